This is an optimization exercise on Yosys and OpenROAD, whose aim is a short achievable clock period and few clock cycles, not a production implementation.
Only simulation tests tie the RTL to the original design; equivalence was not proved.
Runs are listed by start time; runs that overlapped did not see each other's results, and the first one shown may already differ from the original design.
Not every run is shown, and edits may drop behaviour that the tests do not exercise.

**design/flow/design.v**
```verilog
package flashCtrlPkg;
  localparam int hostAddrW  = 7;                          
  localparam int hostDataW  = 16;                         
  localparam int ramAddrW   = 6;                          
  localparam int flashAddrW = 18;                         
  localparam int flashDataW = 32;                         
  localparam logic [flashDataW-1:0] csrProtectNone = 32'hFFFF_FFFF;  
  localparam logic [flashDataW-1:0] csrUnprotCfm1  = 32'hFBFF_FFFF;  
  localparam logic [flashDataW-1:0] csrEraseCfm1   = 32'hFBCF_FFFF;  
  localparam logic [flashDataW-1:0] csrUnprotCfm2  = 32'hFDFF_FFFF;  
  localparam logic [flashDataW-1:0] csrEraseCfm2   = 32'hFDBF_FFFF;  
  localparam logic [flashDataW-1:0] csrUnprotBoth  = 32'hF9FF_FFFF;  
  localparam int statusBusyLsb    = 0;                    
  localparam int statusWriteOkBit = 3;                    
  localparam int statusEraseOkBit = 4;                    
  typedef enum logic [5:0] {
    monSet, monLat, monStr, monVal,
    erPrep,
    er1ClrProt, er1SelErase, er1BusySet, er1BusyLat, er1BusyStr,
    er1WaitBusy, er1WaitIdle, er1Check, er1Protect,
    er2ClrProt, er2SelErase, er2BusySet, er2BusyLat, er2BusyStr,
    er2WaitBusy, er2WaitIdle, er2Check, er2Protect,
    wrPrep, wrUnprot, wrLoad, wrCommit, wrReqHigh, wrReqLow,
    wrIdleSet, wrIdleStr, wrWaitIdle, wrCheck, wrProtect
  } seqState;
endpackage
`timescale 1ns/1ps
module flashStageRam
(
  input  logic                  Clock,
  input  logic                  arstN,
  input  logic [flashCtrlPkg::hostAddrW-1:0]  FlashMemWrAddress,     
  input  logic [flashCtrlPkg::hostDataW-1:0]  FlashMemWrData,        
  input  logic                  FlashMemWrEn,          
  input  logic [flashCtrlPkg::ramAddrW-1:0]   ramRdAddr,             
  output logic [flashCtrlPkg::flashDataW-1:0] ramRdData              
);
  logic [flashCtrlPkg::hostDataW-1:0]  upperHalf;                    
  logic                  ramWe;                        
  logic [flashCtrlPkg::flashDataW-1:0] ram [0:(1 << flashCtrlPkg::ramAddrW)-1];    
  always_ff @(posedge Clock or negedge arstN)
  begin
    if (!arstN)
      upperHalf <= '0;
    else if (FlashMemWrEn)
      upperHalf <= FlashMemWrData;
  end
  assign ramWe = FlashMemWrEn & FlashMemWrAddress[0];  
  always_ff @(posedge Clock)
  begin
    if (ramWe)
      ram[FlashMemWrAddress[flashCtrlPkg::hostAddrW-1:1]] <= {upperHalf, FlashMemWrData};
  end
  always_ff @(posedge Clock)
  begin
    ramRdData <= ram[ramRdAddr];
  end
endmodule
`timescale 1ns/1ps
module flashWriteCursor
(
  input  logic                  Clock,
  input  logic                  arstN,
  input  logic                  writePrep,             
  input  logic                  writeDone,             
  input  logic [flashCtrlPkg::flashAddrW-1:0] FlashOpAddr,           
  input  logic [flashCtrlPkg::ramAddrW-1:0]   FlashOpLen,            
  output logic [flashCtrlPkg::ramAddrW-1:0]   ramRdAddr,             
  output logic [flashCtrlPkg::flashAddrW-1:0] flashWrAddr,           
  output logic [flashCtrlPkg::ramAddrW-1:0]   wordsLeft              
);
  always_ff @(posedge Clock or negedge arstN)
  begin
    if (!arstN)
      ramRdAddr <= '0;
    else if (writePrep)
      ramRdAddr <= '0;
    else if (writeDone)
      ramRdAddr <= ramRdAddr + 1'b1;                   
  end
  always_ff @(posedge Clock or negedge arstN)
  begin
    if (!arstN)
      flashWrAddr <= '0;
    else if (writePrep)
      flashWrAddr <= FlashOpAddr;                      
    else if (writeDone)
      flashWrAddr <= flashWrAddr + 1'b1;
  end
  always_ff @(posedge Clock or negedge arstN)
  begin
    if (!arstN)
      wordsLeft <= '0;
    else if (writePrep)
      wordsLeft <= FlashOpLen;
    else if (writeDone && (wordsLeft != '0))
      wordsLeft <= wordsLeft - 1'b1;
  end
endmodule
`timescale 1ns/1ps
module flashSequencer
(
  input  logic                  Clock,
  input  logic                  arstN,
  input  logic                  FlashOpUnlock,         
  input  logic                  FlashOpWr,             
  input  logic                  FlashOpEr,             
  output logic                  FlashCmdAck,           
  output logic                  FlashBusy,             
  output logic                  FlashError,            
  input  logic [flashCtrlPkg::flashAddrW-1:0] flashWrAddr,           
  input  logic [flashCtrlPkg::flashDataW-1:0] ramRdData,             
  input  logic [flashCtrlPkg::ramAddrW-1:0]   wordsLeft,             
  output logic                  writePrep,             
  output logic                  writeDone,             
  output logic                  csrAddr,               
  output logic                  csrRead,
  output logic [flashCtrlPkg::flashDataW-1:0] csrWriteData,
  output logic                  csrWrite,
  input  logic [flashCtrlPkg::flashDataW-1:0] csrReadData,           
  output logic [flashCtrlPkg::flashAddrW-1:0] dataAddr,
  output logic [flashCtrlPkg::flashDataW-1:0] dataWriteData,
  output logic                  dataWrite,
  input  logic                  dataWaitReq            
);
  flashCtrlPkg::seqState               state, stateNext;
  logic                  statusIdle;                   
  logic                  statusWriteOk;                
  logic                  statusEraseOk;                
  logic                  storeStatus;                  
  logic                  cmdAckNext;
  logic                  busyClr;                      
  logic                  errorSet;                     
  logic                  csrAddrNext;
  logic                  csrReadNext;
  logic [flashCtrlPkg::flashDataW-1:0] csrWriteDataNext;
  logic                  csrWriteNext;
  logic [flashCtrlPkg::flashAddrW-1:0] dataAddrNext;
  logic [flashCtrlPkg::flashDataW-1:0] dataWriteDataNext;
  logic                  dataWriteNext;
  always_ff @(posedge Clock or negedge arstN)
  begin
    if (!arstN)
    begin
      statusIdle    <= 1'b0;
      statusWriteOk <= 1'b0;
      statusEraseOk <= 1'b0;
    end
    else if (storeStatus)
    begin
      statusIdle    <= (csrReadData[flashCtrlPkg::statusBusyLsb +: 2] == 2'b00);
      statusWriteOk <= csrReadData[flashCtrlPkg::statusWriteOkBit];
      statusEraseOk <= csrReadData[flashCtrlPkg::statusEraseOkBit];
    end
  end
  always_ff @(posedge Clock or negedge arstN)
  begin
    if (!arstN)
      state <= flashCtrlPkg::monSet;
    else
      state <= stateNext;
  end
  always_comb
  begin
    stateNext = state;                                 
    case (state)
      flashCtrlPkg::monSet      : stateNext = flashCtrlPkg::monLat;
      flashCtrlPkg::monLat      : stateNext = flashCtrlPkg::monStr;
      flashCtrlPkg::monStr      : stateNext = flashCtrlPkg::monVal;
      flashCtrlPkg::monVal      :
        if (statusIdle && FlashOpUnlock && FlashOpWr)
          stateNext = flashCtrlPkg::wrPrep;                          
        else if (statusIdle && FlashOpUnlock && FlashOpEr)
          stateNext = flashCtrlPkg::erPrep;
      flashCtrlPkg::erPrep      : stateNext = flashCtrlPkg::er1ClrProt;
      flashCtrlPkg::er1ClrProt  : stateNext = flashCtrlPkg::er1SelErase;
      flashCtrlPkg::er1SelErase : stateNext = flashCtrlPkg::er1BusySet;
      flashCtrlPkg::er1BusySet  : stateNext = flashCtrlPkg::er1BusyLat;
      flashCtrlPkg::er1BusyLat  : stateNext = flashCtrlPkg::er1BusyStr;
      flashCtrlPkg::er1BusyStr  : stateNext = flashCtrlPkg::er1WaitBusy;
      flashCtrlPkg::er1WaitBusy : if (!statusIdle) stateNext = flashCtrlPkg::er1WaitIdle;    
      flashCtrlPkg::er1WaitIdle : if (statusIdle) stateNext = flashCtrlPkg::er1Check;        
      flashCtrlPkg::er1Check    : stateNext = flashCtrlPkg::er1Protect;
      flashCtrlPkg::er1Protect  : stateNext = flashCtrlPkg::er2ClrProt;
      flashCtrlPkg::er2ClrProt  : stateNext = flashCtrlPkg::er2SelErase;
      flashCtrlPkg::er2SelErase : stateNext = flashCtrlPkg::er2BusySet;
      flashCtrlPkg::er2BusySet  : stateNext = flashCtrlPkg::er2BusyLat;
      flashCtrlPkg::er2BusyLat  : stateNext = flashCtrlPkg::er2BusyStr;
      flashCtrlPkg::er2BusyStr  : stateNext = flashCtrlPkg::er2WaitBusy;
      flashCtrlPkg::er2WaitBusy : if (!statusIdle) stateNext = flashCtrlPkg::er2WaitIdle;
      flashCtrlPkg::er2WaitIdle : if (statusIdle) stateNext = flashCtrlPkg::er2Check;
      flashCtrlPkg::er2Check    : stateNext = flashCtrlPkg::er2Protect;
      flashCtrlPkg::er2Protect  : stateNext = flashCtrlPkg::monSet;
      flashCtrlPkg::wrPrep      : stateNext = flashCtrlPkg::wrUnprot;
      flashCtrlPkg::wrUnprot    : stateNext = flashCtrlPkg::wrLoad;
      flashCtrlPkg::wrLoad      : stateNext = flashCtrlPkg::wrCommit;              
      flashCtrlPkg::wrCommit    : stateNext = flashCtrlPkg::wrReqHigh;
      flashCtrlPkg::wrReqHigh   : if (dataWaitReq) stateNext = flashCtrlPkg::wrReqLow;   
      flashCtrlPkg::wrReqLow    : if (!dataWaitReq) stateNext = flashCtrlPkg::wrIdleSet;
      flashCtrlPkg::wrIdleSet   : stateNext = flashCtrlPkg::wrIdleStr;
      flashCtrlPkg::wrIdleStr   : stateNext = flashCtrlPkg::wrWaitIdle;
      flashCtrlPkg::wrWaitIdle  : if (statusIdle) stateNext = flashCtrlPkg::wrCheck;
      flashCtrlPkg::wrCheck     :
        if (wordsLeft > flashCtrlPkg::ramAddrW'(1))
          stateNext = flashCtrlPkg::wrLoad;                          
        else
          stateNext = flashCtrlPkg::wrProtect;
      flashCtrlPkg::wrProtect   : stateNext = flashCtrlPkg::monSet;
      default     : stateNext = flashCtrlPkg::monSet;
    endcase
  end
  always_comb
  begin
    csrAddrNext       = 1'b0;
    csrReadNext       = 1'b0;
    csrWriteNext      = 1'b0;
    dataAddrNext      = '0;
    dataWriteDataNext = '0;
    dataWriteNext     = 1'b0;
    storeStatus       = 1'b0;
    cmdAckNext        = 1'b0;
    busyClr           = 1'b0;
    errorSet          = 1'b0;
    writePrep         = 1'b0;
    writeDone         = 1'b0;
    case (state)
      flashCtrlPkg::monSet, flashCtrlPkg::monLat, flashCtrlPkg::er1BusySet, flashCtrlPkg::er1BusyLat, flashCtrlPkg::er2BusySet, flashCtrlPkg::er2BusyLat :
        csrReadNext = 1'b1;                            
      flashCtrlPkg::monStr, flashCtrlPkg::er1BusyStr, flashCtrlPkg::er1WaitBusy, flashCtrlPkg::er1WaitIdle, flashCtrlPkg::er2BusyStr, flashCtrlPkg::er2WaitBusy,
      flashCtrlPkg::er2WaitIdle, flashCtrlPkg::wrIdleSet, flashCtrlPkg::wrIdleStr, flashCtrlPkg::wrWaitIdle :
      begin
        csrReadNext = 1'b1;
        storeStatus = 1'b1;                            
      end
      flashCtrlPkg::monVal :
      begin
        csrReadNext = 1'b1;
        storeStatus = 1'b1;
        busyClr     = 1'b1;                            
      end
      flashCtrlPkg::erPrep :
        cmdAckNext = 1'b1;
      flashCtrlPkg::er1ClrProt, flashCtrlPkg::er1SelErase, flashCtrlPkg::er1Protect, flashCtrlPkg::er2ClrProt, flashCtrlPkg::er2SelErase, flashCtrlPkg::er2Protect,
      flashCtrlPkg::wrUnprot, flashCtrlPkg::wrProtect :
      begin
        csrAddrNext  = 1'b1;                           
        csrWriteNext = 1'b1;
      end
      flashCtrlPkg::er1Check, flashCtrlPkg::er2Check :
        errorSet = !statusEraseOk;
      flashCtrlPkg::wrPrep :
      begin
        cmdAckNext = 1'b1;
        writePrep  = 1'b1;                             
      end
      flashCtrlPkg::wrLoad :
      begin
        dataAddrNext      = flashWrAddr;               
        dataWriteDataNext = ramRdData;
      end
      flashCtrlPkg::wrCommit, flashCtrlPkg::wrReqHigh, flashCtrlPkg::wrReqLow :
      begin
        dataAddrNext      = flashWrAddr;
        dataWriteDataNext = ramRdData;
        dataWriteNext     = (state != flashCtrlPkg::wrReqLow) || dataWaitReq;   
        csrReadNext       = 1'b1;                      
      end
      flashCtrlPkg::wrCheck :
      begin
        errorSet  = !statusWriteOk;
        writeDone = 1'b1;                              
      end
      default :
        csrReadNext = 1'b0;
    endcase
  end
  always_comb
  begin
    case (state)
      flashCtrlPkg::er1ClrProt  : csrWriteDataNext = flashCtrlPkg::csrUnprotCfm1;
      flashCtrlPkg::er1SelErase : csrWriteDataNext = flashCtrlPkg::csrEraseCfm1;
      flashCtrlPkg::er2ClrProt  : csrWriteDataNext = flashCtrlPkg::csrUnprotCfm2;
      flashCtrlPkg::er2SelErase : csrWriteDataNext = flashCtrlPkg::csrEraseCfm2;
      flashCtrlPkg::wrUnprot    : csrWriteDataNext = flashCtrlPkg::csrUnprotBoth;
      flashCtrlPkg::er1Protect, flashCtrlPkg::er2Protect, flashCtrlPkg::wrProtect :
        csrWriteDataNext = flashCtrlPkg::csrProtectNone;             
      default     : csrWriteDataNext = '0;
    endcase
  end
  always_ff @(posedge Clock or negedge arstN)
  begin
    if (!arstN)
    begin
      csrAddr   <= 1'b0;
      csrRead   <= 1'b0;
      csrWrite  <= 1'b0;
      dataWrite <= 1'b0;
    end
    else
    begin
      csrAddr   <= csrAddrNext;
      csrRead   <= csrReadNext;
      csrWrite  <= csrWriteNext;
      dataWrite <= dataWriteNext;
    end
  end
  always_ff @(posedge Clock)
  begin
    csrWriteData  <= csrWriteDataNext;
    dataAddr      <= dataAddrNext;
    dataWriteData <= dataWriteDataNext;
  end
  always_ff @(posedge Clock or negedge arstN)
  begin
    if (!arstN)
    begin
      FlashCmdAck <= 1'b0;
      FlashBusy   <= 1'b0;
      FlashError  <= 1'b0;
    end
    else
    begin
      FlashCmdAck <= cmdAckNext;
      if (cmdAckNext)
        FlashBusy <= 1'b1;                             
      else if (busyClr)
        FlashBusy <= 1'b0;
      if (cmdAckNext)
        FlashError <= 1'b0;                            
      else if (errorSet)
        FlashError <= 1'b1;
    end
  end
endmodule
`timescale 1ns/1ps
module flashUpdateCtrl
(
  input  logic                  Clock,
  input  logic                  arstN,
  input  logic [flashCtrlPkg::hostAddrW-1:0]  FlashMemWrAddress,
  input  logic [flashCtrlPkg::hostDataW-1:0]  FlashMemWrData,
  input  logic                  FlashMemWrEn,
  input  logic [flashCtrlPkg::flashAddrW-1:0] FlashOpAddr,
  input  logic [flashCtrlPkg::ramAddrW-1:0]   FlashOpLen,
  input  logic                  FlashOpUnlock,
  input  logic                  FlashOpWr,
  input  logic                  FlashOpEr,
  output logic                  FlashCmdAck,
  output logic                  FlashBusy,
  output logic                  FlashError,
  output logic                  csrAddr,
  output logic                  csrRead,
  output logic [flashCtrlPkg::flashDataW-1:0] csrWriteData,
  output logic                  csrWrite,
  input  logic [flashCtrlPkg::flashDataW-1:0] csrReadData,
  output logic [flashCtrlPkg::flashAddrW-1:0] dataAddr,
  output logic [flashCtrlPkg::flashDataW-1:0] dataWriteData,
  output logic                  dataWrite,
  input  logic                  dataWaitReq
);
  logic [flashCtrlPkg::ramAddrW-1:0]   ramRdAddr;                    
  logic [flashCtrlPkg::flashDataW-1:0] ramRdData;                    
  logic [flashCtrlPkg::flashAddrW-1:0] flashWrAddr;                  
  logic [flashCtrlPkg::ramAddrW-1:0]   wordsLeft;
  logic                  writePrep;                    
  logic                  writeDone;
  flashStageRam flashStageRam_i (
    .Clock             (Clock),
    .arstN             (arstN),
    .FlashMemWrAddress (FlashMemWrAddress),
    .FlashMemWrData    (FlashMemWrData),
    .FlashMemWrEn      (FlashMemWrEn),
    .ramRdAddr         (ramRdAddr),
    .ramRdData         (ramRdData)
  );
  flashWriteCursor flashWriteCursor_i (
    .Clock       (Clock),
    .arstN       (arstN),
    .writePrep   (writePrep),
    .writeDone   (writeDone),
    .FlashOpAddr (FlashOpAddr),
    .FlashOpLen  (FlashOpLen),
    .ramRdAddr   (ramRdAddr),
    .flashWrAddr (flashWrAddr),
    .wordsLeft   (wordsLeft)
  );
  flashSequencer flashSequencer_i (
    .Clock         (Clock),
    .arstN         (arstN),
    .FlashOpUnlock (FlashOpUnlock),
    .FlashOpWr     (FlashOpWr),
    .FlashOpEr     (FlashOpEr),
    .FlashCmdAck   (FlashCmdAck),
    .FlashBusy     (FlashBusy),
    .FlashError    (FlashError),
    .flashWrAddr   (flashWrAddr),
    .ramRdData     (ramRdData),
    .wordsLeft     (wordsLeft),
    .writePrep     (writePrep),
    .writeDone     (writeDone),
    .csrAddr       (csrAddr),
    .csrRead       (csrRead),
    .csrWriteData  (csrWriteData),
    .csrWrite      (csrWrite),
    .csrReadData   (csrReadData),
    .dataAddr      (dataAddr),
    .dataWriteData (dataWriteData),
    .dataWrite     (dataWrite),
    .dataWaitReq   (dataWaitReq)
  );
endmodule
```
**design/flow/run.sh**
```bash
#!/bin/bash
# synth_recipe.tcl (not shown) runs the flow's synth.tcl, then flattens the netlist and writes it again
# the make line also repeats each setting of config.mk as NAME=value (left out here)
make -C /OpenROAD-flow-scripts/flow DESIGN_CONFIG=/design/flow/config.mk WORK_HOME=/design/flow/orfs CLKGATE_MAP_FILE= SYNTH_SCRIPT=/design/flow/synth_recipe.tcl finish
```
**design/flow/config.mk**
```make
export PLATFORM = sky130hd
export DESIGN_NAME = flashUpdateCtrl
export DESIGN_NICKNAME = flashUpdateCtrl
export VERILOG_FILES = /design/flow/design.v
export SDC_FILE = /design/flow/constraint.sdc
export NUM_CORES = 4
export LEC_CHECK = 0
export CAP_MARGIN = 20
export CORE_MARGIN = 2
export CORE_UTILIZATION = 40
export SLEW_MARGIN = 20
```
**design/flow/constraint.sdc**
```tcl
create_clock -name core_clock -period 4.5 [get_ports {Clock}]
set_input_delay 0.9000 -clock core_clock [delete_from_list [all_inputs] [get_ports {Clock}]]
set_output_delay 0.9000 -clock core_clock [all_outputs]
set_load 0.01 [all_outputs]
```
==> flow_metrics.py, run 1 <==
metrics = {
    "setup_path": {
        "worstSetupPathType": "reg2reg",
        "cpPeakStageDelay_ns": 0.86,
        "critPathRequiredTime_ns": 5.17,
        "worstSetupEndpointType": "register",
        "critical_path.startpoint": "flashWriteCursor_i.ramRdAddr[0]",
        "critPathMaxFanout": 22,
        "worst_ep_arrival_time_ns": 4.22,
        "crit_chain": "buf_12 > buf_4 > mux4_2 > mux2_2 > a221oi_1 > o21ai_0",
        "crit_path_start_kind": "register",
        "worst_r2r_startpoint": "flashWriteCursor_i.ramRdAddr[0]",
        "critical_path.slowest_cell": "sky130_fd_sc_hd__dfrtp_4",
    },
    "global_route": {
        "grt_max_degree": 74,
        "via_count_of_the_first_global_routing_pass": 41466,
        "grt_pass1_wl_um": 313000,
        "antenna_found_initial": 10,
        "grt_remaining_overflow": 0,
        "track_usage_pct": 20.4,
    },
    "drt": {
        "wl_um": 223000,
        "drt-initial-drc-count": 5112,
        "route.detailed.wl_per_inst_um": 29.9,
        "1st_pass_router_iterations": 5,
        "dr_total_vias": 42189,
        "postRouteAntennaNets": 0,
        "drc": 0,
        "vias_per_cell": 5.67,
    },
    "yosys": {
        "netlist-cell-type-count": 70,
        "dominant_combinational_cell_family_by_area_after_synthesis": "multiplexers",
        "ys_ff_latch": 2196,
        "synth_commonest_cells": "sky130_fd_sc_hd__edfxtp_1, sky130_fd_sc_hd__mux4_2, sky130_fd_sc_hd__mux2i_1",
        "synth_enable_flop_cells": 2048,
        "synth_area_leaders": "sky130_fd_sc_hd__edfxtp_1, sky130_fd_sc_hd__mux4_2, sky130_fd_sc_hd__mux2i_1, sky130_fd_sc_hd__dfxtp_1, sky130_fd_sc_hd__dfrtp_1",
        "synthSimpleGateAreaFrac_pct": 2.40,
        "synth_area_per_cell_um2": 20.5,
        "synth-warning-count": 3,
        "synthMostInstantiatedCell": "sky130_fd_sc_hd__edfxtp_1",
        "synth.area.mux_share_pct": 15.0,
        "synth_cells": 4116,
        "synth_top_cell_by_area": "sky130_fd_sc_hd__edfxtp_1",
        "synth_xor_area_share_pct": 0.280,
        "synth_compound_gate_area_share_pct": 3.72,
        "synth_flop_cell": "sky130_fd_sc_hd__edfxtp_1",
        "synth-adder-area-share_pct": 0.0740,
        "portion_of_synthesized_cell_area_occupied_by_the_leading_cell_type_pct": 72.7,
        "postSynth.asyncResetShare_pct": 2.78,
        "seq_area_frac_synth_pct": 76.6,
        "mappedNetlistArea_um2": 84500,
    },
    "sta": {
        "max_freq_mhz": 281,
        "post-route-min-period_ns": 3.56,
        "relSlewSlack_pct": 17.8,
        "finalSetupTns_ns": 0,
        "report.final.setup_viol": 0,
        "rsz0062_at_grt": "no",
        "number_of_pins_exceeding_their_max_slew_limit_in_the_final_report": 0,
        "period_share_pct": 79.1,
        "tightest_pin_transition_ns": 1.23,
        "timing.final.hold_violations": 0,
        "timing.clock.skew_ns": 0.0475,
    },
    "die": {
        "fp-row-count": 168,
        "floorplan.die.height_um": 464,
        "floorplan.initialDensity_pct": 40.3,
        "design.core.area_um2": 210000,
        "fp.dieArea_um2": 215000,
        "io_pins": 175,
        "die-width_um": 464,
    },
    "clock_network": {
        "htreeDepth": 4,
        "clock_tree_from_tritoncts": "built",
        "clock-sinks": 2196,
        "clkLatencyLatePin_ns": 0.88,
        "cts_buffers": 215,
        "postCtsSetupBuffers": 0,
        "cts.path.max_buffers": 3,
        "post_cts_hold_buffer_count": 0,
        "clock_transition_at_path_regs_ns": 0.06,
        "clockRootBuffer": "sky130_fd_sc_hd__clkbuf_16",
        "post_cts_resize_count": 0,
    },
    "final_layout": {
        "post_route_cells_drive_above_1_share_pct": 23.2,
        "area_growth_syn_to_layout_pct": 15.8,
        "num-nets-final": 4530,
    },
    "placement": {
        "routability_congestion_estimate_from_global_placement": 0.813,
        "buffer_ports.inserted": 146,
        "detailed_placement_hpwl_um": 133000,
    },
    "run_status": {
        "run_status": "no timing/DRC/antenna violations",
    },
    "run": {
        "max_cap_violations": 0,
    },
    "hold_path": {
        "hold_class": "in2async",
    },
}
per-layer routing:
metal	part of all wire (%)	up-vias	track usage (%)
met1	42	22478	28.9
met2	47	1737	32.1
met3	7.9	301	3.92
met4	2.8	0	5.92
li1	-	17673	-
met5	0	-	0
logic make-up after synthesis:
| kind of cell | count (synthesis) |
|---|---|
| DFF | 2196 |
| muxes | 749 |
| AOI/OAI and AO/OA | 446 |
| and+or+nand+nor | 404 |
| buffers and inverters | 289 |
| xor gates and xnor gates | 27 |
| adders and majority gates | 5 |
flip-flops by register name (all words and copies together), names as in the netlist, 5 cells and up:
name and flops:
flashSequencer_i.csrWriteData 5, flashSequencer_i.dataAddr 18, flashSequencer_i.dataWriteData 32, flashSequencer_i.state 6, flashStageRam_i.ram 2048, flashStageRam_i.ramRdData 32, flashStageRam_i.upperHalf 16, flashWriteCursor_i.flashWrAddr 18
flashWriteCursor_i.ramRdAddr 6, flashWriteCursor_i.wordsLeft 6
layout make-up:
cell class                      instances  area, um2
Antenna cell                           12       30.0
Fill cell                           17480     112000
Inverter                               15       56.3
Clock inverter                         98        981
Sequential cell                      2196      64800
Timing Repair Buffer                  380       3820
Multi-Input combinational cell       1631      18700
Clock buffer                          305       5930
Tap cell                             2805       3510
metrics by stage:
| step | util [%] | std cells | hold WS, ns | setup WS, ns | cell area, um2 |
|---|---|---|---|---|---|
| finish | 46.7 | 7442 | 0.0677 | 0.942 | 97900 |
| global route | 46.6 | 7433 | 0.0830 | 0.839 | 97800 |
| CTS | 46.6 | 7430 | 0.241 | 1.03 | 97800 |
| floorplan | - | 4116 | 0.406 | 0.552 | 84500 |
| global placement | 43.3 | 7027 | 0.409 | 0.685 | 90900 |
| detailed placement | 43.3 | 7027 | 0.411 | 0.627 | 90900 |
cell usage in the layout (no fill, tap or decap), types with 51 or more instances in the layout:
cell type | netlist | routed
sky130_fd_sc_hd__a21oi_1 | 60 | 60
sky130_fd_sc_hd__buf_4 | 67 | 184
sky130_fd_sc_hd__nor2_4 | 0 | 63
sky130_fd_sc_hd__clkdlybuf4s50_1 | 1 | 129
sky130_fd_sc_hd__dfxtp_1 | 87 | 87
sky130_fd_sc_hd__nand2_1 | 108 | 108
sky130_fd_sc_hd__edfxtp_1 | 2048 | 2048
sky130_fd_sc_hd__a221oi_1 | 51 | 51
sky130_fd_sc_hd__buf_12 | 3 | 54
sky130_fd_sc_hd__clkbuf_16 | 0 | 215
sky130_fd_sc_hd__a22oi_1 | 64 | 64
sky130_fd_sc_hd__and2_1 | 55 | 54
sky130_fd_sc_hd__mux4_2 | 373 | 373
sky130_fd_sc_hd__o21ai_0 | 79 | 74
sky130_fd_sc_hd__mux2i_1 | 305 | 305
sky130_fd_sc_hd__clkbuf_1 | 95 | 69
critical path, delay by kind of cell, from the launching register on:
family                 cells  cell delay [ns]
AO/OA/AOI/OAI              2             0.93
flip-flops                 1             0.86
multiplexers               2             0.83
buffers and inverters      2             0.67
worst paths after layout:
| check | end | depth (start not counted) | slack [ns] |
|---|---|---|---|
| max reg2reg | flashStageRam_i.ramRdData[2] | 6 | 0.94 |
| max in group asynchronous | flashWriteCursor_i.ramRdAddr[4] | 2 | 3.65 |
| max | flashStageRam_i.ramRdData[2] | 6 | 0.94 |
| min | flashWriteCursor_i.flashWrAddr[14] | 1 | 0.07 |
| min reg2reg | flashSequencer_i.dataWriteData[13] | 1 | 0.42 |
| min in group core_clock | flashSequencer_i.dataWriteData[13] | 1 | 0.42 |
Testbench counts, summed over its fixed seeds: cycles 38,467.
Power of run 1 is not shown: the default activity estimate is doubtful for this run.
==> run 2: changes to the inputs <==
==> design/flow/design.v (replaced) <==
package flashCtrlPkg;
  localparam int hostAddrW  = 7;                          
  localparam int hostDataW  = 16;                         
  localparam int ramAddrW   = 6;                          
  localparam int flashAddrW = 18;                         
  localparam int flashDataW = 32;                         
  localparam logic [flashDataW-1:0] csrProtectNone = 32'hFFFF_FFFF;  
  localparam logic [flashDataW-1:0] csrUnprotCfm1  = 32'hFBFF_FFFF;  
  localparam logic [flashDataW-1:0] csrEraseCfm1   = 32'hFBCF_FFFF;  
  localparam logic [flashDataW-1:0] csrUnprotCfm2  = 32'hFDFF_FFFF;  
  localparam logic [flashDataW-1:0] csrEraseCfm2   = 32'hFDBF_FFFF;  
  localparam logic [flashDataW-1:0] csrUnprotBoth  = 32'hF9FF_FFFF;  
  localparam int statusBusyLsb    = 0;                    
  localparam int statusWriteOkBit = 3;                    
  localparam int statusEraseOkBit = 4;                    
  typedef enum logic [3:0] {
    sIdle,                                                
    wUnprot,                                              
    wFirst,                                               
    wHold,                                                
    wArm,                                                 
    wArmLast,                                             
    e1Unprot, e1Erase, e1Arm, e1Protect,
    e2Unprot, e2Erase, e2Arm,
    sProtect
  } seqState;
endpackage
`timescale 1ns/1ps
module flashStageRam
(
  input  logic                  Clock,
  input  logic                  arstN,
  input  logic [flashCtrlPkg::hostAddrW-1:0]  FlashMemWrAddress,     
  input  logic [flashCtrlPkg::hostDataW-1:0]  FlashMemWrData,        
  input  logic                  FlashMemWrEn,          
  input  logic [flashCtrlPkg::ramAddrW-1:0]   ramRdAddr,             
  output logic [flashCtrlPkg::flashDataW-1:0] ramRdData,             
  output logic [flashCtrlPkg::flashDataW-1:0] ramWord0               
);
  logic [flashCtrlPkg::hostDataW-1:0]  upperHalf;                    
  logic                  ramWe;                        
  logic [flashCtrlPkg::flashDataW-1:0] ram [0:(1 << flashCtrlPkg::ramAddrW)-1];    
  always_ff @(posedge Clock or negedge arstN)
  begin
    if (!arstN)
      upperHalf <= '0;
    else if (FlashMemWrEn)
      upperHalf <= FlashMemWrData;
  end
  assign ramWe = FlashMemWrEn & FlashMemWrAddress[0];  
  always_ff @(posedge Clock)
  begin
    if (ramWe)
      ram[FlashMemWrAddress[flashCtrlPkg::hostAddrW-1:1]] <= {upperHalf, FlashMemWrData};
  end
  always_ff @(posedge Clock)
  begin
    ramRdData <= ram[ramRdAddr];
  end
  assign ramWord0 = ram[0];
endmodule
`timescale 1ns/1ps
module flashWriteCursor
(
  input  logic                  Clock,
  input  logic                  arstN,
  input  logic                  writePrep,             
  input  logic                  writeDone,             
  input  logic [flashCtrlPkg::ramAddrW-1:0]   FlashOpLen,            
  output logic [flashCtrlPkg::ramAddrW-1:0]   ramRdAddr,             
  output logic                  lastWord               
);
  logic [flashCtrlPkg::ramAddrW-1:0] wordsLeft;        
  always_ff @(posedge Clock or negedge arstN)
  begin
    if (!arstN)
    begin
      ramRdAddr <= flashCtrlPkg::ramAddrW'(1);
      wordsLeft <= '0;
    end
    else if (writePrep)
    begin
      ramRdAddr <= flashCtrlPkg::ramAddrW'(1);         
      wordsLeft <= (FlashOpLen == '0) ? '0 : FlashOpLen - 1'b1;
    end
    else if (writeDone)
    begin
      ramRdAddr <= ramRdAddr + 1'b1;
      wordsLeft <= wordsLeft - 1'b1;
    end
  end
  assign lastWord = (wordsLeft == '0);
endmodule
`timescale 1ns/1ps
module flashSequencer
(
  input  logic                  Clock,
  input  logic                  arstN,
  input  logic                  FlashOpUnlock,         
  input  logic                  FlashOpWr,             
  input  logic                  FlashOpEr,             
  input  logic [flashCtrlPkg::flashAddrW-1:0] FlashOpAddr,           
  output logic                  FlashCmdAck,           
  output logic                  FlashBusy,             
  output logic                  FlashError,            
  input  logic [flashCtrlPkg::flashDataW-1:0] ramRdData,             
  input  logic [flashCtrlPkg::flashDataW-1:0] ramWord0,              
  input  logic                  lastWord,              
  output logic                  writePrep,             
  output logic                  writeDone,             
  output logic                  csrAddr,               
  output logic                  csrRead,
  output logic [flashCtrlPkg::flashDataW-1:0] csrWriteData,
  output logic                  csrWrite,
  input  logic [flashCtrlPkg::flashDataW-1:0] csrReadData,           
  output logic [flashCtrlPkg::flashAddrW-1:0] dataAddr,
  output logic [flashCtrlPkg::flashDataW-1:0] dataWriteData,
  output logic                  dataWrite,
  input  logic                  dataWaitReq            
);
  flashCtrlPkg::seqState state, stateNext;
  logic                  rdValid;                      
  logic                  knownIdle;                    
  logic                  go;                           
  logic                  accept;                       
  logic                  dataHold;                     
  logic                  dataStart;                    
  logic                  csrReadNext;
  logic                  csrWriteNext;
  logic [flashCtrlPkg::flashDataW-1:0] csrWriteDataNext;
  assign go        = rdValid && (csrReadData[flashCtrlPkg::statusBusyLsb +: 2] == 2'b00);
  assign accept    = (state == flashCtrlPkg::sIdle) && FlashOpUnlock && (FlashOpWr || FlashOpEr) &&
                     (knownIdle || go);
  assign dataStart = (state == flashCtrlPkg::wArm) && go;
  assign dataWrite = dataHold || dataStart;
  assign writePrep = (state == flashCtrlPkg::sIdle);
  assign writeDone = (state == flashCtrlPkg::wHold) && !dataWaitReq;
  always_comb
  begin
    stateNext = state;
    case (state)
      flashCtrlPkg::sIdle     :
        if (accept)
          stateNext = FlashOpWr ? flashCtrlPkg::wUnprot : flashCtrlPkg::e1Unprot;   
      flashCtrlPkg::wUnprot   : stateNext = flashCtrlPkg::wFirst;
      flashCtrlPkg::wFirst    : stateNext = flashCtrlPkg::wHold;
      flashCtrlPkg::wHold     :
        if (!dataWaitReq)
          stateNext = lastWord ? flashCtrlPkg::wArmLast : flashCtrlPkg::wArm;
      flashCtrlPkg::wArm      : if (go) stateNext = flashCtrlPkg::wHold;
      flashCtrlPkg::wArmLast  : if (go) stateNext = flashCtrlPkg::sProtect;
      flashCtrlPkg::e1Unprot  : stateNext = flashCtrlPkg::e1Erase;
      flashCtrlPkg::e1Erase   : stateNext = flashCtrlPkg::e1Arm;
      flashCtrlPkg::e1Arm     : if (go) stateNext = flashCtrlPkg::e1Protect;
      flashCtrlPkg::e1Protect : stateNext = flashCtrlPkg::e2Unprot;
      flashCtrlPkg::e2Unprot  : stateNext = flashCtrlPkg::e2Erase;
      flashCtrlPkg::e2Erase   : stateNext = flashCtrlPkg::e2Arm;
      flashCtrlPkg::e2Arm     : if (go) stateNext = flashCtrlPkg::sProtect;
      flashCtrlPkg::sProtect  : stateNext = flashCtrlPkg::sIdle;
      default                 : stateNext = flashCtrlPkg::sIdle;
    endcase
  end
  always_comb
  begin
    csrWriteNext = 1'b0;
    csrReadNext  = 1'b0;
    case (stateNext)
      flashCtrlPkg::wUnprot, flashCtrlPkg::e1Unprot, flashCtrlPkg::e1Erase, flashCtrlPkg::e1Protect,
      flashCtrlPkg::e2Unprot, flashCtrlPkg::e2Erase, flashCtrlPkg::sProtect :
        csrWriteNext = 1'b1;
      flashCtrlPkg::wFirst :
        csrReadNext  = 1'b0;                           
      default :
        csrReadNext  = 1'b1;                           
    endcase
    case (state)
      flashCtrlPkg::sIdle     : csrWriteDataNext = FlashOpWr ? flashCtrlPkg::csrUnprotBoth : flashCtrlPkg::csrUnprotCfm1;
      flashCtrlPkg::e1Unprot  : csrWriteDataNext = flashCtrlPkg::csrEraseCfm1;
      flashCtrlPkg::e1Erase, flashCtrlPkg::e1Arm, flashCtrlPkg::e2Erase, flashCtrlPkg::e2Arm, flashCtrlPkg::wArmLast :
        csrWriteDataNext = flashCtrlPkg::csrProtectNone;
      flashCtrlPkg::e1Protect : csrWriteDataNext = flashCtrlPkg::csrUnprotCfm2;
      flashCtrlPkg::e2Unprot  : csrWriteDataNext = flashCtrlPkg::csrEraseCfm2;
      default                 : csrWriteDataNext = '0;
    endcase
  end
  always_ff @(posedge Clock or negedge arstN)
  begin
    if (!arstN)
    begin
      state       <= flashCtrlPkg::sIdle;
      rdValid     <= 1'b0;
      knownIdle   <= 1'b0;
      csrRead     <= 1'b0;
      csrWrite    <= 1'b0;
      csrAddr     <= 1'b0;
      dataHold    <= 1'b0;
      FlashCmdAck <= 1'b0;
      FlashBusy   <= 1'b0;
      FlashError  <= 1'b0;
    end
    else
    begin
      state       <= stateNext;
      rdValid     <= csrRead && !dataStart;            
      if ((state == flashCtrlPkg::sIdle) && go)
        knownIdle <= 1'b1;
      csrRead     <= csrReadNext;
      csrWrite    <= csrWriteNext;
      csrAddr     <= csrWriteNext;
      dataHold    <= (stateNext == flashCtrlPkg::wFirst) || (stateNext == flashCtrlPkg::wHold);
      FlashCmdAck <= accept;
      if (accept)
        FlashBusy <= 1'b1;
      else if (state == flashCtrlPkg::sProtect)
        FlashBusy <= 1'b0;
      if (accept)
        FlashError <= 1'b0;                            
      else if (go && ((state == flashCtrlPkg::wArm) || (state == flashCtrlPkg::wArmLast)) &&
               !csrReadData[flashCtrlPkg::statusWriteOkBit])
        FlashError <= 1'b1;
      else if (go && ((state == flashCtrlPkg::e1Arm) || (state == flashCtrlPkg::e2Arm)) &&
               !csrReadData[flashCtrlPkg::statusEraseOkBit])
        FlashError <= 1'b1;
    end
  end
  always_ff @(posedge Clock)
  begin
    csrWriteData <= csrWriteDataNext;
    if (state == flashCtrlPkg::sIdle)
      dataAddr <= FlashOpAddr;                         
    else if (writeDone)
      dataAddr <= dataAddr + 1'b1;
    if ((state == flashCtrlPkg::sIdle) || (state == flashCtrlPkg::wUnprot))
      dataWriteData <= ramWord0;
    else if (writeDone)
      dataWriteData <= ramRdData;
  end
endmodule
`timescale 1ns/1ps
module flashUpdateCtrl
(
  input  logic                  Clock,
  input  logic                  arstN,
  input  logic [flashCtrlPkg::hostAddrW-1:0]  FlashMemWrAddress,
  input  logic [flashCtrlPkg::hostDataW-1:0]  FlashMemWrData,
  input  logic                  FlashMemWrEn,
  input  logic [flashCtrlPkg::flashAddrW-1:0] FlashOpAddr,
  input  logic [flashCtrlPkg::ramAddrW-1:0]   FlashOpLen,
  input  logic                  FlashOpUnlock,
  input  logic                  FlashOpWr,
  input  logic                  FlashOpEr,
  output logic                  FlashCmdAck,
  output logic                  FlashBusy,
  output logic                  FlashError,
  output logic                  csrAddr,
  output logic                  csrRead,
  output logic [flashCtrlPkg::flashDataW-1:0] csrWriteData,
  output logic                  csrWrite,
  input  logic [flashCtrlPkg::flashDataW-1:0] csrReadData,
  output logic [flashCtrlPkg::flashAddrW-1:0] dataAddr,
  output logic [flashCtrlPkg::flashDataW-1:0] dataWriteData,
  output logic                  dataWrite,
  input  logic                  dataWaitReq
);
  logic [flashCtrlPkg::ramAddrW-1:0]   ramRdAddr;                    
  logic [flashCtrlPkg::flashDataW-1:0] ramRdData;                    
  logic [flashCtrlPkg::flashDataW-1:0] ramWord0;
  logic                  lastWord;                     
  logic                  writePrep;                    
  logic                  writeDone;
  flashStageRam flashStageRam_i (
    .Clock             (Clock),
    .arstN             (arstN),
    .FlashMemWrAddress (FlashMemWrAddress),
    .FlashMemWrData    (FlashMemWrData),
    .FlashMemWrEn      (FlashMemWrEn),
    .ramRdAddr         (ramRdAddr),
    .ramRdData         (ramRdData),
    .ramWord0          (ramWord0)
  );
  flashWriteCursor flashWriteCursor_i (
    .Clock       (Clock),
    .arstN       (arstN),
    .writePrep   (writePrep),
    .writeDone   (writeDone),
    .FlashOpLen  (FlashOpLen),
    .ramRdAddr   (ramRdAddr),
    .lastWord    (lastWord)
  );
  flashSequencer flashSequencer_i (
    .Clock         (Clock),
    .arstN         (arstN),
    .FlashOpUnlock (FlashOpUnlock),
    .FlashOpWr     (FlashOpWr),
    .FlashOpEr     (FlashOpEr),
    .FlashOpAddr   (FlashOpAddr),
    .FlashCmdAck   (FlashCmdAck),
    .FlashBusy     (FlashBusy),
    .FlashError    (FlashError),
    .ramRdData     (ramRdData),
    .ramWord0      (ramWord0),
    .lastWord      (lastWord),
    .writePrep     (writePrep),
    .writeDone     (writeDone),
    .csrAddr       (csrAddr),
    .csrRead       (csrRead),
    .csrWriteData  (csrWriteData),
    .csrWrite      (csrWrite),
    .csrReadData   (csrReadData),
    .dataAddr      (dataAddr),
    .dataWriteData (dataWriteData),
    .dataWrite     (dataWrite),
    .dataWaitReq   (dataWaitReq)
  );
endmodule
==> flow_metrics.py, run 2 <==
metrics = {
    "drt": {
        "vias_per_cell": 5.67,
        "wl_um": 213000,
        "postRouteAntennaNets": 0,
        "route.detailed.wl_per_inst_um": 29.6,
        "drc": 0,
        "1st_pass_router_iterations": 5,
        "drt-initial-drc-count": 4381,
        "dr_total_vias": 40786,
    },
    "yosys": {
        "postSynth.asyncResetShare_pct": 1.84,
        "seq_area_frac_synth_pct": 77.0,
        "mappedNetlistArea_um2": 84100,
        "synth_commonest_cells": "sky130_fd_sc_hd__edfxtp_1, sky130_fd_sc_hd__mux4_2, sky130_fd_sc_hd__mux2i_1",
        "ys_ff_latch": 2175,
        "synth_area_per_cell_um2": 21.5,
        "synth_top_cell_by_area": "sky130_fd_sc_hd__edfxtp_1",
        "synth_enable_flop_cells": 2098,
        "portion_of_synthesized_cell_area_occupied_by_the_leading_cell_type_pct": 74.9,
        "synth_flop_cell": "sky130_fd_sc_hd__edfxtp_1",
        "netlist-cell-type-count": 67,
        "synth_area_leaders": "sky130_fd_sc_hd__edfxtp_1, sky130_fd_sc_hd__mux4_2, sky130_fd_sc_hd__mux2i_1, sky130_fd_sc_hd__dfrtp_1, sky130_fd_sc_hd__dfxtp_1",
        "synthMostInstantiatedCell": "sky130_fd_sc_hd__edfxtp_1",
        "synth-warning-count": 3,
        "synth_cells": 3917,
    },
    "sta": {
        "relSlewSlack_pct": 35.5,
        "finalSetupTns_ns": 0,
        "post-route-min-period_ns": 3.46,
        "report.final.setup_viol": 0,
        "rsz0062_at_grt": "no",
        "period_share_pct": 76.9,
        "tightest_pin_transition_ns": 0.943,
        "number_of_pins_exceeding_their_max_slew_limit_in_the_final_report": 0,
        "timing.clock.skew_ns": 0.0344,
        "timing.final.hold_violations": 0,
        "max_freq_mhz": 289,
    },
    "clock_network": {
        "clock_transition_at_path_regs_ns": 0.06,
        "postCtsSetupBuffers": 0,
        "post_cts_resize_count": 0,
        "post_cts_hold_buffer_count": 0,
        "clockRootBuffer": "sky130_fd_sc_hd__clkbuf_16",
        "cts_buffers": 214,
        "htreeDepth": 4,
        "clock_tree_from_tritoncts": "built",
        "cts.path.max_buffers": 3,
        "clkLatencyLatePin_ns": 0.87,
        "clock-sinks": 2175,
    },
    "global_route": {
        "grt_max_degree": 113,
        "antenna_found_initial": 9,
        "via_count_of_the_first_global_routing_pass": 41258,
        "grt_pass1_wl_um": 305000,
        "track_usage_pct": 19.8,
        "grt_remaining_overflow": 0,
    },
    "setup_path": {
        "worst_ep_arrival_time_ns": 2.56,
        "worstSetupEndpointType": "output pin",
        "worst_r2r_startpoint": "flashWriteCursor_i.ramRdAddr[0]",
        "crit_path_start_kind": "register",
        "reg2regPathDepth": 7,
        "critPathMaxFanout": 16,
        "critical_path.startpoint": "flashSequencer_i.state[1]",
        "worstSetupPathType": "reg2out",
        "critPathRequiredTime_ns": 3.60,
    },
    "die": {
        "io_pins": 175,
        "fp.dieArea_um2": 214000,
        "fp-row-count": 168,
        "floorplan.initialDensity_pct": 40.2,
        "design.core.area_um2": 209000,
        "die-width_um": 462,
        "floorplan.die.height_um": 462,
    },
    "placement": {
        "routability_congestion_estimate_from_global_placement": 0.750,
        "detailed_placement_hpwl_um": 117000,
        "buffer_ports.inserted": 146,
    },
    "final_layout": {
        "area_growth_syn_to_layout_pct": 15.7,
        "post_route_cells_drive_above_1_share_pct": 25.4,
        "num-nets-final": 4296,
        "largest_register_ffs": 2048,
        "layout_common_cells": "sky130_fd_sc_hd__edfxtp_1, sky130_fd_sc_hd__mux4_2, sky130_fd_sc_hd__mux2i_1",
        "mostFrequentLayoutCell": "sky130_fd_sc_hd__edfxtp_1",
    },
    "run": {
        "max_cap_violations": 0,
    },
    "run_status": {
        "run_status": "no timing/DRC/antenna violations",
    },
    "hold_path": {
        "hold_class": "in2async",
    },
}
[run 2: changes by cell type after synthesis, moves of 38 or more]
cell,delta
sky130_fd_sc_hd__nand2_1,-39
sky130_fd_sc_hd__a22oi_1,-48
sky130_fd_sc_hd__edfxtp_1,+50
sky130_fd_sc_hd__o22ai_1,+38
sky130_fd_sc_hd__mux4_2,+78
sky130_fd_sc_hd__dfxtp_1,-50
sky130_fd_sc_hd__a221oi_1,-41
sky130_fd_sc_hd__and2_1,-51
[run 2: critical path, stage by stage, from the launching register on]
cell	delay, ns
sky130_fd_sc_hd__dfrtp_1	0.56
sky130_fd_sc_hd__nor2_1	0.38
sky130_fd_sc_hd__nand3_1	0.15
sky130_fd_sc_hd__nand2b_1	0.09
sky130_fd_sc_hd__clkdlybuf4s50_1	0.54
[run 2: area by class of cell]
| type | count | area, um2 |
|---|---|---|
| fillers | 17196 | 112000 |
| flip-flops and latches | 2175 | 64800 |
| multi-input cells | 1480 | 18200 |
| clock buffers | 287 | 5820 |
| repair buffers | 319 | 3620 |
| well taps | 2805 | 3510 |
| clock inverters | 113 | 1220 |
| inverters | 11 | 41.3 |
| diodes | 2 | 5.00 |
[run 2: through the flow]
step / cell area, um2 / util, % / hold slack, ns / setup slack (ns) / std cells
3_5_place_dp: 90200 / 43.1 / 0.485 / 0.556 / 6790
4_1_cts: 97200 / 46.5 / 0.224 / 0.974 / 7190
3_3_place_gp: 90200 / 43.1 / 0.471 / 0.572 / 6790
6_report: 97300 / 46.5 / 0.0683 / 1.04 / 7192
5_1_grt: 97300 / 46.5 / 0.0650 / 0.875 / 7191
2_1_floorplan: 84100 / - / 0.450 / 0.161 / 3917
[run 2: kinds of logic (layout without fill, tap and decap cells)]
group	count (synthesis)	count (layout)	synth area share, %
and+or+nand+nor	300	300	1.66
other	0	2	0
buffers and inverters	262	730	1.91
muxes	785	785	16.2
adders and majority gates	9	9	0.134
AOI/OAI and AO/OA	356	356	2.77
xor gates and xnor gates	30	30	0.313
DFF	2175	2175	77.0
[run 2: metal layers]
metal	vias to the layer above	wire length [um]	track usage [%]
met4	6	4720	5.13
met5	-	33	0
li1	16933	-	-
met3	266	15100	3.40
met1	22061	89500	27.5
met2	1520	104000	32.4
[run 2: worst paths after layout]
| kind | to | slack (ns) |
|---|---|---|
| max | dataWrite | 1.04 |
| min | flashWriteCursor_i.wordsLeft[3] | 0.07 |
| max reg2reg | flashStageRam_i.ramRdData[5] | 1.11 |
| min reg2reg | flashSequencer_i.FlashBusy | 0.49 |
| max in group asynchronous | flashStageRam_i.upperHalf[14] | 3.88 |
| min in group core_clock | flashStageRam_i.ram[36][1] | 0.43 |
Testbench counts for the RTL of run 2, summed over its fixed seeds: cycles 26,375.
Power of run 2 is not shown: the default activity estimate is doubtful for this run.
==> run 3: changes to the inputs <==
--- a/design/flow/design.v
+++ b/design/flow/design.v
@@ -16,12 +16,10 @@
   typedef enum logic [3:0] {
     sIdle,                                                
-    wUnprot,                                              
     wFirst,                                               
     wHold,                                                
     wArm,                                                 
     wArmLast,                                             
-    e1Unprot, e1Erase, e1Arm, e1Protect,
-    e2Unprot, e2Erase, e2Arm,
-    sProtect
+    e1Erase, e1Arm,
+    e2Unprot, e2Erase, e2Arm
   } seqState;
 endpackage
@@ -54,7 +52,12 @@
       ram[FlashMemWrAddress[flashCtrlPkg::hostAddrW-1:1]] <= {upperHalf, FlashMemWrData};
   end
+  logic [flashCtrlPkg::flashDataW-1:0] groupWord [0:7];
+  logic [2:0]                          groupSel;
   always_ff @(posedge Clock)
   begin
-    ramRdData <= ram[ramRdAddr];
+    for (int g = 0; g < 8; g++)
+      groupWord[g] <= ram[{g[2:0], ramRdAddr[2:0]}];
+    groupSel  <= ramRdAddr[5:3];
+    ramRdData <= groupWord[groupSel];
   end
   assign ramWord0 = ram[0];
@@ -111,5 +114,5 @@
   output logic                  csrAddr,               
   output logic                  csrRead,
-  output logic [flashCtrlPkg::flashDataW-1:0] csrWriteData,
+  output logic [flashCtrlPkg::flashDataW-1:0] csrWriteData,        
   output logic                  csrWrite,
   input  logic [flashCtrlPkg::flashDataW-1:0] csrReadData,           
@@ -128,10 +131,29 @@
   logic                  csrReadNext;
   logic                  csrWriteNext;
+  logic                  csrReadReg;                   
+  logic                  csrWriteReg;                  
+  logic                  armCtrl;                      
+  logic                  ctrlStart;                    
+  logic                  lastProtect;                  
+  logic                  ready;                        
+  logic                  ackNow;                       
+  logic                  busyReg;                      
   logic [flashCtrlPkg::flashDataW-1:0] csrWriteDataNext;
+  logic [flashCtrlPkg::flashDataW-1:0] csrWriteDataReg;
   assign go        = rdValid && (csrReadData[flashCtrlPkg::statusBusyLsb +: 2] == 2'b00);
-  assign accept    = (state == flashCtrlPkg::sIdle) && FlashOpUnlock && (FlashOpWr || FlashOpEr) &&
-                     (knownIdle || go);
+  assign ackNow    = ready && FlashOpUnlock && (FlashOpWr || FlashOpEr);
+  assign accept    = ackNow;
+  assign FlashCmdAck = ackNow;
+  assign FlashBusy = busyReg || ackNow;
   assign dataStart = (state == flashCtrlPkg::wArm) && go;
   assign dataWrite = dataHold || dataStart;
+  assign armCtrl   = (state == flashCtrlPkg::wArmLast) || (state == flashCtrlPkg::e1Arm) ||
+                     (state == flashCtrlPkg::e2Arm);
+  assign ctrlStart = armCtrl && go;
+  assign csrWrite  = csrWriteReg || ctrlStart || ackNow;      
+  assign csrAddr   = csrWriteReg || ctrlStart || ackNow;
+  assign csrRead   = csrReadReg && !ctrlStart && !ackNow;
+  assign csrWriteData = csrWriteDataReg | ((ready && !FlashOpWr) ? (flashCtrlPkg::csrUnprotBoth ^ flashCtrlPkg::csrUnprotCfm1) : '0);
+  assign lastProtect = ((state == flashCtrlPkg::wArmLast) || (state == flashCtrlPkg::e2Arm)) && go;
   assign writePrep = (state == flashCtrlPkg::sIdle);
   assign writeDone = (state == flashCtrlPkg::wHold) && !dataWaitReq;
@@ -142,6 +164,5 @@
       flashCtrlPkg::sIdle     :
         if (accept)
-          stateNext = FlashOpWr ? flashCtrlPkg::wUnprot : flashCtrlPkg::e1Unprot;   
-      flashCtrlPkg::wUnprot   : stateNext = flashCtrlPkg::wFirst;
+          stateNext = FlashOpWr ? flashCtrlPkg::wFirst : flashCtrlPkg::e1Erase;     
       flashCtrlPkg::wFirst    : stateNext = flashCtrlPkg::wHold;
       flashCtrlPkg::wHold     :
@@ -149,13 +170,10 @@
           stateNext = lastWord ? flashCtrlPkg::wArmLast : flashCtrlPkg::wArm;
       flashCtrlPkg::wArm      : if (go) stateNext = flashCtrlPkg::wHold;
-      flashCtrlPkg::wArmLast  : if (go) stateNext = flashCtrlPkg::sProtect;
-      flashCtrlPkg::e1Unprot  : stateNext = flashCtrlPkg::e1Erase;
+      flashCtrlPkg::wArmLast  : if (go) stateNext = flashCtrlPkg::sIdle;          
       flashCtrlPkg::e1Erase   : stateNext = flashCtrlPkg::e1Arm;
-      flashCtrlPkg::e1Arm     : if (go) stateNext = flashCtrlPkg::e1Protect;
-      flashCtrlPkg::e1Protect : stateNext = flashCtrlPkg::e2Unprot;
+      flashCtrlPkg::e1Arm     : if (go) stateNext = flashCtrlPkg::e2Unprot;       
       flashCtrlPkg::e2Unprot  : stateNext = flashCtrlPkg::e2Erase;
       flashCtrlPkg::e2Erase   : stateNext = flashCtrlPkg::e2Arm;
-      flashCtrlPkg::e2Arm     : if (go) stateNext = flashCtrlPkg::sProtect;
-      flashCtrlPkg::sProtect  : stateNext = flashCtrlPkg::sIdle;
+      flashCtrlPkg::e2Arm     : if (go) stateNext = flashCtrlPkg::sIdle;
       default                 : stateNext = flashCtrlPkg::sIdle;
     endcase
@@ -166,6 +184,5 @@
     csrReadNext  = 1'b0;
     case (stateNext)
-      flashCtrlPkg::wUnprot, flashCtrlPkg::e1Unprot, flashCtrlPkg::e1Erase, flashCtrlPkg::e1Protect,
-      flashCtrlPkg::e2Unprot, flashCtrlPkg::e2Erase, flashCtrlPkg::sProtect :
+      flashCtrlPkg::e1Erase, flashCtrlPkg::e2Unprot, flashCtrlPkg::e2Erase :
         csrWriteNext = 1'b1;
       flashCtrlPkg::wFirst :
@@ -175,9 +192,9 @@
     endcase
     case (state)
-      flashCtrlPkg::sIdle     : csrWriteDataNext = FlashOpWr ? flashCtrlPkg::csrUnprotBoth : flashCtrlPkg::csrUnprotCfm1;
-      flashCtrlPkg::e1Unprot  : csrWriteDataNext = flashCtrlPkg::csrEraseCfm1;
-      flashCtrlPkg::e1Erase, flashCtrlPkg::e1Arm, flashCtrlPkg::e2Erase, flashCtrlPkg::e2Arm, flashCtrlPkg::wArmLast :
+      flashCtrlPkg::sIdle     : csrWriteDataNext = ackNow ? flashCtrlPkg::csrEraseCfm1 : flashCtrlPkg::csrUnprotBoth;
+      flashCtrlPkg::e1Erase, flashCtrlPkg::e2Erase, flashCtrlPkg::e2Arm, flashCtrlPkg::wHold :
         csrWriteDataNext = flashCtrlPkg::csrProtectNone;
-      flashCtrlPkg::e1Protect : csrWriteDataNext = flashCtrlPkg::csrUnprotCfm2;
+      flashCtrlPkg::e1Arm     : csrWriteDataNext = go ? flashCtrlPkg::csrUnprotCfm2 : flashCtrlPkg::csrProtectNone;
+      flashCtrlPkg::wArmLast  : csrWriteDataNext = flashCtrlPkg::csrProtectNone;
       flashCtrlPkg::e2Unprot  : csrWriteDataNext = flashCtrlPkg::csrEraseCfm2;
       default                 : csrWriteDataNext = '0;
@@ -189,12 +206,11 @@
     begin
       state       <= flashCtrlPkg::sIdle;
+      ready       <= 1'b0;
       rdValid     <= 1'b0;
       knownIdle   <= 1'b0;
-      csrRead     <= 1'b0;
-      csrWrite    <= 1'b0;
-      csrAddr     <= 1'b0;
+      csrReadReg  <= 1'b0;
+      csrWriteReg <= 1'b0;
       dataHold    <= 1'b0;
-      FlashCmdAck <= 1'b0;
-      FlashBusy   <= 1'b0;
+      busyReg     <= 1'b0;
       FlashError  <= 1'b0;
     end
@@ -205,13 +221,13 @@
       if ((state == flashCtrlPkg::sIdle) && go)
         knownIdle <= 1'b1;
-      csrRead     <= csrReadNext;
-      csrWrite    <= csrWriteNext;
-      csrAddr     <= csrWriteNext;
+      csrReadReg  <= csrReadNext;
+      csrWriteReg <= csrWriteNext;
       dataHold    <= (stateNext == flashCtrlPkg::wFirst) || (stateNext == flashCtrlPkg::wHold);
-      FlashCmdAck <= accept;
+      ready       <= (stateNext == flashCtrlPkg::sIdle) && (knownIdle || ((state == flashCtrlPkg::sIdle) && go) ||
+                                                        lastProtect);
       if (accept)
-        FlashBusy <= 1'b1;
-      else if (state == flashCtrlPkg::sProtect)
-        FlashBusy <= 1'b0;
+        busyReg <= 1'b1;
+      else if (lastProtect)
+        busyReg <= 1'b0;                               
       if (accept)
         FlashError <= 1'b0;                            
@@ -226,10 +242,10 @@
   always_ff @(posedge Clock)
   begin
-    csrWriteData <= csrWriteDataNext;
+    csrWriteDataReg <= csrWriteDataNext;
     if (state == flashCtrlPkg::sIdle)
       dataAddr <= FlashOpAddr;                         
     else if (writeDone)
       dataAddr <= dataAddr + 1'b1;
-    if ((state == flashCtrlPkg::sIdle) || (state == flashCtrlPkg::wUnprot))
+    if (state == flashCtrlPkg::sIdle)
       dataWriteData <= ramWord0;
     else if (writeDone)
--- a/design/flow/config.mk
+++ b/design/flow/config.mk
@@ -6,6 +6,8 @@
 export NUM_CORES = 4
 export LEC_CHECK = 0
+export ABC_CLOCK_PERIOD_IN_PS = 2000
 export CAP_MARGIN = 20
 export CORE_MARGIN = 2
 export CORE_UTILIZATION = 40
+export SETUP_SLACK_MARGIN = 2.3
 export SLEW_MARGIN = 20
==> flow_metrics.py, run 3 <==
metrics = {
    "yosys": {
        "netlist-cell-type-count": 61,
        "synth_flop_cell": "sky130_fd_sc_hd__edfxtp_1",
        "mappedNetlistArea_um2": 89600,
        "seq_area_frac_synth_pct": 78.0,
        "synth_area_leaders": "sky130_fd_sc_hd__edfxtp_1, sky130_fd_sc_hd__mux4_2, sky130_fd_sc_hd__dfxtp_1, sky130_fd_sc_hd__mux2_2, sky130_fd_sc_hd__dfrtp_1",
        "portion_of_synthesized_cell_area_occupied_by_the_leading_cell_type_pct": 70.3,
        "synth_area_per_cell_um2": 21.7,
        "synth-warning-count": 4,
        "synth_cells": 4134,
        "synth_enable_flop_cells": 2098,
        "synth_top_cell_by_area": "sky130_fd_sc_hd__edfxtp_1",
        "synthMostInstantiatedCell": "sky130_fd_sc_hd__edfxtp_1",
        "ys_ff_latch": 2434,
        "synth_commonest_cells": "sky130_fd_sc_hd__edfxtp_1, sky130_fd_sc_hd__mux4_2, sky130_fd_sc_hd__dfxtp_1",
        "postSynth.asyncResetShare_pct": 1.64,
    },
    "run": {
        "max_cap_violations": 0,
    },
    "setup_path": {
        "worstSetupEndpointType": "output pin",
        "worstSetupPathType": "reg2out",
        "critPathRequiredTime_ns": 3.60,
        "critical_path.slowest_cell": "sky130_fd_sc_hd__dfrtp_2",
        "worst_ep_arrival_time_ns": 2.07,
        "reg2regPathDepth": 17,
        "critPathMaxFanout": 3,
        "cpPeakStageDelay_ns": 0.44,
        "crit_chain": "nor2b_4 > a32o_1 > a21oi_2 > nand2_1 > inv_2 > buf_6",
        "crit_path_start_kind": "register",
    },
    "final_layout": {
        "post_route_cells_drive_above_1_share_pct": 38.3,
        "area_growth_syn_to_layout_pct": 22.8,
        "mostFrequentLayoutCell": "sky130_fd_sc_hd__edfxtp_1",
        "layout_common_cells": "sky130_fd_sc_hd__edfxtp_1, sky130_fd_sc_hd__mux4_2, sky130_fd_sc_hd__dfxtp_1",
        "largest_register_ffs": 2048,
        "num-nets-final": 4824,
    },
    "global_route": {
        "grt_pass1_wl_um": 331000,
        "grt_max_degree": 91,
        "antenna_found_initial": 27,
        "via_count_of_the_first_global_routing_pass": 43656,
        "grt_remaining_overflow": 0,
        "track_usage_pct": 20.5,
    },
    "clock_network": {
        "clock-sinks": 2434,
        "clock_tree_from_tritoncts": "built",
        "post_cts_hold_buffer_count": 0,
        "htreeDepth": 4,
        "clock_transition_at_path_regs_ns": 0.06,
        "clockRootBuffer": "sky130_fd_sc_hd__clkbuf_16",
        "clkLatencyLatePin_ns": 0.90,
        "cts.path.max_buffers": 3,
        "cts_buffers": 238,
    },
    "die": {
        "fp.dieArea_um2": 228000,
        "floorplan.die.height_um": 477,
        "die-width_um": 477,
        "design.core.area_um2": 223000,
        "io_pins": 175,
        "fp-row-count": 173,
        "floorplan.initialDensity_pct": 40.3,
    },
    "drt": {
        "wl_um": 238000,
        "drt-initial-drc-count": 4767,
        "postRouteAntennaNets": 0,
        "dr_total_vias": 43827,
        "route.detailed.wl_per_inst_um": 30.0,
        "drc": 0,
        "1st_pass_router_iterations": 5,
        "vias_per_cell": 5.52,
    },
    "sta": {
        "number_of_pins_exceeding_their_max_slew_limit_in_the_final_report": 0,
        "post-route-min-period_ns": 2.97,
        "period_share_pct": 65.9,
        "max_freq_mhz": 337,
        "report.final.setup_viol": 0,
        "finalSetupTns_ns": 0,
        "timing.final.hold_violations": 0,
        "rsz0062_at_grt": "yes",
        "relSlewSlack_pct": 27.6,
        "tightest_pin_transition_ns": 1.09,
        "timing.clock.skew_ns": 0.0708,
    },
    "placement": {
        "detailed_placement_hpwl_um": 128000,
        "routability_congestion_estimate_from_global_placement": 0.847,
        "buffer_ports.inserted": 146,
    },
    "hold_path": {
        "hold_class": "in2async",
    },
    "run_status": {
        "run_status": "no timing/DRC/antenna violations",
    },
}
run 3: cell count changes in the layout (fill, tap and decap cells not counted), sizes merged, moves of 18 or more:
cell           delta
a211oi           -20
buf             +344
clkbuf           +57
clkdlybuf4s50   -100
dfxtp           +259
mux2            +225
mux2i           -240
mux4             +71
nand2           +114
nand3            -18
o21ai            -41
o221ai           -40
o22ai            -49
run 3: metal layers:
| metal | vias up | part of all wire [%] | track usage, % |
|---|---|---|---|
| li1 | 18121 | - | - |
| met1 | 23600 | 41 | 28.7 |
| met2 | 1766 | 48 | 32.9 |
| met3 | 336 | 7.7 | 4.00 |
| met4 | 4 | 3.0 | 5.78 |
| met5 | - | 0.0097 | 0 |
run 3: critical path: cells and delay by family, from the launching register on:
family,cells,cell delay [ns]
buffers and inverters,2,0.16
flip-flops,1,0.44
AO/OA/AOI/OAI,2,0.38
AND/OR/NAND/NOR,2,0.25
run 3: metrics by stage:
stage               setup slack [ns]  util (%)  std cells  hold WS [ns]  area, um2
floorplan                       1.44         -       4134         0.365      90400
global placement               0.841      43.2       7188         0.372      96100
detailed placement             0.819      43.2       7190         0.378      96100
CTS                             1.52      48.8       7875         0.235     109000
global route                    1.42      49.4       7926        0.0748     110000
finish                          1.53      49.4       7935        0.0727     110000
run 3: area by class of cell:
cell class | count | area (um2)
fill | 17746 | 113000
timing repair buffer | 589 | 7900
clock buffer | 331 | 6660
sequential | 2434 | 70000
clock inverter | 125 | 1480
antenna | 11 | 27.5
inverter | 26 | 97.6
multi-input combinational | 1444 | 20100
tap | 2975 | 3720
run 3: worst paths after layout:
check / startpoint / slack [ns] / to
max: flashSequencer_i.state[0] / 1.53 / csrRead
min: arstN / 0.07 / flashWriteCursor_i.wordsLeft[4]
max reg2reg: flashSequencer_i.ready / 1.84 / flashSequencer_i.csrWriteReg
min reg2reg: flashWriteCursor_i.ramRdAddr[5] / 0.41 / flashStageRam_i.groupSel[2]
max in group asynchronous: arstN / 3.88 / flashStageRam_i.upperHalf[10]
min in group core_clock: flashWriteCursor_i.ramRdAddr[5] / 0.41 / flashStageRam_i.groupSel[2]
run 3: kinds of logic (layout without fill, tap and decap cells):
logic type	count (synthesis)	in the layout	synth area share, %
AOI/OAI and AO/OA	174	174	1.30
xor gates and xnor gates	29	29	0.283
adders and majority gates	5	5	0.0698
buffers and inverters	259	1071	1.32
DFF	2434	2434	78.0
muxes	841	841	17.1
other	0	11	0
and+or+nand+nor	392	395	1.87
run 3: timing repair:
item | CTS | global route
endpoints found under the hold margin | 0 | 0
gates cloned | 59 | 14
pin swaps | 14 | 16
gates resized for setup | 745 | 182
endpoints found under the setup margin | 2514 | 658
setup buffers | 170 | 35
Testbench counts for the RTL of run 3, summed over its fixed seeds: cycles 26,159.
Power of run 3 is not shown: the default activity estimate is doubtful for this run.
==> run 4: changes to the inputs <==
--- a/design/flow/design.v
+++ b/design/flow/design.v
@@ -126,4 +126,7 @@
   logic                  knownIdle;                    
   logic                  go;                           
+  logic                  statusIdle;                   
+  logic                  dataArmed;                    
+  logic                  ctrlArmed;                    
   logic                  accept;                       
   logic                  dataHold;                     
@@ -133,5 +136,4 @@
   logic                  csrReadReg;                   
   logic                  csrWriteReg;                  
-  logic                  armCtrl;                      
   logic                  ctrlStart;                    
   logic                  lastProtect;                  
@@ -141,14 +143,13 @@
   logic [flashCtrlPkg::flashDataW-1:0] csrWriteDataNext;
   logic [flashCtrlPkg::flashDataW-1:0] csrWriteDataReg;
-  assign go        = rdValid && (csrReadData[flashCtrlPkg::statusBusyLsb +: 2] == 2'b00);
+  assign statusIdle = (csrReadData[flashCtrlPkg::statusBusyLsb +: 2] == 2'b00);
+  assign go        = rdValid && statusIdle;
   assign ackNow    = ready && FlashOpUnlock && (FlashOpWr || FlashOpEr);
   assign accept    = ackNow;
   assign FlashCmdAck = ackNow;
   assign FlashBusy = busyReg || ackNow;
-  assign dataStart = (state == flashCtrlPkg::wArm) && go;
+  assign dataStart = dataArmed && statusIdle;
   assign dataWrite = dataHold || dataStart;
-  assign armCtrl   = (state == flashCtrlPkg::wArmLast) || (state == flashCtrlPkg::e1Arm) ||
-                     (state == flashCtrlPkg::e2Arm);
-  assign ctrlStart = armCtrl && go;
+  assign ctrlStart = ctrlArmed && statusIdle;
   assign csrWrite  = csrWriteReg || ctrlStart || ackNow;      
   assign csrAddr   = csrWriteReg || ctrlStart || ackNow;
@@ -208,4 +209,6 @@
       ready       <= 1'b0;
       rdValid     <= 1'b0;
+      dataArmed   <= 1'b0;
+      ctrlArmed   <= 1'b0;
       knownIdle   <= 1'b0;
       csrReadReg  <= 1'b0;
@@ -219,4 +222,7 @@
       state       <= stateNext;
       rdValid     <= csrRead && !dataStart;            
+      dataArmed   <= (stateNext == flashCtrlPkg::wArm) && csrRead;
+      ctrlArmed   <= ((stateNext == flashCtrlPkg::wArmLast) || (stateNext == flashCtrlPkg::e1Arm) ||
+                      (stateNext == flashCtrlPkg::e2Arm)) && csrRead;
       if ((state == flashCtrlPkg::sIdle) && go)
         knownIdle <= 1'b1;
==> flow_metrics.py, run 4 <==
metrics = {
    "run_status": {
        "run_status": "no timing/DRC/antenna violations",
    },
    "final_layout": {
        "layout_common_cells": "sky130_fd_sc_hd__edfxtp_1, sky130_fd_sc_hd__mux4_2, sky130_fd_sc_hd__dfxtp_1",
        "layout.filler_cells": 18126,
        "mostFrequentLayoutCell": "sky130_fd_sc_hd__edfxtp_1",
        "largest_register_ffs": 2048,
        "num-nets-final": 4685,
        "post_route_cells_drive_above_1_share_pct": 37.5,
        "area_growth_syn_to_layout_pct": 19.2,
    },
    "global_route": {
        "via_count_of_the_first_global_routing_pass": 42320,
        "antenna_found_initial": 26,
        "grt_max_degree": 66,
        "global_route.usage.met3_pct": 3.32,
        "grt_remaining_overflow": 0,
        "grt_busiest_layer": "met2",
        "grt.met2_usage_pct": 32.7,
        "met1_track_demand_over_resource_pct": 28.2,
        "track_usage_pct": 20.1,
        "grt_pass1_wl_um": 325000,
    },
    "yosys": {
        "synthMostInstantiatedCell": "sky130_fd_sc_hd__edfxtp_1",
        "seq_area_frac_synth_pct": 78.0,
        "synth_commonest_cells": "sky130_fd_sc_hd__edfxtp_1, sky130_fd_sc_hd__mux4_2, sky130_fd_sc_hd__dfxtp_1",
        "synth_enable_flop_cells": 2098,
        "portion_of_synthesized_cell_area_occupied_by_the_leading_cell_type_pct": 70.2,
        "synth_flop_cell": "sky130_fd_sc_hd__edfxtp_1",
        "synth_area_leaders": "sky130_fd_sc_hd__edfxtp_1, sky130_fd_sc_hd__mux4_2, sky130_fd_sc_hd__dfxtp_1, sky130_fd_sc_hd__mux2_2, sky130_fd_sc_hd__dfrtp_1",
        "synth-warning-count": 4,
        "mappedNetlistArea_um2": 89700,
        "synth_top_cell_by_area": "sky130_fd_sc_hd__edfxtp_1",
        "postSynth.asyncResetShare_pct": 1.72,
        "netlist-cell-type-count": 73,
        "synth_area_per_cell_um2": 21.8,
        "synth_cells": 4113,
        "ys_ff_latch": 2436,
    },
    "sta": {
        "period_share_pct": 62.5,
        "number_of_pins_exceeding_their_max_slew_limit_in_the_final_report": 0,
        "rsz0062_at_grt": "yes",
        "tightest_pin_transition_ns": 1.11,
        "finalSetupTns_ns": 0,
        "timing.final.hold_violations": 0,
        "relSlewSlack_pct": 26.2,
        "report.final.setup_viol": 0,
        "post-route-min-period_ns": 2.81,
        "timing.clock.skew_ns": 0.0448,
        "max_freq_mhz": 356,
    },
    "setup_path": {
        "crit_path_start_kind": "input port",
        "critPathMaxFanout": 2,
        "reg2regPathDepth": 6,
        "worstSetupPathType": "in2out",
        "ff2ff_setup_slack_ns": 2.22,
        "timing.rr.end": "flashStageRam_i.groupWord[7][17]",
        "worst_r2r_startpoint": "flashWriteCursor_i.ramRdAddr[0]",
        "worstSetupEndpointType": "output pin",
        "critPathRequiredTime_ns": 3.60,
        "worst_ep_arrival_time_ns": 1.91,
        "critical_path.startpoint": "FlashOpEr",
    },
    "run": {
        "max_cap_violations": 0,
    },
    "die": {
        "fp-row-count": 173,
        "fp.dieArea_um2": 228000,
        "die-width_um": 478,
        "floorplan.initialDensity_pct": 40.3,
        "io_pins": 175,
        "design.core.area_um2": 223000,
        "floorplan.die.height_um": 478,
    },
    "drt": {
        "postRouteAntennaNets": 0,
        "wl_um": 237000,
        "drt-initial-drc-count": 4834,
        "route.detailed.wl_per_inst_um": 30.4,
        "dr_total_vias": 42998,
        "1st_pass_router_iterations": 5,
        "vias_per_cell": 5.52,
        "drc": 0,
    },
    "clock_network": {
        "clockRootBuffer": "sky130_fd_sc_hd__clkbuf_16",
        "cts_buffers": 233,
        "clock_transition_at_path_regs_ns": 0.06,
        "clock_tree_from_tritoncts": "built",
        "clock-sinks": 2436,
        "htreeDepth": 4,
        "cts.path.max_buffers": 3,
        "clkLatencyLatePin_ns": 0.89,
    },
    "hold_path": {
        "worstHoldEndpoint": "flashSequencer_i.rdValid",
        "hold_depth": 1,
        "hold_class": "reg2reg",
        "min-delay-start": "flashSequencer_i.dataArmed",
    },
    "placement": {
        "detailed_placement_hpwl_um": 132000,
        "buffer_ports.inserted": 146,
        "routability_congestion_estimate_from_global_placement": 0.830,
    },
}
-- run 4: cell count changes after synthesis, moves of 7 or more --
cell                       before  now
sky130_fd_sc_hd__nand3_1       12   19
sky130_fd_sc_hd__clkbuf_1     122  115
sky130_fd_sc_hd__mux2i_1       36   23
sky130_fd_sc_hd__nor2b_1        6   14
sky130_fd_sc_hd__buf_1          9   16
sky130_fd_sc_hd__a32o_1         7    0
sky130_fd_sc_hd__inv_1         25   14
sky130_fd_sc_hd__o221ai_1       0   13
sky130_fd_sc_hd__a221oi_1      23   12
sky130_fd_sc_hd__nor2_1       139  116
sky130_fd_sc_hd__a211oi_1       8    1
-- run 4: logic make-up (layout without fill, tap and decap cells) --
logic type                 Yosys count  after routing  share of synthesized area (%)
buffers and inverters              247            936                           1.28
AOI/OAI and AO/OA                  175            175                           1.33
adders and majority gates            5              5                         0.0697
xor gates and xnor gates            29             29                          0.283
and+or+nand+nor                    385            387                           1.92
muxes                              836            836                           17.1
DFF                               2436           2436                           78.0
other                                0              5                              0
-- run 4: layout make-up --
class / instances / area [um2] / share of cell area (%)
well taps: 2975 / 3720 / 3.48
multi-input cells: 1432 / 19700 / 18.4
diodes: 5 / 12.5 / 0.0117
clock inverters: 128 / 1230 / 1.15
clock buffers: 317 / 6580 / 6.15
inverters: 17 / 67.6 / 0.0632
flip-flops and latches: 2436 / 70000 / 65.5
repair buffers: 474 / 5580 / 5.22
-- run 4: stage by stage --
stage / hold WS [ns] / area, um2 / worst slack, ns / std cells / util, %
2_1_floorplan: 0.365 / 90500 / 1.43 / 4113 / -
3_3_place_gp: 0.392 / 96100 / 0.762 / 7181 / 43.2
3_5_place_dp: 0.382 / 96200 / 0.729 / 7181 / 43.2
4_1_cts: 0.438 / 105000 / 1.64 / 7717 / 47.3
5_1_grt: 0.415 / 107000 / 1.59 / 7780 / 48.1
6_report: 0.435 / 107000 / 1.69 / 7784 / 48.1
-- run 4: worst max-delay path, stage by stage --
cell and delay (ns):
sky130_fd_sc_hd__dlygate4sd2_1 0.24, sky130_fd_sc_hd__o211ai_1 0.26, sky130_fd_sc_hd__inv_2 0.10, sky130_fd_sc_hd__a21oi_4 0.13, sky130_fd_sc_hd__nand2b_1 0.11, sky130_fd_sc_hd__buf_2 0.16
-- run 4: routing by layer --
| layer | routed length (um) | vias up |
|---|---|---|
| li1 | - | 17805 |
| met1 | 98300 | 23232 |
| met2 | 116000 | 1645 |
| met3 | 17200 | 308 |
| met4 | 5370 | 8 |
| met5 | 55 | - |
-- run 4: worst max path at each step --
stage	to	slack [ns]	cells past startpoint
6_report	csrWrite	1.69	6
4_1_cts	csrAddr	1.64	5
3_3_place_gp	flashStageRam_i.ram[47][12]	0.76	5
2_1_floorplan	flashStageRam_i.ram[29][0]	1.43	4
5_1_grt	csrWrite	1.59	5
3_5_place_dp	flashStageRam_i.ram[47][4]	0.73	5
-- run 4: what timing repair did --
action | in CTS | in global routing
endpoints found under the hold margin | 3 | 0
cloned | 11 | 34
hold buffers | 1 | 0
setup endpoints to repair | 2487 | 1300
setup buffers | 79 | 28
pin swaps | 12 | 7
gates resized for setup | 527 | 171
Testbench counts for the RTL of run 4, summed over its fixed seeds: cycles 26,159.
Power of run 4 is not shown: the default activity estimate is doubtful for this run.
==> run 5: changes to the inputs <==
--- a/design/flow/design.v
+++ b/design/flow/design.v
@@ -133,4 +133,5 @@
   logic                  dataStart;                    
   logic                  csrReadNext;
+  logic                  readyNext;
   logic                  csrWriteNext;
   logic                  csrReadReg;                   
@@ -154,5 +155,5 @@
   assign csrWrite  = csrWriteReg || ctrlStart || ackNow;      
   assign csrAddr   = csrWriteReg || ctrlStart || ackNow;
-  assign csrRead   = csrReadReg && !ctrlStart && !ackNow;
+  assign csrRead   = csrReadReg && !ctrlStart;            
   assign csrWriteData = csrWriteDataReg | ((ready && !FlashOpWr) ? (flashCtrlPkg::csrUnprotBoth ^ flashCtrlPkg::csrUnprotCfm1) : '0);
   assign lastProtect = ((state == flashCtrlPkg::wArmLast) || (state == flashCtrlPkg::e2Arm)) && go;
@@ -180,4 +181,6 @@
     endcase
   end
+  assign readyNext = (stateNext == flashCtrlPkg::sIdle) &&
+                     (knownIdle || ((state == flashCtrlPkg::sIdle) && go) || lastProtect);
   always_comb
   begin
@@ -189,4 +192,6 @@
       flashCtrlPkg::wFirst :
         csrReadNext  = 1'b0;                           
+      flashCtrlPkg::sIdle :
+        csrReadNext  = !readyNext;                     
       default :
         csrReadNext  = 1'b1;                           
@@ -230,6 +235,5 @@
       csrWriteReg <= csrWriteNext;
       dataHold    <= (stateNext == flashCtrlPkg::wFirst) || (stateNext == flashCtrlPkg::wHold);
-      ready       <= (stateNext == flashCtrlPkg::sIdle) && (knownIdle || ((state == flashCtrlPkg::sIdle) && go) ||
-                                                        lastProtect);
+      ready       <= readyNext;
       if (accept)
         busyReg <= 1'b1;
==> flow_metrics.py, run 5 <==
metrics = {
    "run_status": {
        "run_status": "no timing/DRC/antenna violations",
    },
    "setup_path": {
        "crit_path_start_kind": "input port",
        "critical_path.slowest_cell": "sky130_fd_sc_hd__dlygate4sd2_1",
        "critPathRequiredTime_ns": 3.60,
        "worstSetupEndpointType": "output pin",
        "worstSetupPathType": "in2out",
        "crit_chain": "dlygate4sd2_1 > o211ai_1 > buf_4 > nand3b_1 > buf_2",
        "cpPeakStageDelay_ns": 0.25,
        "worst_ep_arrival_time_ns": 1.81,
        "critPathMaxFanout": 6,
    },
    "sta": {
        "relSlewSlack_pct": 29.0,
        "period_share_pct": 60.1,
        "timing.final.hold_violations": 0,
        "post-route-min-period_ns": 2.71,
        "timing.clock.skew_ns": 0.0488,
        "report.final.setup_viol": 0,
        "finalSetupTns_ns": 0,
        "tightest_pin_transition_ns": 1.06,
        "final.setup.worst_slack_ns": 1.79,
        "rsz0062_at_grt": "yes",
        "number_of_pins_exceeding_their_max_slew_limit_in_the_final_report": 0,
        "max_freq_mhz": 370,
    },
    "die": {
        "die-width_um": 478,
        "fp-row-count": 173,
        "fp.dieArea_um2": 228000,
        "floorplan.initialDensity_pct": 40.3,
        "floorplan.die.height_um": 478,
        "design.core.area_um2": 223000,
        "io_pins": 175,
    },
    "drt": {
        "dr_total_vias": 43404,
        "vias_per_cell": 5.53,
        "drt-initial-drc-count": 5194,
        "postRouteAntennaNets": 0,
        "wl_um": 240000,
        "drc": 0,
        "1st_pass_router_iterations": 5,
        "route.detailed.wl_per_inst_um": 30.6,
    },
    "yosys": {
        "synth_cells": 4156,
        "synth-adder-area-share_pct": 0.0697,
        "postSynth.asyncResetShare_pct": 1.72,
        "synth_xor_area_share_pct": 0.293,
        "synthSimpleGateAreaFrac_pct": 2.09,
        "synth.area.mux_share_pct": 17.1,
        "synthMostInstantiatedCell": "sky130_fd_sc_hd__edfxtp_1",
        "mappedNetlistArea_um2": 89800,
        "synth-warning-count": 4,
        "netlist-cell-type-count": 64,
        "synth_area_leaders": "sky130_fd_sc_hd__edfxtp_1, sky130_fd_sc_hd__mux4_2, sky130_fd_sc_hd__dfxtp_1, sky130_fd_sc_hd__mux2_2, sky130_fd_sc_hd__dfrtp_1",
        "synth_top_cell_by_area": "sky130_fd_sc_hd__edfxtp_1",
        "ys_ff_latch": 2436,
        "seq_area_frac_synth_pct": 77.9,
        "synth_area_per_cell_um2": 21.6,
        "synth_flop_cell": "sky130_fd_sc_hd__edfxtp_1",
        "synth_compound_gate_area_share_pct": 1.25,
        "synth_commonest_cells": "sky130_fd_sc_hd__edfxtp_1, sky130_fd_sc_hd__mux4_2, sky130_fd_sc_hd__dfxtp_1",
        "portion_of_synthesized_cell_area_occupied_by_the_leading_cell_type_pct": 70.2,
        "synth_enable_flop_cells": 2098,
        "dominant_combinational_cell_family_by_area_after_synthesis": "multiplexers",
    },
    "final_layout": {
        "post_route_cells_drive_above_1_share_pct": 37.0,
        "largest_register_ffs": 2048,
        "num-nets-final": 4740,
        "layout.filler_cells": 17829,
        "layout_common_cells": "sky130_fd_sc_hd__edfxtp_1, sky130_fd_sc_hd__mux4_2, sky130_fd_sc_hd__dfxtp_1",
        "mostFrequentLayoutCell": "sky130_fd_sc_hd__edfxtp_1",
        "area_growth_syn_to_layout_pct": 20.0,
    },
    "clock_network": {
        "htreeDepth": 4,
        "clkLatencyLatePin_ns": 0.88,
        "clock-sinks": 2436,
        "clockRootBuffer": "sky130_fd_sc_hd__clkbuf_16",
        "cts.path.max_buffers": 3,
        "clock_transition_at_path_regs_ns": 0.06,
        "cts_buffers": 236,
        "clock_tree_from_tritoncts": "built",
    },
    "placement": {
        "detailedPlace.worstSlack_ns": 0.943,
        "buffer_ports.inserted": 146,
        "routability_congestion_estimate_from_global_placement": 0.896,
        "detailed_placement_hpwl_um": 135000,
    },
    "global_route": {
        "grt_remaining_overflow": 0,
        "grt_pass1_wl_um": 328000,
        "track_usage_pct": 20.3,
        "antenna_found_initial": 48,
        "via_count_of_the_first_global_routing_pass": 42518,
        "grt_max_degree": 81,
    },
    "run": {
        "max_cap_violations": 0,
    },
    "hold_path": {
        "hold_class": "in2async",
    },
}
==> run 5: cell count changes in the layout (fill, tap and decap cells not counted), moves of 10 or more <==
cell / delta
sky130_fd_sc_hd__nor2_1: +44
sky130_fd_sc_hd__buf_6: -27
sky130_fd_sc_hd__buf_12: +25
sky130_fd_sc_hd__o21ai_0: -22
sky130_fd_sc_hd__mux2i_1: +18
sky130_fd_sc_hd__nand2_1: -16
sky130_fd_sc_hd__a211oi_1: +15
sky130_fd_sc_hd__clkbuf_16: +10
==> run 5: worst max-delay path, delay by kind of cell <==
kind	cells	cell delay, ns
AND/OR/NAND/NOR	1	0.12
AO/OA/AOI/OAI	1	0.19
buffers and inverters	3	0.60
==> run 5: layout make-up <==
type / count / area [um2] / area share, %
sequential: 2436 / 70000 / 65.0
multi-input combinational: 1465 / 19800 / 18.3
clock buffer: 321 / 6690 / 6.21
timing repair buffer: 490 / 6040 / 5.60
tap: 2975 / 3720 / 3.46
clock inverter: 130 / 1360 / 1.26
inverter: 20 / 81.3 / 0.0755
antenna: 8 / 20.0 / 0.0186
==> run 5: metrics by stage <==
stage,area [um2],utilization (%),instances,hold WS (ns)
final,108000,48.4,7845,0.175
after global routing,108000,48.4,7838,0.192
after CTS,106000,47.6,7764,0.143
after detailed placement,96400,43.3,7214,0.383
after global placement,96400,43.3,7214,0.376
after floorplan,90500,-,4156,0.365
==> run 5: path summary, 6_finish.rpt <==
kind / startpoint / endpoint / slack [ns] / cells past startpoint
max in group asynchronous: arstN / flashWriteCursor_i.ramRdAddr[0] / 3.46 / 2
setup reg to reg: flashWriteCursor_i.ramRdAddr[0] / flashStageRam_i.groupWord[5][11] / 2.19 / 6
hold reg to reg: flashWriteCursor_i.ramRdAddr[5] / flashStageRam_i.groupSel[2] / 0.39 / 0
setup / recovery: FlashOpWr / csrWrite / 1.79 / 5
hold / removal: arstN / flashSequencer_i.FlashError / 0.18 / 1
min in group core_clock: FlashMemWrData[3] / flashStageRam_i.ram[51][3] / 0.38 / 1
==> run 5: layer usage <==
| metal | vias to the layer above | track usage [%] | share of wire [%] |
|---|---|---|---|
| met1 | 23254 | 28.5 | 41 |
| met3 | 339 | 4.74 | 9.0 |
| li1 | 17977 | - | - |
| met2 | 1824 | 31.6 | 47 |
| met4 | 10 | 6.54 | 3.1 |
| met5 | - | 0 | 0.025 |
==> run 5: cells by family after synthesis <==
| group | Yosys count |
|---|---|
| xor+xnor | 30 |
| mux | 837 |
| fa+ha+maj | 5 |
| flops | 2436 |
| compound gates | 164 |
| buf+inv | 256 |
| simple gates | 428 |
==> run 5: what timing repair did <==
action | CTS | global route
resized for setup | 538 | 168
pin swaps | 15 | 8
gates cloned | 12 | 37
setup endpoints to repair | 2327 | 790
setup buffers | 87 | 36
endpoints found under the hold margin | 0 | 0
hold buffers | 0 | 0
Testbench counts for the RTL of run 5, summed over its fixed seeds: cycles 26,159.
Power of run 5 is not shown: the default activity estimate is doubtful for this run.
==> run 6: changes to the inputs <==
--- a/design/flow/design.v
+++ b/design/flow/design.v
@@ -16,10 +16,11 @@
   typedef enum logic [3:0] {
     sIdle,                                                
+    wUnprot,                                              
     wFirst,                                               
     wHold,                                                
     wArm,                                                 
     wArmLast,                                             
-    e1Erase, e1Arm,
-    e2Unprot, e2Erase, e2Arm
+    e1Unprot, e1Erase, e1Arm,                             
+    e2Unprot, e2Erase, e2Arm                              
   } seqState;
 endpackage
@@ -114,5 +115,5 @@
   output logic                  csrAddr,               
   output logic                  csrRead,
-  output logic [flashCtrlPkg::flashDataW-1:0] csrWriteData,        
+  output logic [flashCtrlPkg::flashDataW-1:0] csrWriteData,
   output logic                  csrWrite,
   input  logic [flashCtrlPkg::flashDataW-1:0] csrReadData,           
@@ -125,39 +126,31 @@
   logic                  rdValid;                      
   logic                  knownIdle;                    
-  logic                  go;                           
   logic                  statusIdle;                   
-  logic                  dataArmed;                    
-  logic                  ctrlArmed;                    
+  logic                  go;                           
   logic                  accept;                       
   logic                  dataHold;                     
+  logic                  dataArmed;                    
+  logic                  ctrlArmed;                    
   logic                  dataStart;                    
-  logic                  csrReadNext;
-  logic                  readyNext;
-  logic                  csrWriteNext;
-  logic                  csrReadReg;                   
-  logic                  csrWriteReg;                  
   logic                  ctrlStart;                    
   logic                  lastProtect;                  
-  logic                  ready;                        
-  logic                  ackNow;                       
-  logic                  busyReg;                      
+  logic                  csrReadReg;                   
+  logic                  csrWriteReg;                  
+  logic                  csrReadNext;
+  logic                  csrWriteNext;
   logic [flashCtrlPkg::flashDataW-1:0] csrWriteDataNext;
-  logic [flashCtrlPkg::flashDataW-1:0] csrWriteDataReg;
-  assign statusIdle = (csrReadData[flashCtrlPkg::statusBusyLsb +: 2] == 2'b00);
-  assign go        = rdValid && statusIdle;
-  assign ackNow    = ready && FlashOpUnlock && (FlashOpWr || FlashOpEr);
-  assign accept    = ackNow;
-  assign FlashCmdAck = ackNow;
-  assign FlashBusy = busyReg || ackNow;
-  assign dataStart = dataArmed && statusIdle;
-  assign dataWrite = dataHold || dataStart;
-  assign ctrlStart = ctrlArmed && statusIdle;
-  assign csrWrite  = csrWriteReg || ctrlStart || ackNow;      
-  assign csrAddr   = csrWriteReg || ctrlStart || ackNow;
-  assign csrRead   = csrReadReg && !ctrlStart;            
-  assign csrWriteData = csrWriteDataReg | ((ready && !FlashOpWr) ? (flashCtrlPkg::csrUnprotBoth ^ flashCtrlPkg::csrUnprotCfm1) : '0);
+  assign statusIdle  = (csrReadData[flashCtrlPkg::statusBusyLsb +: 2] == 2'b00);
+  assign go          = rdValid && statusIdle;
+  assign accept      = (state == flashCtrlPkg::sIdle) && FlashOpUnlock && (FlashOpWr || FlashOpEr) &&
+                       (knownIdle || go);
+  assign dataStart   = dataArmed && statusIdle;
+  assign ctrlStart   = ctrlArmed && statusIdle;
   assign lastProtect = ((state == flashCtrlPkg::wArmLast) || (state == flashCtrlPkg::e2Arm)) && go;
-  assign writePrep = (state == flashCtrlPkg::sIdle);
-  assign writeDone = (state == flashCtrlPkg::wHold) && !dataWaitReq;
+  assign writePrep   = (state == flashCtrlPkg::sIdle);
+  assign writeDone   = (state == flashCtrlPkg::wHold) && !dataWaitReq;
+  assign dataWrite   = dataHold || dataStart;
+  assign csrWrite    = csrWriteReg || ctrlStart;
+  assign csrAddr     = csrWriteReg || ctrlStart;
+  assign csrRead     = csrReadReg && !ctrlStart;
   always_comb
   begin
@@ -166,5 +159,6 @@
       flashCtrlPkg::sIdle     :
         if (accept)
-          stateNext = FlashOpWr ? flashCtrlPkg::wFirst : flashCtrlPkg::e1Erase;     
+          stateNext = FlashOpWr ? flashCtrlPkg::wUnprot : flashCtrlPkg::e1Unprot;   
+      flashCtrlPkg::wUnprot   : stateNext = flashCtrlPkg::wFirst;
       flashCtrlPkg::wFirst    : stateNext = flashCtrlPkg::wHold;
       flashCtrlPkg::wHold     :
@@ -172,37 +166,55 @@
           stateNext = lastWord ? flashCtrlPkg::wArmLast : flashCtrlPkg::wArm;
       flashCtrlPkg::wArm      : if (go) stateNext = flashCtrlPkg::wHold;
-      flashCtrlPkg::wArmLast  : if (go) stateNext = flashCtrlPkg::sIdle;          
+      flashCtrlPkg::wArmLast  : if (go) stateNext = flashCtrlPkg::sIdle;         
+      flashCtrlPkg::e1Unprot  : stateNext = flashCtrlPkg::e1Erase;
       flashCtrlPkg::e1Erase   : stateNext = flashCtrlPkg::e1Arm;
-      flashCtrlPkg::e1Arm     : if (go) stateNext = flashCtrlPkg::e2Unprot;       
+      flashCtrlPkg::e1Arm     : if (go) stateNext = flashCtrlPkg::e2Unprot;      
       flashCtrlPkg::e2Unprot  : stateNext = flashCtrlPkg::e2Erase;
       flashCtrlPkg::e2Erase   : stateNext = flashCtrlPkg::e2Arm;
-      flashCtrlPkg::e2Arm     : if (go) stateNext = flashCtrlPkg::sIdle;
+      flashCtrlPkg::e2Arm     : if (go) stateNext = flashCtrlPkg::sIdle;         
       default                 : stateNext = flashCtrlPkg::sIdle;
     endcase
   end
-  assign readyNext = (stateNext == flashCtrlPkg::sIdle) &&
-                     (knownIdle || ((state == flashCtrlPkg::sIdle) && go) || lastProtect);
   always_comb
   begin
-    csrWriteNext = 1'b0;
-    csrReadNext  = 1'b0;
+    csrWriteNext     = 1'b0;
+    csrReadNext      = 1'b1;                           
+    csrWriteDataNext = flashCtrlPkg::csrProtectNone;   
     case (stateNext)
-      flashCtrlPkg::e1Erase, flashCtrlPkg::e2Unprot, flashCtrlPkg::e2Erase :
-        csrWriteNext = 1'b1;
-      flashCtrlPkg::wFirst :
-        csrReadNext  = 1'b0;                           
       flashCtrlPkg::sIdle :
-        csrReadNext  = !readyNext;                     
-      default :
-        csrReadNext  = 1'b1;                           
-    endcase
-    case (state)
-      flashCtrlPkg::sIdle     : csrWriteDataNext = ackNow ? flashCtrlPkg::csrEraseCfm1 : flashCtrlPkg::csrUnprotBoth;
-      flashCtrlPkg::e1Erase, flashCtrlPkg::e2Erase, flashCtrlPkg::e2Arm, flashCtrlPkg::wHold :
-        csrWriteDataNext = flashCtrlPkg::csrProtectNone;
-      flashCtrlPkg::e1Arm     : csrWriteDataNext = go ? flashCtrlPkg::csrUnprotCfm2 : flashCtrlPkg::csrProtectNone;
-      flashCtrlPkg::wArmLast  : csrWriteDataNext = flashCtrlPkg::csrProtectNone;
-      flashCtrlPkg::e2Unprot  : csrWriteDataNext = flashCtrlPkg::csrEraseCfm2;
-      default                 : csrWriteDataNext = '0;
+        csrReadNext = !(knownIdle || go);              
+      flashCtrlPkg::wUnprot :
+      begin
+        csrWriteNext     = 1'b1;
+        csrReadNext      = 1'b0;
+        csrWriteDataNext = flashCtrlPkg::csrUnprotBoth;
+      end
+      flashCtrlPkg::wFirst :
+        csrReadNext = 1'b0;                            
+      flashCtrlPkg::e1Unprot :
+      begin
+        csrWriteNext     = 1'b1;
+        csrReadNext      = 1'b0;
+        csrWriteDataNext = flashCtrlPkg::csrUnprotCfm1;
+      end
+      flashCtrlPkg::e1Erase :
+      begin
+        csrWriteNext     = 1'b1;
+        csrReadNext      = 1'b0;
+        csrWriteDataNext = flashCtrlPkg::csrEraseCfm1;
+      end
+      flashCtrlPkg::e2Unprot :
+      begin
+        csrWriteNext     = 1'b1;
+        csrReadNext      = 1'b0;
+        csrWriteDataNext = flashCtrlPkg::csrUnprotCfm2;
+      end
+      flashCtrlPkg::e2Erase :
+      begin
+        csrWriteNext     = 1'b1;
+        csrReadNext      = 1'b0;
+        csrWriteDataNext = flashCtrlPkg::csrEraseCfm2;
+      end
+      default : ;
     endcase
   end
@@ -212,13 +224,13 @@
     begin
       state       <= flashCtrlPkg::sIdle;
-      ready       <= 1'b0;
       rdValid     <= 1'b0;
+      knownIdle   <= 1'b0;
+      dataHold    <= 1'b0;
       dataArmed   <= 1'b0;
       ctrlArmed   <= 1'b0;
-      knownIdle   <= 1'b0;
       csrReadReg  <= 1'b0;
       csrWriteReg <= 1'b0;
-      dataHold    <= 1'b0;
-      busyReg     <= 1'b0;
+      FlashCmdAck <= 1'b0;
+      FlashBusy   <= 1'b0;
       FlashError  <= 1'b0;
     end
@@ -227,17 +239,17 @@
       state       <= stateNext;
       rdValid     <= csrRead && !dataStart;            
+      if ((state == flashCtrlPkg::sIdle) && go)
+        knownIdle <= 1'b1;
+      dataHold    <= (stateNext == flashCtrlPkg::wFirst) || (stateNext == flashCtrlPkg::wHold);
       dataArmed   <= (stateNext == flashCtrlPkg::wArm) && csrRead;
       ctrlArmed   <= ((stateNext == flashCtrlPkg::wArmLast) || (stateNext == flashCtrlPkg::e1Arm) ||
                       (stateNext == flashCtrlPkg::e2Arm)) && csrRead;
-      if ((state == flashCtrlPkg::sIdle) && go)
-        knownIdle <= 1'b1;
       csrReadReg  <= csrReadNext;
       csrWriteReg <= csrWriteNext;
-      dataHold    <= (stateNext == flashCtrlPkg::wFirst) || (stateNext == flashCtrlPkg::wHold);
-      ready       <= readyNext;
+      FlashCmdAck <= accept;
       if (accept)
-        busyReg <= 1'b1;
+        FlashBusy <= 1'b1;
       else if (lastProtect)
-        busyReg <= 1'b0;                               
+        FlashBusy <= 1'b0;                             
       if (accept)
         FlashError <= 1'b0;                            
@@ -252,10 +264,10 @@
   always_ff @(posedge Clock)
   begin
-    csrWriteDataReg <= csrWriteDataNext;
+    csrWriteData <= csrWriteDataNext;
     if (state == flashCtrlPkg::sIdle)
       dataAddr <= FlashOpAddr;                         
     else if (writeDone)
       dataAddr <= dataAddr + 1'b1;
-    if (state == flashCtrlPkg::sIdle)
+    if ((state == flashCtrlPkg::sIdle) || (state == flashCtrlPkg::wUnprot))
       dataWriteData <= ramWord0;
     else if (writeDone)
--- a/design/flow/config.mk
+++ b/design/flow/config.mk
@@ -9,5 +9,5 @@
 export CAP_MARGIN = 20
 export CORE_MARGIN = 2
-export CORE_UTILIZATION = 40
+export CORE_UTILIZATION = 55
 export SETUP_SLACK_MARGIN = 2.3
 export SLEW_MARGIN = 20
==> flow_metrics.py, run 6 <==
metrics = {
    "global_route": {
        "antenna_found_initial": 24,
        "grt_remaining_overflow": 0,
        "grt_pass1_wl_um": 317000,
        "grt_max_degree": 90,
        "via_count_of_the_first_global_routing_pass": 41780,
        "track_usage_pct": 27.1,
    },
    "placement": {
        "place_area_um2": 94700,
        "detailed_placement_hpwl_um": 118000,
        "buffer_ports.inserted": 119,
        "cells_after_dpl": 6227,
        "routability_congestion_estimate_from_global_placement": 0.777,
    },
    "clock_network": {
        "htreeDepth": 4,
        "cts_buffers": 234,
        "clock-sinks": 2435,
        "clock_tree_from_tritoncts": "built",
        "cts.path.max_buffers": 3,
        "clkLatencyLatePin_ns": 0.86,
        "clock_transition_at_path_regs_ns": 0.06,
        "clockRootBuffer": "sky130_fd_sc_hd__clkbuf_16",
    },
    "final_layout": {
        "fin_cells": 6880,
        "largest_register_ffs": 2048,
        "area_growth_syn_to_layout_pct": 19.1,
        "final_core_utilization_pct": 65.8,
        "layout_common_cells": "sky130_fd_sc_hd__edfxtp_1, sky130_fd_sc_hd__mux4_2, sky130_fd_sc_hd__dfxtp_1",
        "design_area_um2": 107000,
        "mostFrequentLayoutCell": "sky130_fd_sc_hd__edfxtp_1",
        "post_route_cells_drive_above_1_share_pct": 37.5,
        "num-nets-final": 4581,
    },
    "yosys": {
        "synth_top_cell_by_area": "sky130_fd_sc_hd__edfxtp_1",
        "synthMostInstantiatedCell": "sky130_fd_sc_hd__edfxtp_1",
        "synth_area_per_cell_um2": 22.5,
        "seq_area_frac_synth_pct": 78.0,
        "mappedNetlistArea_um2": 89600,
        "synth_area_leaders": "sky130_fd_sc_hd__edfxtp_1, sky130_fd_sc_hd__mux4_2, sky130_fd_sc_hd__dfxtp_1, sky130_fd_sc_hd__mux2_2, sky130_fd_sc_hd__dfrtp_1",
        "synth_flop_cell": "sky130_fd_sc_hd__edfxtp_1",
        "synthSimpleGateAreaFrac_pct": 1.39,
        "portion_of_synthesized_cell_area_occupied_by_the_leading_cell_type_pct": 70.3,
        "synth.area.mux_share_pct": 18.0,
        "synth_commonest_cells": "sky130_fd_sc_hd__edfxtp_1, sky130_fd_sc_hd__mux4_2, sky130_fd_sc_hd__mux2_2",
        "dominant_combinational_cell_family_by_area_after_synthesis": "multiplexers",
        "synth_compound_gate_area_share_pct": 0.960,
        "synth-warning-count": 4,
        "postSynth.asyncResetShare_pct": 1.72,
        "synth_xor_area_share_pct": 0.283,
        "ys_ff_latch": 2435,
        "synth_enable_flop_cells": 2098,
        "netlist-cell-type-count": 71,
        "synth-adder-area-share_pct": 0.0837,
        "synth_cells": 3987,
    },
    "sta": {
        "finalSetupTns_ns": 0,
        "max_freq_mhz": 402,
        "relSlewSlack_pct": 21.9,
        "number_of_pins_exceeding_their_max_slew_limit_in_the_final_report": 0,
        "tightest_pin_transition_ns": 1.17,
        "timing.clock.skew_ns": 0.0199,
        "rsz0062_at_grt": "yes",
        "report.final.setup_viol": 0,
        "timing.final.hold_violations": 0,
        "post-route-min-period_ns": 2.49,
        "period_share_pct": 55.3,
    },
    "die": {
        "design.core.area_um2": 162000,
        "fp.dieArea_um2": 166000,
        "io_pins": 175,
        "die-width_um": 408,
        "floorplan.die.height_um": 408,
        "fp-row-count": 148,
        "floorplan.initialDensity_pct": 55.3,
    },
    "drt": {
        "postRouteAntennaNets": 0,
        "wl_um": 225000,
        "vias_per_cell": 6.14,
        "dr_total_vias": 42235,
        "drc": 0,
        "drt-initial-drc-count": 4808,
        "route.detailed.wl_per_inst_um": 32.8,
        "1st_pass_router_iterations": 5,
    },
    "setup_path": {
        "crit_path_start_kind": "register",
        "worstSetupEndpointType": "output pin",
        "worst_ep_arrival_time_ns": 1.59,
        "cpPeakStageDelay_ns": 0.38,
        "critical_path.top_delay_family": "flip-flops",
        "crit_chain": "a21bo_4 > inv_2 > buf_6",
        "worstSetupPathType": "reg2out",
        "critPathRequiredTime_ns": 3.60,
        "number_of_buffer_and_inverter_stages_on_the_critical_path": 2,
        "critPathMaxFanout": 2,
        "critical_path.slowest_cell": "sky130_fd_sc_hd__dfrtp_1",
    },
    "hold_path": {
        "hold_class": "in2async",
    },
    "run_status": {
        "run_status": "no timing/DRC/antenna violations",
    },
    "run": {
        "max_cap_violations": 0,
    },
}
run 6: cell count changes after synthesis, sizes merged, moves of 21 or more:
cell | previous run | this run
a21oi | 40 | 19
nor2 | 160 | 94
nand2 | 165 | 88
mux4 | 526 | 548
mux2 | 279 | 319
clkbuf | 125 | 103
run 6: per-layer routing:
layer / vias to the layer above / global-route usage (%) / wire length [um]
met1: 22925 / 41.2 / 97300
met3: 303 / 3.61 / 14700
met2: 1543 / 42.8 / 109000
met4: 0 / 5.51 / 4440
li1: 17464 / - / -
met5: - / 0 / 0
run 6: worst paths after layout:
path,startpoint,cells after the start,endpoint,slack (ns)
max in group asynchronous,arstN,2,flashStageRam_i.upperHalf[1],3.76
setup / recovery,flashSequencer_i.ctrlArmed,3,csrRead,2.01
hold / removal,arstN,2,flashSequencer_i.FlashError,0.14
min in group core_clock,flashWriteCursor_i.ramRdAddr[5],0,flashStageRam_i.groupSel[2],0.40
hold reg to reg,flashWriteCursor_i.ramRdAddr[5],0,flashStageRam_i.groupSel[2],0.40
setup reg to reg,flashWriteCursor_i.ramRdAddr[0],7,flashStageRam_i.groupWord[2][27],2.17
run 6: per-stage QoR:
step,setup WS [ns],hold slack (ns)
final,2.01,0.144
after global routing,1.95,0.183
after CTS,1.94,0.145
after detailed placement,0.891,0.377
after global placement,0.902,0.382
after floorplan,1.76,0.366
run 6: layout make-up:
type,count,area (um2)
Antenna cell,6,15.0
Clock buffer,359,6840
Clock inverter,87,769
Fill cell,10602,55500
Inverter,19,71.3
Multi-Input combinational cell,1340,19900
Sequential cell,2435,70000
Tap cell,2175,2720
Timing Repair Buffer,459,6420
run 6: logic make-up after synthesis:
logic type | Yosys count
flops | 2435
buf+inv | 239
simple gates | 265
mux | 887
compound gates | 125
other cells | 1
xor+xnor | 29
fa+ha+maj | 6
run 6: timing repair:
| action | CTS | global route |
|---|---|---|
| hold buffers | 0 | 0 |
| endpoints found under the setup margin | 2398 | 1224 |
| resized for setup | 534 | 121 |
| setup buffers | 102 | 27 |
| cloned | 54 | 18 |
| pin swaps | 20 | 6 |
Testbench counts for the RTL of run 6, summed over its fixed seeds: cycles 26,255.
Power of run 6 is not shown: the default activity estimate is doubtful for this run.
==> run 7: changes to the inputs <==
==> design/flow/flow/run.sh (new file) <==
#!/bin/bash
# Standard layout, with every port buffered by a plain buffer cell instead of the
# default pick (a delay cell), which then sits on each input-to-output path.
set -o pipefail
cp standard.sh standard_copy.txt
export BUFFER_PORTS_ARGS="-buffer_cell sky130_fd_sc_hd__buf_4"
bash standard.sh > standard.log 2>&1
==> design/flow/standard.sh (new file) <==
#!/bin/bash
# synth_recipe.tcl (not shown) runs the flow's synth.tcl, then flattens the netlist and writes it again
# the make line also repeats each setting of config.mk as NAME=value (left out here)
make -C /OpenROAD-flow-scripts/flow DESIGN_CONFIG=/design/flow/config.mk WORK_HOME=/design/flow/orfs CLKGATE_MAP_FILE= SYNTH_SCRIPT=/design/flow/synth_recipe.tcl "${@:-finish}"
removed: design/flow/run.sh
==> flow_metrics.py, run 7 <==
metrics = {
    "setup_path": {
        "cpPeakStageDelay_ns": 0.39,
        "critical_path.slowest_cell": "sky130_fd_sc_hd__dfrtp_1",
        "crit_chain": "a21bo_4 > inv_2 > buf_6",
        "worstSetupEndpointType": "output pin",
        "crit_path_start_kind": "register",
        "worstSetupPathType": "reg2out",
        "critPathRequiredTime_ns": 3.60,
        "worst_ep_arrival_time_ns": 1.60,
        "critPathMaxFanout": 2,
    },
    "die": {
        "die-width_um": 408,
        "floorplan.die.height_um": 408,
        "fp.dieArea_um2": 166000,
        "floorplan.initialDensity_pct": 55.3,
        "io_pins": 175,
        "design.core.area_um2": 162000,
        "fp-row-count": 148,
    },
    "sta": {
        "number_of_pins_exceeding_their_max_slew_limit_in_the_final_report": 0,
        "post-route-min-period_ns": 2.50,
        "timing.clock.skew_ns": 0.0258,
        "relSlewSlack_pct": 25.2,
        "report.final.setup_viol": 0,
        "max_freq_mhz": 400,
        "finalSetupTns_ns": 0,
        "timing.final.hold_violations": 0,
        "rsz0062_at_grt": "yes",
        "tightest_pin_transition_ns": 1.12,
        "period_share_pct": 55.5,
    },
    "clock_network": {
        "clock_tree_from_tritoncts": "built",
        "clock-sinks": 2435,
        "clock_transition_at_path_regs_ns": 0.06,
        "clockRootBuffer": "sky130_fd_sc_hd__clkbuf_16",
        "clkLatencyLatePin_ns": 0.86,
        "htreeDepth": 4,
        "cts.path.max_buffers": 3,
        "cts_buffers": 233,
        "post_cts_hold_buffer_count": 0,
    },
    "yosys": {
        "synth_enable_flop_cells": 2098,
        "seq_area_frac_synth_pct": 78.0,
        "mappedNetlistArea_um2": 89600,
        "synth_cells": 3987,
        "postSynth.asyncResetShare_pct": 1.72,
        "synth_area_per_cell_um2": 22.5,
        "ys_ff_latch": 2435,
        "portion_of_synthesized_cell_area_occupied_by_the_leading_cell_type_pct": 70.3,
        "netlist-cell-type-count": 71,
        "synth_top_cell_by_area": "sky130_fd_sc_hd__edfxtp_1",
        "synth_area_leaders": "sky130_fd_sc_hd__edfxtp_1, sky130_fd_sc_hd__mux4_2, sky130_fd_sc_hd__dfxtp_1, sky130_fd_sc_hd__mux2_2, sky130_fd_sc_hd__dfrtp_1",
        "synthMostInstantiatedCell": "sky130_fd_sc_hd__edfxtp_1",
        "synth-warning-count": 4,
        "synth_flop_cell": "sky130_fd_sc_hd__edfxtp_1",
        "synth_commonest_cells": "sky130_fd_sc_hd__edfxtp_1, sky130_fd_sc_hd__mux4_2, sky130_fd_sc_hd__mux2_2",
    },
    "drt": {
        "drc": 0,
        "postRouteAntennaNets": 0,
        "dr_total_vias": 42142,
        "wl_um": 226000,
        "vias_per_cell": 6.10,
        "1st_pass_router_iterations": 5,
        "route.detailed.wl_per_inst_um": 32.8,
        "drt-initial-drc-count": 4927,
    },
    "final_layout": {
        "layout.filler_cells": 10646,
        "combined_flip_flop_and_latch_cell_area_um2": 70000,
        "layout_common_cells": "sky130_fd_sc_hd__edfxtp_1, sky130_fd_sc_hd__mux4_2, sky130_fd_sc_hd__dfxtp_1",
        "final_core_utilization_pct": 65.9,
        "largest_register_ffs": 2048,
        "mostFrequentLayoutCell": "sky130_fd_sc_hd__edfxtp_1",
        "post_route_cells_drive_above_1_share_pct": 39.2,
        "num-nets-final": 4614,
        "area_growth_syn_to_layout_pct": 19.3,
        "multi_input_comb_area_um2": 19900,
    },
    "global_route": {
        "global_route.usage.met3_pct": 6.24,
        "grt_max_degree": 90,
        "track_usage_pct": 27.2,
        "antenna_found_initial": 23,
        "met1_track_demand_over_resource_pct": 39.3,
        "grt_pass1_wl_um": 316000,
        "grt_remaining_overflow": 0,
        "grt_busiest_layer": "met2",
        "grt.met2_usage_pct": 42.8,
        "via_count_of_the_first_global_routing_pass": 42209,
    },
    "placement": {
        "detailed_placement_hpwl_um": 118000,
        "buffer_ports.inserted": 119,
        "routability_congestion_estimate_from_global_placement": 0.772,
    },
    "run_status": {
        "run_status": "no timing/DRC/antenna violations",
    },
    "run": {
        "max_cap_violations": 0,
    },
    "hold_path": {
        "hold_class": "in2async",
    },
}
run 7: per-stage QoR:
stage                     hold WS (ns)  worst slack, ns  area [um2]  cells
after global placement           0.373             1.19       94400   6234
after detailed placement         0.380             1.18       94400   6234
after CTS                       0.0522             1.93      105000   6837
after floorplan                  0.366             1.76       90500   4013
final                           0.0710             2.00      107000   6908
after global routing            0.0887             1.93      107000   6907
run 7: kinds of logic (layout without fill, tap and decap cells):
family | Yosys count | in the layout | synth area share [%]
muxes | 887 | 887 | 18.0
buffers and inverters | 239 | 954 | 1.23
DFF | 2435 | 2435 | 78.0
and+or+nand+nor | 265 | 266 | 1.39
adders and majority gates | 6 | 6 | 0.0837
xor gates and xnor gates | 29 | 29 | 0.283
AOI/OAI and AO/OA | 125 | 125 | 0.960
other | 1 | 31 | 0.00418
run 7: worst paths after layout:
kind,start,endpoint,slack [ns],depth (start not counted)
worst max register to register,flashWriteCursor_i.ramRdAddr[0],flashStageRam_i.groupWord[1][11],2.13,9
worst min-delay path,arstN,flashStageRam_i.upperHalf[10],0.07,1
worst max-delay path,flashSequencer_i.ctrlArmed,csrRead,2.00,3
min in group core_clock,FlashOpLen[0],flashWriteCursor_i.wordsLeft[0],0.29,2
worst min register to register,flashWriteCursor_i.ramRdAddr[5],flashStageRam_i.groupSel[2],0.41,0
max in group asynchronous,arstN,flashStageRam_i.upperHalf[2],3.87,1
run 7: final cells by class:
cell class	instances	area share [%]
Antenna cell	4	0.00936
Clock buffer	356	6.46
Clock inverter	86	0.732
Inverter	19	0.0667
Multi-Input combinational cell	1340	18.6
Sequential cell	2435	65.5
Tap cell	2175	2.54
Timing Repair Buffer	493	6.07
run 7: critical path, delay by kind of cell (launching register included):
kind | cells | cell delay (ns)
AOI/OAI and AO/OA | 1 | 0.22
buffers and inverters | 2 | 0.15
DFF | 1 | 0.39
run 7: per-layer routing:
layer	share of wire [%]	vias to the layer above
met5	0.095	-
met4	2.1	10
met3	8.0	283
met2	48	1563
met1	42	22747
li1	-	17539
run 7: repair_timing:
| item | CTS | global route |
|---|---|---|
| gates resized for setup | 233 | 175 |
| setup buffers | 115 | 48 |
| pin swaps | 13 | 7 |
| setup endpoints to repair | 786 | 725 |
| gates cloned | 46 | 19 |
Power of run 7 is not shown: the default activity estimate is doubtful for this run.
==> run 8: changes to the inputs <==
--- a/design/flow/design.v
+++ b/design/flow/design.v
@@ -39,4 +39,6 @@
   logic [flashCtrlPkg::hostDataW-1:0]  upperHalf;                    
   logic                  ramWe;                        
+  logic [flashCtrlPkg::ramAddrW-1:0]   ramWrAddr;                    
+  logic [flashCtrlPkg::flashDataW-1:0] ramWrData;                    
   logic [flashCtrlPkg::flashDataW-1:0] ram [0:(1 << flashCtrlPkg::ramAddrW)-1];    
   always_ff @(posedge Clock or negedge arstN)
@@ -47,17 +49,27 @@
       upperHalf <= FlashMemWrData;
   end
-  assign ramWe = FlashMemWrEn & FlashMemWrAddress[0];  
+  always_ff @(posedge Clock)
+  begin
+    ramWe     <= FlashMemWrEn & FlashMemWrAddress[0];    
+    ramWrAddr <= FlashMemWrAddress[flashCtrlPkg::hostAddrW-1:1];
+    ramWrData <= {upperHalf, FlashMemWrData};
+  end
   always_ff @(posedge Clock)
   begin
     if (ramWe)
-      ram[FlashMemWrAddress[flashCtrlPkg::hostAddrW-1:1]] <= {upperHalf, FlashMemWrData};
+      ram[ramWrAddr] <= ramWrData;
   end
-  logic [flashCtrlPkg::flashDataW-1:0] groupWord [0:7];
-  logic [2:0]                          groupSel;
+  logic [flashCtrlPkg::flashDataW-1:0] quadWord [0:15];
+  logic [flashCtrlPkg::flashDataW-1:0] groupWord [0:3];
+  logic [3:0]                          quadSel;
+  logic [1:0]                          groupSel;
   always_ff @(posedge Clock)
   begin
-    for (int g = 0; g < 8; g++)
-      groupWord[g] <= ram[{g[2:0], ramRdAddr[2:0]}];
-    groupSel  <= ramRdAddr[5:3];
+    for (int q = 0; q < 16; q++)
+      quadWord[q] <= ram[{q[3:0], ramRdAddr[1:0]}];
+    quadSel  <= ramRdAddr[5:2];
+    for (int g = 0; g < 4; g++)
+      groupWord[g] <= quadWord[{g[1:0], quadSel[1:0]}];
+    groupSel  <= quadSel[3:2];
     ramRdData <= groupWord[groupSel];
   end
@@ -262,15 +274,19 @@
     end
   end
+  logic [flashCtrlPkg::flashAddrW-1:0] nextAddr;       
+  logic [flashCtrlPkg::flashDataW-1:0] nextData;       
   always_ff @(posedge Clock)
   begin
     csrWriteData <= csrWriteDataNext;
     if (state == flashCtrlPkg::sIdle)
-      dataAddr <= FlashOpAddr;                         
+      nextAddr <= FlashOpAddr;                         
     else if (writeDone)
-      dataAddr <= dataAddr + 1'b1;
+      nextAddr <= nextAddr + 1'b1;
     if ((state == flashCtrlPkg::sIdle) || (state == flashCtrlPkg::wUnprot))
-      dataWriteData <= ramWord0;
+      nextData <= ramWord0;
     else if (writeDone)
-      dataWriteData <= ramRdData;
+      nextData <= ramRdData;
+    dataAddr      <= nextAddr;
+    dataWriteData <= (state == flashCtrlPkg::wUnprot) ? ramWord0 : nextData;
   end
 endmodule
==> design/flow/run.sh (new file) <==
#!/bin/bash
# synth_recipe.tcl (not shown) runs the flow's synth.tcl, then flattens the netlist and writes it again
# the make line also repeats each setting of config.mk as NAME=value (left out here)
make -C /OpenROAD-flow-scripts/flow DESIGN_CONFIG=/design/flow/config.mk WORK_HOME=/design/flow/orfs CLKGATE_MAP_FILE= SYNTH_SCRIPT=/design/flow/synth_recipe.tcl finish
removed: design/flow/flow/run.sh
removed: design/flow/standard.sh
==> flow_metrics.py, run 8 <==
metrics = {
    "final_layout": {
        "layout_common_cells": "sky130_fd_sc_hd__edfxtp_1, sky130_fd_sc_hd__dfxtp_1, sky130_fd_sc_hd__mux4_2",
        "area_growth_syn_to_layout_pct": 16.6,
        "design_area_um2": 115000,
        "num-nets-final": 4823,
        "mostFrequentLayoutCell": "sky130_fd_sc_hd__edfxtp_1",
        "post_route_cells_drive_above_1_share_pct": 34.0,
        "largest_register_ffs": 2048,
    },
    "yosys": {
        "synth_area_leaders": "sky130_fd_sc_hd__edfxtp_1, sky130_fd_sc_hd__dfxtp_1, sky130_fd_sc_hd__mux4_2, sky130_fd_sc_hd__dfrtp_1, sky130_fd_sc_hd__mux2_2",
        "synth_commonest_cells": "sky130_fd_sc_hd__edfxtp_1, sky130_fd_sc_hd__dfxtp_1, sky130_fd_sc_hd__mux4_2",
        "synth_cells": 4193,
        "seq_area_frac_synth_pct": 80.8,
        "synth_enable_flop_cells": 2098,
        "synth_top_cell_by_area": "sky130_fd_sc_hd__edfxtp_1",
        "synth-warning-count": 5,
        "ys_ff_latch": 2911,
        "synth_area_per_cell_um2": 23.5,
        "portion_of_synthesized_cell_area_occupied_by_the_leading_cell_type_pct": 64.0,
        "netlist-cell-type-count": 65,
        "synthMostInstantiatedCell": "sky130_fd_sc_hd__edfxtp_1",
        "postSynth.asyncResetShare_pct": 1.44,
        "synth_flop_cell": "sky130_fd_sc_hd__edfxtp_1",
        "mappedNetlistArea_um2": 98400,
    },
    "setup_path": {
        "crit_path_start_kind": "input port",
        "critical_path.slowest_cell": "sky130_fd_sc_hd__clkdlybuf4s15_2",
        "worst_ep_arrival_time_ns": 1.60,
        "worst_r2r_startpoint": "flashStageRam_i.ramWe",
        "cpPeakStageDelay_ns": 0.24,
        "worstSetupPathType": "in2out",
        "worstSetupEndpointType": "output pin",
        "critPathMaxFanout": 4,
        "reg2regPathDepth": 3,
        "ff2ff_setup_slack_ns": 2.32,
        "timing.rr.end": "flashStageRam_i.ram[0][15]",
        "critPathRequiredTime_ns": 3.60,
        "crit_path_end": "csrRead",
        "worst_path_most_repeated_cell": "sky130_fd_sc_hd__nand2_2",
        "crit_chain": "clkdlybuf4s15_2 > nor2_4 > nand2_2 > nand2_2 > inv_2 > buf_6",
        "critical_path.startpoint": "csrReadData[1]",
    },
    "sta": {
        "timing.final.hold_violations": 0,
        "rsz0062_at_grt": "yes",
        "report.final.setup_viol": 0,
        "tightest_pin_transition_ns": 0.985,
        "finalSetupTns_ns": 0,
        "number_of_pins_exceeding_their_max_slew_limit_in_the_final_report": 0,
        "relSlewSlack_pct": 34.3,
        "post-route-min-period_ns": 2.50,
        "timing.clock.skew_ns": 0.0317,
        "max_freq_mhz": 400,
        "final.setup.worst_slack_ns": 2.00,
        "period_share_pct": 55.5,
    },
    "clock_network": {
        "clock_tree_from_tritoncts": "built",
        "clkLatencyLatePin_ns": 0.92,
        "cts.path.max_buffers": 4,
        "cts_buffers": 302,
        "htreeDepth": 5,
        "clock_transition_at_path_regs_ns": 0.06,
        "clock-sinks": 2911,
        "clockRootBuffer": "sky130_fd_sc_hd__clkbuf_16",
    },
    "global_route": {
        "via_count_of_the_first_global_routing_pass": 44240,
        "antenna_found_initial": 24,
        "grt_pass1_wl_um": 328000,
        "grt_remaining_overflow": 0,
        "track_usage_pct": 26.0,
        "grt_max_degree": 77,
    },
    "hold_path": {
        "hold_class": "reg2reg",
        "min-delay-start": "flashStageRam_i.quadSel[2]",
    },
    "die": {
        "floorplan.initialDensity_pct": 55.3,
        "design.core.area_um2": 178000,
        "fp-row-count": 155,
        "io_pins": 175,
        "floorplan.die.height_um": 427,
        "fp.dieArea_um2": 182000,
        "die-width_um": 427,
    },
    "drt": {
        "wl_um": 233000,
        "route.detailed.wl_per_inst_um": 31.8,
        "drc": 0,
        "postRouteAntennaNets": 0,
        "vias_per_cell": 5.98,
        "dr_total_vias": 43783,
        "drt-initial-drc-count": 4543,
        "1st_pass_router_iterations": 7,
    },
    "placement": {
        "place_area_um2": 104000,
        "routability_congestion_estimate_from_global_placement": 0.812,
        "buffer_ports.inserted": 119,
        "detailedPlace.worstSlack_ns": 1.23,
        "detailed_placement_hpwl_um": 131000,
    },
    "run": {
        "max_cap_violations": 0,
    },
    "run_status": {
        "run_status": "no timing/DRC/antenna violations",
    },
}
==> run 8: changes by cell type after synthesis, moves of 7 or more <==
| cell | before | now |
|---|---|---|
| sky130_fd_sc_hd__dfxtp_1 | 295 | 771 |
| sky130_fd_sc_hd__mux2_2 | 319 | 79 |
| sky130_fd_sc_hd__mux4_2 | 548 | 672 |
| sky130_fd_sc_hd__nand2_1 | 88 | 51 |
| sky130_fd_sc_hd__clkbuf_1 | 103 | 72 |
| sky130_fd_sc_hd__mux2i_1 | 20 | 1 |
| sky130_fd_sc_hd__o21ai_0 | 35 | 23 |
| sky130_fd_sc_hd__a21oi_1 | 19 | 8 |
| sky130_fd_sc_hd__nor2_1 | 94 | 83 |
| sky130_fd_sc_hd__o221ai_1 | 10 | 2 |
| sky130_fd_sc_hd__inv_1 | 18 | 11 |
| sky130_fd_sc_hd__nor3_1 | 4 | 11 |
==> run 8: cells by family after synthesis <==
family / Yosys count / share of synthesized area, %
AOI/OAI and AO/OA: 60 / 0.396
xor gates and xnor gates: 27 / 0.240
adders and majority gates: 6 / 0.0763
buffers and inverters: 216 / 1.06
DFF: 2911 / 80.8
muxes: 755 / 16.3
other: 1 / 0.00381
and+or+nand+nor: 217 / 1.08
==> run 8: per-stage QoR <==
stage                     hold slack [ns]  cells  utilization, %
after floorplan                     0.310   4219               -
after global placement              0.314   6647            58.2
after detailed placement            0.317   6648            58.2
after CTS                           0.321   7308            64.3
after global routing                0.325   7317            64.4
final                               0.310   7325            64.4
==> run 8: what timing repair did <==
item | 4_1_cts | 5_1_grt
resized for setup | 367 | 39
hold buffers | 1 | 0
cloned | 5 | 0
pin swaps | 50 | 1
endpoints found under the hold margin | 17 | 0
setup buffers | 120 | 8
setup endpoints to repair | 2656 | 862
==> run 8: worst min path at each step <==
stage | end | slack [ns] | cells after the start
after floorplan | flashStageRam_i.groupSel[0] | 0.31 | 0
after global placement | flashStageRam_i.groupSel[1] | 0.31 | 0
after detailed placement | flashStageRam_i.groupSel[1] | 0.32 | 0
after CTS | flashStageRam_i.groupSel[0] | 0.32 | 0
after global routing | flashStageRam_i.groupSel[0] | 0.32 | 0
final | flashStageRam_i.groupSel[0] | 0.31 | 0
==> run 8: cell type report <==
type | instances | area (um2)
multi-input combinational | 1097 | 18700
sequential | 2911 | 79600
clock inverter | 99 | 1000
antenna | 9 | 22.5
timing repair buffer | 407 | 3930
clock buffer | 435 | 8520
fill | 11731 | 63300
inverter | 12 | 45.0
tap | 2355 | 2950
==> run 8: metal layers <==
metal	vias up	wire length (um)	track usage, %	part of all wire (%)
met1	23668	97200	37.9	42
met4	2	6390	8.10	2.7
met2	1588	112000	40.9	48
met5	-	20	0	0.0086
li1	18206	-	-	-
met3	319	16800	4.25	7.2
==> run 8: critical path: cells and delay by family <==
| family | cells | cell delay [ns] |
|---|---|---|
| buffers and inverters | 3 | 0.39 |
| AND/OR/NAND/NOR | 3 | 0.32 |
Testbench counts for the RTL of run 8, summed over its fixed seeds: cycles 26,255.
Power of run 8 is not shown: the default activity estimate is doubtful for this run.
==> run 9: changes to the inputs <==
--- a/design/flow/design.v
+++ b/design/flow/design.v
@@ -147,5 +147,5 @@
   logic                  ctrlStart;                    
   logic                  lastProtect;                  
-  logic                  csrReadReg;                   
+  logic                  csrReadOnly;                  
   logic                  csrWriteReg;                  
   logic                  csrReadNext;
@@ -164,5 +164,5 @@
   assign csrWrite    = csrWriteReg || ctrlStart;
   assign csrAddr     = csrWriteReg || ctrlStart;
-  assign csrRead     = csrReadReg && !ctrlStart;
+  assign csrRead     = csrReadOnly || (ctrlArmed && !statusIdle);    
   always_comb
   begin
@@ -241,5 +241,5 @@
       dataArmed   <= 1'b0;
       ctrlArmed   <= 1'b0;
-      csrReadReg  <= 1'b0;
+      csrReadOnly <= 1'b0;
       csrWriteReg <= 1'b0;
       FlashCmdAck <= 1'b0;
@@ -257,5 +257,6 @@
       ctrlArmed   <= ((stateNext == flashCtrlPkg::wArmLast) || (stateNext == flashCtrlPkg::e1Arm) ||
                       (stateNext == flashCtrlPkg::e2Arm)) && csrRead;
-      csrReadReg  <= csrReadNext;
+      csrReadOnly <= csrReadNext && !(((stateNext == flashCtrlPkg::wArmLast) || (stateNext == flashCtrlPkg::e1Arm) ||
+                                       (stateNext == flashCtrlPkg::e2Arm)) && csrRead);    
       csrWriteReg <= csrWriteNext;
       FlashCmdAck <= accept;
==> design/flow/flow/run.sh (new file) <==
#!/bin/bash
# Standard layout, with every port buffered by a plain buffer cell instead of the
# default pick (a delay cell), which then sits on each input-to-output path.
set -o pipefail
cp standard.sh standard_copy.txt
export BUFFER_PORTS_ARGS="-buffer_cell sky130_fd_sc_hd__buf_4"
bash standard.sh > standard.log 2>&1
==> design/flow/standard.sh (new file) <==
#!/bin/bash
# synth_recipe.tcl (not shown) runs the flow's synth.tcl, then flattens the netlist and writes it again
# the make line also repeats each setting of config.mk as NAME=value (left out here)
make -C /OpenROAD-flow-scripts/flow DESIGN_CONFIG=/design/flow/config.mk WORK_HOME=/design/flow/orfs CLKGATE_MAP_FILE= SYNTH_SCRIPT=/design/flow/synth_recipe.tcl "${@:-finish}"
removed: design/flow/run.sh
==> flow_metrics.py, run 9 <==
metrics = {
    "run_status": {
        "run_status": "no timing/DRC/antenna violations",
    },
    "yosys": {
        "synth_commonest_cells": "sky130_fd_sc_hd__edfxtp_1, sky130_fd_sc_hd__dfxtp_1, sky130_fd_sc_hd__mux4_2",
        "synth_top_cell_by_area": "sky130_fd_sc_hd__edfxtp_1",
        "ys_ff_latch": 2911,
        "postSynth.asyncResetShare_pct": 1.44,
        "netlist-cell-type-count": 62,
        "synth_cells": 4203,
        "seq_area_frac_synth_pct": 80.8,
        "mappedNetlistArea_um2": 98400,
        "synth_area_leaders": "sky130_fd_sc_hd__edfxtp_1, sky130_fd_sc_hd__dfxtp_1, sky130_fd_sc_hd__mux4_2, sky130_fd_sc_hd__dfrtp_1, sky130_fd_sc_hd__mux2_2",
        "portion_of_synthesized_cell_area_occupied_by_the_leading_cell_type_pct": 64.1,
        "synth_area_per_cell_um2": 23.4,
        "synth-warning-count": 5,
        "synth_flop_cell": "sky130_fd_sc_hd__edfxtp_1",
        "synth_enable_flop_cells": 2098,
        "synthMostInstantiatedCell": "sky130_fd_sc_hd__edfxtp_1",
    },
    "drt": {
        "dr_total_vias": 43888,
        "vias_per_cell": 6.00,
        "drc": 0,
        "1st_pass_router_iterations": 5,
        "route.detailed.wl_per_inst_um": 31.7,
        "postRouteAntennaNets": 0,
        "wl_um": 232000,
        "drt-initial-drc-count": 5157,
    },
    "sta": {
        "max_freq_mhz": 391,
        "number_of_pins_exceeding_their_max_slew_limit_in_the_final_report": 0,
        "rsz0062_at_grt": "yes",
        "post-route-min-period_ns": 2.56,
        "period_share_pct": 56.9,
        "relSlewSlack_pct": 38.9,
        "tightest_pin_transition_ns": 0.917,
        "finalSetupTns_ns": 0,
        "timing.clock.skew_ns": 0.0328,
        "report.final.setup_viol": 0,
        "timing.final.hold_violations": 0,
    },
    "setup_path": {
        "critical_path.slowest_cell": "sky130_fd_sc_hd__dfrtp_1",
        "worst_r2r_startpoint": "flashStageRam_i.ramWrAddr[2]",
        "worstSetupPathType": "reg2out",
        "timing.rr.end": "flashStageRam_i.ram[7][0]",
        "crit_chain": "nor2b_4 > nor2_4 > inv_1 > buf_6",
        "worstSetupEndpointType": "output pin",
        "crit_path_start_kind": "register",
        "cpPeakStageDelay_ns": 0.37,
        "ff2ff_setup_slack_ns": 2.32,
        "reg2regPathDepth": 6,
        "critPathMaxFanout": 2,
        "critPathRequiredTime_ns": 3.60,
        "worst_ep_arrival_time_ns": 1.66,
    },
    "final_layout": {
        "layout_common_cells": "sky130_fd_sc_hd__edfxtp_1, sky130_fd_sc_hd__dfxtp_1, sky130_fd_sc_hd__mux4_2",
        "post_route_cells_drive_above_1_share_pct": 35.1,
        "largest_register_ffs": 2048,
        "layout.filler_cells": 11820,
        "num-nets-final": 4798,
        "multi_input_comb_area_um2": 18700,
        "combined_flip_flop_and_latch_cell_area_um2": 79700,
        "area_growth_syn_to_layout_pct": 16.5,
        "mostFrequentLayoutCell": "sky130_fd_sc_hd__edfxtp_1",
    },
    "global_route": {
        "via_count_of_the_first_global_routing_pass": 43980,
        "grt_remaining_overflow": 0,
        "antenna_found_initial": 23,
        "track_usage_pct": 25.9,
        "grt_busiest_layer": "met2",
        "grt.met2_usage_pct": 41.2,
        "met1_track_demand_over_resource_pct": 38.2,
        "global_route.usage.met3_pct": 3.78,
        "grt_max_degree": 74,
        "grt_pass1_wl_um": 328000,
    },
    "hold_path": {
        "min-delay-start": "FlashMemWrData[12]",
        "hold_depth": 1,
        "worstHoldEndpoint": "flashStageRam_i.ramWrData[12]",
        "hold_class": "in2reg",
    },
    "die": {
        "io_pins": 175,
        "design.core.area_um2": 178000,
        "floorplan.initialDensity_pct": 55.2,
        "floorplan.die.height_um": 427,
        "fp-row-count": 155,
        "fp.dieArea_um2": 182000,
        "die-width_um": 427,
    },
    "run": {
        "max_cap_violations": 0,
    },
    "clock_network": {
        "cts.path.max_buffers": 4,
        "clock-sinks": 2911,
        "htreeDepth": 5,
        "clockRootBuffer": "sky130_fd_sc_hd__clkbuf_16",
        "clock_transition_at_path_regs_ns": 0.06,
        "cts_buffers": 300,
        "clkLatencyLatePin_ns": 0.91,
        "clock_tree_from_tritoncts": "built",
    },
    "placement": {
        "routability_congestion_estimate_from_global_placement": 0.781,
        "buffer_ports.inserted": 119,
        "detailed_placement_hpwl_um": 125000,
    },
}
run 9: metrics by stage:
| step | worst slack, ns | std cells | instance area, um2 | utilization [%] | hold WS [ns] |
|---|---|---|---|---|---|
| after detailed placement | 1.09 | 6645 | 103000 | 58.0 | 0.318 |
| after global placement | 1.17 | 6645 | 103000 | 58.0 | 0.320 |
| final | 1.94 | 7313 | 115000 | 64.4 | 0.107 |
| after global routing | 1.84 | 7309 | 115000 | 64.4 | 0.0643 |
| after floorplan | 1.81 | 4229 | 98700 | - | 0.310 |
| after CTS | 1.86 | 7272 | 114000 | 64.2 | 0.0383 |
run 9: per-layer routing:
layer | routed length, um | vias to the layer above
met5 | 46 | -
met4 | 5500 | 6
met3 | 14800 | 315
met2 | 114000 | 1521
met1 | 98000 | 23859
li1 | - | 18187
run 9: logic make-up (layout without fill, tap and decap cells):
group | after synthesis | in the layout | share of synthesized area, %
mux | 753 | 753 | 16.3
simple gates | 222 | 231 | 1.10
flops | 2911 | 2911 | 80.8
compound gates | 69 | 70 | 0.419
fa+ha+maj | 6 | 6 | 0.0763
buf+inv | 216 | 911 | 1.04
other cells | 1 | 51 | 0.00381
xor+xnor | 25 | 25 | 0.223
run 9: layout make-up:
type	count	area share (%)
Antenna cell	24	0.0524
Clock buffer	446	7.57
Clock inverter	84	0.621
Inverter	10	0.0360
Multi-Input combinational cell	1112	16.3
Sequential cell	2911	69.5
Tap cell	2355	2.57
Timing Repair Buffer	370	3.30
Timing Repair inverter	1	0.00655
run 9: how the worst max path moves through the flow:
stage | slack [ns] | endpoint | start
CTS | 1.86 | csrRead | flashSequencer_i.ctrlArmed
detailed placement | 1.09 | flashStageRam_i.ram[7][5] | flashStageRam_i.ramWrAddr[0]
floorplan | 1.81 | flashStageRam_i.ram[24][0] | flashStageRam_i.ramWe
global placement | 1.17 | flashStageRam_i.ram[7][5] | flashStageRam_i.ramWrAddr[0]
finish | 1.94 | csrRead | flashSequencer_i.ctrlArmed
global route | 1.84 | csrRead | flashSequencer_i.ctrlArmed
run 9: what timing repair did:
action / CTS / global route
setup buffers: 86 / 14
hold endpoints to repair: 19 / 0
endpoints found under the setup margin: 2540 / 1056
hold buffers: 1 / 0
pin swaps: 39 / 4
gates resized for setup: 198 / 45
cloned: 10 / 3
run 9: worst max-delay path, delay by kind of cell (launching register included):
family        cells  cell delay, ns
simple gates      2            0.22
buf+inv           2            0.17
flops             1            0.37
Testbench counts for the RTL of run 9, summed over its fixed seeds: cycles 26,255.
Power of run 9 is not shown: the default activity estimate is doubtful for this run.
==> run 10: changes to the inputs <==
--- a/design/flow/design.v
+++ b/design/flow/design.v
@@ -21,6 +21,7 @@
     wArm,                                                 
     wArmLast,                                             
-    e1Unprot, e1Erase, e1Arm,                             
-    e2Unprot, e2Erase, e2Arm                              
+    e1Unprot, e1Erase, e1Arm, e1Protect,
+    e2Unprot, e2Erase, e2Arm,
+    sProtect
   } seqState;
 endpackage
@@ -143,10 +144,6 @@
   logic                  dataHold;                     
   logic                  dataArmed;                    
-  logic                  ctrlArmed;                    
   logic                  dataStart;                    
-  logic                  ctrlStart;                    
   logic                  lastProtect;                  
-  logic                  csrReadOnly;                  
-  logic                  csrWriteReg;                  
   logic                  csrReadNext;
   logic                  csrWriteNext;
@@ -157,12 +154,8 @@
                        (knownIdle || go);
   assign dataStart   = dataArmed && statusIdle;
-  assign ctrlStart   = ctrlArmed && statusIdle;
-  assign lastProtect = ((state == flashCtrlPkg::wArmLast) || (state == flashCtrlPkg::e2Arm)) && go;
+  assign lastProtect = (state == flashCtrlPkg::sProtect);
   assign writePrep   = (state == flashCtrlPkg::sIdle);
   assign writeDone   = (state == flashCtrlPkg::wHold) && !dataWaitReq;
   assign dataWrite   = dataHold || dataStart;
-  assign csrWrite    = csrWriteReg || ctrlStart;
-  assign csrAddr     = csrWriteReg || ctrlStart;
-  assign csrRead     = csrReadOnly || (ctrlArmed && !statusIdle);    
   always_comb
   begin
@@ -178,11 +171,13 @@
           stateNext = lastWord ? flashCtrlPkg::wArmLast : flashCtrlPkg::wArm;
       flashCtrlPkg::wArm      : if (go) stateNext = flashCtrlPkg::wHold;
-      flashCtrlPkg::wArmLast  : if (go) stateNext = flashCtrlPkg::sIdle;         
+      flashCtrlPkg::wArmLast  : if (go) stateNext = flashCtrlPkg::sProtect;
       flashCtrlPkg::e1Unprot  : stateNext = flashCtrlPkg::e1Erase;
       flashCtrlPkg::e1Erase   : stateNext = flashCtrlPkg::e1Arm;
-      flashCtrlPkg::e1Arm     : if (go) stateNext = flashCtrlPkg::e2Unprot;      
+      flashCtrlPkg::e1Arm     : if (go) stateNext = flashCtrlPkg::e1Protect;
+      flashCtrlPkg::e1Protect : stateNext = flashCtrlPkg::e2Unprot;
       flashCtrlPkg::e2Unprot  : stateNext = flashCtrlPkg::e2Erase;
       flashCtrlPkg::e2Erase   : stateNext = flashCtrlPkg::e2Arm;
-      flashCtrlPkg::e2Arm     : if (go) stateNext = flashCtrlPkg::sIdle;         
+      flashCtrlPkg::e2Arm     : if (go) stateNext = flashCtrlPkg::sProtect;
+      flashCtrlPkg::sProtect  : stateNext = flashCtrlPkg::sIdle;
       default                 : stateNext = flashCtrlPkg::sIdle;
     endcase
@@ -228,4 +223,9 @@
         csrWriteDataNext = flashCtrlPkg::csrEraseCfm2;
       end
+      flashCtrlPkg::e1Protect, flashCtrlPkg::sProtect :
+      begin
+        csrWriteNext     = 1'b1;
+        csrReadNext      = 1'b0;
+      end
       default : ;
     endcase
@@ -240,7 +240,7 @@
       dataHold    <= 1'b0;
       dataArmed   <= 1'b0;
-      ctrlArmed   <= 1'b0;
-      csrReadOnly <= 1'b0;
-      csrWriteReg <= 1'b0;
+      csrRead     <= 1'b0;
+      csrWrite    <= 1'b0;
+      csrAddr     <= 1'b0;
       FlashCmdAck <= 1'b0;
       FlashBusy   <= 1'b0;
@@ -255,9 +255,7 @@
       dataHold    <= (stateNext == flashCtrlPkg::wFirst) || (stateNext == flashCtrlPkg::wHold);
       dataArmed   <= (stateNext == flashCtrlPkg::wArm) && csrRead;
-      ctrlArmed   <= ((stateNext == flashCtrlPkg::wArmLast) || (stateNext == flashCtrlPkg::e1Arm) ||
-                      (stateNext == flashCtrlPkg::e2Arm)) && csrRead;
-      csrReadOnly <= csrReadNext && !(((stateNext == flashCtrlPkg::wArmLast) || (stateNext == flashCtrlPkg::e1Arm) ||
-                                       (stateNext == flashCtrlPkg::e2Arm)) && csrRead);    
-      csrWriteReg <= csrWriteNext;
+      csrRead     <= csrReadNext;
+      csrWrite    <= csrWriteNext;
+      csrAddr     <= csrWriteNext;
       FlashCmdAck <= accept;
       if (accept)
==> flow_metrics.py, run 10 <==
metrics = {
    "yosys": {
        "synth_xor_area_share_pct": 0.232,
        "synth_commonest_cells": "sky130_fd_sc_hd__edfxtp_1, sky130_fd_sc_hd__dfxtp_1, sky130_fd_sc_hd__mux4_2",
        "synth_flop_cell": "sky130_fd_sc_hd__edfxtp_1",
        "netlist-cell-type-count": 68,
        "postSynth.asyncResetShare_pct": 1.41,
        "synth_cells": 4191,
        "dominant_combinational_cell_family_by_area_after_synthesis": "multiplexers",
        "synth_area_leaders": "sky130_fd_sc_hd__edfxtp_1, sky130_fd_sc_hd__dfxtp_1, sky130_fd_sc_hd__mux4_2, sky130_fd_sc_hd__dfrtp_1, sky130_fd_sc_hd__mux2_2",
        "synth_enable_flop_cells": 2098,
        "synth.area.mux_share_pct": 16.3,
        "mappedNetlistArea_um2": 98300,
        "synth_top_cell_by_area": "sky130_fd_sc_hd__edfxtp_1",
        "synth-warning-count": 5,
        "synth-adder-area-share_pct": 0.0763,
        "ys_ff_latch": 2910,
        "seq_area_frac_synth_pct": 80.8,
        "synthMostInstantiatedCell": "sky130_fd_sc_hd__edfxtp_1",
        "portion_of_synthesized_cell_area_occupied_by_the_leading_cell_type_pct": 64.1,
        "synthSimpleGateAreaFrac_pct": 1.04,
        "synth_compound_gate_area_share_pct": 0.456,
        "synth_area_per_cell_um2": 23.5,
    },
    "global_route": {
        "grt_max_degree": 83,
        "grt_pass1_wl_um": 327000,
        "antenna_found_initial": 28,
        "grt_remaining_overflow": 0,
        "via_count_of_the_first_global_routing_pass": 43765,
        "track_usage_pct": 26.1,
    },
    "placement": {
        "detailed_placement_hpwl_um": 128000,
        "routability_congestion_estimate_from_global_placement": 0.773,
        "cells_after_dpl": 6626,
        "buffer_ports.inserted": 119,
        "place_area_um2": 103000,
    },
    "setup_path": {
        "critPathRequiredTime_ns": 3.60,
        "worst_r2r_startpoint": "flashStageRam_i.ramWrAddr[4]",
        "worst_ep_arrival_time_ns": 1.58,
        "crit_path_end": "dataWrite",
        "crit_path_start_kind": "register",
        "worstSetupPathType": "reg2out",
        "timing.rr.end": "flashStageRam_i.ram[23][1]",
        "reg2regPathDepth": 4,
        "ff2ff_setup_slack_ns": 2.33,
        "critical_path.startpoint": "flashSequencer_i.dataArmed",
        "worstSetupEndpointType": "output pin",
        "critPathMaxFanout": 2,
    },
    "final_layout": {
        "area_growth_syn_to_layout_pct": 16.5,
        "num-nets-final": 4798,
        "design_area_um2": 115000,
        "largest_register_ffs": 2048,
        "layout_common_cells": "sky130_fd_sc_hd__edfxtp_1, sky130_fd_sc_hd__dfxtp_1, sky130_fd_sc_hd__mux4_2",
        "fin_cells": 7296,
        "post_route_cells_drive_above_1_share_pct": 35.2,
        "layout.filler_cells": 11819,
        "mostFrequentLayoutCell": "sky130_fd_sc_hd__edfxtp_1",
    },
    "sta": {
        "tightest_pin_transition_ns": 0.949,
        "period_share_pct": 55.1,
        "post-route-min-period_ns": 2.48,
        "rsz0062_at_grt": "yes",
        "timing.clock.skew_ns": 0.0663,
        "number_of_pins_exceeding_their_max_slew_limit_in_the_final_report": 0,
        "timing.final.hold_violations": 0,
        "report.final.setup_viol": 0,
        "fin_worst_hold_slack_ns": 0.0719,
        "finalSetupTns_ns": 0,
        "relSlewSlack_pct": 36.7,
        "max_freq_mhz": 403,
    },
    "die": {
        "fp.dieArea_um2": 182000,
        "io_pins": 175,
        "floorplan.initialDensity_pct": 55.2,
        "design.core.area_um2": 178000,
        "floorplan.die.height_um": 427,
        "die-width_um": 427,
        "fp-row-count": 155,
    },
    "clock_network": {
        "clock-sinks": 2910,
        "clock_tree_from_tritoncts": "built",
        "post_cts_hold_buffer_count": 0,
        "clkLatencyLatePin_ns": 0.95,
        "clockRootBuffer": "sky130_fd_sc_hd__clkbuf_16",
        "clock_transition_at_path_regs_ns": 0.06,
        "cts_buffers": 301,
        "cts.path.max_buffers": 4,
        "htreeDepth": 5,
    },
    "run": {
        "max_cap_violations": 0,
    },
    "drt": {
        "wl_um": 234000,
        "vias_per_cell": 5.96,
        "postRouteAntennaNets": 0,
        "route.detailed.wl_per_inst_um": 32.1,
        "drt-initial-drc-count": 4316,
        "dr_total_vias": 43453,
        "drc": 0,
        "1st_pass_router_iterations": 5,
    },
    "run_status": {
        "run_status": "no timing/DRC/antenna violations",
    },
    "hold_path": {
        "hold_class": "in2async",
    },
}
run 10: cell families after synthesis:
family | count (synthesis)
AO/OA/AOI/OAI | 65
buffers and inverters | 218
flip-flops | 2910
other | 1
multiplexers | 753
XOR/XNOR | 26
adder cells (fa/ha/maj) | 6
AND/OR/NAND/NOR | 212
run 10: routing by layer:
layer  wire length (um)  share of wire (%)  up-vias  global-route usage [%]
li1                   -                  -    18141                       -
met1              94900                 40    23395                    36.2
met2             113000                 48     1490                    41.5
met3              17200                7.3      413                    5.47
met4               8840                3.8       14                    9.83
met5                 93              0.040        -                       0
run 10: repair_timing:
| item | in CTS | in global routing |
|---|---|---|
| setup buffers | 101 | 25 |
| pin swaps | 35 | 3 |
| cloned | 4 | 2 |
| setup endpoints to repair | 2657 | 1070 |
| gates resized for setup | 173 | 52 |
run 10: stage by stage:
stage	worst slack, ns	util (%)
detailed placement	1.42	58.0
global placement	1.45	58.0
floorplan	1.83	-
global route	1.97	64.3
CTS	1.96	64.1
finish	2.02	64.3
run 10: cell type report:
class                   count  area, um2  share of cell area (%)
clock buffers             458       8700                    7.59
well taps                2355       2950                    2.57
repair buffers            389       4020                    3.51
clock inverters            72        616                   0.537
inverters                  11       41.3                  0.0360
diodes                      8       20.0                  0.0175
multi-input cells        1093      18600                    16.2
flip-flops and latches   2910      79600                    69.5
run 10: critical path, stage by stage (launching register included):
cell	delay (ns)
sky130_fd_sc_hd__dfrtp_1	0.38
sky130_fd_sc_hd__a21o_1	0.16
sky130_fd_sc_hd__buf_4	0.14
run 10: worst min-delay path by stage:
stage                                    start  slack [ns]                            end  cells past startpoint
floorplan           flashStageRam_i.quadSel[2]        0.31    flashStageRam_i.groupSel[0]                      0
global placement    flashStageRam_i.quadSel[3]        0.31    flashStageRam_i.groupSel[1]                      0
detailed placement  flashStageRam_i.quadSel[2]        0.31    flashStageRam_i.groupSel[0]                      0
CTS                         FlashMemWrData[10]        0.04  flashStageRam_i.ramWrData[10]                      1
global route                FlashMemWrData[12]        0.06  flashStageRam_i.ramWrData[12]                      1
finish                                   arstN        0.07       flashSequencer_i.csrAddr                      1
Testbench counts for the RTL of run 10, summed over its fixed seeds: cycles 26,375.
Power of run 10 is not shown: the default activity estimate is doubtful for this run.
==> run 11: changes to the inputs <==
--- a/design/flow/design.v
+++ b/design/flow/design.v
@@ -34,13 +34,14 @@
   input  logic [flashCtrlPkg::hostDataW-1:0]  FlashMemWrData,        
   input  logic                  FlashMemWrEn,          
-  input  logic [flashCtrlPkg::ramAddrW-1:0]   ramRdAddr,             
+  input  logic                  writePrep,             
+  input  logic                  writeDone,             
   output logic [flashCtrlPkg::flashDataW-1:0] ramRdData,             
   output logic [flashCtrlPkg::flashDataW-1:0] ramWord0               
 );
   logic [flashCtrlPkg::hostDataW-1:0]  upperHalf;                    
-  logic                  ramWe;                        
-  logic [flashCtrlPkg::ramAddrW-1:0]   ramWrAddr;                    
+  localparam int ramWords = (1 << flashCtrlPkg::ramAddrW) - 1;
+  logic [ramWords-1:0]   ramWe;                        
   logic [flashCtrlPkg::flashDataW-1:0] ramWrData;                    
-  logic [flashCtrlPkg::flashDataW-1:0] ram [0:(1 << flashCtrlPkg::ramAddrW)-1];    
+  logic [flashCtrlPkg::flashDataW-1:0] ram [0:ramWords-1];            
   always_ff @(posedge Clock or negedge arstN)
   begin
@@ -52,26 +53,52 @@
   always_ff @(posedge Clock)
   begin
-    ramWe     <= FlashMemWrEn & FlashMemWrAddress[0];    
-    ramWrAddr <= FlashMemWrAddress[flashCtrlPkg::hostAddrW-1:1];
+    for (int e = 0; e < ramWords; e++)                 
+      ramWe[e] <= FlashMemWrEn & FlashMemWrAddress[0] &
+                  (FlashMemWrAddress[flashCtrlPkg::hostAddrW-1:1] == flashCtrlPkg::ramAddrW'(e));
     ramWrData <= {upperHalf, FlashMemWrData};
   end
   always_ff @(posedge Clock)
   begin
-    if (ramWe)
-      ram[ramWrAddr] <= ramWrData;
+    for (int e = 0; e < ramWords; e++)
+      if (ramWe[e])
+        ram[e] <= ramWrData;
   end
-  logic [flashCtrlPkg::flashDataW-1:0] quadWord [0:15];
+  logic [ramWords-1:0]                 rdSel;          
+  logic [63:0]                         rdSelPad;
   logic [flashCtrlPkg::flashDataW-1:0] groupWord [0:3];
-  logic [3:0]                          quadSel;
-  logic [1:0]                          groupSel;
+  logic [3:0]                          groupHit;       
+  logic [flashCtrlPkg::flashDataW-1:0] groupOr [0:3];
+  logic [flashCtrlPkg::flashDataW-1:0] wordOr;
+  always_ff @(posedge Clock or negedge arstN)
+  begin
+    if (!arstN)
+      rdSel <= ramWords'(2);
+    else if (writePrep)
+      rdSel <= ramWords'(2);                           
+    else if (writeDone)
+      rdSel <= rdSel << 1;
+  end
+  assign rdSelPad = {1'b0, rdSel};
+  always_comb
+  begin
+    for (int g = 0; g < 4; g++)
+    begin
+      groupOr[g] = '0;
+      for (int k = 0; k < 16; k++)
+        if (16 * g + k < ramWords)
+          groupOr[g] = groupOr[g] | ({flashCtrlPkg::flashDataW{rdSelPad[16 * g + k]}} & ram[16 * g + k]);
+    end
+    wordOr = '0;
+    for (int g = 0; g < 4; g++)
+      wordOr = wordOr | ({flashCtrlPkg::flashDataW{groupHit[g]}} & groupWord[g]);
+  end
   always_ff @(posedge Clock)
   begin
-    for (int q = 0; q < 16; q++)
-      quadWord[q] <= ram[{q[3:0], ramRdAddr[1:0]}];
-    quadSel  <= ramRdAddr[5:2];
     for (int g = 0; g < 4; g++)
-      groupWord[g] <= quadWord[{g[1:0], quadSel[1:0]}];
-    groupSel  <= quadSel[3:2];
-    ramRdData <= groupWord[groupSel];
+    begin
+      groupWord[g] <= groupOr[g];
+      groupHit[g]  <= |rdSelPad[16 * g +: 16];
+    end
+    ramRdData <= wordOr;
   end
   assign ramWord0 = ram[0];
@@ -85,5 +112,4 @@
   input  logic                  writeDone,             
   input  logic [flashCtrlPkg::ramAddrW-1:0]   FlashOpLen,            
-  output logic [flashCtrlPkg::ramAddrW-1:0]   ramRdAddr,             
   output logic                  lastWord               
 );
@@ -92,18 +118,9 @@
   begin
     if (!arstN)
-    begin
-      ramRdAddr <= flashCtrlPkg::ramAddrW'(1);
       wordsLeft <= '0;
-    end
     else if (writePrep)
-    begin
-      ramRdAddr <= flashCtrlPkg::ramAddrW'(1);         
       wordsLeft <= (FlashOpLen == '0) ? '0 : FlashOpLen - 1'b1;
-    end
     else if (writeDone)
-    begin
-      ramRdAddr <= ramRdAddr + 1'b1;
       wordsLeft <= wordsLeft - 1'b1;
-    end
   end
   assign lastWord = (wordsLeft == '0);
@@ -316,5 +333,4 @@
   input  logic                  dataWaitReq
 );
-  logic [flashCtrlPkg::ramAddrW-1:0]   ramRdAddr;                    
   logic [flashCtrlPkg::flashDataW-1:0] ramRdData;                    
   logic [flashCtrlPkg::flashDataW-1:0] ramWord0;
@@ -328,5 +344,6 @@
     .FlashMemWrData    (FlashMemWrData),
     .FlashMemWrEn      (FlashMemWrEn),
-    .ramRdAddr         (ramRdAddr),
+    .writePrep         (writePrep),
+    .writeDone         (writeDone),
     .ramRdData         (ramRdData),
     .ramWord0          (ramWord0)
@@ -338,5 +355,4 @@
     .writeDone   (writeDone),
     .FlashOpLen  (FlashOpLen),
-    .ramRdAddr   (ramRdAddr),
     .lastWord    (lastWord)
   );
--- a/design/flow/config.mk
+++ b/design/flow/config.mk
@@ -10,4 +10,6 @@
 export CORE_MARGIN = 2
 export CORE_UTILIZATION = 55
+export CTS_CLUSTER_DIAMETER = 100
+export CTS_CLUSTER_SIZE = 25
 export SETUP_SLACK_MARGIN = 2.3
 export SLEW_MARGIN = 20
==> flow_metrics.py, run 11 <==
metrics = {
    "setup_path": {
        "worstSetupPathType": "reg2out",
        "ff2ff_setup_slack_ns": 2.33,
        "worst_ep_arrival_time_ns": 1.42,
        "critPathMaxFanout": 2,
        "critPathRequiredTime_ns": 3.60,
        "timing.rr.end": "flashStageRam_i.groupWord[1][19]",
        "crit_chain": "a21o_1 > buf_6",
        "reg2regPathDepth": 4,
        "worstSetupEndpointType": "output pin",
        "cpPeakStageDelay_ns": 0.39,
        "worst_r2r_startpoint": "flashStageRam_i.rdSel[29]",
        "crit_path_start_kind": "register",
        "critical_path.slowest_cell": "sky130_fd_sc_hd__dfrtp_1",
    },
    "die": {
        "fp-row-count": 144,
        "design.core.area_um2": 154000,
        "io_pins": 175,
        "fp.dieArea_um2": 158000,
        "floorplan.initialDensity_pct": 55.4,
        "floorplan.die.height_um": 398,
        "die-width_um": 398,
    },
    "drt": {
        "1st_pass_router_iterations": 6,
        "drc": 0,
        "vias_per_cell": 6.76,
        "wl_um": 245000,
        "route.detailed.wl_per_inst_um": 35.6,
        "dr_total_vias": 46608,
        "drt-initial-drc-count": 6779,
        "postRouteAntennaNets": 0,
    },
    "placement": {
        "buffer_ports.inserted": 119,
        "cells_after_dpl": 6666,
        "routability_congestion_estimate_from_global_placement": 0.776,
        "detailed_placement_hpwl_um": 122000,
    },
    "sta": {
        "rsz0062_at_grt": "yes",
        "timing.final.hold_violations": 0,
        "finalSetupTns_ns": 0,
        "timing.clock.skew_ns": 0.0283,
        "period_share_pct": 51.5,
        "number_of_pins_exceeding_their_max_slew_limit_in_the_final_report": 0,
        "max_freq_mhz": 432,
        "post-route-min-period_ns": 2.32,
        "fin_worst_hold_slack_ns": 0.241,
        "report.final.setup_viol": 0,
        "relSlewSlack_pct": 21.4,
        "tightest_pin_transition_ns": 1.18,
    },
    "global_route": {
        "antenna_found_initial": 9,
        "grt_max_degree": 64,
        "grt_pass1_wl_um": 340000,
        "track_usage_pct": 30.7,
        "grt_remaining_overflow": 0,
        "via_count_of_the_first_global_routing_pass": 44148,
    },
    "yosys": {
        "synthMostInstantiatedCell": "sky130_fd_sc_hd__edfxtp_1",
        "netlist-cell-type-count": 56,
        "synth_enable_flop_cells": 2066,
        "mappedNetlistArea_um2": 85400,
        "synth_area_leaders": "sky130_fd_sc_hd__edfxtp_1, sky130_fd_sc_hd__dfxtp_1, sky130_fd_sc_hd__a221oi_1, sky130_fd_sc_hd__a22o_1, sky130_fd_sc_hd__a22oi_1",
        "postSynth.asyncResetShare_pct": 3.92,
        "synth_area_per_cell_um2": 18.5,
        "synth_cells": 4623,
        "synth-warning-count": 6,
        "synth_flop_cell": "sky130_fd_sc_hd__edfxtp_1",
        "synth_commonest_cells": "sky130_fd_sc_hd__edfxtp_1, sky130_fd_sc_hd__a22oi_1, sky130_fd_sc_hd__a221oi_1, sky130_fd_sc_hd__a22o_1, sky130_fd_sc_hd__dfxtp_1",
        "portion_of_synthesized_cell_area_occupied_by_the_leading_cell_type_pct": 72.6,
        "synth_top_cell_by_area": "sky130_fd_sc_hd__edfxtp_1",
        "ys_ff_latch": 2476,
        "seq_area_frac_synth_pct": 82.8,
    },
    "final_layout": {
        "layout_common_cells": "sky130_fd_sc_hd__edfxtp_1, sky130_fd_sc_hd__a22oi_1, sky130_fd_sc_hd__a22o_1, sky130_fd_sc_hd__a221oi_1, sky130_fd_sc_hd__buf_4",
        "fin_cells": 6892,
        "num-nets-final": 4837,
        "mostFrequentLayoutCell": "sky130_fd_sc_hd__edfxtp_1",
        "largest_register_ffs": 2016,
        "post_route_cells_drive_above_1_share_pct": 13.4,
        "area_growth_syn_to_layout_pct": 8.40,
        "final_core_utilization_pct": 60.0,
    },
    "clock_network": {
        "clock_tree_from_tritoncts": "built",
        "cts_buffers": 109,
        "clkLatencyLatePin_ns": 0.76,
        "clock_transition_at_path_regs_ns": 0.10,
        "htreeDepth": 3,
        "cts.path.max_buffers": 3,
        "clockRootBuffer": "sky130_fd_sc_hd__clkbuf_16",
        "clock-sinks": 2476,
    },
    "run_status": {
        "run_status": "no timing/DRC/antenna violations",
    },
    "run": {
        "max_cap_violations": 0,
    },
    "hold_path": {
        "hold_class": "in2async",
    },
}
==> run 11: cell count changes in the layout (fill, tap and decap cells not counted), sizes merged, moves of 161 or more <==
| cell | delta |
|---|---|
| nand2 | +161 |
| a22oi | +320 |
| clkbuf | -265 |
| a22o | +319 |
| a221oi | +320 |
| dfxtp | -458 |
| mux4 | -672 |
==> run 11: how the worst max path moves through the flow <==
stage	startpoint	endpoint	slack [ns]	depth (start not counted)
floorplan	dataWaitReq	flashSequencer_i.nextData[0]	2.33	4
global placement	dataWaitReq	flashSequencer_i.nextData[20]	1.50	3
detailed placement	dataWaitReq	flashSequencer_i.nextData[20]	1.48	3
CTS	flashSequencer_i.dataArmed	dataWrite	2.12	2
global route	flashSequencer_i.dataArmed	dataWrite	2.12	2
finish	flashSequencer_i.dataArmed	dataWrite	2.18	2
==> run 11: worst max-delay path: cells and delay by family, from the launching register on <==
| kind | cells | cell delay, ns |
|---|---|---|
| buffers and inverters | 1 | 0.12 |
| DFF | 1 | 0.39 |
| AOI/OAI and AO/OA | 1 | 0.17 |
==> run 11: cell families (layout without fill, tap and decap cells) <==
logic type	count (synthesis)	after routing	share of synthesized area, %
compound gates	1134	1134	10.8
xor+xnor	24	24	0.246
fa+ha+maj	5	5	0.0732
buf+inv	340	524	1.66
flops	2476	2476	82.8
mux	81	81	1.07
other cells	1	39	0.00439
simple gates	562	565	3.29
==> run 11: repair_timing <==
item,4_1_cts,5_1_grt
setup endpoints to repair,110,90
pin swaps,1,2
hold buffers,0,0
gates resized for setup,19,14
gates cloned,3,0
setup buffers,9,1
==> run 11: per-layer routing <==
layer | vias to the layer above | routed length (um) | global-route usage (%)
li1 | 19168 | - | -
met1 | 24575 | 101000 | 46.7
met4 | 8 | 5100 | 6.71
met2 | 2591 | 113000 | 47.4
met5 | - | 45 | 0
met3 | 266 | 25800 | 4.92
==> run 11: layout make-up <==
| type | instances | area, um2 |
|---|---|---|
| timing repair buffer | 315 | 2480 |
| clock inverter | 3 | 36.3 |
| inverter | 8 | 30.0 |
| clock buffer | 198 | 3100 |
| fill | 11361 | 61600 |
| sequential | 2476 | 70900 |
| multi-input combinational | 1836 | 13400 |
| tap | 2044 | 2560 |
| antenna | 12 | 30.0 |
==> run 11: metrics by stage <==
step	instance area (um2)	setup WS [ns]
after detailed placement	89200	1.48
after floorplan	85500	2.33
final	92600	2.18
after global placement	89200	1.50
after global routing	92600	2.12
after CTS	92500	2.12
Testbench counts for the RTL of run 11, summed over its fixed seeds: cycles 26,375.
Power of run 11 is not shown: the default activity estimate is doubtful for this run.
==> run 12: changes to the inputs <==
--- a/design/flow/config.mk
+++ b/design/flow/config.mk
@@ -11,5 +11,5 @@
 export CORE_UTILIZATION = 55
 export CTS_CLUSTER_DIAMETER = 100
-export CTS_CLUSTER_SIZE = 25
+export CTS_CLUSTER_SIZE = 20
 export SETUP_SLACK_MARGIN = 2.3
 export SLEW_MARGIN = 20
==> flow_metrics.py, run 12 <==
metrics = {
    "run_status": {
        "run_status": "no timing/DRC/antenna violations",
    },
    "drt": {
        "drt-initial-drc-count": 6551,
        "postRouteAntennaNets": 0,
        "route.detailed.wl_per_inst_um": 35.6,
        "drc": 0,
        "vias_per_cell": 6.79,
        "1st_pass_router_iterations": 7,
        "dr_total_vias": 47114,
        "wl_um": 247000,
    },
    "setup_path": {
        "critPathMaxFanout": 2,
        "crit_chain": "a21o_1 > buf_6",
        "worst_ep_arrival_time_ns": 1.46,
        "critical_path.slowest_cell": "sky130_fd_sc_hd__dfrtp_1",
        "crit_path_start_kind": "register",
        "reg2regPathDepth": 4,
        "critical_path.top_delay_family": "flip-flops",
        "critPathRequiredTime_ns": 3.60,
        "worstSetupPathType": "reg2out",
        "cpPeakStageDelay_ns": 0.38,
        "worstSetupEndpointType": "output pin",
        "cp_num_cells": 2,
        "number_of_buffer_and_inverter_stages_on_the_critical_path": 1,
    },
    "global_route": {
        "grt_pass1_wl_um": 342000,
        "grt_max_degree": 64,
        "via_count_of_the_first_global_routing_pass": 44623,
        "grt_remaining_overflow": 0,
        "antenna_found_initial": 7,
        "track_usage_pct": 31.0,
    },
    "final_layout": {
        "post_route_cells_drive_above_1_share_pct": 14.5,
        "mostFrequentLayoutCell": "sky130_fd_sc_hd__edfxtp_1",
        "largest_register_ffs": 2016,
        "layout.filler_cells": 11191,
        "layout_common_cells": "sky130_fd_sc_hd__edfxtp_1, sky130_fd_sc_hd__a22oi_1, sky130_fd_sc_hd__a22o_1, sky130_fd_sc_hd__a221oi_1, sky130_fd_sc_hd__buf_4",
        "num-nets-final": 4866,
        "multi_input_comb_area_um2": 13400,
        "combined_flip_flop_and_latch_cell_area_um2": 70900,
        "fin_cells": 6943,
        "area_growth_syn_to_layout_pct": 9.71,
    },
    "clock_network": {
        "clkLatencyLatePin_ns": 0.82,
        "clockRootBuffer": "sky130_fd_sc_hd__clkbuf_16",
        "clock-sinks": 2476,
        "cts.path.max_buffers": 3,
        "htreeDepth": 4,
        "clock_transition_at_path_regs_ns": 0.08,
        "cts_buffers": 141,
        "clock_tree_from_tritoncts": "built",
        "post_cts_hold_buffer_count": 0,
    },
    "sta": {
        "timing.clock.skew_ns": 0.0271,
        "post-route-min-period_ns": 2.36,
        "relSlewSlack_pct": 27.8,
        "tightest_pin_transition_ns": 1.08,
        "rsz0062_at_grt": "yes",
        "report.final.setup_viol": 0,
        "timing.final.hold_violations": 0,
        "number_of_pins_exceeding_their_max_slew_limit_in_the_final_report": 0,
        "period_share_pct": 52.4,
        "max_freq_mhz": 424,
        "finalSetupTns_ns": 0,
    },
    "placement": {
        "detailed_placement_hpwl_um": 122000,
        "routability_congestion_estimate_from_global_placement": 0.776,
        "buffer_ports.inserted": 119,
        "cells_after_dpl": 6666,
    },
    "yosys": {
        "synth_flop_cell": "sky130_fd_sc_hd__edfxtp_1",
        "ys_ff_latch": 2476,
        "netlist-cell-type-count": 56,
        "synth_area_per_cell_um2": 18.5,
        "synth_top_cell_by_area": "sky130_fd_sc_hd__edfxtp_1",
        "synth_area_leaders": "sky130_fd_sc_hd__edfxtp_1, sky130_fd_sc_hd__dfxtp_1, sky130_fd_sc_hd__a221oi_1, sky130_fd_sc_hd__a22o_1, sky130_fd_sc_hd__a22oi_1",
        "mappedNetlistArea_um2": 85400,
        "synth-warning-count": 6,
        "synth_enable_flop_cells": 2066,
        "portion_of_synthesized_cell_area_occupied_by_the_leading_cell_type_pct": 72.6,
        "synth_commonest_cells": "sky130_fd_sc_hd__edfxtp_1, sky130_fd_sc_hd__a22oi_1, sky130_fd_sc_hd__a221oi_1, sky130_fd_sc_hd__a22o_1, sky130_fd_sc_hd__dfxtp_1",
        "synth_cells": 4623,
        "seq_area_frac_synth_pct": 82.8,
        "synthMostInstantiatedCell": "sky130_fd_sc_hd__edfxtp_1",
        "postSynth.asyncResetShare_pct": 3.92,
    },
    "die": {
        "floorplan.initialDensity_pct": 55.4,
        "fp-row-count": 144,
        "floorplan.die.height_um": 398,
        "io_pins": 175,
        "design.core.area_um2": 154000,
        "fp.dieArea_um2": 158000,
        "die-width_um": 398,
    },
    "hold_path": {
        "hold_class": "in2async",
    },
    "run": {
        "max_cap_violations": 0,
    },
}
## run 12: cell types whose count changed in the layout (fill, tap and decap cells not counted), sizes merged
cell	change
buf	-3
bufinv	+1
clkbuf	+54
clkinv	+1
clkinvlp	-1
diode	-4
inv	+3
## run 12: metal layers
layer  GRT usage [%]  up-vias  share of wire, %
met5               0        -            0.0093
met4            7.11        4               2.2
met3            6.31      302                11
met2            47.5     2835                46
met1            46.3    24707                41
li1                -    19266                 -
## run 12: layout make-up
class,count,area share [%]
clock inverter,7,0.0961
inverter,8,0.0320
multi-input combinational,1836,14.4
antenna,8,0.0214
tap,2044,2.73
timing repair buffer,312,2.72
clock buffer,252,4.37
sequential,2476,75.7
## run 12: path summary, 6_finish.rpt
check                                                   end  slack, ns                     startpoint
hold reg to reg               flashStageRam_i.ramWrData[26]       0.36  flashStageRam_i.upperHalf[10]
setup reg to reg           flashStageRam_i.groupWord[1][19]       2.33      flashStageRam_i.rdSel[29]
setup / recovery                                  dataWrite       2.14     flashSequencer_i.dataArmed
min in group core_clock        flashStageRam_i.ramWrData[9]       0.20              FlashMemWrData[9]
hold / removal                    flashSequencer_i.dataHold       0.19                          arstN
max in group asynchronous      flashStageRam_i.upperHalf[2]       3.37                          arstN
## run 12: timing repair
item	in CTS	in global routing
endpoints found under the setup margin	137	93
cloned	3	0
gates resized for setup	74	11
pin swaps	1	1
setup buffers	6	0
## run 12: logic make-up (layout without fill, tap and decap cells)
| kind of cell | count (synthesis) | in the layout | share of synthesized area (%) |
|---|---|---|---|
| buffers and inverters | 340 | 579 | 1.66 |
| AOI/OAI and AO/OA | 1134 | 1134 | 10.8 |
| adders and majority gates | 5 | 5 | 0.0732 |
| and+or+nand+nor | 562 | 565 | 3.29 |
| xor gates and xnor gates | 24 | 24 | 0.246 |
| DFF | 2476 | 2476 | 82.8 |
| other | 1 | 35 | 0.00439 |
| muxes | 81 | 81 | 1.07 |
## run 12: metrics by stage
stage,setup slack [ns],cell area [um2],utilization (%),hold WS [ns]
6_report,2.14,93700,60.8,0.190
2_1_floorplan,2.33,85500,-,0.344
3_3_place_gp,1.50,89200,57.8,0.350
3_5_place_dp,1.48,89200,57.8,0.353
4_1_cts,2.07,93700,60.7,0.143
5_1_grt,2.07,93700,60.7,0.170
Power of run 12 is not shown: the default activity estimate is doubtful for this run.
==> run 13: changes to the inputs <==
--- a/design/flow/config.mk
+++ b/design/flow/config.mk
@@ -11,5 +11,5 @@
 export CORE_UTILIZATION = 55
 export CTS_CLUSTER_DIAMETER = 100
-export CTS_CLUSTER_SIZE = 20
-export SETUP_SLACK_MARGIN = 2.3
+export CTS_CLUSTER_SIZE = 25
+export SETUP_SLACK_MARGIN = 2.5
 export SLEW_MARGIN = 20
==> flow_metrics.py, run 13 <==
metrics = {
    "run_status": {
        "run_status": "no timing/DRC/antenna violations",
    },
    "sta": {
        "rsz0062_at_grt": "yes",
        "number_of_pins_exceeding_their_max_slew_limit_in_the_final_report": 0,
        "max_freq_mhz": 433,
        "post-route-min-period_ns": 2.31,
        "relSlewSlack_pct": 25.3,
        "period_share_pct": 51.4,
        "report.final.setup_viol": 0,
        "finalSetupTns_ns": 0,
        "timing.final.hold_violations": 0,
        "tightest_pin_transition_ns": 1.12,
        "timing.clock.skew_ns": 0.0362,
    },
    "final_layout": {
        "layout_common_cells": "sky130_fd_sc_hd__edfxtp_1, sky130_fd_sc_hd__a22o_1, sky130_fd_sc_hd__a221oi_1",
        "largest_register_ffs": 2016,
        "mostFrequentLayoutCell": "sky130_fd_sc_hd__edfxtp_1",
        "combined_flip_flop_and_latch_cell_area_um2": 71000,
        "num-nets-final": 4870,
        "area_growth_syn_to_layout_pct": 9.24,
        "layout.filler_cells": 11224,
        "post_route_cells_drive_above_1_share_pct": 15.4,
        "multi_input_comb_area_um2": 13500,
    },
    "setup_path": {
        "worst_ep_arrival_time_ns": 1.41,
        "crit_path_start_kind": "register",
        "critPathMaxFanout": 2,
        "critPathRequiredTime_ns": 3.60,
        "worstSetupPathType": "reg2out",
        "worstSetupEndpointType": "output pin",
    },
    "yosys": {
        "synth_cells": 4623,
        "netlist-cell-type-count": 56,
        "synth_enable_flop_cells": 2066,
        "synth_area_leaders": "sky130_fd_sc_hd__edfxtp_1, sky130_fd_sc_hd__dfxtp_1, sky130_fd_sc_hd__a221oi_1, sky130_fd_sc_hd__a22o_1, sky130_fd_sc_hd__a22oi_1",
        "synth_commonest_cells": "sky130_fd_sc_hd__edfxtp_1, sky130_fd_sc_hd__a22oi_1, sky130_fd_sc_hd__a221oi_1, sky130_fd_sc_hd__a22o_1, sky130_fd_sc_hd__dfxtp_1",
        "synth-warning-count": 6,
        "postSynth.asyncResetShare_pct": 3.92,
        "synth_flop_cell": "sky130_fd_sc_hd__edfxtp_1",
        "synth_top_cell_by_area": "sky130_fd_sc_hd__edfxtp_1",
        "synth_area_per_cell_um2": 18.5,
        "portion_of_synthesized_cell_area_occupied_by_the_leading_cell_type_pct": 72.6,
        "synthMostInstantiatedCell": "sky130_fd_sc_hd__edfxtp_1",
        "ys_ff_latch": 2476,
        "seq_area_frac_synth_pct": 82.8,
        "mappedNetlistArea_um2": 85400,
    },
    "clock_network": {
        "clockRootBuffer": "sky130_fd_sc_hd__clkbuf_16",
        "clkLatencyLatePin_ns": 0.77,
        "cts.path.max_buffers": 3,
        "htreeDepth": 3,
        "cts_buffers": 109,
        "clock_tree_from_tritoncts": "built",
        "clock-sinks": 2476,
        "post_cts_hold_buffer_count": 0,
        "clock_transition_at_path_regs_ns": 0.10,
    },
    "drt": {
        "dr_total_vias": 46960,
        "drt-initial-drc-count": 6615,
        "route.detailed.wl_per_inst_um": 35.6,
        "wl_um": 246000,
        "postRouteAntennaNets": 0,
        "drc": 0,
        "1st_pass_router_iterations": 8,
        "vias_per_cell": 6.79,
    },
    "die": {
        "design.core.area_um2": 154000,
        "floorplan.initialDensity_pct": 55.4,
        "floorplan.die.height_um": 398,
        "io_pins": 175,
        "fp-row-count": 144,
        "fp.dieArea_um2": 158000,
        "die-width_um": 398,
    },
    "global_route": {
        "grt_remaining_overflow": 0,
        "via_count_of_the_first_global_routing_pass": 44443,
        "grt_pass1_wl_um": 341000,
        "grt_max_degree": 64,
        "antenna_found_initial": 11,
        "track_usage_pct": 30.8,
    },
    "placement": {
        "detailed_placement_hpwl_um": 121000,
        "routability_congestion_estimate_from_global_placement": 0.775,
        "buffer_ports.inserted": 119,
    },
    "run": {
        "max_cap_violations": 0,
    },
    "hold_path": {
        "hold_class": "in2reg",
    },
}
-- run 13: changes by cell type in the layout (fill, tap and decap cells not counted), moves of 6 or more --
| cell | change |
|---|---|
| sky130_fd_sc_hd__buf_12 | +6 |
| sky130_fd_sc_hd__buf_4 | -9 |
| sky130_fd_sc_hd__buf_6 | +36 |
| sky130_fd_sc_hd__clkbuf_1 | -15 |
| sky130_fd_sc_hd__clkbuf_16 | -36 |
| sky130_fd_sc_hd__dfrtp_1 | -9 |
| sky130_fd_sc_hd__dfrtp_4 | +6 |
| sky130_fd_sc_hd__dfxtp_1 | -27 |
| sky130_fd_sc_hd__dfxtp_2 | +25 |
-- run 13: cell type report --
type                    count  area share (%)
well taps                2044            2.74
diodes                      3         0.00805
clock buffers             200            3.32
multi-input cells        1837            14.5
clock inverters             2          0.0496
repair buffers            347            3.28
flip-flops and latches   2476            76.1
inverters                   8          0.0322
-- run 13: what timing repair did --
action | 4_1_cts | 5_1_grt
setup buffers | 20 | 17
endpoints found under the hold margin | 0 | 0
gates resized for setup | 150 | 32
setup endpoints to repair | 289 | 152
gates cloned | 4 | 3
pin swaps | 5 | 11
-- run 13: worst max-delay path, cell delays in order, from the launching register on --
cell	delay [ns]
sky130_fd_sc_hd__dfrtp_1	0.39
sky130_fd_sc_hd__a21o_1	0.16
sky130_fd_sc_hd__buf_6	0.11
-- run 13: logic make-up (layout without fill, tap and decap cells) --
logic type	count (synthesis)	in the layout	synth area share, %
DFF	2476	2476	82.8
AOI/OAI and AO/OA	1134	1134	10.8
and+or+nand+nor	562	566	3.29
buffers and inverters	340	557	1.66
muxes	81	81	1.07
xor gates and xnor gates	24	24	0.246
adders and majority gates	5	5	0.0732
other	1	30	0.00439
-- run 13: path summary, 6_finish.rpt --
kind | start | end | slack, ns | cells after the start
worst max-delay path | flashSequencer_i.dataArmed | dataWrite | 2.19 | 2
worst min-delay path | FlashMemWrData[14] | flashStageRam_i.ramWrData[14] | 0.25 | 1
worst max register to register | flashSequencer_i.state[2] | flashSequencer_i.nextData[0] | 2.44 | 4
worst min register to register | flashStageRam_i.upperHalf[7] | flashStageRam_i.ramWrData[23] | 0.37 | 0
max in group asynchronous | arstN | flashStageRam_i.upperHalf[11] | 3.30 | 2
min in group asynchronous | arstN | flashStageRam_i.rdSel[15] | 0.27 | 1
-- run 13: routing by layer --
metal	routed length (um)	GRT usage, %
met5	59	0
met4	6270	7.46
met2	113000	46.9
met1	99500	46.4
met3	27700	5.67
-- run 13: per-stage QoR --
step	hold WS, ns	util (%)	worst slack, ns	cell area, um2	std cells
CTS	0.195	60.3	2.13	93000	6894
detailed placement	0.355	57.8	1.51	89200	6668
global placement	0.350	57.8	1.52	89200	6668
floorplan	0.344	-	2.33	85600	4649
finish	0.245	60.5	2.19	93300	6917
global route	0.199	60.5	2.12	93300	6914
Power of run 13 is not shown: the default activity estimate is doubtful for this run.
==> run 14: changes to the inputs <==
--- a/design/flow/config.mk
+++ b/design/flow/config.mk
@@ -11,5 +11,5 @@
 export CORE_UTILIZATION = 55
 export CTS_CLUSTER_DIAMETER = 100
-export CTS_CLUSTER_SIZE = 25
-export SETUP_SLACK_MARGIN = 2.5
+export CTS_CLUSTER_SIZE = 30
+export SETUP_SLACK_MARGIN = 2.3
 export SLEW_MARGIN = 20
==> flow_metrics.py, run 14 <==
metrics = {
    "yosys": {
        "synth_cells": 4623,
        "synth-warning-count": 6,
        "synth_top_cell_by_area": "sky130_fd_sc_hd__edfxtp_1",
        "seq_area_frac_synth_pct": 82.8,
        "synth_flop_cell": "sky130_fd_sc_hd__edfxtp_1",
        "synth_area_leaders": "sky130_fd_sc_hd__edfxtp_1, sky130_fd_sc_hd__dfxtp_1, sky130_fd_sc_hd__a221oi_1, sky130_fd_sc_hd__a22o_1, sky130_fd_sc_hd__a22oi_1",
        "mappedNetlistArea_um2": 85400,
        "synth_commonest_cells": "sky130_fd_sc_hd__edfxtp_1, sky130_fd_sc_hd__a22oi_1, sky130_fd_sc_hd__a221oi_1, sky130_fd_sc_hd__a22o_1, sky130_fd_sc_hd__dfxtp_1",
        "synthMostInstantiatedCell": "sky130_fd_sc_hd__edfxtp_1",
        "postSynth.asyncResetShare_pct": 3.92,
        "portion_of_synthesized_cell_area_occupied_by_the_leading_cell_type_pct": 72.6,
        "synth_enable_flop_cells": 2066,
        "netlist-cell-type-count": 56,
        "ys_ff_latch": 2476,
        "synth_area_per_cell_um2": 18.5,
    },
    "die": {
        "die-width_um": 398,
        "floorplan.die.height_um": 398,
        "floorplan.initialDensity_pct": 55.4,
        "design.core.area_um2": 154000,
        "io_pins": 175,
        "fp-row-count": 144,
        "fp.dieArea_um2": 158000,
    },
    "sta": {
        "final.setup.worst_slack_ns": 2.19,
        "number_of_pins_exceeding_their_max_slew_limit_in_the_final_report": 0,
        "report.final.setup_viol": 0,
        "tightest_pin_transition_ns": 1.17,
        "rsz0062_at_grt": "yes",
        "timing.final.hold_violations": 0,
        "timing.clock.skew_ns": 0.0341,
        "relSlewSlack_pct": 21.6,
        "max_freq_mhz": 432,
        "period_share_pct": 51.4,
        "finalSetupTns_ns": 0,
        "post-route-min-period_ns": 2.31,
    },
    "final_layout": {
        "num-nets-final": 4818,
        "area_growth_syn_to_layout_pct": 7.82,
        "layout_common_cells": "sky130_fd_sc_hd__edfxtp_1, sky130_fd_sc_hd__a22oi_1, sky130_fd_sc_hd__a22o_1, sky130_fd_sc_hd__a221oi_1, sky130_fd_sc_hd__buf_4",
        "layout.filler_cells": 11385,
        "largest_register_ffs": 2016,
        "post_route_cells_drive_above_1_share_pct": 13.2,
        "mostFrequentLayoutCell": "sky130_fd_sc_hd__edfxtp_1",
    },
    "clock_network": {
        "clock_tree_from_tritoncts": "built",
        "clock-sinks": 2476,
        "clockRootBuffer": "sky130_fd_sc_hd__clkbuf_16",
        "cts_buffers": 92,
        "clock_transition_at_path_regs_ns": 0.12,
        "htreeDepth": 3,
        "clkLatencyLatePin_ns": 0.77,
        "cts.path.max_buffers": 3,
    },
    "global_route": {
        "via_count_of_the_first_global_routing_pass": 43902,
        "track_usage_pct": 30.7,
        "grt_max_degree": 64,
        "grt_pass1_wl_um": 339000,
        "grt_remaining_overflow": 0,
        "antenna_found_initial": 10,
    },
    "setup_path": {
        "crit_path_start_kind": "register",
        "critPathRequiredTime_ns": 3.60,
        "crit_path_end": "dataWrite",
        "critical_path.startpoint": "flashSequencer_i.dataArmed",
        "reg2regPathDepth": 4,
        "worstSetupEndpointType": "output pin",
        "critPathMaxFanout": 2,
        "worstSetupPathType": "reg2out",
        "ff2ff_setup_slack_ns": 2.31,
        "worst_ep_arrival_time_ns": 1.41,
        "worst_r2r_startpoint": "flashStageRam_i.rdSel[29]",
        "timing.rr.end": "flashStageRam_i.groupWord[1][19]",
    },
    "drt": {
        "wl_um": 245000,
        "vias_per_cell": 6.78,
        "postRouteAntennaNets": 0,
        "1st_pass_router_iterations": 8,
        "route.detailed.wl_per_inst_um": 35.8,
        "drc": 0,
        "dr_total_vias": 46495,
        "drt-initial-drc-count": 6728,
    },
    "hold_path": {
        "hold_class": "in2async",
    },
    "run": {
        "max_cap_violations": 0,
    },
    "placement": {
        "detailed_placement_hpwl_um": 122000,
        "buffer_ports.inserted": 119,
        "detailedPlace.worstSlack_ns": 1.48,
        "routability_congestion_estimate_from_global_placement": 0.776,
    },
    "run_status": {
        "run_status": "no timing/DRC/antenna violations",
    },
}
==> run 14: cell count changes in the layout (fill, tap and decap cells not counted), moves of 5 or more <==
cell                        previous run  this run
sky130_fd_sc_hd__buf_4               259       296
sky130_fd_sc_hd__buf_6                74         8
sky130_fd_sc_hd__clkbuf_1             89        72
sky130_fd_sc_hd__clkbuf_16           112        92
sky130_fd_sc_hd__dfrtp_1              60        69
sky130_fd_sc_hd__dfrtp_4               6         0
sky130_fd_sc_hd__dfxtp_1             166       215
sky130_fd_sc_hd__dfxtp_2             145        98
sky130_fd_sc_hd__diode_2               3         9
sky130_fd_sc_hd__inv_6                 0         5
==> run 14: layout make-up <==
class | instances | area [um2] | share of cell area (%)
flip-flops and latches | 2476 | 70900 | 77.0
multi-input cells | 1836 | 13400 | 14.6
clock buffers | 165 | 2590 | 2.81
well taps | 2044 | 2560 | 2.78
repair buffers | 313 | 2480 | 2.69
clock inverters | 8 | 76.3 | 0.0829
inverters | 8 | 30.0 | 0.0326
diodes | 9 | 22.5 | 0.0245
==> run 14: worst min path at each step <==
stage                                       start                             to  slack (ns)  depth (start not counted)
floorplan            flashStageRam_i.upperHalf[0]  flashStageRam_i.ramWrData[16]        0.34                          0
global placement     flashStageRam_i.upperHalf[7]  flashStageRam_i.ramWrData[23]        0.35                          0
detailed placement  flashStageRam_i.upperHalf[10]  flashStageRam_i.ramWrData[26]        0.35                          0
CTS                             FlashMemWrData[9]   flashStageRam_i.ramWrData[9]        0.19                          1
global route                   FlashMemWrData[14]  flashStageRam_i.ramWrData[14]        0.20                          1
finish                                      arstN      flashSequencer_i.dataHold        0.23                          1
==> run 14: cells by family after synthesis <==
family / Yosys count / synth area share [%]
other: 1 / 0.00439
adders and majority gates: 5 / 0.0732
DFF: 2476 / 82.8
muxes: 81 / 1.07
xor gates and xnor gates: 24 / 0.246
buffers and inverters: 340 / 1.66
and+or+nand+nor: 562 / 3.29
AOI/OAI and AO/OA: 1134 / 10.8
==> run 14: per-stage QoR <==
step | hold slack (ns) | cells | area [um2] | utilization, %
6_report | 0.228 | 6859 | 92100 | 59.7
5_1_grt | 0.201 | 6850 | 92100 | 59.7
4_1_cts | 0.188 | 6850 | 92000 | 59.7
3_5_place_dp | 0.353 | 6666 | 89200 | 57.8
3_3_place_gp | 0.350 | 6666 | 89200 | 57.8
2_1_floorplan | 0.344 | 4649 | 85500 | -
==> run 14: critical path: stages, from the launching register on <==
cell	delay [ns]
sky130_fd_sc_hd__dfrtp_1	0.39
sky130_fd_sc_hd__a21o_1	0.17
sky130_fd_sc_hd__buf_6	0.12
==> run 14: layer usage <==
layer / GRT usage, % / wire, um
met3: 5.60 / 27000
met2: 47.3 / 112000
met4: 6.42 / 5450
met5: 0 / 23
met1: 46.3 / 101000
==> run 14: timing repair <==
item | in CTS | in global routing
pin swaps | 1 | 0
hold buffers | 0 | 0
setup buffers | 8 | 0
cloned | 3 | 0
endpoints found under the setup margin | 108 | 174
gates resized for setup | 19 | 17
Power of run 14 is not shown: the default activity estimate is doubtful for this run.

## static timing again, ports no longer ideal
Ports are ideal in the flow. The routed layouts listed here were re-timed in OpenROAD. Step 1, drivers: a clkbuf_16 drives Clock and a buf_2 each remaining input, both assumed. Step 2 also shifts input and output timing later by t, the mid clock arrival at the registers, as if the neighbouring blocks saw the same clock. Three values: no drivers, after step 1, after step 2; two values: the first two.
| run | shift t [ns] | setup WS [ns] | hold slack, ns |
|---|---|---|---|
| run 1 | 0.930 | 0.942 / 0.942 / 0.540 | 0.068 / 0.010 / 0.421 |
| run 2 | 0.939 | 1.040 / 0.949 / 0.556 | 0.068 / 0.041 / 0.491 |
| run 3 | 0.948 | 1.533 / 1.448 / 0.915 | 0.073 / 0.012 / 0.409 |
| run 4 | 0.955 | 1.687 / 1.598 / 1.334 | 0.435 / 0.401 / 0.435 |
| run 5 | 0.943 | 1.795 / 1.719 / 1.353 | 0.175 / 0.116 / 0.389 |
| run 6 | 0.936 | 2.010 / 1.920 / 1.332 | 0.144 / 0.080 / 0.401 |
| run 7 | 0.930 | 2.002 / 1.920 / 1.362 | 0.071 / 0.012 / 0.411 |
| run 8 | 0.998 | 2.003 / 1.927 / 1.604 | 0.310 / 0.299 / 0.310 |
| run 9 | 0.996 | 1.940 / 1.849 / 1.797 | 0.107 / 0.043 / 0.328 |
| run 10 | 0.998 | 2.020 / 1.939 / 2.056 | 0.072 / 0.017 / 0.333 |
| run 11 | 0.835 | 2.184 / 2.096 / 1.967 | 0.241 / 0.188 / 0.374 |
| run 12 | 0.881 | 2.141 / 2.060 / 1.958 | 0.190 / 0.149 / 0.361 |
| run 13 | 0.843 | 2.188 / 2.099 / 2.016 | 0.245 / 0.181 / 0.366 |
| run 14 | 0.833 | 2.187 / 2.110 / 1.943 | 0.228 / 0.189 / 0.366 |
After both steps setup and hold are still met in every run listed. The setup slack of run 6, which loses most, moves by -0.090 ns with the drivers and by -0.678 ns with both steps.
